Source: an optimization exercise on an open RTL-to-GDS flow (aim: small area). Production flows keep margins and buffers that such runs may drop.
Function was checked by simulation only, so behaviour that the tests miss may differ from the original.
Runs are listed by start time; runs that overlapped did not see each other's results, and the first one shown may already differ from the original design.
The series may have gaps, and a smaller design here may also do less where the tests do not look.
Power figures rest on the tool's default switching activity, not on a simulated workload. No driver is modelled on the clock port, so clocking that relies on it looks cheaper here than on a real chip.

===== config.mk =====
export PLATFORM = sky130hd
export DESIGN_NAME = core_top
export DESIGN_NICKNAME = core_top
export VERILOG_FILES = /design/flow/design.v
export SDC_FILE = /design/flow/constraint.sdc
export NUM_CORES = 4
export LEC_CHECK = 0
export CAP_MARGIN = 20
export CORE_MARGIN = 2
export CORE_UTILIZATION = 40
export SLEW_MARGIN = 20

===== design.v =====
`default_nettype none
package core_pkg;
    localparam logic [6:0] OP_OP     = 7'b0110011;
    localparam logic [6:0] OP_OPIMM  = 7'b0010011;
    localparam logic [6:0] OP_LUI    = 7'b0110111;
    localparam logic [6:0] OP_LOAD   = 7'b0000011;
    localparam logic [6:0] OP_STORE  = 7'b0100011;
    localparam logic [6:0] OP_BRANCH = 7'b1100011;
endpackage
`default_nettype wire
`default_nettype none
module reg_file
(
    input  logic       clk,
    input  logic       clr_i,     
    input  logic       wen_i,
    input  logic [4:0] wrd_i,
    input  logic       wbit_i,
    input  logic [4:0] rs1_i,
    input  logic [4:0] rs2_i,
    output logic       rs1_bit_o,
    output logic       rs2_bit_o
);
    logic [31:0] tap;
    logic [7:0]  dec_lo;
    logic [3:0]  dec_hi;
    always_comb begin
        for (int i = 0; i < 8; i++) begin
            dec_lo[i] = clr_i | (wen_i && wrd_i[2:0] == 3'(i));
        end
        for (int i = 0; i < 4; i++) begin
            dec_hi[i] = clr_i | (wrd_i[4:3] == 2'(i));
        end
    end
    assign tap[0] = 1'b0;
    genvar r;
    generate
        for (r = 1; r < 32; r++) begin : g_reg
            logic [31:0] q;
            logic        we;
            assign we = dec_lo[r % 8] & dec_hi[r / 8];
            always_ff @(posedge clk) begin
                q <= {we ? wbit_i : q[0], q[31:1]};
            end
            assign tap[r] = q[0];
        end
    endgenerate
    assign rs1_bit_o = tap[rs1_i];
    assign rs2_bit_o = tap[rs2_i];
endmodule
`default_nettype wire
`default_nettype none
module core_top
#(
    parameter logic [31:0] RESET_PC = 32'h0000_0000
) (
    input  logic        clk,
    input  logic        reset_i,
    output logic [31:0] pc_o,
    input  logic [31:0] inst_i,
    output logic        dmem_req_valid_o,
    input  logic        dmem_req_ready_i,
    output logic [64:0] dmem_req_o,
    input  logic [31:0] dmem_rdata_i,
    output logic        retire_valid_o,
    output logic [68:0] retire_o
);
    localparam logic [2:0] S_CLR  = 3'd0;
    localparam logic [2:0] S_EX   = 3'd1;
    localparam logic [2:0] S_MEM  = 3'd2;
    localparam logic [2:0] S_WAIT = 3'd3;
    localparam logic [2:0] S_PCU  = 3'd4;
    logic [2:0]  st_q;
    logic [4:0]  cnt_q;
    logic        c_q;         
    logic        tk_q;        
    logic [4:0]  rd_q;
    logic        wb_q;        
    logic [31:1] pc_q;        
    logic [31:0] addr_q;
    logic [31:0] wdata_q;
    logic        st_clr, st_ex, st_mem, st_wait, st_pcu;
    logic        last;
    logic [6:0]  opc;
    logic [2:0]  f3;
    logic        is_op, is_opimm, is_lui, is_load, is_store, is_br;
    logic        logic_op, sub;
    logic        t1, t2;
    logic        immb;
    logic        a, b;
    logic        cin, sum, cout;
    logic        lres, res;
    logic        tk_acc;
    logic        off, pc_a, pc_sum, pc_cout;
    logic        wbit;
    assign st_clr  = (st_q == S_CLR);
    assign st_ex   = (st_q == S_EX);
    assign st_mem  = (st_q == S_MEM);
    assign st_wait = (st_q == S_WAIT);
    assign st_pcu  = (st_q == S_PCU);
    assign last    = (cnt_q == 5'd31);
    assign opc      = inst_i[6:0];
    assign f3       = inst_i[14:12];
    assign is_op    = (opc == core_pkg::OP_OP);
    assign is_opimm = (opc == core_pkg::OP_OPIMM);
    assign is_lui   = (opc == core_pkg::OP_LUI);
    assign is_load  = (opc == core_pkg::OP_LOAD);
    assign is_store = (opc == core_pkg::OP_STORE);
    assign is_br    = (opc == core_pkg::OP_BRANCH);
    assign logic_op = is_op && (f3 == 3'b100 || f3 == 3'b110 || f3 == 3'b111);
    assign sub      = is_op && inst_i[30] && !logic_op;
    always_comb begin
        if (is_lui) begin
            immb = (cnt_q >= 5'd12) ? inst_i[cnt_q] : 1'b0;
        end else if (cnt_q >= 5'd12) begin
            immb = inst_i[31];
        end else if (cnt_q == 5'd11) begin
            immb = is_br ? inst_i[7] : inst_i[31];
        end else if (cnt_q >= 5'd5) begin
            immb = inst_i[5'd20 + cnt_q];
        end else if (is_store || is_br) begin
            immb = (is_br && cnt_q == 5'd0) ? 1'b0 : inst_i[5'd7 + cnt_q];
        end else begin
            immb = inst_i[5'd20 + cnt_q];
        end
    end
    assign wbit = wdata_q[0] && !st_clr;
    reg_file reg_file_i (
        .clk       (clk),
        .clr_i     (st_clr),
        .wen_i     (st_pcu && wb_q),
        .wrd_i     (rd_q),
        .wbit_i    (wbit),
        .rs1_i     (inst_i[19:15]),
        .rs2_i     (inst_i[24:20]),
        .rs1_bit_o (t1),
        .rs2_bit_o (t2)
    );
    assign a    = t1 && !(is_lui || is_br);
    assign b    = (is_op ? t2 : immb) ^ sub;
    assign cin  = (cnt_q == 5'd0) ? sub : c_q;
    assign sum  = a ^ b ^ cin;
    assign cout = (a & b) | (cin & (a ^ b));
    assign lres = f3[1] ? (f3[0] ? (t1 & t2) : (t1 | t2)) : (t1 ^ t2);
    assign res  = logic_op ? lres : sum;
    assign tk_acc = ((cnt_q == 5'd0) ? 1'b0 : tk_q) | (t1 ^ t2);
    assign off     = tk_q ? addr_q[0] : (cnt_q == 5'd2);
    assign pc_a    = (cnt_q == 5'd0) ? 1'b0 : pc_q[1];
    assign pc_sum  = pc_a ^ off ^ ((cnt_q == 5'd0) ? 1'b0 : c_q);
    assign pc_cout = (pc_a & off) | (((cnt_q == 5'd0) ? 1'b0 : c_q) & (pc_a ^ off));
    always_ff @(posedge clk) begin
        if (reset_i) begin
            st_q  <= S_CLR;
            cnt_q <= 5'd0;
        end else begin
            cnt_q <= cnt_q + 5'd1;
            case (st_q)
                S_CLR:   if (last) st_q <= S_EX;
                S_EX:    if (last) st_q <= (is_load || is_store) ? S_MEM : S_PCU;
                S_MEM:   if (dmem_req_ready_i) st_q <= last ? S_PCU : S_WAIT;
                S_WAIT:  if (last) st_q <= S_PCU;
                S_PCU:   if (last) st_q <= S_EX;
                default: st_q <= S_CLR;
            endcase
        end
    end
    always_ff @(posedge clk) begin
        if (st_ex) begin
            c_q  <= cout;
            tk_q <= last ? (is_br && (tk_acc ^ (f3 == 3'b000))) : tk_acc;
            rd_q <= inst_i[11:7];
            wb_q <= is_op || is_opimm || is_lui || is_load;
        end else if (st_pcu) begin
            c_q <= pc_cout;
        end
    end
    always_ff @(posedge clk) begin
        if (st_clr) begin
            pc_q <= {RESET_PC[cnt_q], pc_q[31:2]};
        end else if (st_pcu && cnt_q != 5'd0) begin
            pc_q <= {pc_sum, pc_q[31:2]};
        end
    end
    always_ff @(posedge clk) begin
        if (!st_mem) begin
            addr_q <= {sum, addr_q[31:1]};
        end
    end
    always_ff @(posedge clk) begin
        if (st_mem && dmem_req_ready_i) begin
            wdata_q <= dmem_rdata_i;
        end else if (!(st_mem || st_wait)) begin
            wdata_q <= {st_pcu ? wdata_q[0] : (is_store ? t2 : res), wdata_q[31:1]};
        end
    end
    assign pc_o             = {pc_q, 1'b0};
    assign dmem_req_valid_o = st_mem;
    assign dmem_req_o       = {addr_q, wdata_q, !wb_q};
    assign retire_valid_o   = st_pcu && (cnt_q == 5'd0);
    assign retire_o         = {pc_q, 1'b0, (wb_q ? rd_q : 5'd0), wdata_q};
endmodule
`default_nettype wire

===== constraint.sdc =====
create_clock -name core_clock -period 6.0 [get_ports {clk}]
set_input_delay 1.2000 -clock core_clock [delete_from_list [all_inputs] [get_ports {clk}]]
set_output_delay 1.2000 -clock core_clock [all_outputs]
set_load 0.01 [all_outputs]

===== run.sh =====
#!/bin/bash
# synth_recipe.tcl (not shown) runs the flow's synth.tcl, then flattens the netlist and writes it again
# the make line also repeats each setting of config.mk as NAME=value (left out here)
make -C /OpenROAD-flow-scripts/flow DESIGN_CONFIG=/design/flow/config.mk WORK_HOME=/design/flow/orfs CLKGATE_MAP_FILE= SYNTH_SCRIPT=/design/flow/synth_recipe.tcl finish

==> flow_summary.rst, run 1 <==
.. list-table::
   :header-rows: 1

   * - Metric
     - Value
   * - Setup-violating endpoint count in the final report
     - 0
   * - Critical path peak fanout
     - 11
   * - Yosys cell types
     - 62
   * - Number of remaining DRC errors
     - 0
   * - Leakage
     - 13.0 nW
   * - Width of the die
     - 262 um
   * - Accumulated negative setup slack
     - 0 ns
   * - Status
     - no timing/DRC/antenna violations
   * - Synth-to-layout area growth
     - 23.4%
   * - Syn. warnings
     - 2
   * - Post-CTS setup buffer count
     - 0
   * - Count of max-cap constraint violations
     - 0
   * - Count leader, synth
     - sky130_fd_sc_hd__dfxtp_1
   * - Share of final-layout standard cells stronger than drive strength 1
     - 13.9%
   * - Critical Path End Type
     - flip-flop
   * - Final clock skew
     - 0.0260 ns
   * - Final critical delay including setup and external delays
     - 4.34 ns
   * - Critical path start-end classification
     - primary input to flip-flop
   * - Number of hold-repair buffers added at the cts stage
     - 0
   * - Startpoint type of the worst setup path
     - primary input
   * - Most numerous cell types in the synthesized netlist
     - sky130_fd_sc_hd__dfxtp_1 (1000), sky130_fd_sc_hd__edfxtp_1 (103), sky130_fd_sc_hd__buf_4 (67)
   * - Area contributors post-synth
     - sky130_fd_sc_hd__dfxtp_1 (75%), sky130_fd_sc_hd__edfxtp_1 (12%), sky130_fd_sc_hd__mux2_2 (2.7%)
   * - Global-route usage over all layers
     - 12.7%
   * - Port Buffer Count
     - 232
   * - Flip-flop and latch count after synthesis
     - 1103
   * - Most congested layer reported by global routing
     - met2
   * - Top Family by Delay on Critical Path
     - multiplexers
   * - Initial cell density of the core
     - 40.4%
   * - Antenna violations before repair
     - 3
   * - Core area
     - 65900 sq um
   * - Proportion of netlist area held by the largest area contributor
     - 75.2%
   * - Vias/cell
     - 4.21
   * - Detailed-route wire length
     - 44000 um
   * - Placed Cells incl. Taps
     - 2539
   * - Number of detailed-routing iterations run before antenna repair
     - 4
   * - Crit path max-delay cell type
     - sky130_fd_sc_hd__clkdlybuf4s50_1
   * - Slew at the pin closest to its max-slew limit
     - 1.02 ns
   * - FF+latch area
     - 23100 sq um
   * - Number of global-route vias before repair
     - 11210
   * - Cts bufs inserted
     - 98
   * - CTS sink count
     - 1103
   * - Die outline height
     - 262 um
   * - Power Dens Cells
     - 450 nW/um^2
   * - Hold/Removal Path Class
     - flip-flop to flip-flop
   * - Maximum buffer depth of the clock tree
     - 3
   * - Maximum ir drop on the vdd rail
     - 340 uV
   * - Net count reported at finish
     - 1856
   * - Number of synthesized flops with an enable pin
     - 103
   * - Number of H-tree levels
     - 3
   * - Worst relative slew slack
     - 32.0%
   * - Pin count of the biggest net entering global routing
     - 33
   * - Gate count of the mapped netlist
     - 1525
   * - Unrepaired setup endpoints after global routing
     - no
   * - Buf/Inv on CP
     - 1
   * - Clock Pin Slew Worst Setup and Hold Paths
     - 0.08 ns
   * - Met2 global-route usage
     - 20.2%
   * - Biggest area consumer among synthesized cells
     - sky130_fd_sc_hd__dfxtp_1
   * - Number of nets still failing antenna checks after routing
     - 0
   * - Post-detail-place hpwl
     - 29300 um
   * - Clock tree from TritonCTS
     - built
   * - Final cycle utilization of the critical path
     - 72.3%
   * - Part of the Yosys area used for sequential elements
     - 86.8%
   * - GPL Wtd Cong
     - 0.865
   * - Number of DRC markers after the initial detailed-route iteration
     - 624
   * - Die Area
     - 68600 sq um
   * - Peak clock frequency supported by timing
     - 0.230 GHz
   * - Wire length per cell after detailed routing
     - 16.2 um
   * - Cell row count
     - 94
   * - Arrival time at the worst endpoint
     - 4.69 ns
   * - Met1 track demand over resource
     - 16.6%
   * - Area occupied by multi-input gates
     - 2890 sq um
   * - Final slew viol count
     - 0
   * - Ys flop type
     - sky130_fd_sc_hd__dfxtp_1
   * - Non-filler cells, final
     - 2719
   * - Number of filler instances in the final layout
     - 5385
   * - Netlist area before placement
     - 26600 sq um
   * - Wire length of the first global-routing pass
     - 65800 um
   * - Clock latency reported for the late side of the worst-skew pair
     - 0.63 ns
   * - Remaining Overflow, GRT
     - 0
   * - Required arrival time at the worst endpoint
     - 6.35 ns
   * - Root Buffer
     - sky130_fd_sc_hd__clkbuf_16
   * - Top Ports
     - 235
   * - Async set-or-reset flop fraction in the synthesized netlist
     - 0%
   * - Total of cells resized after clock tree synthesis
     - 0
   * - Synthesized area divided by synthesized cell count
     - 17.5 sq um
   * - Diode insertion count for antenna repair
     - 0
   * - Met3 track demand over resource in global routing
     - 3.38%
   * - Ordered cell list for the critical path
     - clkdlybuf4s50_1 -> mux4_1 -> mux4_2 -> o21ai_4 -> xnor2_1 -> o32ai_2 -> fa_1 -> a221oi_1 -> a31o_2 -> o22ai_1
   * - Count of vias placed by the detailed router
     - 11449
   * - Worst stage delay on the critical path
     - 0.83 ns
   * - Fin Hold WS
     - 0.299 ns
   * - Final Hold Fails
     - 0
per-layer routing:
layer	wire length (um)	part of all wire, %	vias up
li1	-	-	5515
met1	20200	46	5481
met2	19700	45	365
met3	2850	6.5	88
met4	1250	2.8	0
met5	0	0	-
cells in the final DEF (no fill, tap or decap), types with 8 or more instances in the layout:
cell type                         instances
sky130_fd_sc_hd__xnor2_1                  8
sky130_fd_sc_hd__mux4_2                  24
sky130_fd_sc_hd__nor2_1                  21
sky130_fd_sc_hd__clkbuf_8                11
sky130_fd_sc_hd__dfxtp_1               1000
sky130_fd_sc_hd__clkbuf_16              101
sky130_fd_sc_hd__clkinv_2                16
sky130_fd_sc_hd__o21ai_0                  8
sky130_fd_sc_hd__nor2b_1                  8
sky130_fd_sc_hd__clkbuf_1                24
sky130_fd_sc_hd__mux2i_1                 12
sky130_fd_sc_hd__a21oi_1                 16
sky130_fd_sc_hd__ha_1                    12
sky130_fd_sc_hd__nand3_1                 13
sky130_fd_sc_hd__inv_1                   12
sky130_fd_sc_hd__bufinv_16               11
sky130_fd_sc_hd__nand2_1                 52
sky130_fd_sc_hd__clkdlybuf4s50_1        232
sky130_fd_sc_hd__mux2_2                  64
sky130_fd_sc_hd__edfxtp_1               103
registers in the layout, indices dropped and copies added (netlist names), 3 cells and up:
signal and flops:
reg_file_i.g.q 992, addr_q 32, wdata_q 32, pc_q 31, cnt_q 5, rd_q 5
st_q 3
final timing paths:
check                           cells past startpoint  slack, ns                          endpoint                        startpoint
worst min register to register                      0       0.30  reg_file_i.g_reg[1].q[0]$_DFF_P_  reg_file_i.g_reg[1].q[1]$_DFF_P_
worst max register to register                     14       1.82             wdata_q[31]$_DFFE_PP_               cnt_q[0]$_SDFF_PP0_
worst max-delay path                               10       1.66             wdata_q[31]$_DFFE_PP_                        inst_i[20]
worst min-delay path                                0       0.30  reg_file_i.g_reg[1].q[0]$_DFF_P_  reg_file_i.g_reg[1].q[1]$_DFF_P_
area by class of cell:
class,count,share of cell area [%]
clock buffer,137,8.44
clock inverter,43,1.77
inverter,14,0.160
multi-input combinational,321,8.81
sequential,1103,70.4
tap,864,3.29
timing repair buffer,237,7.18
where the power goes:
group	total (W)	leakage (nW)	switching [W]	internal, W
Sequential	0.00772	9.18	0.000110	0.00761
Clock	0.00627	1.64	0.00254	0.00373
Combinational	0.000782	2.20	0.000304	0.000478
Total	0.0148	13.0	0.00296	0.0118
cell families (layout without fill, tap and decap cells):
kind of cell    after synthesis  count (layout)  synth area share (%)
flops                      1103            1103                  86.8
simple gates                131             131                  2.39
mux                         107             107                  5.88
buf+inv                     102             431                  2.42
compound gates               57              57                  1.47
fa+ha+maj                    14              14                 0.714
xor+xnor                     10              10                 0.329
other cells                   1               2                0.0141
stage by stage:
step	utilization [%]	total power (W)	setup slack (ns)	instance area, sq um
CTS	49.9	0.0150	1.67	32900
detailed placement	44.8	0.00867	1.01	29500
global route	49.9	0.0153	1.54	32900
finish	49.9	0.0148	1.66	32900
global placement	44.8	0.00867	1.11	29500
floorplan	-	0.00821	1.99	26600
==> run 2, diff against run 1 <==
--- a/config.mk
+++ b/config.mk
@@ -6,6 +6,9 @@
 export NUM_CORES = 4
 export LEC_CHECK = 0
+export ABC_AREA = 1
 export CAP_MARGIN = 20
 export CORE_MARGIN = 2
 export CORE_UTILIZATION = 40
+export CTS_BUF_LIST = sky130_fd_sc_hd__clkbuf_8
+export CTS_CLUSTER_SIZE = 30
 export SLEW_MARGIN = 20
==> run 2 against run 1 <==
Against the previous run:
- critical path type is now flip-flop to output port
- design area up 0.61%
- count of clock-buffer cells in the layout rose by 54
- critical endpoint is now retire_valid_o
- sequential power grew 2%
- fmax down 1.5%
- power is 0.35% lower
- highest routed layer is now met5
- flip-flop and latch count unchanged
==> flow_summary.rst, run 2 <==
.. list-table::
   :header-rows: 1

   * - Metric
     - Value
   * - Status
     - no timing/DRC/antenna violations (unchanged)
   * - Number of H-tree levels
     - 4 (was 3)
   * - Power Dens Cells
     - 446 nW/um^2 (was 450 nW/um^2)
   * - Peak clock frequency supported by timing
     - 0.227 GHz (was 0.230 GHz)
   * - Wire length of the first global-routing pass
     - 72100 um (was 65800 um)
   * - GPL Wtd Cong
     - 0.840 (was 0.865)
   * - Final cycle utilization of the critical path
     - 73.4% (was 72.3%)
   * - Share of final-layout standard cells stronger than drive strength 1
     - 14.0% (was 13.9%)
   * - Proportion of power drawn by combinational gates
     - 7.5% (was 5.3%)
   * - Setup WS pre-CTS
     - 1.39 ns (was 1.01 ns)
   * - Detailed-route wire length
     - 46200 um (was 44000 um)
   * - Startpoint type of the worst setup path
     - flip-flop (was primary input)
   * - Syn. warnings
     - 2 (unchanged)
   * - Netlist area before placement
     - 27100 sq um (was 26600 sq um)
   * - Number of synthesized flops with an enable pin
     - 103 (unchanged)
   * - Final critical delay including setup and external delays
     - 4.40 ns (was 4.34 ns)
   * - Fin Hold WS
     - 0.299 ns (about the same)
   * - Critical path start-end classification
     - flip-flop to output port (was primary input to flip-flop)
   * - Worst stage delay on the critical path
     - 0.60 ns (was 0.83 ns)
   * - Number of detailed-routing iterations run before antenna repair
     - 7 (was 4)
   * - Port Buffer Count
     - 232 (unchanged)
   * - Gate count of the mapped netlist
     - 1760 (was 1525)
   * - Final slew viol count
     - 0 (unchanged)
   * - Switching Power
     - 0.00328 W (was 0.00296 W)
   * - Register with the highest flop count
     - reg_file_i.g.q (unchanged)
   * - Slew at the pin closest to its max-slew limit
     - 0.989 ns (was 1.02 ns)
   * - Global-route usage over all layers
     - 13.4% (was 12.7%)
   * - Area occupied by multi-input gates
     - 2970 sq um (was 2890 sq um)
   * - Number of remaining DRC errors
     - 0 (unchanged)
   * - Internal Dissipation
     - 0.0114 W (was 0.0118 W)
   * - Top Family by Delay on Critical Path
     - buffers and inverters (was multiplexers)
   * - Root Buffer
     - sky130_fd_sc_hd__clkbuf_8 (was sky130_fd_sc_hd__clkbuf_16)
   * - Commonest cells after routing, fill and taps aside
     - sky130_fd_sc_hd__dfxtp_1 (1000), sky130_fd_sc_hd__clkdlybuf4s50_1 (232), sky130_fd_sc_hd__clkbuf_8 (191) (was sky130_fd_sc_hd__dfxtp_1 (1000), sky130_fd_sc_hd__clkdlybuf4s50_1 (232), sky130_fd_sc_hd__edfxtp_1 (103))
   * - Number of flip-flops under the largest register name
     - 992 (unchanged)
   * - Initial cell density of the core
     - 40.3% (was 40.4%)
   * - Die Area
     - 69800 sq um (was 68600 sq um)
   * - Cts bufs inserted
     - 160 (was 98)
   * - Width of the die
     - 264 um (was 262 um)
   * - Vias/cell
     - 4.26 (was 4.21)
   * - Count leader, synth
     - sky130_fd_sc_hd__dfxtp_1 (unchanged)
   * - Placed Cells incl. Taps
     - 2774 (was 2539)
   * - Wire length per cell after detailed routing
     - 15.1 um (was 16.2 um)
   * - Hold/Removal Path Class
     - flip-flop to flip-flop (unchanged)
   * - Number of hold-repair buffers added at the cts stage
     - 0 (unchanged)
   * - Number of filler instances in the final layout
     - 5709 (was 5385)
   * - Arrival time at the worst endpoint
     - 3.20 ns (was 4.69 ns)
   * - Final clock skew
     - 0.0296 ns (was 0.0260 ns)
   * - Critical Path End Type
     - output port (was flip-flop)
   * - Clock latency reported for the late side of the worst-skew pair
     - 0.79 ns (was 0.63 ns)
   * - Synth-to-layout area growth
     - 22.0% (was 23.4%)
   * - Clock tree from TritonCTS
     - built (unchanged)
   * - Non-filler cells, final
     - 3057 (was 2719)
   * - Flip-flop and latch count after synthesis
     - 1103 (unchanged)
   * - Maximum buffer depth of the clock tree
     - 3 (unchanged)
   * - Part of the power in registers
     - 53.4% (was 52.3%)
   * - Number of global-route vias before repair
     - 12906 (was 11210)
   * - Final Hold Fails
     - 0 (unchanged)
   * - Part of the Yosys area used for sequential elements
     - 85.3% (was 86.8%)
   * - Crit path max-delay cell type
     - sky130_fd_sc_hd__clkdlybuf4s50_1 (unchanged)
   * - Leakage
     - 13.6 nW (was 13.0 nW)
   * - Area contributors post-synth
     - sky130_fd_sc_hd__dfxtp_1 (74%), sky130_fd_sc_hd__edfxtp_1 (11%), sky130_fd_sc_hd__buf_4 (2.0%) (was sky130_fd_sc_hd__dfxtp_1 (75%), sky130_fd_sc_hd__edfxtp_1 (12%), sky130_fd_sc_hd__mux2_2 (2.7%))
   * - Synthesized area divided by synthesized cell count
     - 15.4 sq um (was 17.5 sq um)
   * - Setup-violating endpoint count in the final report
     - 0 (unchanged)
   * - Post-detail-place hpwl
     - 30000 um (was 29300 um)
   * - Antenna violations before repair
     - 3 (unchanged)
   * - Pin count of the biggest net entering global routing
     - 40 (was 33)
   * - Count of vias placed by the detailed router
     - 13016 (was 11449)
   * - FF+latch area
     - 23100 sq um (unchanged)
   * - Async set-or-reset flop fraction in the synthesized netlist
     - 0% (unchanged)
   * - Net count reported at finish
     - 2144 (was 1856)
   * - Maximum ir drop on the vdd rail
     - 273 uV (was 340 uV)
   * - Count of max-cap constraint violations
     - 0 (unchanged)
   * - Most common cell after layout, fill and taps aside
     - sky130_fd_sc_hd__dfxtp_1 (unchanged)
   * - Most numerous cell types in the synthesized netlist
     - sky130_fd_sc_hd__dfxtp_1 (1000), sky130_fd_sc_hd__nand2_1 (137), sky130_fd_sc_hd__edfxtp_1 (103) (was sky130_fd_sc_hd__dfxtp_1 (1000), sky130_fd_sc_hd__edfxtp_1 (103), sky130_fd_sc_hd__buf_4 (67))
   * - Worst relative slew slack
     - 33.9% (was 32.0%)
   * - Die outline height
     - 264 um (was 262 um)
   * - Proportion of netlist area held by the largest area contributor
     - 73.9% (was 75.2%)
   * - Cell row count
     - 95 (was 94)
   * - Post-layout worst setup margin
     - 1.60 ns (was 1.66 ns)
   * - Unrepaired setup endpoints after global routing
     - no (unchanged)
   * - Required arrival time at the worst endpoint
     - 4.80 ns (was 6.35 ns)
   * - Critical path peak fanout
     - 13 (was 11)
   * - Biggest area consumer among synthesized cells
     - sky130_fd_sc_hd__dfxtp_1 (unchanged)
   * - Total power after layout
     - 0.0147 W (was 0.0148 W)
   * - Switching fraction of total power
     - 22.3% (was 20.0%)
   * - Yosys cell types
     - 52 (was 62)
   * - Remaining Overflow, GRT
     - 0 (unchanged)
   * - Leading registers by flop count
     - reg_file_i.g.q: 992 flops, addr_q: 32 flops, wdata_q: 32 flops (unchanged)
   * - CTS sink count
     - 1103 (unchanged)
   * - Number of nets still failing antenna checks after routing
     - 0 (unchanged)
   * - Total of cells resized after clock tree synthesis
     - 0 (unchanged)
   * - Core area
     - 67200 sq um (was 65900 sq um)
   * - Clk network pwr share
     - 39.1% (was 42.5%)
   * - Ys flop type
     - sky130_fd_sc_hd__dfxtp_1 (unchanged)
   * - Number of DRC markers after the initial detailed-route iteration
     - 828 (was 624)
   * - Top Ports
     - 235 (unchanged)
   * - Post-CTS setup buffer count
     - 0 (unchanged)
   * - Diode insertion count for antenna repair
     - 0 (unchanged)
   * - Ordered cell list for the critical path
     - inv_1 -> ha_1 -> nand3_1 -> nor2_1 -> clkdlybuf4s50_1 (was clkdlybuf4s50_1 -> mux4_1 -> mux4_2 -> o21ai_4 -> xnor2_1 -> o32ai_2 -> fa_1 -> a221oi_1 -> a31o_2 -> o22ai_1)
   * - Accumulated negative setup slack
     - 0 ns (unchanged)
   * - Clock Pin Slew Worst Setup and Hold Paths
     - 0.06 ns (was 0.08 ns)
   * - Buf/Inv on CP
     - 2 (was 1)
   * - Register-to-register path setup slack
     - 2.01 ns (was 1.82 ns)
[run 2: cell families after synthesis]
kind of cell	count (synthesis)	synth area share (%)
AO/OA/AOI/OAI	162	3.77
XOR/XNOR	4	0.129
adder cells (fa/ha/maj)	14	0.702
buffers and inverters	168	3.72
flip-flops	1103	85.3
multiplexers	31	1.66
other	1	0.0138
AND/OR/NAND/NOR	277	4.67
[run 2: worst paths after layout]
| check | start | endpoint | depth (start not counted) |
|---|---|---|---|
| max | cnt_q[1]$_SDFF_PP0_ | retire_valid_o | 5 |
| min | reg_file_i.g_reg[24].q[21]$_DFF_P_ | reg_file_i.g_reg[24].q[20]$_DFF_P_ | 0 |
| max reg2reg | cnt_q[1]$_SDFF_PP0_ | wdata_q[31]$_DFFE_PP_ | 21 |
| min reg2reg | reg_file_i.g_reg[24].q[21]$_DFF_P_ | reg_file_i.g_reg[24].q[20]$_DFF_P_ | 0 |
[run 2: per-layer routing]
metal	GRT usage (%)	vias up	share of wire (%)
li1	-	6345	-
met2	19.9	432	43
met5	0	-	0.026
met4	5.79	2	2.3
met3	4.74	90	6.5
met1	17.8	6147	48
[run 2: power groups by stage]
| stage | logic [W] | clock network [W] | registers (W) |
|---|---|---|---|
| after floorplan | 0.000451 | 0 | 0.00807 |
| after global placement | 0.00113 | 0 | 0.00802 |
| after detailed placement | 0.00112 | 0 | 0.00802 |
| after CTS | 0.00112 | 0.00598 | 0.00787 |
| after global routing | 0.00118 | 0.00632 | 0.00789 |
| final | 0.00111 | 0.00575 | 0.00786 |
[run 2: layout make-up]
type / instances / area share, %
inverter: 71 / 0.818
clock inverter: 92 / 1.87
multi-input combinational: 490 / 8.99
tap: 873 / 3.30
sequential: 1103 / 69.9
clock buffer: 191 / 7.95
timing repair buffer: 237 / 7.14
[run 2: metrics by stage]
step / area, sq um / util, %
after floorplan: 27100 / -
after global placement: 29800 / 44.4
after detailed placement: 29800 / 44.4
after CTS: 33100 / 49.2
after global routing: 33100 / 49.2
final: 33100 / 49.2
==> run 3, diff against run 2 <==
--- a/config.mk
+++ b/config.mk
@@ -10,5 +10,4 @@
 export CORE_MARGIN = 2
 export CORE_UTILIZATION = 40
-export CTS_BUF_LIST = sky130_fd_sc_hd__clkbuf_8
-export CTS_CLUSTER_SIZE = 30
+export CTS_BUF_LIST = sky130_fd_sc_hd__clkbuf_4
 export SLEW_MARGIN = 20
==> run 3 against run 2 <==
Against the previous run:
- first-iteration DRC count decreased by 15%
- hold slack got worse by 0.070 ns
- sequential share of layout area decreased by 0.090 points
- critical path type unchanged
- register-to-register slack gained 0.02 ns
- sequential power about the same
- power hardly changed
- combinational power barely moved
- still clean
- largest cell class unchanged
- clock skew grew 0.078 ns
- setup slack got worse by 0.21 ns
- wire length increased by 1.5%
- highest routed layer unchanged
- critical path depth unchanged
- global-route usage rose by 0.27 points
==> flow_summary.rst, run 3 <==
.. list-table::
   :header-rows: 1

   * - Metric
     - Value
   * - Number of global-route vias before repair
     - 13953 (was 12906)
   * - Unrepaired setup endpoints after global routing
     - no (unchanged)
   * - Number of nets still failing antenna checks after routing
     - 0 (unchanged)
   * - Post-detail-place hpwl
     - 30000 um (unchanged)
   * - Buf/Inv on CP
     - 2 (unchanged)
   * - Count of max-cap constraint violations
     - 0 (unchanged)
   * - Number of synthesized flops with an enable pin
     - 103 (unchanged)
   * - Gate count of the mapped netlist
     - 1760 (unchanged)
   * - Number of H-tree levels
     - 5 (was 4)
   * - Worst relative slew slack
     - 33.4% (was 33.9%)
   * - Setup-violating endpoint count in the final report
     - 0 (unchanged)
   * - Number of detailed-routing iterations run before antenna repair
     - 5 (was 7)
   * - Register with the highest flop count
     - reg_file_i.g.q (unchanged)
   * - Wire length per cell after detailed routing
     - 14.5 um (was 15.1 um)
   * - Commonest cells after routing, fill and taps aside
     - sky130_fd_sc_hd__dfxtp_1 (1000), sky130_fd_sc_hd__clkbuf_4 (407), sky130_fd_sc_hd__clkdlybuf4s50_1 (232) (was sky130_fd_sc_hd__dfxtp_1 (1000), sky130_fd_sc_hd__clkdlybuf4s50_1 (232), sky130_fd_sc_hd__clkbuf_8 (191))
   * - Pin count of the biggest net entering global routing
     - 40 (unchanged)
   * - Required arrival time at the worst endpoint
     - 4.80 ns (about the same)
   * - Remaining Overflow, GRT
     - 0 (unchanged)
   * - Proportion of netlist area held by the largest area contributor
     - 73.9% (unchanged)
   * - Most numerous cell types in the synthesized netlist
     - sky130_fd_sc_hd__dfxtp_1 (1000), sky130_fd_sc_hd__nand2_1 (137), sky130_fd_sc_hd__edfxtp_1 (103) (unchanged)
   * - Synthesized area divided by synthesized cell count
     - 15.4 sq um (unchanged)
   * - Final critical delay including setup and external delays
     - 4.61 ns (was 4.40 ns)
   * - Root Buffer
     - sky130_fd_sc_hd__clkbuf_4 (was sky130_fd_sc_hd__clkbuf_8)
   * - Detailed-route wire length
     - 46900 um (was 46200 um)
   * - Ordered cell list for the critical path
     - inv_1 -> ha_1 -> nand3_1 -> nor2_1 -> clkdlybuf4s50_1 (unchanged)
   * - Wire length of the first global-routing pass
     - 74100 um (was 72100 um)
   * - Async set-or-reset flop fraction in the synthesized netlist
     - 0% (unchanged)
   * - Most common cell after layout, fill and taps aside
     - sky130_fd_sc_hd__dfxtp_1 (unchanged)
   * - Final Hold Fails
     - 0 (unchanged)
   * - Biggest area consumer among synthesized cells
     - sky130_fd_sc_hd__dfxtp_1 (unchanged)
   * - Final cycle utilization of the critical path
     - 76.9% (was 73.4%)
   * - Syn. warnings
     - 2 (unchanged)
   * - Fin Hold WS
     - 0.229 ns (was 0.299 ns)
   * - Top Family by Delay on Critical Path
     - buffers and inverters (unchanged)
   * - Initial cell density of the core
     - 40.3% (unchanged)
   * - Total power after layout
     - 0.0147 W (about the same)
   * - Port Buffer Count
     - 232 (unchanged)
   * - Ys flop type
     - sky130_fd_sc_hd__dfxtp_1 (unchanged)
   * - Post-CTS setup buffer count
     - 0 (unchanged)
   * - Die Area
     - 69800 sq um (unchanged)
   * - Accumulated negative setup slack
     - 0 ns (unchanged)
   * - Top Ports
     - 235 (unchanged)
   * - Number of filler instances in the final layout
     - 5748 (was 5709)
   * - Peak clock frequency supported by timing
     - 0.217 GHz (was 0.227 GHz)
   * - Synth-to-layout area growth
     - 22.2% (was 22.0%)
   * - Critical path peak fanout
     - 13 (unchanged)
   * - Clock Pin Slew Worst Setup and Hold Paths
     - 0.06 ns (about the same)
   * - Count of vias placed by the detailed router
     - 13715 (was 13016)
   * - Final core utilization
     - 49.3% (was 49.2%)
   * - Clock tree from TritonCTS
     - built (unchanged)
   * - Netlist area before placement
     - 27100 sq um (unchanged)
   * - Final clock skew
     - 0.107 ns (was 0.0296 ns)
   * - Leading registers by flop count
     - reg_file_i.g.q: 992 flops, addr_q: 32 flops, wdata_q: 32 flops (unchanged)
   * - Setup WS pre-CTS
     - 1.39 ns (unchanged)
   * - Number of flip-flops under the largest register name
     - 992 (unchanged)
   * - Count leader, synth
     - sky130_fd_sc_hd__dfxtp_1 (unchanged)
   * - Startpoint type of the worst setup path
     - flip-flop (unchanged)
   * - Die outline height
     - 264 um (unchanged)
   * - Clock latency reported for the late side of the worst-skew pair
     - 1.06 ns (was 0.79 ns)
   * - Maximum buffer depth of the clock tree
     - 4 (was 3)
   * - Number of remaining DRC errors
     - 0 (unchanged)
   * - Hold/Removal Path Class
     - flip-flop to flip-flop (unchanged)
   * - Vias/cell
     - 4.25 (was 4.26)
   * - Width of the die
     - 264 um (unchanged)
   * - Cts bufs inserted
     - 279 (was 160)
   * - Number of hold-repair buffers added at the cts stage
     - 0 (unchanged)
   * - Net count reported at finish
     - 2263 (was 2144)
   * - Status
     - no timing/DRC/antenna violations (unchanged)
   * - Worst stage delay on the critical path
     - 0.60 ns (about the same)
   * - Final slew viol count
     - 0 (unchanged)
   * - Arrival time at the worst endpoint
     - 3.41 ns (was 3.20 ns)
   * - Leakage
     - 13.7 nW (was 13.6 nW)
   * - Total of cells resized after clock tree synthesis
     - 0 (unchanged)
   * - Part of the Yosys area used for sequential elements
     - 85.3% (unchanged)
   * - Crit path max-delay cell type
     - sky130_fd_sc_hd__clkdlybuf4s50_1 (unchanged)
   * - Power Dens Cells
     - 445 nW/um^2 (was 446 nW/um^2)
   * - Critical path start-end classification
     - flip-flop to output port (unchanged)
   * - Share of final-layout standard cells stronger than drive strength 1
     - 21.1% (was 14.0%)
   * - Number of DRC markers after the initial detailed-route iteration
     - 703 (was 828)
   * - Global-route usage over all layers
     - 13.7% (was 13.4%)
   * - Core area
     - 67200 sq um (unchanged)
   * - Cell row count
     - 95 (unchanged)
   * - CTS sink count
     - 1103 (unchanged)
   * - Antenna violations before repair
     - 6 (was 3)
   * - Area contributors post-synth
     - sky130_fd_sc_hd__dfxtp_1 (74%), sky130_fd_sc_hd__edfxtp_1 (11%), sky130_fd_sc_hd__buf_4 (2.0%) (unchanged)
   * - Yosys cell types
     - 52 (unchanged)
   * - Flip-flop and latch count after synthesis
     - 1103 (unchanged)
   * - GPL Wtd Cong
     - 0.840 (unchanged)
   * - Maximum ir drop on the vdd rail
     - 229 uV (was 273 uV)
   * - Post-layout worst setup margin
     - 1.39 ns (was 1.60 ns)
   * - Critical Path End Type
     - output port (unchanged)
   * - Slew at the pin closest to its max-slew limit
     - 0.997 ns (was 0.989 ns)
==> run 3: worst paths after layout <==
check,startpoint,slack [ns],to,cells past startpoint
worst max-delay path,cnt_q[1]$_SDFF_PP0_,1.39,retire_valid_o,5
worst min register to register,reg_file_i.g_reg[4].q[26]$_DFF_P_,0.23,reg_file_i.g_reg[4].q[25]$_DFF_P_,0
worst min-delay path,reg_file_i.g_reg[4].q[26]$_DFF_P_,0.23,reg_file_i.g_reg[4].q[25]$_DFF_P_,0
worst max register to register,cnt_q[1]$_SDFF_PP0_,2.03,wdata_q[31]$_DFFE_PP_,21
==> run 3: kinds of logic after synthesis <==
kind of cell | share of synthesized area, %
xor gates and xnor gates | 0.129
AOI/OAI and AO/OA | 3.77
other | 0.0138
DFF | 85.3
muxes | 1.66
and+or+nand+nor | 4.67
adders and majority gates | 0.702
buffers and inverters | 3.72
==> run 3: cell type report <==
class	instances	area, sq um	share of cell area, %
Antenna cell	3	7.51	0.0227
Clock buffer	407	3060	9.23
Clock inverter	45	226	0.684
Inverter	71	270	0.817
Multi-Input combinational cell	490	2970	8.98
Sequential cell	1103	23100	69.8
Tap cell	873	1090	3.30
Timing Repair Buffer	237	2360	7.13
==> run 3: layer usage <==
metal | up-vias | routed length [um] | share of wire [%] | GRT usage [%]
met5 | - | 12 | 0.026 | 0
met4 | 2 | 1320 | 2.8 | 7.65
met3 | 105 | 2870 | 6.1 | 5.03
met2 | 474 | 20400 | 44 | 20.0
met1 | 6415 | 22300 | 48 | 17.6
li1 | 6719 | - | - | -
==> run 3: where the power goes <==
part / switching, W / internal, W
registers: 0.000163 / 0.00769
clock network: 0.00260 / 0.00317
logic: 0.000431 / 0.000678
total: 0.00320 / 0.0115
==> run 3: through the flow <==
| step | instance area [sq um] | instances |
|---|---|---|
| after floorplan | 27100 | 1761 |
| after global placement | 29800 | 2774 |
| after detailed placement | 29800 | 2774 |
| after CTS | 33100 | 3226 |
| after global routing | 33100 | 3228 |
| final | 33100 | 3229 |
==> run 3: worst register-to-register path, delay by kind of cell, from the launching register on <==
kind            cells  cell delay, ns
simple gates       13            1.06
fa+ha+maj           2            1.05
buf+inv             3            0.77
flops               1            0.60
compound gates      3            0.23
==> run 4, diff against run 3 <==
==> flow/run.sh (new file) <==
#!/bin/bash
# Standard layout, with the smallest buffer on the ports.
set -euo pipefail
export BUFFER_PORTS_ARGS="-buffer_cell sky130_fd_sc_hd__buf_1"
bash standard.sh > flow_make.log 2>&1
==> standard.sh (new file) <==
#!/bin/bash
# synth_recipe.tcl (not shown) runs the flow's synth.tcl, then flattens the netlist and writes it again
# the make line also repeats each setting of config.mk as NAME=value (left out here)
make -C /OpenROAD-flow-scripts/flow DESIGN_CONFIG=/design/flow/config.mk WORK_HOME=/design/flow/orfs CLKGATE_MAP_FILE= SYNTH_SCRIPT=/design/flow/synth_recipe.tcl "${@:-finish}"
--- a/config.mk
+++ b/config.mk
@@ -6,8 +6,6 @@
 export NUM_CORES = 4
 export LEC_CHECK = 0
-export ABC_AREA = 1
 export CAP_MARGIN = 20
 export CORE_MARGIN = 2
 export CORE_UTILIZATION = 40
-export CTS_BUF_LIST = sky130_fd_sc_hd__clkbuf_4
 export SLEW_MARGIN = 20
removed: run.sh
==> run 4 against run 3 <==
Against the previous run:
- die area decreased by 1.7%
- utilization decreased by 1.7 points
- global-route usage decreased by 1.4 points
- sequential power decreased by 2%
- power decreased by 2.9%
- synthesized cell count decreased by 13%
- sequential share of layout area increased by 3.9 points
- largest cell class unchanged
- highest routed layer is now met4
==> flow_summary.rst, run 4 <==
.. list-table::
   :header-rows: 1

   * - Metric
     - Value
   * - Worst relative slew slack
     - 39.0% (was 33.4%)
   * - Clock Pin Slew Worst Setup and Hold Paths
     - 0.07 ns (was 0.06 ns)
   * - Number of DRC markers after the initial detailed-route iteration
     - 694 (was 703)
   * - Maximum ir drop on the vdd rail
     - 246 uV (was 229 uV)
   * - Leading registers by flop count
     - reg_file_i.g.q: 992 flops, addr_q: 32 flops, wdata_q: 32 flops (unchanged)
   * - Fin Hold WS
     - 0.300 ns (was 0.229 ns)
   * - Clock tree from TritonCTS
     - built (unchanged)
   * - Finished layout cell area
     - 31300 sq um (was 33100 sq um)
   * - Depth of the worst hold-timing path
     - 0 (unchanged)
   * - Net count reported at finish
     - 1855 (was 2263)
   * - Number of synthesized flops with an enable pin
     - 103 (unchanged)
   * - Number of remaining DRC errors
     - 0 (unchanged)
   * - Flip-flop and latch count after synthesis
     - 1103 (unchanged)
   * - Width of the die
     - 262 um (was 264 um)
   * - Synthesized area divided by synthesized cell count
     - 17.5 sq um (was 15.4 sq um)
   * - Synth-to-layout area growth
     - 17.6% (was 22.2%)
   * - Final Hold Fails
     - 0 (unchanged)
   * - Maximum buffer depth of the clock tree
     - 3 (was 4)
   * - Required arrival time at the worst endpoint
     - 6.36 ns (was 4.80 ns)
   * - Critical path start-end classification
     - flip-flop to flip-flop (was flip-flop to output port)
   * - Leakage
     - 12.4 nW (was 13.7 nW)
   * - Final critical delay including setup and external delays
     - 4.16 ns (was 4.61 ns)
   * - Detailed-route wire length
     - 43100 um (was 46900 um)
   * - Wire length per cell after detailed routing
     - 15.9 um (was 14.5 um)
   * - Total of cells resized after clock tree synthesis
     - 0 (unchanged)
   * - Number of nets still failing antenna checks after routing
     - 0 (unchanged)
   * - Yosys cell types
     - 62 (was 52)
   * - Number of hold-repair buffers added at the cts stage
     - 0 (unchanged)
   * - Top Ports
     - 235 (unchanged)
   * - Status
     - no timing/DRC/antenna violations (unchanged)
   * - Antenna violations before repair
     - 3 (was 6)
   * - Root Buffer
     - sky130_fd_sc_hd__clkbuf_16 (was sky130_fd_sc_hd__clkbuf_4)
   * - Number of detailed-routing iterations run before antenna repair
     - 4 (was 5)
   * - Critical path peak fanout
     - 22 (was 13)
   * - Vias/cell
     - 4.26 (was 4.25)
   * - Cell row count
     - 94 (was 95)
   * - Netlist area before placement
     - 26600 sq um (was 27100 sq um)
   * - Clock latency reported for the late side of the worst-skew pair
     - 0.64 ns (was 1.06 ns)
   * - Number of global-route vias before repair
     - 11185 (was 13953)
   * - Gate count of the mapped netlist
     - 1525 (was 1760)
   * - Final slew viol count
     - 0 (unchanged)
   * - Syn. warnings
     - 2 (unchanged)
   * - Final clock skew
     - 0.0296 ns (was 0.107 ns)
   * - Count of vias placed by the detailed router
     - 11569 (was 13715)
   * - Count leader, synth
     - sky130_fd_sc_hd__dfxtp_1 (unchanged)
   * - Most common cell after layout, fill and taps aside
     - sky130_fd_sc_hd__dfxtp_1 (unchanged)
   * - Startpoint type of the worst setup path
     - flip-flop (unchanged)
   * - Number of cell instances on the worst register-to-register path
     - 14 (was 21)
   * - Setup-violating endpoint count in the final report
     - 0 (unchanged)
   * - Die Area
     - 68600 sq um (was 69800 sq um)
   * - Area contributors post-synth
     - sky130_fd_sc_hd__dfxtp_1 (75%), sky130_fd_sc_hd__edfxtp_1 (12%), sky130_fd_sc_hd__mux2_2 (2.7%) (was sky130_fd_sc_hd__dfxtp_1 (74%), sky130_fd_sc_hd__edfxtp_1 (11%), sky130_fd_sc_hd__buf_4 (2.0%))
   * - Arrival time at the worst endpoint
     - 4.52 ns (was 3.41 ns)
   * - Pin count of the biggest net entering global routing
     - 33 (was 40)
   * - Register with the highest flop count
     - reg_file_i.g.q (unchanged)
   * - Most numerous cell types in the synthesized netlist
     - sky130_fd_sc_hd__dfxtp_1 (1000), sky130_fd_sc_hd__edfxtp_1 (103), sky130_fd_sc_hd__buf_4 (67) (was sky130_fd_sc_hd__dfxtp_1 (1000), sky130_fd_sc_hd__nand2_1 (137), sky130_fd_sc_hd__edfxtp_1 (103))
   * - Post-CTS setup buffer count
     - 0 (unchanged)
   * - Switching Power
     - 0.00296 W (was 0.00320 W)
   * - Switching fraction of total power
     - 20.7% (was 21.7%)
   * - Biggest area consumer among synthesized cells
     - sky130_fd_sc_hd__dfxtp_1 (unchanged)
   * - Port Buffer Count
     - 232 (unchanged)
   * - Die outline height
     - 262 um (was 264 um)
   * - Peak clock frequency supported by timing
     - 0.240 GHz (was 0.217 GHz)
   * - Accumulated negative setup slack
     - 0 ns (unchanged)
   * - Ys flop type
     - sky130_fd_sc_hd__dfxtp_1 (unchanged)
   * - Slew at the pin closest to its max-slew limit
     - 0.915 ns (was 0.997 ns)
   * - Share of final-layout standard cells stronger than drive strength 1
     - 14.2% (was 21.1%)
   * - Initial cell density of the core
     - 40.4% (was 40.3%)
   * - Unrepaired setup endpoints after global routing
     - no (unchanged)
   * - Power Dens Cells
     - 456 nW/um^2 (was 445 nW/um^2)
   * - Proportion of power drawn by combinational gates
     - 3.5% (was 7.5%)
   * - Total placed instance area
     - 28000 sq um (was 29800 sq um)
   * - Commonest cells after routing, fill and taps aside
     - sky130_fd_sc_hd__dfxtp_1 (1000), sky130_fd_sc_hd__buf_1 (232), sky130_fd_sc_hd__edfxtp_1 (103) (was sky130_fd_sc_hd__dfxtp_1 (1000), sky130_fd_sc_hd__clkbuf_4 (407), sky130_fd_sc_hd__clkdlybuf4s50_1 (232))
   * - Critical Path End Type
     - flip-flop (was output port)
   * - Async set-or-reset flop fraction in the synthesized netlist
     - 0% (unchanged)
   * - Number of flip-flops under the largest register name
     - 992 (unchanged)
   * - Number of H-tree levels
     - 3 (was 5)
   * - Global-route usage over all layers
     - 12.3% (was 13.7%)
   * - Total power after layout
     - 0.0143 W (was 0.0147 W)
   * - Hold/Removal Path Class
     - flip-flop to flip-flop (unchanged)
   * - Part of the power in registers
     - 54.0% (was 53.3%)
   * - Remaining Overflow, GRT
     - 0 (unchanged)
   * - Part of the Yosys area used for sequential elements
     - 86.8% (was 85.3%)
   * - CTS sink count
     - 1103 (unchanged)
   * - Count of max-cap constraint violations
     - 0 (unchanged)
   * - Cts bufs inserted
     - 96 (was 279)
   * - Core area
     - 65900 sq um (was 67200 sq um)
   * - Wire length of the first global-routing pass
     - 63300 um (was 74100 um)
   * - Internal Dissipation
     - 0.0113 W (was 0.0115 W)
   * - Clk network pwr share
     - 42.5% (was 39.1%)
   * - Final cycle utilization of the critical path
     - 69.3% (was 76.9%)
   * - Post-detail-place hpwl
     - 28500 um (was 30000 um)
   * - GPL Wtd Cong
     - 0.824 (was 0.840)
   * - Proportion of netlist area held by the largest area contributor
     - 75.2% (was 73.9%)
==> run 4: cell count changes after synthesis, sizes merged, moves of 23 or more <==
cell	previous run	this run
nand2	141	52
nand3	89	13
inv	68	13
a21oi	59	16
o21ai	52	14
mux2	31	64
mux4	0	31
a31oi	31	1
buf	96	73
==> run 4: worst max-delay path: stages (launching register included) <==
cell,delay (ns)
sky130_fd_sc_hd__dfxtp_1,0.31
sky130_fd_sc_hd__buf_4,0.35
sky130_fd_sc_hd__inv_1,0.23
sky130_fd_sc_hd__ha_1,0.30
sky130_fd_sc_hd__xor2_1,0.53
sky130_fd_sc_hd__mux4_2,0.39
sky130_fd_sc_hd__nand2b_1,0.16
sky130_fd_sc_hd__nand4_1,0.09
sky130_fd_sc_hd__nand3b_1,0.10
sky130_fd_sc_hd__a41oi_1,0.26
sky130_fd_sc_hd__o32ai_2,0.13
sky130_fd_sc_hd__fa_1,0.50
sky130_fd_sc_hd__a221oi_1,0.29
sky130_fd_sc_hd__a31o_2,0.15
sky130_fd_sc_hd__o22ai_1,0.07
==> run 4: path summary, 6_finish.rpt <==
check,startpoint,end,slack [ns]
setup / recovery,cnt_q[0]$_SDFF_PP0_,wdata_q[31]$_DFFE_PP_,1.84
hold / removal,reg_file_i.g_reg[28].q[28]$_DFF_P_,reg_file_i.g_reg[28].q[27]$_DFF_P_,0.30
setup reg to reg,cnt_q[0]$_SDFF_PP0_,wdata_q[31]$_DFFE_PP_,1.84
hold reg to reg,reg_file_i.g_reg[28].q[28]$_DFF_P_,reg_file_i.g_reg[28].q[27]$_DFF_P_,0.30
==> run 4: per-stage QoR <==
stage / std cells / worst slack (ns) / utilization (%)
final: 2716 / 1.84 / 47.6
after global routing: 2715 / 1.49 / 47.6
after CTS: 2712 / 1.76 / 47.5
after detailed placement: 2538 / 1.24 / 42.6
after global placement: 2538 / 1.31 / 42.6
after floorplan: 1526 / 1.99 / -
==> run 4: routing by layer <==
layer	vias up	wire, um	share of wire (%)	track usage, %
met3	104	2820	6.5	3.00
met1	5551	19300	45	15.8
met4	0	1730	4.0	6.34
met5	-	0	0	0
li1	5510	-	-	-
met2	404	19300	45	19.5
==> run 4: power groups by stage <==
stage / logic, W / clock network (W) / registers (W)
after global placement: 0.000504 / 0 / 0.00787
after CTS: 0.000505 / 0.00627 / 0.00772
after detailed placement: 0.000502 / 0 / 0.00788
after floorplan: 0.000294 / 0 / 0.00792
final: 0.000498 / 0.00608 / 0.00772
after global routing: 0.000554 / 0.00656 / 0.00773
==> run 4: layout make-up <==
type	instances	area [sq um]
antenna	2	5.00
clock buffer	135	2830
clock inverter	39	404
fill	5625	34500
inverter	14	52.6
multi-input combinational	321	2890
sequential	1103	23100
tap	864	1080
timing repair buffer	238	943
==> run 4: kinds of logic after synthesis <==
logic type | synth area share [%]
AO/OA/AOI/OAI | 1.47
XOR/XNOR | 0.329
adder cells (fa/ha/maj) | 0.714
buffers and inverters | 2.42
flip-flops | 86.8
multiplexers | 5.88
other | 0.0141
AND/OR/NAND/NOR | 2.39
==> run 5, diff against run 4 <==
==> flow/run.sh (replaced) <==
#!/bin/bash
# Standard layout, with the smallest buffer on the ports and larger clock-sink clusters.
set -euo pipefail
export BUFFER_PORTS_ARGS="-buffer_cell sky130_fd_sc_hd__buf_1"
export CTS_ARGS="-sink_clustering_enable -repair_clock_nets -sink_clustering_size 32 -sink_clustering_max_diameter 80 -dont_use_dummy_load"
bash standard.sh > flow_make.log 2>&1
==> run 5 against run 4 <==
Against the previous run:
- utilization shrank 3.3 points
- sequential power about the same
- design area is 7.0% lower
- power shrank 20%
- final cell count shrank 4.9%
- sequential share of layout area rose by 5.5 points
- clock power down 47%
- non-clock buffer count shrank 1
- highest routed layer unchanged
- largest power group unchanged
- register-to-register slack lost 0.02 ns
- flip-flop and latch count is the same
- count of clock-buffer cells in the layout fell by 92
- critical path depth is 4 lower
- still clean
==> flow_summary.rst, run 5 <==
.. list-table::
   :header-rows: 1

   * - Metric
     - Value
   * - Status
     - no timing/DRC/antenna violations (unchanged)
   * - Start point of the worst min-delay path
     - reg_file_i.g_reg[26].q[21]$_DFF_P_ (was reg_file_i.g_reg[28].q[28]$_DFF_P_)
   * - Accumulated negative setup slack
     - 0 ns (unchanged)
   * - Number of detailed-routing iterations run before antenna repair
     - 4 (unchanged)
   * - Critical Path End Type
     - flip-flop (unchanged)
   * - Unrepaired setup endpoints after global routing
     - no (unchanged)
   * - Commonest cells after routing, fill and taps aside
     - sky130_fd_sc_hd__dfxtp_1 (1000), sky130_fd_sc_hd__buf_1 (232), sky130_fd_sc_hd__edfxtp_1 (103) (unchanged)
   * - Pin count of the biggest net entering global routing
     - 33 (unchanged)
   * - Setup-violating endpoint count in the final report
     - 0 (unchanged)
   * - Yosys cell types
     - 62 (unchanged)
   * - Launching point of the worst reg2reg path
     - cnt_q[0]$_SDFF_PP0_ (unchanged)
   * - Share of cell area taken by muxes after synthesis
     - 5.88% (unchanged)
   * - Syn. warnings
     - 2 (unchanged)
   * - Synth-to-layout area growth
     - 9.45% (was 17.6%)
   * - Leading registers by flop count
     - reg_file_i.g.q: 992 flops, addr_q: 32 flops, wdata_q: 32 flops (unchanged)
   * - Post-CTS setup buffer count
     - 0 (unchanged)
   * - Critical path peak fanout
     - 11 (was 22)
   * - Arrival time at the worst endpoint
     - 4.49 ns (was 4.52 ns)
   * - Die outline height
     - 262 um (unchanged)
   * - Clock Pin Slew Worst Setup and Hold Paths
     - 0.10 ns (was 0.07 ns)
   * - Internal Dissipation
     - 0.00910 W (was 0.0113 W)
   * - FF-to-FF End
     - wdata_q[31]$_DFFE_PP_ (unchanged)
   * - Wire length per cell after detailed routing
     - 16.0 um (was 15.9 um)
   * - Critical path start-end classification
     - primary input to flip-flop (was flip-flop to flip-flop)
   * - Cts bufs inserted
     - 43 (was 96)
   * - Startpoint type of the worst setup path
     - primary input (was flip-flop)
   * - Area occupied by multi-input gates
     - 2890 sq um (unchanged)
   * - Clock tree from TritonCTS
     - built (unchanged)
   * - Final critical delay including setup and external delays
     - 4.18 ns (was 4.16 ns)
   * - Number of filler instances in the final layout
     - 5843 (was 5625)
   * - Synthesized area divided by synthesized cell count
     - 17.5 sq um (unchanged)
   * - Number of global-route vias before repair
     - 10448 (was 11185)
   * - Ys flop type
     - sky130_fd_sc_hd__dfxtp_1 (unchanged)
   * - Global-route usage over all layers
     - 11.6% (was 12.3%)
   * - Post-layout worst setup margin
     - 1.82 ns (was 1.84 ns)
   * - Number of nets still failing antenna checks after routing
     - 0 (unchanged)
   * - Ordered cell list for the critical path
     - buf_1 -> mux4_1 -> mux4_2 -> o21ai_4 -> xnor2_1 -> o32ai_2 -> fa_1 -> a221oi_1 -> a31o_2 -> o22ai_1 (was buf_4 -> inv_1 -> ha_1 -> xor2_1 -> mux4_2 -> nand2b_1 -> nand4_1 -> nand3b_1 -> a41oi_1 -> o32ai_2 -> fa_1 -> a221oi_1 -> a31o_2 -> o22ai_1)
   * - Required arrival time at the worst endpoint
     - 6.31 ns (was 6.36 ns)
   * - Netlist area before placement
     - 26600 sq um (unchanged)
   * - Switching Power
     - 0.00234 W (was 0.00296 W)
   * - Top Ports
     - 235 (unchanged)
   * - Part of the power in registers
     - 67.4% (was 54.0%)
   * - Number of flip-flops under the largest register name
     - 992 (unchanged)
   * - Count leader, synth
     - sky130_fd_sc_hd__dfxtp_1 (unchanged)
   * - Number of synthesized flops with an enable pin
     - 103 (unchanged)
   * - Async set-or-reset flop fraction in the synthesized netlist
     - 0% (unchanged)
   * - Post-detail-place hpwl
     - 28500 um (unchanged)
   * - FF+latch area
     - 23100 sq um (unchanged)
   * - Number of H-tree levels
     - 2 (was 3)
   * - Most common cell after layout, fill and taps aside
     - sky130_fd_sc_hd__dfxtp_1 (unchanged)
   * - Number of remaining DRC errors
     - 0 (unchanged)
   * - Net count reported at finish
     - 1801 (was 1855)
   * - Vias/cell
     - 4.25 (was 4.26)
   * - Flip-flop and latch count after synthesis
     - 1103 (unchanged)
   * - Number of DRC markers after the initial detailed-route iteration
     - 769 (was 694)
   * - Final cycle utilization of the critical path
     - 69.7% (was 69.3%)
   * - Total of cells resized after clock tree synthesis
     - 0 (unchanged)
   * - Register with the highest flop count
     - reg_file_i.g.q (unchanged)
   * - Die Area
     - 68600 sq um (unchanged)
   * - Top Family by Delay on Critical Path
     - multiplexers (was compound AO/OA/AOI/OAI gates)
   * - Number of hold-repair buffers added at the cts stage
     - 0 (unchanged)
   * - Core area
     - 65900 sq um (unchanged)
   * - Cell row count
     - 94 (unchanged)
   * - Leakage
     - 11.3 nW (was 12.4 nW)
   * - Biggest area consumer among synthesized cells
     - sky130_fd_sc_hd__dfxtp_1 (unchanged)
   * - Width of the die
     - 262 um (unchanged)
   * - Port Buffer Count
     - 232 (unchanged)
   * - Area contributors post-synth
     - sky130_fd_sc_hd__dfxtp_1 (75%), sky130_fd_sc_hd__edfxtp_1 (12%), sky130_fd_sc_hd__mux2_2 (2.7%) (unchanged)
   * - Power Dens Cells
     - 392 nW/um^2 (was 456 nW/um^2)
   * - Hold/Removal Path Class
     - flip-flop to flip-flop (unchanged)
   * - Setup WS pre-CTS
     - 1.24 ns (unchanged)
   * - Clock latency reported for the late side of the worst-skew pair
     - 0.60 ns (was 0.64 ns)
   * - Post-synthesis compound-gate area fraction
     - 1.47% (unchanged)
   * - Count of vias placed by the detailed router
     - 10978 (was 11569)
   * - Buf/Inv on CP
     - 1 (was 2)
   * - Antenna violations before repair
     - 3 (unchanged)
   * - Slew at the pin closest to its max-slew limit
     - 1.04 ns (was 0.915 ns)
   * - Share of final-layout standard cells stronger than drive strength 1
     - 8.32% (was 14.2%)
   * - Worst stage delay on the critical path
     - 0.65 ns (was 0.53 ns)
   * - Detailed-route wire length
     - 41300 um (was 43100 um)
   * - Xor/xnor cell area share of the yosys netlist
     - 0.329% (unchanged)
   * - Initial cell density of the core
     - 40.4% (unchanged)
   * - Peak clock frequency supported by timing
     - 0.239 GHz (was 0.240 GHz)
   * - Final clock skew
     - 0.0609 ns (was 0.0296 ns)
   * - Register-to-register path setup slack
     - 1.82 ns (was 1.84 ns)
   * - Most numerous cell types in the synthesized netlist
     - sky130_fd_sc_hd__dfxtp_1 (1000), sky130_fd_sc_hd__edfxtp_1 (103), sky130_fd_sc_hd__buf_4 (67) (unchanged)
   * - Number of cell instances on the worst register-to-register path
     - 14 (unchanged)
   * - Proportion of power drawn by combinational gates
     - 4.3% (was 3.5%)
   * - Final Hold Fails
     - 0 (unchanged)
   * - Proportion of netlist area held by the largest area contributor
     - 75.2% (unchanged)
   * - Crit path max-delay cell type
     - sky130_fd_sc_hd__mux4_1 (was sky130_fd_sc_hd__xor2_1)
   * - Remaining Overflow, GRT
     - 0 (unchanged)
   * - Wire length of the first global-routing pass
     - 59900 um (was 63300 um)
   * - Final slew viol count
     - 0 (unchanged)
   * - Gate count of the mapped netlist
     - 1525 (unchanged)
   * - Part of the Yosys area used for sequential elements
     - 86.8% (unchanged)
   * - Count of max-cap constraint violations
     - 0 (unchanged)
   * - Worst relative slew slack
     - 30.5% (was 39.0%)
   * - GPL Wtd Cong
     - 0.824 (unchanged)
   * - Depth of the worst hold-timing path
     - 0 (unchanged)
   * - CTS sink count
     - 1103 (unchanged)
   * - Post-synthesis simple-gate area fraction
     - 2.39% (unchanged)
   * - Maximum buffer depth of the clock tree
     - 3 (unchanged)
   * - Maximum ir drop on the vdd rail
     - 245 uV (was 246 uV)
   * - Adder and majority cell fraction of the synthesized area
     - 0.714% (unchanged)
   * - Root Buffer
     - sky130_fd_sc_hd__clkbuf_16 (unchanged)
   * - Switching fraction of total power
     - 20.5% (was 20.7%)
   * - Clk network pwr share
     - 28.2% (was 42.5%)
   * - Combinational family with the most area after synthesis
     - multiplexers (unchanged)
   * - Terminating pin of the worst hold path
     - reg_file_i.g_reg[26].q[20]$_DFF_P_ (was reg_file_i.g_reg[28].q[27]$_DFF_P_)
## run 5: cell types whose count changed in the layout (fill, tap and decap cells not counted), sizes merged
cell,delta
inv,-10
clkinvlp,-3
clkbuf,-92
diode,-1
bufinv,-5
clkinv,-21
buf,-1
## run 5: power groups by stage
stage	registers, W	logic (W)	clock network [W]
after floorplan	0.00792	0.000294	0
after global placement	0.00787	0.000504	0
after detailed placement	0.00788	0.000502	0
after CTS	0.00771	0.000504	0.00339
after global routing	0.00773	0.000553	0.00362
final	0.00771	0.000497	0.00323
## run 5: final cells by class
| cell class | count | area share, % |
|---|---|---|
| Clock buffer | 43 | 3.69 |
| Timing Repair Buffer | 237 | 3.19 |
| Multi-Input combinational cell | 321 | 9.93 |
| Inverter | 14 | 0.180 |
| Tap cell | 864 | 3.71 |
| Antenna cell | 1 | 0.00859 |
| Sequential cell | 1103 | 79.3 |
## run 5: cell families after synthesis
| logic type | count (synthesis) |
|---|---|
| compound gates | 57 |
| xor+xnor | 10 |
| fa+ha+maj | 14 |
| buf+inv | 102 |
| flops | 1103 |
| mux | 107 |
| other cells | 1 |
| simple gates | 131 |
## run 5: worst max-delay path by stage
stage | start | end | slack, ns | cells after the start
after floorplan | cnt_q[1]$_SDFF_PP0_ | pc_q[10]$_DFFE_PP_ | 1.99 | 5
after global placement | inst_i[20] | wdata_q[31]$_DFFE_PP_ | 1.31 | 10
after detailed placement | inst_i[20] | wdata_q[31]$_DFFE_PP_ | 1.24 | 10
after CTS | cnt_q[0]$_SDFF_PP0_ | wdata_q[31]$_DFFE_PP_ | 1.76 | 14
after global routing | cnt_q[0]$_SDFF_PP0_ | wdata_q[31]$_DFFE_PP_ | 1.49 | 14
final | inst_i[20] | wdata_q[31]$_DFFE_PP_ | 1.82 | 10
## run 5: worst reg2reg max path, stage by stage, from the launching register on
cell and delay (ns):
sky130_fd_sc_hd__dfxtp_1 0.32, sky130_fd_sc_hd__buf_4 0.33, sky130_fd_sc_hd__inv_1 0.24, sky130_fd_sc_hd__ha_1 0.30
sky130_fd_sc_hd__xor2_1 0.55, sky130_fd_sc_hd__mux4_2 0.40, sky130_fd_sc_hd__nand2b_1 0.16, sky130_fd_sc_hd__nand4_1 0.10
sky130_fd_sc_hd__nand3b_1 0.11, sky130_fd_sc_hd__a41oi_1 0.26, sky130_fd_sc_hd__o32ai_2 0.13, sky130_fd_sc_hd__fa_1 0.50
sky130_fd_sc_hd__a221oi_1 0.29, sky130_fd_sc_hd__a31o_2 0.15, sky130_fd_sc_hd__o22ai_1 0.07
## run 5: metal layers
layer  global-route usage [%]  wire (um)
met1                     15.2      18900
met2                     18.7      18200
met3                     2.21       2500
met4                     5.56       1710
met5                        0          0
## run 5: stage by stage
| step | power, W | hold WS [ns] | area (sq um) | util (%) | cells |
|---|---|---|---|---|---|
| 2_1_floorplan | 0.00821 | 0.310 | 26600 | - | 1526 |
| 3_3_place_gp | 0.00838 | 0.310 | 28000 | 42.6 | 2538 |
| 3_5_place_dp | 0.00838 | 0.312 | 28000 | 42.6 | 2538 |
| 4_1_cts | 0.0116 | 0.263 | 29100 | 44.2 | 2581 |
| 5_1_grt | 0.0119 | 0.261 | 29100 | 44.3 | 2583 |
| 6_report | 0.0114 | 0.261 | 29100 | 44.3 | 2583 |
==> run 6, diff against run 5 <==
==> flow/run.sh (replaced) <==
#!/bin/bash
# Standard layout, with the smallest buffer on the ports and larger clock-sink clusters.
set -euo pipefail
export BUFFER_PORTS_ARGS="-buffer_cell sky130_fd_sc_hd__buf_1"
export CTS_ARGS="-sink_clustering_enable -repair_clock_nets -sink_clustering_size 30 -sink_clustering_max_diameter 120 -dont_use_dummy_load"
bash standard.sh > flow_make.log 2>&1
==> run 6 against run 5 <==
Against the previous run:
- area after synthesis unchanged
- register-to-register slack improved by 0.07 ns
- critical endpoint unchanged
- synthesized cell count stayed put
- final cell count barely moved
- combinational power about the same
- fmax rose by 1.1%
==> flow_summary.rst, run 6 <==
.. list-table::
   :header-rows: 1

   * - Metric
     - Value
   * - Critical path start-end classification
     - primary input to flip-flop (unchanged)
   * - Post-layout worst setup margin
     - 1.86 ns (was 1.82 ns)
   * - Most common cell after layout, fill and taps aside
     - sky130_fd_sc_hd__dfxtp_1 (unchanged)
   * - Initial cell density of the core
     - 40.4% (unchanged)
   * - Netlist area before placement
     - 26600 sq um (unchanged)
   * - Die Area
     - 68600 sq um (unchanged)
   * - Cts bufs inserted
     - 42 (was 43)
   * - Detailed-route wire length
     - 41200 um (was 41300 um)
   * - Global-route usage over all layers
     - 11.6% (about the same)
   * - Commonest cells after routing, fill and taps aside
     - sky130_fd_sc_hd__dfxtp_1 (1000), sky130_fd_sc_hd__buf_1 (232), sky130_fd_sc_hd__edfxtp_1 (103) (unchanged)
   * - Clock Pin Slew Worst Setup and Hold Paths
     - 0.11 ns (was 0.10 ns)
   * - Total of cells resized after clock tree synthesis
     - 0 (unchanged)
   * - Launching point of the worst reg2reg path
     - cnt_q[0]$_SDFF_PP0_ (unchanged)
   * - Number of flip-flops under the largest register name
     - 992 (unchanged)
   * - Start point of the worst min-delay path
     - reg_file_i.g_reg[17].q[1]$_DFF_P_ (was reg_file_i.g_reg[26].q[21]$_DFF_P_)
   * - Length of routed met2 wiring
     - 18100 um (was 18200 um)
   * - Final core utilization
     - 44.2% (was 44.3%)
   * - Accumulated negative setup slack
     - 0 ns (unchanged)
   * - FF-to-FF End
     - wdata_q[31]$_DFFE_PP_ (unchanged)
   * - Synthesized area divided by synthesized cell count
     - 17.5 sq um (unchanged)
   * - Area contributors post-synth
     - sky130_fd_sc_hd__dfxtp_1 (75%), sky130_fd_sc_hd__edfxtp_1 (12%), sky130_fd_sc_hd__mux2_2 (2.7%) (unchanged)
   * - Peak clock frequency supported by timing
     - 0.242 GHz (was 0.239 GHz)
   * - Flip-flop and latch count after synthesis
     - 1103 (unchanged)
   * - Number of cell instances on the worst register-to-register path
     - 14 (unchanged)
   * - Depth of the worst hold-timing path
     - 0 (unchanged)
   * - Critical Path End Type
     - flip-flop (unchanged)
   * - Register with the highest flop count
     - reg_file_i.g.q (unchanged)
   * - Post-detail-place hpwl
     - 28500 um (unchanged)
   * - Die outline height
     - 262 um (unchanged)
   * - Count of max-cap constraint violations
     - 0 (unchanged)
   * - Remaining Overflow, GRT
     - 0 (unchanged)
   * - Clock tree from TritonCTS
     - built (unchanged)
   * - Net count reported at finish
     - 1800 (was 1801)
   * - Number of H-tree levels
     - 2 (unchanged)
   * - Final cycle utilization of the critical path
     - 68.9% (was 69.7%)
   * - Number of detailed-routing iterations run before antenna repair
     - 5 (was 4)
   * - Synth-to-layout area growth
     - 9.36% (was 9.45%)
   * - Maximum buffer depth of the clock tree
     - 3 (unchanged)
   * - Detailed route wirelength on metal3
     - 2510 um (was 2500 um)
   * - Post-CTS setup buffer count
     - 0 (unchanged)
   * - Part of the Yosys area used for sequential elements
     - 86.8% (unchanged)
   * - Number of global-route vias before repair
     - 10385 (was 10448)
   * - Leading registers by flop count
     - reg_file_i.g.q: 992 flops, addr_q: 32 flops, wdata_q: 32 flops (unchanged)
   * - Ys flop type
     - sky130_fd_sc_hd__dfxtp_1 (unchanged)
   * - Startpoint type of the worst setup path
     - primary input (unchanged)
   * - Port Buffer Count
     - 232 (unchanged)
   * - Highest metal layer with signal wires
     - met4 (unchanged)
   * - Power Dens Cells
     - 392 nW/um^2 (about the same)
   * - Final clock skew
     - 0.0403 ns (was 0.0609 ns)
   * - Number of synthesized flops with an enable pin
     - 103 (unchanged)
   * - Critical path peak fanout
     - 11 (unchanged)
   * - Wire length per cell after detailed routing
     - 16.0 um (about the same)
   * - GPL Wtd Cong
     - 0.824 (unchanged)
   * - Fin Hold WS
     - 0.302 ns (was 0.261 ns)
   * - Final Hold Fails
     - 0 (unchanged)
   * - Arrival time at the worst endpoint
     - 4.48 ns (was 4.49 ns)
   * - Unrepaired setup endpoints after global routing
     - no (unchanged)
   * - Met1 routed wirelength after detailed routing
     - 19100 um (was 18900 um)
   * - Terminating pin of the worst hold path
     - reg_file_i.g_reg[17].q[0]$_DFF_P_ (was reg_file_i.g_reg[26].q[20]$_DFF_P_)
   * - Pin count of the biggest net entering global routing
     - 33 (unchanged)
   * - Hold/Removal Path Class
     - flip-flop to flip-flop (unchanged)
   * - Clock latency reported for the late side of the worst-skew pair
     - 0.60 ns (about the same)
   * - Slew at the pin closest to its max-slew limit
     - 1.04 ns (about the same)
   * - Async set-or-reset flop fraction in the synthesized netlist
     - 0% (unchanged)
   * - Leakage
     - 11.3 nW (about the same)
   * - CTS sink count
     - 1103 (unchanged)
   * - Required arrival time at the worst endpoint
     - 6.35 ns (was 6.31 ns)
   * - Biggest area consumer among synthesized cells
     - sky130_fd_sc_hd__dfxtp_1 (unchanged)
   * - Core area
     - 65900 sq um (unchanged)
   * - Vias/cell
     - 4.25 (about the same)
   * - Status
     - no timing/DRC/antenna violations (unchanged)
   * - Most numerous cell types in the synthesized netlist
     - sky130_fd_sc_hd__dfxtp_1 (1000), sky130_fd_sc_hd__edfxtp_1 (103), sky130_fd_sc_hd__buf_4 (67) (unchanged)
   * - Count leader, synth
     - sky130_fd_sc_hd__dfxtp_1 (unchanged)
   * - Setup WS pre-CTS
     - 1.24 ns (unchanged)
   * - Yosys cell types
     - 62 (unchanged)
   * - Register-to-register path setup slack
     - 1.89 ns (was 1.82 ns)
   * - Cell row count
     - 94 (unchanged)
   * - Number of hold-repair buffers added at the cts stage
     - 0 (unchanged)
   * - Setup-violating endpoint count in the final report
     - 0 (unchanged)
   * - Gate count of the mapped netlist
     - 1525 (unchanged)
   * - Root Buffer
     - sky130_fd_sc_hd__clkbuf_16 (unchanged)
   * - Top Ports
     - 235 (unchanged)
   * - Antenna violations before repair
     - 3 (unchanged)
   * - Number of nets still failing antenna checks after routing
     - 0 (unchanged)
   * - Maximum ir drop on the vdd rail
     - 263 uV (was 245 uV)
   * - Count of vias placed by the detailed router
     - 10984 (was 10978)
   * - Share of final-layout standard cells stronger than drive strength 1
     - 8.27% (was 8.32%)
   * - Final critical delay including setup and external delays
     - 4.14 ns (was 4.18 ns)
   * - Number of remaining DRC errors
     - 0 (unchanged)
   * - Final slew viol count
     - 0 (unchanged)
   * - Worst relative slew slack
     - 30.6% (was 30.5%)
   * - Proportion of netlist area held by the largest area contributor
     - 75.2% (unchanged)
   * - Number of DRC markers after the initial detailed-route iteration
     - 753 (was 769)
   * - Wire length of the first global-routing pass
     - 59700 um (was 59900 um)
   * - Width of the die
     - 262 um (unchanged)
   * - Syn. warnings
     - 2 (unchanged)
[run 6: per-stage QoR]
stage / instances / total power, W / instance area, sq um
finish: 2582 / 0.0114 / 29100
global route: 2582 / 0.0119 / 29100
CTS: 2580 / 0.0116 / 29100
detailed placement: 2538 / 0.00838 / 28000
global placement: 2538 / 0.00838 / 28000
floorplan: 1526 / 0.00821 / 26600
[run 6: per-layer routing]
metal	vias to the layer above	GRT usage, %
li1	5305	-
met1	5278	15.4
met2	332	18.6
met3	69	2.52
met4	0	4.60
met5	-	0
[run 6: how the worst max path moves through the flow]
stage | startpoint | to | slack (ns) | depth (start not counted)
2_1_floorplan | cnt_q[1]$_SDFF_PP0_ | pc_q[10]$_DFFE_PP_ | 1.99 | 5
3_3_place_gp | inst_i[20] | wdata_q[31]$_DFFE_PP_ | 1.31 | 10
3_5_place_dp | inst_i[20] | wdata_q[31]$_DFFE_PP_ | 1.24 | 10
4_1_cts | cnt_q[0]$_SDFF_PP0_ | wdata_q[31]$_DFFE_PP_ | 1.81 | 14
5_1_grt | cnt_q[0]$_SDFF_PP0_ | wdata_q[31]$_DFFE_PP_ | 1.52 | 14
6_report | inst_i[20] | wdata_q[31]$_DFFE_PP_ | 1.86 | 10
[run 6: cells by family after synthesis]
group | count (synthesis) | synth area share (%)
other cells | 1 | 0.0141
mux | 107 | 5.88
fa+ha+maj | 14 | 0.714
buf+inv | 102 | 2.42
simple gates | 131 | 2.39
flops | 1103 | 86.8
compound gates | 57 | 1.47
xor+xnor | 10 | 0.329
[run 6: worst max-delay path, cell delays in order]
cell	delay [ns]
sky130_fd_sc_hd__buf_1	0.58
sky130_fd_sc_hd__mux4_1	0.65
sky130_fd_sc_hd__mux4_2	0.49
sky130_fd_sc_hd__o21ai_4	0.20
sky130_fd_sc_hd__xnor2_1	0.12
sky130_fd_sc_hd__o32ai_2	0.24
sky130_fd_sc_hd__fa_1	0.48
sky130_fd_sc_hd__a221oi_1	0.29
sky130_fd_sc_hd__a31o_2	0.16
sky130_fd_sc_hd__o22ai_1	0.07
[run 6: layout make-up]
type                       count  area, sq um
antenna                        1         2.50
clock buffer                  42         1050
fill                        5845        36700
inverter                      14         52.6
multi-input combinational    321         2890
sequential                  1103        23100
tap                          864         1080
timing repair buffer         237          928
[run 6: power breakdown]
part           total, W  leakage (nW)  switching (W)  internal, W
registers       0.00771          9.18       0.000105      0.00760
clock network   0.00320         0.518        0.00193      0.00127
logic          0.000498          1.61       0.000302     0.000196
==> run 7, diff against run 6 <==
--- a/design.v
+++ b/design.v
@@ -110,17 +110,26 @@
     assign logic_op = is_op && (f3 == 3'b100 || f3 == 3'b110 || f3 == 3'b111);
     assign sub      = is_op && inst_i[30] && !logic_op;
+    logic sb;
+    assign sb = is_store || is_br;
     always_comb begin
-        if (is_lui) begin
-            immb = (cnt_q >= 5'd12) ? inst_i[cnt_q] : 1'b0;
-        end else if (cnt_q >= 5'd12) begin
-            immb = inst_i[31];
-        end else if (cnt_q == 5'd11) begin
-            immb = is_br ? inst_i[7] : inst_i[31];
-        end else if (cnt_q >= 5'd5) begin
-            immb = inst_i[5'd20 + cnt_q];
-        end else if (is_store || is_br) begin
-            immb = (is_br && cnt_q == 5'd0) ? 1'b0 : inst_i[5'd7 + cnt_q];
+        if (cnt_q >= 5'd12) begin
+            immb = is_lui ? inst_i[cnt_q] : inst_i[31];
+        end else if (is_lui) begin
+            immb = 1'b0;
         end else begin
-            immb = inst_i[5'd20 + cnt_q];
+            case (cnt_q[3:0])
+                4'd0:    immb = is_store ? inst_i[7] : (is_br ? 1'b0 : inst_i[20]);
+                4'd1:    immb = sb ? inst_i[8]  : inst_i[21];
+                4'd2:    immb = sb ? inst_i[9]  : inst_i[22];
+                4'd3:    immb = sb ? inst_i[10] : inst_i[23];
+                4'd4:    immb = sb ? inst_i[11] : inst_i[24];
+                4'd5:    immb = inst_i[25];
+                4'd6:    immb = inst_i[26];
+                4'd7:    immb = inst_i[27];
+                4'd8:    immb = inst_i[28];
+                4'd9:    immb = inst_i[29];
+                4'd10:   immb = inst_i[30];
+                default: immb = is_br ? inst_i[7] : inst_i[31];
+            endcase
         end
     end
==> flow/run.sh (replaced) <==
#!/bin/bash
# Standard layout, with the smallest buffer on the ports and larger clock-sink clusters.
set -euo pipefail
export BUFFER_PORTS_ARGS="-buffer_cell sky130_fd_sc_hd__buf_1"
export CTS_ARGS="-sink_clustering_enable -repair_clock_nets -sink_clustering_size 34 -sink_clustering_max_diameter 80 -dont_use_dummy_load"
bash standard.sh > flow_make.log 2>&1
--- a/config.mk
+++ b/config.mk
@@ -8,4 +8,5 @@
 export CAP_MARGIN = 20
 export CORE_MARGIN = 2
-export CORE_UTILIZATION = 40
+export CORE_UTILIZATION = 65
+export PLACE_DENSITY = 0.75
 export SLEW_MARGIN = 20
==> run 7 against run 6 <==
Against the previous run:
- global-route usage up 7.4 points
- design area shrank 3.1%
- clock skew rose by 0.036 ns
- count of clock-buffer cells in the layout fell by 2
- synthesized cell count fell by 1.9%
- first-iteration DRC count down 27%
- clock power about the same
- largest cell class unchanged
- sequential power up 0.8%
- sequential share of layout area rose by 2.6 points
- via count down 3.5%
==> flow_summary.rst, run 7 <==
.. list-table::
   :header-rows: 1

   * - Metric
     - Value
   * - Status
     - no timing/DRC/antenna violations (unchanged)
   * - Final cycle utilization of the critical path
     - 66.2% (was 68.9%)
   * - Post-layout worst setup margin
     - 2.03 ns (was 1.86 ns)
   * - Startpoint type of the worst setup path
     - primary input (unchanged)
   * - Wire length per cell after detailed routing
     - 18.1 um (was 16.0 um)
   * - Total of cells resized after clock tree synthesis
     - 0 (unchanged)
   * - Final slew viol count
     - 0 (unchanged)
   * - Number of global-route vias before repair
     - 10447 (was 10385)
   * - Antenna violations before repair
     - 4 (was 3)
   * - Proportion of power drawn by combinational gates
     - 3.9% (was 4.4%)
   * - Count of vias placed by the detailed router
     - 10601 (was 10984)
   * - Number of synthesized flops with an enable pin
     - 103 (unchanged)
   * - Wire length of the first global-routing pass
     - 59600 um (was 59700 um)
   * - Part of the power in registers
     - 68.2% (was 67.6%)
   * - GPL Wtd Cong
     - 0.898 (was 0.824)
   * - Async set-or-reset flop fraction in the synthesized netlist
     - 0% (unchanged)
   * - Port Buffer Count
     - 232 (unchanged)
   * - Part of the Yosys area used for sequential elements
     - 88.2% (was 86.8%)
   * - Share of final-layout standard cells stronger than drive strength 1
     - 5.04% (was 8.27%)
   * - Number of remaining DRC errors
     - 0 (unchanged)
   * - Number of nets still failing antenna checks after routing
     - 0 (unchanged)
   * - Gate count of the mapped netlist
     - 1496 (was 1525)
   * - Hold/Removal Path Class
     - flip-flop to flip-flop (unchanged)
   * - FF+latch area
     - 23100 sq um (unchanged)
   * - Final Hold Fails
     - 0 (unchanged)
   * - Leading registers by flop count
     - reg_file_i.g.q: 992 flops, addr_q: 32 flops, wdata_q: 32 flops (unchanged)
   * - Critical path start-end classification
     - primary input to flip-flop (unchanged)
   * - Net count reported at finish
     - 1764 (was 1800)
   * - Number of hold-repair buffers added at the cts stage
     - 0 (unchanged)
   * - Worst relative slew slack
     - 42.6% (was 30.6%)
   * - Leakage
     - 11.1 nW (was 11.3 nW)
   * - Detailed-route wire length
     - 40000 um (was 41200 um)
   * - Top Ports
     - 235 (unchanged)
   * - Syn. warnings
     - 2 (unchanged)
   * - Clock latency reported for the late side of the worst-skew pair
     - 0.59 ns (was 0.60 ns)
   * - Pin count of the biggest net entering global routing
     - 35 (was 33)
   * - Critical Path End Type
     - flip-flop (unchanged)
   * - Maximum ir drop on the vdd rail
     - 289 uV (was 263 uV)
   * - Accumulated negative setup slack
     - 0 ns (unchanged)
   * - Cell row count
     - 73 (was 94)
   * - Vias/cell
     - 4.78 (was 4.25)
   * - Count of max-cap constraint violations
     - 0 (unchanged)
   * - Power Dens Cells
     - 404 nW/um^2 (was 392 nW/um^2)
   * - Netlist area before placement
     - 26200 sq um (was 26600 sq um)
   * - Required arrival time at the worst endpoint
     - 6.25 ns (was 6.35 ns)
   * - Die Area
     - 41900 sq um (was 68600 sq um)
   * - Maximum buffer depth of the clock tree
     - 3 (unchanged)
   * - Switching Power
     - 0.00237 W (was 0.00234 W)
   * - Register with the highest flop count
     - reg_file_i.g.q (unchanged)
   * - Global-route usage over all layers
     - 19.0% (was 11.6%)
   * - Initial cell density of the core
     - 66.0% (was 40.4%)
   * - Register-to-register path setup slack
     - 2.44 ns (was 1.89 ns)
   * - Final clock skew
     - 0.0761 ns (was 0.0403 ns)
   * - Count leader, synth
     - sky130_fd_sc_hd__dfxtp_1 (unchanged)
   * - CTS sink count
     - 1103 (unchanged)
   * - Flip-flop and latch count after synthesis
     - 1103 (unchanged)
   * - Most numerous cell types in the synthesized netlist
     - sky130_fd_sc_hd__dfxtp_1 (1000), sky130_fd_sc_hd__edfxtp_1 (103), sky130_fd_sc_hd__buf_4 (65) (was sky130_fd_sc_hd__dfxtp_1 (1000), sky130_fd_sc_hd__edfxtp_1 (103), sky130_fd_sc_hd__buf_4 (67))
   * - Area occupied by multi-input gates
     - 2480 sq um (was 2890 sq um)
   * - Number of filler instances in the final layout
     - 2452 (was 5845)
   * - Clock tree from TritonCTS
     - built (unchanged)
   * - Cts bufs inserted
     - 40 (was 42)
   * - Core area
     - 39700 sq um (was 65900 sq um)
   * - Clk network pwr share
     - 27.8% (was 28.0%)
   * - Clock Pin Slew Worst Setup and Hold Paths
     - 0.12 ns (was 0.11 ns)
   * - Post-CTS setup buffer count
     - 0 (unchanged)
   * - Final critical delay including setup and external delays
     - 3.97 ns (was 4.14 ns)
   * - Peak clock frequency supported by timing
     - 0.252 GHz (was 0.242 GHz)
   * - Synthesized area divided by synthesized cell count
     - 17.5 sq um (about the same)
   * - Die outline height
     - 205 um (was 262 um)
   * - Setup-violating endpoint count in the final report
     - 0 (unchanged)
   * - Number of H-tree levels
     - 2 (unchanged)
   * - Switching fraction of total power
     - 20.8% (was 20.5%)
   * - Slew at the pin closest to its max-slew limit
     - 0.854 ns (was 1.04 ns)
   * - Number of cell instances on the worst register-to-register path
     - 13 (was 14)
   * - Synth-to-layout area growth
     - 7.65% (was 9.36%)
   * - Number of DRC markers after the initial detailed-route iteration
     - 551 (was 753)
   * - Post-detail-place hpwl
     - 25900 um (was 28500 um)
   * - Commonest cells after routing, fill and taps aside
     - sky130_fd_sc_hd__dfxtp_1 (1000), sky130_fd_sc_hd__buf_1 (232), sky130_fd_sc_hd__edfxtp_1 (103) (unchanged)
   * - Width of the die
     - 205 um (was 262 um)
   * - Proportion of netlist area held by the largest area contributor
     - 76.4% (was 75.2%)
   * - Final core utilization
     - 71.0% (was 44.2%)
   * - Root Buffer
     - sky130_fd_sc_hd__clkbuf_16 (unchanged)
   * - Yosys cell types
     - 65 (was 62)
   * - Number of flip-flops under the largest register name
     - 992 (unchanged)
   * - Biggest area consumer among synthesized cells
     - sky130_fd_sc_hd__dfxtp_1 (unchanged)
   * - Unrepaired setup endpoints after global routing
     - no (unchanged)
   * - Internal Dissipation
     - 0.00901 W (was 0.00907 W)
   * - Arrival time at the worst endpoint
     - 4.22 ns (was 4.48 ns)
   * - Most common cell after layout, fill and taps aside
     - sky130_fd_sc_hd__dfxtp_1 (unchanged)
   * - Critical path peak fanout
     - 10 (was 11)
   * - Ys flop type
     - sky130_fd_sc_hd__dfxtp_1 (unchanged)
   * - Setup WS pre-CTS
     - 1.44 ns (was 1.24 ns)
   * - Depth of the worst hold-timing path
     - 0 (unchanged)
   * - Area contributors post-synth
     - sky130_fd_sc_hd__dfxtp_1 (76%), sky130_fd_sc_hd__edfxtp_1 (12%), sky130_fd_sc_hd__mux2_1 (2.1%) (was sky130_fd_sc_hd__dfxtp_1 (75%), sky130_fd_sc_hd__edfxtp_1 (12%), sky130_fd_sc_hd__mux2_2 (2.7%))
   * - Remaining Overflow, GRT
     - 0 (unchanged)
   * - Number of detailed-routing iterations run before antenna repair
     - 4 (was 5)
[run 7: critical path: stages]
cell                      delay [ns]
sky130_fd_sc_hd__buf_1          0.56
sky130_fd_sc_hd__mux4_2         0.61
sky130_fd_sc_hd__mux4_2         0.49
sky130_fd_sc_hd__mux2i_2        0.29
sky130_fd_sc_hd__nor3_1         0.13
sky130_fd_sc_hd__fa_1           0.50
sky130_fd_sc_hd__mux2i_1        0.15
sky130_fd_sc_hd__o21ai_0        0.12
sky130_fd_sc_hd__o21ai_0        0.09
sky130_fd_sc_hd__o22ai_1        0.09
[run 7: path summary, 6_finish.rpt]
| check | from | to |
|---|---|---|
| hold reg to reg | reg_file_i.g_reg[28].q[27]$_DFF_P_ | reg_file_i.g_reg[28].q[26]$_DFF_P_ |
| hold / removal | reg_file_i.g_reg[28].q[27]$_DFF_P_ | reg_file_i.g_reg[28].q[26]$_DFF_P_ |
| setup / recovery | inst_i[15] | wdata_q[31]$_DFFE_PP_ |
| setup reg to reg | cnt_q[0]$_SDFF_PP0_ | wdata_q[31]$_DFFE_PP_ |
[run 7: kinds of logic (layout without fill, tap and decap cells)]
kind of cell / after synthesis / in the layout / synth area share [%]
adder cells (fa/ha/maj): 9 / 9 / 0.487
buffers and inverters: 99 / 288 / 2.41
flip-flops: 1103 / 1103 / 88.2
multiplexers: 92 / 92 / 4.76
AND/OR/NAND/NOR: 124 / 124 / 2.38
other: 1 / 7 / 0.0143
AO/OA/AOI/OAI: 63 / 63 / 1.59
XOR/XNOR: 5 / 5 / 0.167
[run 7: power by group through the flow]
| stage | combinational [W] | sequential (W) | clock (W) |
|---|---|---|---|
| 6_report | 0.000449 | 0.00777 | 0.00317 |
| 5_1_grt | 0.000492 | 0.00779 | 0.00348 |
| 4_1_cts | 0.000454 | 0.00777 | 0.00324 |
| 3_5_place_dp | 0.000452 | 0.00794 | 0 |
| 3_3_place_gp | 0.000447 | 0.00793 | 0 |
| 2_1_floorplan | 0.000263 | 0.00796 | 0 |
[run 7: through the flow]
| stage | cell area (sq um) | hold WS [ns] | cells | total power (W) |
|---|---|---|---|---|
| final | 28200 | 0.291 | 2216 | 0.0114 |
| after global routing | 28200 | 0.290 | 2211 | 0.0118 |
| after CTS | 28200 | 0.298 | 2211 | 0.0115 |
| after detailed placement | 27200 | 0.312 | 2171 | 0.00839 |
| after global placement | 27200 | 0.310 | 2171 | 0.00837 |
| after floorplan | 26200 | 0.310 | 1497 | 0.00822 |
[run 7: cell type report]
type | count | share of cell area [%]
Tap cell | 525 | 2.33
Timing Repair Buffer | 236 | 3.19
Inverter | 12 | 0.160
Multi-Input combinational cell | 295 | 8.80
Sequential cell | 1103 | 81.9
Clock buffer | 40 | 3.55
Antenna cell | 5 | 0.0443
[run 7: per-layer routing]
metal | vias up | wire, um | GRT usage, %
li1 | 5192 | - | -
met1 | 5069 | 18300 | 25.9
met2 | 266 | 18900 | 31.4
met3 | 70 | 1800 | 3.71
met4 | 4 | 1050 | 5.59
met5 | - | 28 | 0
==> run 8, diff against run 7 <==
==> flow/run.sh (replaced) <==
#!/bin/bash
# Standard layout, with the smallest buffer on the ports and larger clock-sink clusters.
set -euo pipefail
export BUFFER_PORTS_ARGS="-buffer_cell sky130_fd_sc_hd__buf_1"
export CTS_ARGS="-sink_clustering_enable -repair_clock_nets -sink_clustering_size 34 -sink_clustering_max_diameter 100 -dont_use_dummy_load"
bash standard.sh > flow_make.log 2>&1
--- a/config.mk
+++ b/config.mk
@@ -8,5 +8,4 @@
 export CAP_MARGIN = 20
 export CORE_MARGIN = 2
-export CORE_UTILIZATION = 65
-export PLACE_DENSITY = 0.75
+export CORE_UTILIZATION = 40
 export SLEW_MARGIN = 20
==> run 8 against run 7 <==
Against the previous run:
- setup slack got worse by 0.041 ns
- clock power is essentially flat
- synthesized cell count did not move
- design area is 1.5% higher
- critical path depth rose by 2
- fmax fell by 1.0%
- utilization is 27 points lower
- critical endpoint unchanged
==> flow_summary.rst, run 8 <==
.. list-table::
   :header-rows: 1

   * - Metric
     - Value
   * - Status
     - no timing/DRC/antenna violations (unchanged)
   * - Antenna violations before repair
     - 5 (was 4)
   * - Most numerous cell types in the synthesized netlist
     - sky130_fd_sc_hd__dfxtp_1 (1000), sky130_fd_sc_hd__edfxtp_1 (103), sky130_fd_sc_hd__buf_4 (65) (unchanged)
   * - Number of global-route vias before repair
     - 9951 (was 10447)
   * - Core area
     - 64600 sq um (was 39700 sq um)
   * - Number of remaining DRC errors
     - 0 (unchanged)
   * - Detailed-route wire length
     - 39200 um (was 40000 um)
   * - Number of cell instances on the worst register-to-register path
     - 13 (unchanged)
   * - Biggest area consumer among synthesized cells
     - sky130_fd_sc_hd__dfxtp_1 (unchanged)
   * - Hold/Removal Path Class
     - flip-flop to flip-flop (unchanged)
   * - Critical Path End Type
     - flip-flop (unchanged)
   * - Clock tree from TritonCTS
     - built (unchanged)
   * - Commonest cells after routing, fill and taps aside
     - sky130_fd_sc_hd__dfxtp_1 (1000), sky130_fd_sc_hd__buf_1 (232), sky130_fd_sc_hd__edfxtp_1 (103) (unchanged)
   * - Final cycle utilization of the critical path
     - 66.9% (was 66.2%)
   * - Post-detail-place hpwl
     - 26300 um (was 25900 um)
   * - Width of the die
     - 260 um (was 205 um)
   * - Netlist area before placement
     - 26200 sq um (unchanged)
   * - Die Area
     - 67600 sq um (was 41900 sq um)
   * - Wire length per cell after detailed routing
     - 15.4 um (was 18.1 um)
   * - Launching point of the worst reg2reg path
     - cnt_q[0]$_SDFF_PP0_ (unchanged)
   * - Final Hold Fails
     - 0 (unchanged)
   * - Async set-or-reset flop fraction in the synthesized netlist
     - 0% (unchanged)
   * - Number of DRC markers after the initial detailed-route iteration
     - 724 (was 551)
   * - Register-to-register path setup slack
     - 2.23 ns (was 2.44 ns)
   * - Required arrival time at the worst endpoint
     - 6.27 ns (was 6.25 ns)
   * - Wire length of the first global-routing pass
     - 58200 um (was 59600 um)
   * - Accumulated negative setup slack
     - 0 ns (unchanged)
   * - Number of hold-repair buffers added at the cts stage
     - 0 (unchanged)
   * - Final slew viol count
     - 0 (unchanged)
   * - Critical path startpoint
     - inst_i[20] (was inst_i[15])
   * - Clock latency reported for the late side of the worst-skew pair
     - 0.59 ns (about the same)
   * - Internal Dissipation
     - 0.00904 W (was 0.00901 W)
   * - Count leader, synth
     - sky130_fd_sc_hd__dfxtp_1 (unchanged)
   * - GPL Wtd Cong
     - 0.859 (was 0.898)
   * - Global-route usage over all layers
     - 11.3% (was 19.0%)
   * - Proportion of netlist area held by the largest area contributor
     - 76.4% (unchanged)
   * - Cts bufs inserted
     - 41 (was 40)
   * - Root Buffer
     - sky130_fd_sc_hd__clkbuf_16 (unchanged)
   * - Setup-violating endpoint count in the final report
     - 0 (unchanged)
   * - Met1 routed wirelength after detailed routing
     - 18400 um (was 18300 um)
   * - Part of the Yosys area used for sequential elements
     - 88.2% (unchanged)
   * - Die outline height
     - 260 um (was 205 um)
   * - Count of max-cap constraint violations
     - 0 (unchanged)
   * - Detailed route wirelength on metal3
     - 2130 um (was 1800 um)
   * - Gate count of the mapped netlist
     - 1496 (unchanged)
   * - Number of nets still failing antenna checks after routing
     - 0 (unchanged)
   * - Synthesized area divided by synthesized cell count
     - 17.5 sq um (unchanged)
   * - Ys flop type
     - sky130_fd_sc_hd__dfxtp_1 (unchanged)
   * - Slew at the pin closest to its max-slew limit
     - 0.824 ns (was 0.854 ns)
   * - Maximum ir drop on the vdd rail
     - 184 uV (was 289 uV)
   * - Part of the power in registers
     - 68.2% (about the same)
   * - Most common cell after layout, fill and taps aside
     - sky130_fd_sc_hd__dfxtp_1 (unchanged)
   * - Cell row count
     - 93 (was 73)
   * - Initial cell density of the core
     - 40.6% (was 66.0%)
   * - Maximum buffer depth of the clock tree
     - 3 (unchanged)
   * - Highest metal layer with signal wires
     - met5 (unchanged)
   * - Clk network pwr share
     - 27.8% (about the same)
   * - Clock Pin Slew Worst Setup and Hold Paths
     - 0.11 ns (was 0.12 ns)
   * - Area contributors post-synth
     - sky130_fd_sc_hd__dfxtp_1 (76%), sky130_fd_sc_hd__edfxtp_1 (12%), sky130_fd_sc_hd__mux2_1 (2.1%) (unchanged)
   * - Final clock skew
     - 0.0556 ns (was 0.0761 ns)
   * - Last element of the critical path
     - wdata_q[31]$_DFFE_PP_ (unchanged)
   * - Vias/cell
     - 4.20 (was 4.78)
   * - Number of detailed-routing iterations run before antenna repair
     - 6 (was 4)
   * - Arrival time at the worst endpoint
     - 4.29 ns (was 4.22 ns)
   * - Total power after layout
     - 0.0114 W (about the same)
   * - Length of routed met2 wiring
     - 17300 um (was 18900 um)
   * - Switching Power
     - 0.00234 W (was 0.00237 W)
   * - Unrepaired setup endpoints after global routing
     - no (unchanged)
   * - Proportion of power drawn by combinational gates
     - 4.0% (was 3.9%)
   * - Number of synthesized flops with an enable pin
     - 103 (unchanged)
   * - Yosys cell types
     - 65 (unchanged)
   * - Count of vias placed by the detailed router
     - 10683 (was 10601)
   * - Number of H-tree levels
     - 2 (unchanged)
   * - Syn. warnings
     - 2 (unchanged)
   * - FF-to-FF End
     - wdata_q[31]$_DFFE_PP_ (unchanged)
   * - Leading registers by flop count
     - reg_file_i.g.q: 992 flops, addr_q: 32 flops, wdata_q: 32 flops (unchanged)
   * - Total of cells resized after clock tree synthesis
     - 0 (unchanged)
   * - Pin count of the biggest net entering global routing
     - 35 (unchanged)
   * - Number of flip-flops under the largest register name
     - 992 (unchanged)
   * - CTS sink count
     - 1103 (unchanged)
   * - Share of final-layout standard cells stronger than drive strength 1
     - 5.10% (was 5.04%)
   * - Peak clock frequency supported by timing
     - 0.249 GHz (was 0.252 GHz)
   * - Critical path peak fanout
     - 11 (was 10)
   * - Register with the highest flop count
     - reg_file_i.g.q (unchanged)
   * - Leakage
     - 11.2 nW (was 11.1 nW)
   * - Switching fraction of total power
     - 20.6% (was 20.8%)
   * - Synth-to-layout area growth
     - 9.29% (was 7.65%)
   * - Port Buffer Count
     - 232 (unchanged)
   * - Critical path start-end classification
     - primary input to flip-flop (unchanged)
   * - Top Ports
     - 235 (unchanged)
   * - Final critical delay including setup and external delays
     - 4.01 ns (was 3.97 ns)
   * - Flip-flop and latch count after synthesis
     - 1103 (unchanged)
   * - Post-CTS setup buffer count
     - 0 (unchanged)
   * - Remaining Overflow, GRT
     - 0 (unchanged)
   * - Startpoint type of the worst setup path
     - primary input (unchanged)
   * - Worst relative slew slack
     - 45.1% (was 42.6%)
   * - Net count reported at finish
     - 1765 (was 1764)
   * - Power Dens Cells
     - 397 nW/um^2 (was 404 nW/um^2)
run 8: cell counts after synthesis:
No cell type changed its count.
run 8: how the worst min path moves through the flow:
stage	from	end	slack, ns	cells after the start
6_report	reg_file_i.g_reg[19].q[22]$_DFF_P_	reg_file_i.g_reg[19].q[21]$_DFF_P_	0.26	0
5_1_grt	reg_file_i.g_reg[3].q[26]$_DFF_P_	reg_file_i.g_reg[3].q[25]$_DFF_P_	0.25	0
4_1_cts	reg_file_i.g_reg[19].q[22]$_DFF_P_	reg_file_i.g_reg[19].q[21]$_DFF_P_	0.26	0
3_5_place_dp	reg_file_i.g_reg[13].q[18]$_DFF_P_	reg_file_i.g_reg[13].q[17]$_DFF_P_	0.31	0
3_3_place_gp	reg_file_i.g_reg[7].q[2]$_DFF_P_	reg_file_i.g_reg[7].q[1]$_DFF_P_	0.31	0
2_1_floorplan	reg_file_i.g_reg[10].q[1]$_DFF_P_	reg_file_i.g_reg[10].q[0]$_DFF_P_	0.31	0
run 8: kinds of logic after synthesis:
kind of cell    share of synthesized area (%)
buf+inv                                  2.41
xor+xnor                                0.167
compound gates                           1.59
mux                                      4.76
simple gates                             2.38
other cells                            0.0143
fa+ha+maj                               0.487
flops                                    88.2
run 8: final cells by class:
cell class              count  area [sq um]
multi-input cells         295          2480
fillers                  5606         35900
flip-flops and latches   1103         23100
inverters                  12          45.0
clock buffers              41          1030
well taps                 855          1070
repair buffers            236           901
diodes                      1          2.50
run 8: per-stage QoR:
stage | worst slack [ns] | hold slack (ns) | instance area, sq um | std cells | util (%)
after CTS | 2.00 | 0.265 | 28600 | 2542 | 44.3
after floorplan | 1.84 | 0.310 | 26200 | 1497 | -
final | 1.99 | 0.263 | 28600 | 2543 | 44.3
after global placement | 1.52 | 0.310 | 27600 | 2501 | 42.8
after global routing | 1.71 | 0.255 | 28600 | 2542 | 44.3
after detailed placement | 1.40 | 0.312 | 27600 | 2501 | 42.8
run 8: power by group through the flow:
stage	combinational, W	sequential [W]	clock [W]
after floorplan	0.000263	0.00796	0
after global placement	0.000460	0.00793	0
after detailed placement	0.000457	0.00793	0
after CTS	0.000459	0.00777	0.00331
after global routing	0.000499	0.00779	0.00355
final	0.000453	0.00777	0.00316
run 8: critical path, stage by stage:
cell and delay [ns]:
sky130_fd_sc_hd__buf_1 0.56, sky130_fd_sc_hd__mux4_2 0.58, sky130_fd_sc_hd__nor4b_1 0.15, sky130_fd_sc_hd__a41oi_1 0.23, sky130_fd_sc_hd__nand4_2 0.23, sky130_fd_sc_hd__xor2_1 0.22
sky130_fd_sc_hd__a22oi_2 0.15, sky130_fd_sc_hd__fa_1 0.48, sky130_fd_sc_hd__mux2i_1 0.18, sky130_fd_sc_hd__o21ai_0 0.12, sky130_fd_sc_hd__o21ai_0 0.09, sky130_fd_sc_hd__o22ai_1 0.09
run 8: metal layers:
metal,global-route usage (%),vias to the layer above
li1,-,5184
met1,15.2,5147
met2,17.4,274
met3,2.57,70
met4,4.85,8
met5,0,-
==> run 9, diff against run 8 <==
==> flow/run.sh (replaced) <==
#!/bin/bash
# Standard layout, with the smallest buffer on the ports and larger clock-sink clusters.
set -euo pipefail
export BUFFER_PORTS_ARGS="-buffer_cell sky130_fd_sc_hd__buf_1"
export CTS_ARGS="-sink_clustering_enable -repair_clock_nets -sink_clustering_size 30 -sink_clustering_max_diameter 120 -dont_use_dummy_load"
bash standard.sh > flow_make.log 2>&1
==> run 9 against run 8 <==
Against the previous run:
- combinational power about the same
- largest power group unchanged
- non-clock buffer count unchanged
- final cell count about the same
- global-route usage is 0.12 points higher
- count of clock-buffer cells in the layout rose by 1
- via count fell by 0.34%
- critical path type unchanged
==> flow_summary.rst, run 9 <==
.. list-table::
   :header-rows: 1

   * - Metric
     - Value
   * - Status
     - no timing/DRC/antenna violations (unchanged)
   * - Hold/Removal Path Class
     - flip-flop to flip-flop (unchanged)
   * - Remaining Overflow, GRT
     - 0 (unchanged)
   * - Net count reported at finish
     - 1766 (was 1765)
   * - Core area
     - 64600 sq um (unchanged)
   * - Global-route usage over all layers
     - 11.4% (was 11.3%)
   * - Count of max-cap constraint violations
     - 0 (unchanged)
   * - Port Buffer Count
     - 232 (unchanged)
   * - Required arrival time at the worst endpoint
     - 6.34 ns (was 6.27 ns)
   * - Post-detail-place hpwl
     - 26300 um (unchanged)
   * - Startpoint type of the worst setup path
     - primary input (unchanged)
   * - Buf/Inv on CP
     - 1 (unchanged)
   * - Crit path max-delay cell type
     - sky130_fd_sc_hd__mux4_2 (unchanged)
   * - Syn. warnings
     - 2 (unchanged)
   * - Final Hold Fails
     - 0 (unchanged)
   * - Clock Pin Slew Worst Setup and Hold Paths
     - 0.11 ns (about the same)
   * - Count leader, synth
     - sky130_fd_sc_hd__dfxtp_1 (unchanged)
   * - Gate count of the mapped netlist
     - 1496 (unchanged)
   * - Number of DRC markers after the initial detailed-route iteration
     - 730 (was 724)
   * - Number of detailed-routing iterations run before antenna repair
     - 6 (unchanged)
   * - Area contributors post-synth
     - sky130_fd_sc_hd__dfxtp_1 (76%), sky130_fd_sc_hd__edfxtp_1 (12%), sky130_fd_sc_hd__mux2_1 (2.1%) (unchanged)
   * - Maximum ir drop on the vdd rail
     - 200 uV (was 184 uV)
   * - Non-filler cells, final
     - 2545 (was 2543)
   * - Placed Cells incl. Taps
     - 2501 (unchanged)
   * - Number of H-tree levels
     - 2 (unchanged)
   * - Ys flop type
     - sky130_fd_sc_hd__dfxtp_1 (unchanged)
   * - Wire length per cell after detailed routing
     - 15.5 um (was 15.4 um)
   * - Netlist area before placement
     - 26200 sq um (unchanged)
   * - Met1 routed wirelength after detailed routing
     - 18400 um (about the same)
   * - Accumulated negative setup slack
     - 0 ns (unchanged)
   * - Slew at the pin closest to its max-slew limit
     - 0.835 ns (was 0.824 ns)
   * - Part of the Yosys area used for sequential elements
     - 88.2% (unchanged)
   * - Wire length of the first global-routing pass
     - 58800 um (was 58200 um)
   * - Clock latency reported for the late side of the worst-skew pair
     - 0.59 ns (about the same)
   * - Synthesized area divided by synthesized cell count
     - 17.5 sq um (unchanged)
   * - Width of the die
     - 260 um (unchanged)
   * - Pin count of the biggest net entering global routing
     - 33 (was 35)
   * - Most common cell after layout, fill and taps aside
     - sky130_fd_sc_hd__dfxtp_1 (unchanged)
   * - Flip-flop and latch count after synthesis
     - 1103 (unchanged)
   * - CTS sink count
     - 1103 (unchanged)
   * - Most numerous cell types in the synthesized netlist
     - sky130_fd_sc_hd__dfxtp_1 (1000), sky130_fd_sc_hd__edfxtp_1 (103), sky130_fd_sc_hd__buf_4 (65) (unchanged)
   * - Number of hold-repair buffers added at the cts stage
     - 0 (unchanged)
   * - Ordered cell list for the critical path
     - buf_1 -> mux4_2 -> nor4b_1 -> a41oi_1 -> nand4_2 -> xor2_1 -> a22oi_2 -> fa_1 -> mux2i_1 -> o21ai_0 -> o21ai_0 -> o22ai_1 (unchanged)
   * - Die Area
     - 67600 sq um (unchanged)
   * - Final core utilization
     - 44.4% (was 44.3%)
   * - Power Dens Cells
     - 399 nW/um^2 (was 397 nW/um^2)
   * - Arrival time at the worst endpoint
     - 4.28 ns (was 4.29 ns)
   * - Critical Path End Type
     - flip-flop (unchanged)
   * - Total of cells resized after clock tree synthesis
     - 0 (unchanged)
   * - Proportion of netlist area held by the largest area contributor
     - 76.4% (unchanged)
   * - Biggest area consumer among synthesized cells
     - sky130_fd_sc_hd__dfxtp_1 (unchanged)
   * - Async set-or-reset flop fraction in the synthesized netlist
     - 0% (unchanged)
   * - Final slew viol count
     - 0 (unchanged)
   * - Commonest cells after routing, fill and taps aside
     - sky130_fd_sc_hd__dfxtp_1 (1000), sky130_fd_sc_hd__buf_1 (232), sky130_fd_sc_hd__edfxtp_1 (103) (unchanged)
   * - Leakage
     - 11.2 nW (about the same)
   * - Top Family by Delay on Critical Path
     - multiplexers (unchanged)
   * - Cts bufs inserted
     - 42 (was 41)
   * - Number of synthesized flops with an enable pin
     - 103 (unchanged)
   * - Cell row count
     - 93 (unchanged)
   * - Setup WS pre-CTS
     - 1.40 ns (unchanged)
   * - Number of nets still failing antenna checks after routing
     - 0 (unchanged)
   * - Worst stage delay on the critical path
     - 0.58 ns (about the same)
   * - Antenna violations before repair
     - 4 (was 5)
   * - Initial cell density of the core
     - 40.6% (unchanged)
   * - Clock tree from TritonCTS
     - built (unchanged)
   * - Number of global-route vias before repair
     - 9999 (was 9951)
   * - GPL Wtd Cong
     - 0.859 (unchanged)
   * - Final cycle utilization of the critical path
     - 65.7% (was 66.9%)
   * - Critical path peak fanout
     - 11 (unchanged)
   * - Detailed-route wire length
     - 39500 um (was 39200 um)
   * - Peak clock frequency supported by timing
     - 0.254 GHz (was 0.249 GHz)
   * - Number of filler instances in the final layout
     - 5610 (was 5606)
   * - Vias/cell
     - 4.18 (was 4.20)
   * - Top Ports
     - 235 (unchanged)
   * - Unrepaired setup endpoints after global routing
     - no (unchanged)
   * - Highest metal layer with signal wires
     - met5 (unchanged)
   * - Setup-violating endpoint count in the final report
     - 0 (unchanged)
   * - Yosys cell types
     - 65 (unchanged)
   * - Number of remaining DRC errors
     - 0 (unchanged)
   * - Final critical delay including setup and external delays
     - 3.94 ns (was 4.01 ns)
   * - Cell mode on critical path
     - sky130_fd_sc_hd__o21ai_0 (unchanged)
   * - Synth-to-layout area growth
     - 9.39% (was 9.29%)
   * - Post-layout worst setup margin
     - 2.06 ns (was 1.99 ns)
   * - Length of routed met2 wiring
     - 17500 um (was 17300 um)
   * - Maximum buffer depth of the clock tree
     - 3 (unchanged)
   * - Count of vias placed by the detailed router
     - 10647 (was 10683)
   * - Critical path start-end classification
     - primary input to flip-flop (unchanged)
   * - Root Buffer
     - sky130_fd_sc_hd__clkbuf_16 (unchanged)
   * - Register with the highest flop count
     - reg_file_i.g.q (unchanged)
   * - Number of flip-flops under the largest register name
     - 992 (unchanged)
   * - Worst relative slew slack
     - 44.3% (was 45.1%)
   * - Post-CTS setup buffer count
     - 0 (unchanged)
   * - Detailed route wirelength on metal3
     - 2340 um (was 2130 um)
   * - Leading registers by flop count
     - reg_file_i.g.q: 992 flops, addr_q: 32 flops, wdata_q: 32 flops (unchanged)
   * - Share of final-layout standard cells stronger than drive strength 1
     - 5.15% (was 5.10%)
   * - Final clock skew
     - 0.0218 ns (was 0.0556 ns)
   * - Die outline height
     - 260 um (unchanged)
## run 9: area by class of cell
class,instances,area [sq um],area share [%]
inverter,12,45.0,0.157
clock buffer,42,1050,3.67
tap,855,1070,3.73
timing repair buffer,236,901,3.14
multi-input combinational,295,2480,8.66
antenna,2,5.00,0.0175
sequential,1103,23100,80.6
## run 9: where the power goes
| group | total [W] | internal (W) | switching, W |
|---|---|---|---|
| combinational | 0.000454 | 0.000172 | 0.000281 |
| sequential | 0.00776 | 0.00763 | 0.000136 |
| clock | 0.00321 | 0.00127 | 0.00195 |
| total | 0.0114 | 0.00907 | 0.00236 |
## run 9: metal layers
metal | track usage [%] | vias to the layer above
li1 | - | 5190
met1 | 15.3 | 5099
met2 | 17.7 | 273
met3 | 3.01 | 77
met4 | 4.07 | 8
met5 | 0 | -
## run 9: final timing paths
path                                         start                          endpoint  slack (ns)  depth (start not counted)
hold / removal    reg_file_i.g_reg[4].q[1]$_DFF_P_  reg_file_i.g_reg[4].q[0]$_DFF_P_        0.31                          0
hold reg to reg   reg_file_i.g_reg[4].q[1]$_DFF_P_  reg_file_i.g_reg[4].q[0]$_DFF_P_        0.31                          0
setup / recovery                        inst_i[20]             wdata_q[31]$_DFFE_PP_        2.06                         12
setup reg to reg               cnt_q[0]$_SDFF_PP0_             wdata_q[31]$_DFFE_PP_        2.21                         13
## run 9: metrics by stage
stage | power [W] | hold slack [ns] | area (sq um)
after floorplan | 0.00822 | 0.310 | 26200
after global placement | 0.00839 | 0.310 | 27600
after detailed placement | 0.00839 | 0.312 | 27600
after CTS | 0.0116 | 0.311 | 28700
after global routing | 0.0119 | 0.319 | 28700
final | 0.0114 | 0.313 | 28700
## run 9: cell families (layout without fill, tap and decap cells)
logic type | after synthesis | in the layout | synth area share [%]
other | 1 | 4 | 0.0143
flip-flops | 1103 | 1103 | 88.2
adder cells (fa/ha/maj) | 9 | 9 | 0.487
buffers and inverters | 99 | 290 | 2.41
AO/OA/AOI/OAI | 63 | 63 | 1.59
AND/OR/NAND/NOR | 124 | 124 | 2.38
multiplexers | 92 | 92 | 4.76
XOR/XNOR | 5 | 5 | 0.167
## run 9: worst register-to-register path, stage by stage, from the launching register on
cell	delay, ns
sky130_fd_sc_hd__dfxtp_1	0.72
sky130_fd_sc_hd__inv_1	0.19
sky130_fd_sc_hd__ha_1	0.37
sky130_fd_sc_hd__a22oi_1	0.21
sky130_fd_sc_hd__a32oi_1	0.14
sky130_fd_sc_hd__a221oi_1	0.37
sky130_fd_sc_hd__o221ai_1	0.24
sky130_fd_sc_hd__a21oi_1	0.22
sky130_fd_sc_hd__a22oi_2	0.11
sky130_fd_sc_hd__fa_1	0.50
sky130_fd_sc_hd__mux2i_1	0.18
sky130_fd_sc_hd__o21ai_0	0.12
sky130_fd_sc_hd__o21ai_0	0.09
sky130_fd_sc_hd__o22ai_1	0.09
==> run 10, diff against run 9 <==
--- a/design.v
+++ b/design.v
@@ -75,6 +75,5 @@
     logic        c_q;         
     logic        tk_q;        
-    logic [4:0]  rd_q;
-    logic        wb_q;        
+    logic [4:0]  rd_q;        
     logic [31:1] pc_q;        
     logic [31:0] addr_q;
@@ -138,5 +137,5 @@
         .clk       (clk),
         .clr_i     (st_clr),
-        .wen_i     (st_pcu && wb_q),
+        .wen_i     (st_pcu),
         .wrd_i     (rd_q),
         .wbit_i    (wbit),
@@ -175,11 +174,10 @@
     end
     always_ff @(posedge clk) begin
+        c_q <= st_pcu ? pc_cout : cout;
+    end
+    always_ff @(posedge clk) begin
         if (st_ex) begin
-            c_q  <= cout;
             tk_q <= last ? (is_br && (tk_acc ^ (f3 == 3'b000))) : tk_acc;
-            rd_q <= inst_i[11:7];
-            wb_q <= is_op || is_opimm || is_lui || is_load;
-        end else if (st_pcu) begin
-            c_q <= pc_cout;
+            rd_q <= (is_op || is_opimm || is_lui || is_load) ? inst_i[11:7] : 5'd0;
         end
     end
@@ -205,7 +203,7 @@
     assign pc_o             = {pc_q, 1'b0};
     assign dmem_req_valid_o = st_mem;
-    assign dmem_req_o       = {addr_q, wdata_q, !wb_q};
+    assign dmem_req_o       = {addr_q, wdata_q, is_store};
     assign retire_valid_o   = st_pcu && (cnt_q == 5'd0);
-    assign retire_o         = {pc_q, 1'b0, (wb_q ? rd_q : 5'd0), wdata_q};
+    assign retire_o         = {pc_q, 1'b0, rd_q, wdata_q};
 endmodule
 `default_nettype wire
==> run 10 against run 9 <==
Against the previous run:
- utilization is essentially flat
- setup slack got worse by 0.11 ns
- wire length decreased by 0.34%
- largest power group unchanged
- sequential power fell by 0.8%
- die area decreased by 0.42%
- critical path depth decreased by 2
- synthesized cell count down 1.0%
- first-iteration DRC count down 18%
==> flow_summary.rst, run 10 <==
.. list-table::
   :header-rows: 1

   * - Metric
     - Value
   * - Post-synthesis simple-gate area fraction
     - 2.15% (was 2.38%)
   * - Critical path peak fanout
     - 10 (was 11)
   * - Non-filler cells, final
     - 2532 (was 2545)
   * - Share of cell area taken by muxes after synthesis
     - 5.04% (was 4.76%)
   * - Yosys cell types
     - 49 (was 65)
   * - Leakage
     - 11.1 nW (was 11.2 nW)
   * - Maximum buffer depth of the clock tree
     - 3 (unchanged)
   * - Netlist area before placement
     - 26100 sq um (was 26200 sq um)
   * - Arrival time at the worst endpoint
     - 4.45 ns (was 4.28 ns)
   * - Proportion of power drawn by combinational gates
     - 3.6% (was 4.0%)
   * - Most numerous cell types in the synthesized netlist
     - sky130_fd_sc_hd__dfxtp_1 (1001), sky130_fd_sc_hd__edfxtp_1 (101), sky130_fd_sc_hd__buf_4 (70) (was sky130_fd_sc_hd__dfxtp_1 (1000), sky130_fd_sc_hd__edfxtp_1 (103), sky130_fd_sc_hd__buf_4 (65))
   * - Switching fraction of total power
     - 20.1% (was 20.7%)
   * - Cell row count
     - 93 (unchanged)
   * - Final slew viol count
     - 0 (unchanged)
   * - Combinational family with the most area after synthesis
     - multiplexers (unchanged)
   * - Clk network pwr share
     - 28.4% (was 28.1%)
   * - Post-layout worst setup margin
     - 1.95 ns (was 2.06 ns)
   * - Fin Hold WS
     - 0.262 ns (was 0.313 ns)
   * - Power Dens Cells
     - 396 nW/um^2 (was 399 nW/um^2)
   * - Root Buffer
     - sky130_fd_sc_hd__clkbuf_16 (unchanged)
   * - Most common cell after layout, fill and taps aside
     - sky130_fd_sc_hd__dfxtp_1 (unchanged)
   * - Biggest area consumer among synthesized cells
     - sky130_fd_sc_hd__dfxtp_1 (unchanged)
   * - Hold/Removal Path Class
     - flip-flop to flip-flop (unchanged)
   * - Number of synthesized flops with an enable pin
     - 101 (was 103)
   * - Required arrival time at the worst endpoint
     - 6.40 ns (was 6.34 ns)
   * - Width of the die
     - 259 um (was 260 um)
   * - GPL Wtd Cong
     - 0.879 (was 0.859)
   * - Number of DRC markers after the initial detailed-route iteration
     - 602 (was 730)
   * - Detailed-route wire length
     - 39400 um (was 39500 um)
   * - Register with the highest flop count
     - reg_file_i.g.q (unchanged)
   * - Most congested layer reported by global routing
     - met2 (unchanged)
   * - Placed Cells incl. Taps
     - 2484 (was 2501)
   * - Maximum ir drop on the vdd rail
     - 227 uV (was 200 uV)
   * - Die outline height
     - 259 um (was 260 um)
   * - Count leader, synth
     - sky130_fd_sc_hd__dfxtp_1 (unchanged)
   * - Wire length of the first global-routing pass
     - 58400 um (was 58800 um)
   * - Part of the power in registers
     - 68.0% (was 67.9%)
   * - Met2 global-route usage
     - 18.2% (was 17.7%)
   * - Setup WS pre-CTS
     - 1.35 ns (was 1.40 ns)
   * - Total power after layout
     - 0.0113 W (was 0.0114 W)
   * - Met1 track demand over resource
     - 15.0% (was 15.3%)
   * - Count of max-cap constraint violations
     - 0 (unchanged)
   * - Number of detailed-routing iterations run before antenna repair
     - 5 (was 6)
   * - Worst relative slew slack
     - 30.3% (was 44.3%)
   * - Number of filler instances in the final layout
     - 5663 (was 5610)
   * - Number of hold-repair buffers added at the cts stage
     - 0 (unchanged)
   * - Critical path start-end classification
     - primary input to flip-flop (unchanged)
   * - Peak clock frequency supported by timing
     - 0.247 GHz (was 0.254 GHz)
   * - Share of final-layout standard cells stronger than drive strength 1
     - 8.25% (was 5.15%)
   * - Antenna violations before repair
     - 2 (was 4)
   * - Proportion of netlist area held by the largest area contributor
     - 76.8% (was 76.4%)
   * - Status
     - no timing/DRC/antenna violations (unchanged)
   * - Area contributors post-synth
     - sky130_fd_sc_hd__dfxtp_1 (77%), sky130_fd_sc_hd__edfxtp_1 (12%), sky130_fd_sc_hd__mux2_2 (2.8%) (was sky130_fd_sc_hd__dfxtp_1 (76%), sky130_fd_sc_hd__edfxtp_1 (12%), sky130_fd_sc_hd__mux2_1 (2.1%))
   * - Commonest cells after routing, fill and taps aside
     - sky130_fd_sc_hd__dfxtp_1 (1001), sky130_fd_sc_hd__buf_1 (232), sky130_fd_sc_hd__edfxtp_1 (101) (was sky130_fd_sc_hd__dfxtp_1 (1000), sky130_fd_sc_hd__buf_1 (232), sky130_fd_sc_hd__edfxtp_1 (103))
   * - Count of vias placed by the detailed router
     - 10586 (was 10647)
   * - Adder and majority cell fraction of the synthesized area
     - 0.489% (was 0.487%)
   * - Number of flip-flops under the largest register name
     - 992 (unchanged)
   * - Async set-or-reset flop fraction in the synthesized netlist
     - 0% (unchanged)
   * - Net count reported at finish
     - 1751 (was 1766)
   * - Flip-flop and latch count after synthesis
     - 1102 (was 1103)
   * - Switching Power
     - 0.00228 W (was 0.00236 W)
   * - Final critical delay including setup and external delays
     - 4.05 ns (was 3.94 ns)
   * - Port Buffer Count
     - 232 (unchanged)
   * - Part of the Yosys area used for sequential elements
     - 88.4% (was 88.2%)
   * - Synthesized area divided by synthesized cell count
     - 17.6 sq um (was 17.5 sq um)
   * - Xor/xnor cell area share of the yosys netlist
     - 0.101% (was 0.167%)
   * - Met3 track demand over resource in global routing
     - 2.63% (was 3.01%)
   * - Setup-violating endpoint count in the final report
     - 0 (unchanged)
   * - Final cycle utilization of the critical path
     - 67.5% (was 65.7%)
   * - Ys flop type
     - sky130_fd_sc_hd__dfxtp_1 (unchanged)
   * - Core area
     - 64500 sq um (was 64600 sq um)
   * - Accumulated negative setup slack
     - 0 ns (unchanged)
   * - Wire length per cell after detailed routing
     - 15.5 um (about the same)
   * - Startpoint type of the worst setup path
     - primary input (unchanged)
   * - Post-CTS setup buffer count
     - 0 (unchanged)
   * - Top Ports
     - 235 (unchanged)
   * - Remaining Overflow, GRT
     - 0 (unchanged)
   * - Synth-to-layout area growth
     - 9.58% (was 9.39%)
   * - Number of global-route vias before repair
     - 10068 (was 9999)
   * - Unrepaired setup endpoints after global routing
     - no (unchanged)
   * - CTS sink count
     - 1102 (was 1103)
   * - Pin count of the biggest net entering global routing
     - 33 (unchanged)
   * - Die Area
     - 67300 sq um (was 67600 sq um)
   * - Post-detail-place hpwl
     - 26900 um (was 26300 um)
   * - Gate count of the mapped netlist
     - 1481 (was 1496)
   * - Slew at the pin closest to its max-slew limit
     - 1.05 ns (was 0.835 ns)
   * - Initial cell density of the core
     - 40.5% (was 40.6%)
   * - Vias/cell
     - 4.18 (about the same)
   * - Global-route usage over all layers
     - 11.4% (about the same)
   * - Clock Pin Slew Worst Setup and Hold Paths
     - 0.11 ns (about the same)
   * - Final Hold Fails
     - 0 (unchanged)
   * - Syn. warnings
     - 2 (unchanged)
   * - Leading registers by flop count
     - reg_file_i.g.q: 992 flops, addr_q: 32 flops, wdata_q: 32 flops (unchanged)
   * - Clock tree from TritonCTS
     - built (unchanged)
   * - Number of H-tree levels
     - 2 (unchanged)
   * - Cts bufs inserted
     - 43 (was 42)
   * - Number of remaining DRC errors
     - 0 (unchanged)
   * - Total of cells resized after clock tree synthesis
     - 0 (unchanged)
   * - Post-synthesis compound-gate area fraction
     - 1.33% (was 1.59%)
   * - Critical Path End Type
     - flip-flop (unchanged)
   * - Number of nets still failing antenna checks after routing
     - 0 (unchanged)
   * - Internal Dissipation
     - 0.00904 W (was 0.00907 W)
   * - Final clock skew
     - 0.0536 ns (was 0.0218 ns)
   * - Clock latency reported for the late side of the worst-skew pair
     - 0.60 ns (was 0.59 ns)
[run 10: changes by cell type after synthesis, sizes merged, moves of 4 or more]
cell,delta
a21oi,+8
a22oi,-4
and2,-5
and3,+5
nand3,-4
nor2,+5
o21ai,-10
[run 10: path summary, 6_finish.rpt]
kind	from	slack, ns	end	depth (start not counted)
max reg2reg	cnt_q[0]$_SDFF_PP0_	2.44	wdata_q[31]$_DFFE_PP_	11
max	inst_i[15]	1.95	wdata_q[31]$_DFFE_PP_	10
min	reg_file_i.g_reg[23].q[24]$_DFF_P_	0.26	reg_file_i.g_reg[23].q[23]$_DFF_P_	0
min reg2reg	reg_file_i.g_reg[23].q[24]$_DFF_P_	0.26	reg_file_i.g_reg[23].q[23]$_DFF_P_	0
[run 10: area by class of cell]
| class | instances | area (sq um) | area share [%] |
|---|---|---|---|
| clock buffers | 43 | 1080 | 3.76 |
| well taps | 855 | 1070 | 3.74 |
| multi-input cells | 281 | 2400 | 8.41 |
| diodes | 4 | 10.0 | 0.0350 |
| repair buffers | 236 | 921 | 3.22 |
| flip-flops and latches | 1102 | 23100 | 80.7 |
| inverters | 11 | 41.3 | 0.144 |
[run 10: stage by stage]
| step | util, % | instance area, sq um |
|---|---|---|
| floorplan | - | 26100 |
| detailed placement | 42.6 | 27500 |
| global route | 44.3 | 28600 |
| global placement | 42.6 | 27500 |
| CTS | 44.3 | 28600 |
| finish | 44.4 | 28600 |
[run 10: worst max-delay path: stages]
cell	delay [ns]
sky130_fd_sc_hd__buf_1	0.61
sky130_fd_sc_hd__mux4_2	0.60
sky130_fd_sc_hd__mux4_2	0.47
sky130_fd_sc_hd__mux2i_1	0.28
sky130_fd_sc_hd__inv_2	0.09
sky130_fd_sc_hd__and3_1	0.17
sky130_fd_sc_hd__fa_1	0.56
sky130_fd_sc_hd__o21ai_0	0.09
sky130_fd_sc_hd__o311a_1	0.14
sky130_fd_sc_hd__o32ai_1	0.24
[run 10: power groups by stage]
stage	clock (W)	sequential (W)	combinational [W]
3_3_place_gp	0	0.00786	0.000411
2_1_floorplan	0	0.00789	0.000238
5_1_grt	0.00362	0.00772	0.000444
6_report	0.00321	0.00770	0.000402
3_5_place_dp	0	0.00787	0.000406
4_1_cts	0.00337	0.00771	0.000407
[run 10: kinds of logic (layout without fill, tap and decap cells)]
| logic type | count (synthesis) | count (layout) |
|---|---|---|
| adder cells (fa/ha/maj) | 9 | 9 |
| multiplexers | 97 | 97 |
| other | 1 | 6 |
| flip-flops | 1102 | 1102 |
| AND/OR/NAND/NOR | 116 | 116 |
| XOR/XNOR | 3 | 3 |
| AO/OA/AOI/OAI | 54 | 54 |
| buffers and inverters | 99 | 290 |
[run 10: routing by layer]
metal | vias to the layer above | wire length (um)
met2 | 313 | 17400
li1 | 5125 | -
met3 | 72 | 2390
met5 | - | 23
met4 | 4 | 1330
met1 | 5072 | 18200
==> run 11, diff against run 10 <==
==> flow/run.sh (replaced) <==
#!/bin/bash
# Standard layout, with the smallest buffer on the ports and a tuned clock tree.
set -euo pipefail
export BUFFER_PORTS_ARGS="-buffer_cell sky130_fd_sc_hd__buf_1"
export CTS_ARGS="-sink_clustering_enable -repair_clock_nets -sink_clustering_size 20 -sink_clustering_max_diameter 80 -buf_list sky130_fd_sc_hd__clkbuf_8 -dont_use_dummy_load"
bash standard.sh > flow_make.log 2>&1
==> run 11 against run 10 <==
Against the previous run:
- still clean
- flip-flop and latch count did not move
- critical path depth did not move
- clock skew rose by 0.013 ns
- power fell by 2.6%
- register-to-register slack barely moved
- die area did not move
- fmax rose by 1.9%
- combinational power barely moved
- via count rose by 0.54%
- first-iteration DRC count fell by 2.8%
- critical path type unchanged
- largest power group unchanged
==> flow_summary.rst, run 11 <==
.. list-table::
   :header-rows: 1

   * - Metric
     - Value
   * - Status
     - no timing/DRC/antenna violations (unchanged)
   * - Finished layout cell area
     - 28400 sq um (was 28600 sq um)
   * - Net count reported at finish
     - 1774 (was 1751)
   * - Switching Power
     - 0.00228 W (about the same)
   * - Number of hold-repair buffers added at the cts stage
     - 0 (unchanged)
   * - Launching point of the worst reg2reg path
     - cnt_q[0]$_SDFF_PP0_ (unchanged)
   * - Port Buffer Count
     - 232 (unchanged)
   * - Area contributors post-synth
     - sky130_fd_sc_hd__dfxtp_1 (77%), sky130_fd_sc_hd__edfxtp_1 (12%), sky130_fd_sc_hd__mux2_2 (2.8%) (unchanged)
   * - Share of final-layout standard cells stronger than drive strength 1
     - 9.49% (was 8.25%)
   * - Commonest cells after routing, fill and taps aside
     - sky130_fd_sc_hd__dfxtp_1 (1001), sky130_fd_sc_hd__buf_1 (232), sky130_fd_sc_hd__edfxtp_1 (101) (unchanged)
   * - Number of filler instances in the final layout
     - 5703 (was 5663)
   * - Post-synthesis compound-gate area fraction
     - 1.33% (unchanged)
   * - Vias/cell
     - 4.17 (was 4.18)
   * - Part of the Yosys area used for sequential elements
     - 88.4% (unchanged)
   * - Number of cell instances on the worst register-to-register path
     - 11 (unchanged)
   * - Number of remaining DRC errors
     - 0 (unchanged)
   * - Clock latency reported for the late side of the worst-skew pair
     - 0.60 ns (about the same)
   * - Met2 global-route usage
     - 18.1% (was 18.2%)
   * - Met3 track demand over resource in global routing
     - 3.25% (was 2.63%)
   * - Adder and majority cell fraction of the synthesized area
     - 0.489% (unchanged)
   * - Accumulated negative setup slack
     - 0 ns (unchanged)
   * - Clock tree from TritonCTS
     - built (unchanged)
   * - Setup-violating endpoint count in the final report
     - 0 (unchanged)
   * - Clk network pwr share
     - 26.5% (was 28.4%)
   * - Arrival time at the worst endpoint
     - 4.43 ns (was 4.45 ns)
   * - Power Dens Cells
     - 388 nW/um^2 (was 396 nW/um^2)
   * - Required arrival time at the worst endpoint
     - 6.45 ns (was 6.40 ns)
   * - Part of the power in registers
     - 69.9% (was 68.0%)
   * - Share of cell area taken by muxes after synthesis
     - 5.04% (unchanged)
   * - Die outline height
     - 259 um (unchanged)
   * - FF-to-FF End
     - wdata_q[31]$_DFFE_PP_ (unchanged)
   * - Slew at the pin closest to its max-slew limit
     - 1.06 ns (was 1.05 ns)
   * - Total placed instance area
     - 27500 sq um (unchanged)
   * - Maximum ir drop on the vdd rail
     - 195 uV (was 227 uV)
   * - Most numerous cell types in the synthesized netlist
     - sky130_fd_sc_hd__dfxtp_1 (1001), sky130_fd_sc_hd__edfxtp_1 (101), sky130_fd_sc_hd__buf_4 (70) (unchanged)
   * - Clock Pin Slew Worst Setup and Hold Paths
     - 0.12 ns (was 0.11 ns)
   * - Peak clock frequency supported by timing
     - 0.251 GHz (was 0.247 GHz)
   * - Critical path peak fanout
     - 10 (unchanged)
   * - Number of detailed-routing iterations run before antenna repair
     - 5 (unchanged)
   * - Met1 track demand over resource
     - 15.1% (was 15.0%)
   * - Wire length of the first global-routing pass
     - 59200 um (was 58400 um)
   * - Final Hold Fails
     - 0 (unchanged)
   * - Cts bufs inserted
     - 66 (was 43)
   * - Proportion of power drawn by combinational gates
     - 3.6% (about the same)
   * - Final critical delay including setup and external delays
     - 3.98 ns (was 4.05 ns)
   * - Register with the highest flop count
     - reg_file_i.g.q (unchanged)
   * - Number of H-tree levels
     - 3 (was 2)
   * - Netlist area before placement
     - 26100 sq um (unchanged)
   * - Startpoint type of the worst setup path
     - primary input (unchanged)
   * - Post-CTS setup buffer count
     - 0 (unchanged)
   * - Number of nets still failing antenna checks after routing
     - 0 (unchanged)
   * - Unrepaired setup endpoints after global routing
     - no (unchanged)
   * - Crit path max-delay cell type
     - sky130_fd_sc_hd__buf_1 (unchanged)
   * - Last element of the critical path
     - wdata_q[31]$_DFFE_PP_ (unchanged)
   * - Biggest area consumer among synthesized cells
     - sky130_fd_sc_hd__dfxtp_1 (unchanged)
   * - Register-to-register path setup slack
     - 2.43 ns (was 2.44 ns)
   * - Number of flip-flops under the largest register name
     - 992 (unchanged)
   * - Maximum buffer depth of the clock tree
     - 3 (unchanged)
   * - Async set-or-reset flop fraction in the synthesized netlist
     - 0% (unchanged)
   * - Leakage
     - 11.1 nW (about the same)
   * - Wire length per cell after detailed routing
     - 15.5 um (about the same)
   * - Number of DRC markers after the initial detailed-route iteration
     - 585 (was 602)
   * - Synth-to-layout area growth
     - 8.93% (was 9.58%)
   * - Post-layout worst setup margin
     - 2.02 ns (was 1.95 ns)
   * - GPL Wtd Cong
     - 0.879 (unchanged)
   * - Root Buffer
     - sky130_fd_sc_hd__clkbuf_8 (was sky130_fd_sc_hd__clkbuf_16)
   * - Detailed-route wire length
     - 39700 um (was 39400 um)
   * - Gate count of the mapped netlist
     - 1481 (unchanged)
   * - Total of cells resized after clock tree synthesis
     - 0 (unchanged)
   * - Total power after layout
     - 0.0110 W (was 0.0113 W)
   * - Most congested layer reported by global routing
     - met2 (unchanged)
   * - Cell row count
     - 93 (unchanged)
   * - Critical path startpoint
     - inst_i[15] (unchanged)
   * - Leading registers by flop count
     - reg_file_i.g.q: 992 flops, addr_q: 32 flops, wdata_q: 32 flops (unchanged)
   * - Core area
     - 64500 sq um (unchanged)
   * - Yosys cell types
     - 49 (unchanged)
   * - Ordered cell list for the critical path
     - buf_1 -> mux4_2 -> mux4_2 -> mux2i_1 -> inv_2 -> and3_1 -> fa_1 -> o21ai_0 -> o311a_1 -> o32ai_1 (unchanged)
   * - Worst relative slew slack
     - 29.5% (was 30.3%)
   * - Synthesized area divided by synthesized cell count
     - 17.6 sq um (unchanged)
   * - CTS sink count
     - 1102 (unchanged)
   * - Hold/Removal Path Class
     - flip-flop to flip-flop (unchanged)
   * - Count leader, synth
     - sky130_fd_sc_hd__dfxtp_1 (unchanged)
   * - Initial cell density of the core
     - 40.5% (unchanged)
   * - Fin Hold WS
     - 0.249 ns (was 0.262 ns)
   * - Proportion of netlist area held by the largest area contributor
     - 76.8% (unchanged)
   * - Worst stage delay on the critical path
     - 0.60 ns (was 0.61 ns)
   * - Global-route usage over all layers
     - 11.6% (was 11.4%)
   * - Final clock skew
     - 0.0665 ns (was 0.0536 ns)
   * - Cell mode on critical path
     - sky130_fd_sc_hd__mux4_2 (unchanged)
   * - Die Area
     - 67300 sq um (unchanged)
   * - Number of global-route vias before repair
     - 10328 (was 10068)
   * - Switching fraction of total power
     - 20.7% (was 20.1%)
   * - Final cycle utilization of the critical path
     - 66.3% (was 67.5%)
   * - Critical Path End Type
     - flip-flop (unchanged)
   * - Pin count of the biggest net entering global routing
     - 33 (unchanged)
   * - Count of vias placed by the detailed router
     - 10643 (was 10586)
   * - Setup WS pre-CTS
     - 1.35 ns (unchanged)
   * - Count of max-cap constraint violations
     - 0 (unchanged)
   * - Remaining Overflow, GRT
     - 0 (unchanged)
   * - Post-synthesis simple-gate area fraction
     - 2.15% (unchanged)
   * - Top Ports
     - 235 (unchanged)
   * - Syn. warnings
     - 2 (unchanged)
   * - Combinational family with the most area after synthesis
     - multiplexers (unchanged)
   * - Final slew viol count
     - 0 (unchanged)
   * - Number of synthesized flops with an enable pin
     - 101 (unchanged)
   * - Antenna violations before repair
     - 3 (was 2)
   * - Post-detail-place hpwl
     - 26900 um (unchanged)
   * - Flip-flop and latch count after synthesis
     - 1102 (unchanged)
   * - Ys flop type
     - sky130_fd_sc_hd__dfxtp_1 (unchanged)
   * - Xor/xnor cell area share of the yosys netlist
     - 0.101% (unchanged)
   * - Width of the die
     - 259 um (unchanged)
   * - Internal Dissipation
     - 0.00874 W (was 0.00904 W)
   * - Most common cell after layout, fill and taps aside
     - sky130_fd_sc_hd__dfxtp_1 (unchanged)
   * - Critical path start-end classification
     - primary input to flip-flop (unchanged)
[run 11: critical path: cells and delay by family]
| kind | cells | cell delay, ns |
|---|---|---|
| AND/OR/NAND/NOR | 1 | 0.17 |
| adder cells (fa/ha/maj) | 1 | 0.56 |
| multiplexers | 3 | 1.33 |
| AO/OA/AOI/OAI | 3 | 0.46 |
| buffers and inverters | 2 | 0.68 |
[run 11: cell type report]
class	instances	area, sq um	share of cell area (%)
Sequential cell	1102	23100	81.2
Multi-Input combinational cell	281	2400	8.46
Tap cell	855	1070	3.76
Timing Repair Buffer	236	921	3.24
Clock buffer	66	908	3.20
Inverter	11	41.3	0.145
Antenna cell	4	10.0	0.0352
[run 11: power groups by stage]
| stage | logic (W) | registers [W] | clock network, W |
|---|---|---|---|
| 2_1_floorplan | 0.000238 | 0.00789 | 0 |
| 3_3_place_gp | 0.000411 | 0.00786 | 0 |
| 3_5_place_dp | 0.000406 | 0.00787 | 0 |
| 4_1_cts | 0.000407 | 0.00771 | 0.00308 |
| 5_1_grt | 0.000444 | 0.00772 | 0.00335 |
| 6_report | 0.000401 | 0.00770 | 0.00292 |
[run 11: cell families after synthesis]
| logic type | count (synthesis) |
|---|---|
| xor+xnor | 3 |
| flops | 1102 |
| compound gates | 54 |
| fa+ha+maj | 9 |
| buf+inv | 99 |
| mux | 97 |
| simple gates | 116 |
| other cells | 1 |
[run 11: worst min-delay path by stage]
stage	slack [ns]	cells after the start	startpoint	end
2_1_floorplan	0.31	0	reg_file_i.g_reg[10].q[1]$_DFF_P_	reg_file_i.g_reg[10].q[0]$_DFF_P_
3_3_place_gp	0.31	0	reg_file_i.g_reg[8].q[16]$_DFF_P_	reg_file_i.g_reg[8].q[15]$_DFF_P_
3_5_place_dp	0.31	0	reg_file_i.g_reg[1].q[3]$_DFF_P_	reg_file_i.g_reg[1].q[2]$_DFF_P_
4_1_cts	0.25	0	reg_file_i.g_reg[3].q[26]$_DFF_P_	reg_file_i.g_reg[3].q[25]$_DFF_P_
5_1_grt	0.24	0	reg_file_i.g_reg[7].q[5]$_DFF_P_	reg_file_i.g_reg[7].q[4]$_DFF_P_
6_report	0.25	0	reg_file_i.g_reg[3].q[26]$_DFF_P_	reg_file_i.g_reg[3].q[25]$_DFF_P_
[run 11: metrics by stage]
stage	utilization, %	std cells
CTS	44.0	2550
global placement	42.6	2484
global route	44.1	2551
finish	44.1	2555
floorplan	-	1482
detailed placement	42.6	2484
[run 11: metal layers]
layer,routed length [um],vias up
met5,23,-
met4,1550,4
met3,2420,99
met2,17400,338
met1,18300,5034
li1,-,5168
==> run 12, diff against run 11 <==
==> flow/run.sh (replaced) <==
#!/bin/bash
# Standard layout, with the smallest buffer on the ports and a tuned clock tree.
set -euo pipefail
export BUFFER_PORTS_ARGS="-buffer_cell sky130_fd_sc_hd__buf_1"
export CTS_ARGS="-sink_clustering_enable -repair_clock_nets -sink_clustering_size 12 -sink_clustering_max_diameter 60 -buf_list sky130_fd_sc_hd__clkbuf_4 -root_buf sky130_fd_sc_hd__clkbuf_16 -tree_buf sky130_fd_sc_hd__clkbuf_16 -dont_use_dummy_load"
bash standard.sh > flow_make.log 2>&1
==> run 12 against run 11 <==
Against the previous run:
- first-iteration DRC count fell by 2.9%
- sequential power barely moved
- area after synthesis did not move
- register-to-register slack barely moved
- setup slack got worse by 0.050 ns
- non-clock buffer count did not move
- via count rose by 2.8%
- critical path type unchanged
- hold slack improved by 0.062 ns
- still clean
==> flow_summary.rst, run 12 <==
.. list-table::
   :header-rows: 1

   * - Metric
     - Value
   * - Peak clock frequency supported by timing
     - 0.248 GHz (was 0.251 GHz)
   * - Internal Dissipation
     - 0.00874 W (about the same)
   * - Cts bufs inserted
     - 102 (was 66)
   * - Cell row count
     - 93 (unchanged)
   * - Gate count of the mapped netlist
     - 1481 (unchanged)
   * - Wire length of the first global-routing pass
     - 60000 um (was 59200 um)
   * - Netlist area before placement
     - 26100 sq um (unchanged)
   * - Clock latency reported for the late side of the worst-skew pair
     - 0.59 ns (was 0.60 ns)
   * - Final core utilization
     - 44.1% (about the same)
   * - Switching fraction of total power
     - 21.0% (was 20.7%)
   * - Number of global-route vias before repair
     - 10627 (was 10328)
   * - Number of cell instances on the worst register-to-register path
     - 11 (unchanged)
   * - Global-route usage over all layers
     - 11.8% (was 11.6%)
   * - Commonest cells after routing, fill and taps aside
     - sky130_fd_sc_hd__dfxtp_1 (1001), sky130_fd_sc_hd__buf_1 (232), sky130_fd_sc_hd__edfxtp_1 (101) (unchanged)
   * - Accumulated negative setup slack
     - 0 ns (unchanged)
   * - Count of vias placed by the detailed router
     - 10944 (was 10643)
   * - Final critical delay including setup and external delays
     - 4.03 ns (was 3.98 ns)
   * - Non-filler cells, final
     - 2589 (was 2555)
   * - Power Dens Cells
     - 389 nW/um^2 (was 388 nW/um^2)
   * - Clock tree from TritonCTS
     - built (unchanged)
   * - Slew at the pin closest to its max-slew limit
     - 1.06 ns (about the same)
   * - Count leader, synth
     - sky130_fd_sc_hd__dfxtp_1 (unchanged)
   * - Placed Cells incl. Taps
     - 2484 (unchanged)
   * - Status
     - no timing/DRC/antenna violations (unchanged)
   * - Port Buffer Count
     - 232 (unchanged)
   * - Number of filler instances in the final layout
     - 5728 (was 5703)
   * - Clk network pwr share
     - 26.7% (was 26.5%)
   * - Wire length per cell after detailed routing
     - 15.5 um (about the same)
   * - Part of the power in registers
     - 69.6% (was 69.9%)
   * - Yosys cell types
     - 49 (unchanged)
   * - Number of remaining DRC errors
     - 0 (unchanged)
   * - Number of DRC markers after the initial detailed-route iteration
     - 568 (was 585)
   * - Arrival time at the worst endpoint
     - 4.43 ns (about the same)
   * - Number of detailed-routing iterations run before antenna repair
     - 8 (was 5)
   * - Biggest area consumer among synthesized cells
     - sky130_fd_sc_hd__dfxtp_1 (unchanged)
   * - Post-CTS setup buffer count
     - 0 (unchanged)
   * - Initial cell density of the core
     - 40.5% (unchanged)
   * - Total placed instance area
     - 27500 sq um (unchanged)
   * - Register-to-register path setup slack
     - 2.43 ns (about the same)
   * - Ys flop type
     - sky130_fd_sc_hd__dfxtp_1 (unchanged)
   * - Die outline height
     - 259 um (unchanged)
   * - Net count reported at finish
     - 1810 (was 1774)
   * - Root Buffer
     - sky130_fd_sc_hd__clkbuf_16 (was sky130_fd_sc_hd__clkbuf_8)
   * - Leakage
     - 11.1 nW (about the same)
   * - Flip-flop and latch count after synthesis
     - 1102 (unchanged)
   * - Antenna violations before repair
     - 3 (unchanged)
   * - Most numerous cell types in the synthesized netlist
     - sky130_fd_sc_hd__dfxtp_1 (1001), sky130_fd_sc_hd__edfxtp_1 (101), sky130_fd_sc_hd__buf_4 (70) (unchanged)
   * - Number of hold-repair buffers added at the cts stage
     - 0 (unchanged)
   * - Switching Power
     - 0.00232 W (was 0.00228 W)
   * - Pin count of the biggest net entering global routing
     - 33 (unchanged)
   * - Count of max-cap constraint violations
     - 0 (unchanged)
   * - Critical path peak fanout
     - 10 (unchanged)
   * - Vias/cell
     - 4.23 (was 4.17)
   * - Share of final-layout standard cells stronger than drive strength 1
     - 11.4% (was 9.49%)
   * - Synthesized area divided by synthesized cell count
     - 17.6 sq um (unchanged)
   * - Synth-to-layout area growth
     - 8.97% (was 8.93%)
   * - Register with the highest flop count
     - reg_file_i.g.q (unchanged)
   * - Start point of the worst min-delay path
     - reg_file_i.g_reg[27].q[26]$_DFF_P_ (was reg_file_i.g_reg[3].q[26]$_DFF_P_)
   * - Async set-or-reset flop fraction in the synthesized netlist
     - 0% (unchanged)
   * - Number of nets still failing antenna checks after routing
     - 0 (unchanged)
   * - FF-to-FF End
     - wdata_q[31]$_DFFE_PP_ (unchanged)
   * - Critical path start-end classification
     - primary input to flip-flop (unchanged)
   * - Part of the Yosys area used for sequential elements
     - 88.4% (unchanged)
   * - Die Area
     - 67300 sq um (unchanged)
   * - Core area
     - 64500 sq um (unchanged)
   * - Area contributors post-synth
     - sky130_fd_sc_hd__dfxtp_1 (77%), sky130_fd_sc_hd__edfxtp_1 (12%), sky130_fd_sc_hd__mux2_2 (2.8%) (unchanged)
   * - Proportion of netlist area held by the largest area contributor
     - 76.8% (unchanged)
   * - Finished layout cell area
     - 28400 sq um (about the same)
   * - Remaining Overflow, GRT
     - 0 (unchanged)
   * - Unrepaired setup endpoints after global routing
     - no (unchanged)
   * - Number of H-tree levels
     - 3 (unchanged)
   * - Startpoint type of the worst setup path
     - primary input (unchanged)
   * - Worst relative slew slack
     - 29.2% (was 29.5%)
   * - Critical Path End Type
     - flip-flop (unchanged)
   * - Maximum ir drop on the vdd rail
     - 201 uV (was 195 uV)
   * - Top Ports
     - 235 (unchanged)
   * - Final clock skew
     - 0.0323 ns (was 0.0665 ns)
   * - Post-detail-place hpwl
     - 26900 um (unchanged)
   * - Clock Pin Slew Worst Setup and Hold Paths
     - 0.12 ns (about the same)
   * - Proportion of power drawn by combinational gates
     - 3.6% (about the same)
   * - Terminating pin of the worst hold path
     - reg_file_i.g_reg[27].q[25]$_DFF_P_ (was reg_file_i.g_reg[3].q[25]$_DFF_P_)
   * - Number of synthesized flops with an enable pin
     - 101 (unchanged)
   * - Required arrival time at the worst endpoint
     - 6.40 ns (was 6.45 ns)
   * - Final slew viol count
     - 0 (unchanged)
   * - Final Hold Fails
     - 0 (unchanged)
   * - Number of flip-flops under the largest register name
     - 992 (unchanged)
   * - Hold/Removal Path Class
     - flip-flop to flip-flop (unchanged)
   * - Total of cells resized after clock tree synthesis
     - 0 (unchanged)
   * - Most common cell after layout, fill and taps aside
     - sky130_fd_sc_hd__dfxtp_1 (unchanged)
   * - Depth of the worst hold-timing path
     - 0 (unchanged)
   * - Setup-violating endpoint count in the final report
     - 0 (unchanged)
   * - Width of the die
     - 259 um (unchanged)
   * - Final cycle utilization of the critical path
     - 67.2% (was 66.3%)
   * - GPL Wtd Cong
     - 0.879 (unchanged)
   * - Maximum buffer depth of the clock tree
     - 3 (unchanged)
   * - Leading registers by flop count
     - reg_file_i.g.q: 992 flops, addr_q: 32 flops, wdata_q: 32 flops (unchanged)
   * - CTS sink count
     - 1102 (unchanged)
   * - Syn. warnings
     - 2 (unchanged)
   * - Detailed-route wire length
     - 40100 um (was 39700 um)
   * - Launching point of the worst reg2reg path
     - cnt_q[0]$_SDFF_PP0_ (unchanged)
run 12: per-stage QoR:
stage,setup slack (ns),power (W),hold WS (ns)
floorplan,2.16,0.00813,0.310
global placement,1.48,0.00828,0.309
detailed placement,1.35,0.00828,0.312
CTS,1.99,0.0113,0.311
global route,1.85,0.0116,0.320
finish,1.97,0.0111,0.311
run 12: critical path, stage by stage:
cell and delay, ns:
sky130_fd_sc_hd__buf_1 0.60, sky130_fd_sc_hd__mux4_2 0.60, sky130_fd_sc_hd__mux4_2 0.47, sky130_fd_sc_hd__mux2i_1 0.27, sky130_fd_sc_hd__inv_2 0.09, sky130_fd_sc_hd__and3_1 0.17, sky130_fd_sc_hd__fa_1 0.56, sky130_fd_sc_hd__o21ai_0 0.09
sky130_fd_sc_hd__o311a_1 0.14, sky130_fd_sc_hd__o32ai_1 0.24
run 12: power groups by stage:
stage               combinational (W)  clock, W  sequential, W
global route                 0.000444   0.00341        0.00772
global placement             0.000411         0        0.00786
detailed placement           0.000406         0        0.00787
finish                       0.000402   0.00296        0.00770
CTS                          0.000407   0.00314        0.00771
floorplan                    0.000238         0        0.00789
run 12: worst max path at each step:
stage | from | to | cells after the start
after global placement | inst_i[15] | wdata_q[31]$_DFFE_PP_ | 10
final | inst_i[15] | wdata_q[31]$_DFFE_PP_ | 10
after detailed placement | inst_i[15] | wdata_q[31]$_DFFE_PP_ | 10
after CTS | inst_i[15] | wdata_q[31]$_DFFE_PP_ | 10
after floorplan | inst_i[15] | wdata_q[31]$_DFFE_PP_ | 10
after global routing | inst_i[15] | wdata_q[31]$_DFFE_PP_ | 10
run 12: final cells by class:
cell class | instances | area [sq um] | area share [%]
Tap cell | 855 | 1070 | 3.76
Timing Repair Buffer | 236 | 921 | 3.24
Sequential cell | 1102 | 23100 | 81.1
Inverter | 11 | 41.3 | 0.145
Antenna cell | 2 | 5.00 | 0.0176
Clock buffer | 102 | 923 | 3.25
Multi-Input combinational cell | 281 | 2400 | 8.45
run 12: kinds of logic (layout without fill, tap and decap cells):
kind of cell,Yosys count,in the layout,synth area share (%)
fa+ha+maj,9,9,0.489
other cells,1,4,0.0144
xor+xnor,3,3,0.101
flops,1102,1102,88.4
compound gates,54,54,1.33
mux,97,97,5.04
simple gates,116,116,2.15
buf+inv,99,349,2.46
run 12: layer usage:
| metal | part of all wire, % | GRT usage [%] | up-vias |
|---|---|---|---|
| li1 | - | - | 5264 |
| met2 | 44 | 18.5 | 375 |
| met5 | 0.075 | 0 | - |
| met4 | 3.7 | 5.49 | 4 |
| met3 | 6.8 | 3.47 | 113 |
| met1 | 45 | 14.9 | 5188 |
==> run 13, diff against run 12 <==
==> flow/run.sh (replaced) <==
#!/bin/bash
# Standard layout, with the smallest buffer on the ports and a tuned clock tree.
set -euo pipefail
export BUFFER_PORTS_ARGS="-buffer_cell sky130_fd_sc_hd__buf_1"
export CTS_ARGS="-sink_clustering_enable -repair_clock_nets -sink_clustering_size 10 -sink_clustering_max_diameter 60 -buf_list sky130_fd_sc_hd__clkbuf_4 -dont_use_dummy_load"
bash standard.sh > flow_make.log 2>&1
==> run 13 against run 12 <==
Against the previous run:
- still clean on timing, DRC and antenna
- critical path depth is 6 lower
- power decreased by 0.63%
- sequential share of layout area about the same
- sequential power hardly changed
- first-iteration DRC count fell by 11%
- critical endpoint is now retire_valid_o
==> flow_summary.rst, run 13 <==
.. list-table::
   :header-rows: 1

   * - Metric
     - Value
   * - CTS sink count
     - 1102 (unchanged)
   * - Core area
     - 64500 sq um (unchanged)
   * - Die Area
     - 67300 sq um (unchanged)
   * - Share of final-layout standard cells stronger than drive strength 1
     - 12.3% (was 11.4%)
   * - Remaining Overflow, GRT
     - 0 (unchanged)
   * - Met1 track demand over resource
     - 14.9% (about the same)
   * - Count of vias placed by the detailed router
     - 11028 (was 10944)
   * - Critical path peak fanout
     - 16 (was 10)
   * - Antenna violations before repair
     - 4 (was 3)
   * - Number of hold-repair buffers added at the cts stage
     - 0 (unchanged)
   * - Total of cells resized after clock tree synthesis
     - 0 (unchanged)
   * - Most numerous cell types in the synthesized netlist
     - sky130_fd_sc_hd__dfxtp_1 (1001), sky130_fd_sc_hd__edfxtp_1 (101), sky130_fd_sc_hd__buf_4 (70) (unchanged)
   * - Most congested layer reported by global routing
     - met2 (unchanged)
   * - Vias/cell
     - 4.22 (was 4.23)
   * - Post-synthesis simple-gate area fraction
     - 2.15% (unchanged)
   * - Most common cell after layout, fill and taps aside
     - sky130_fd_sc_hd__dfxtp_1 (unchanged)
   * - Final Hold Fails
     - 0 (unchanged)
   * - GPL Wtd Cong
     - 0.879 (unchanged)
   * - Cts bufs inserted
     - 121 (was 102)
   * - Biggest area consumer among synthesized cells
     - sky130_fd_sc_hd__dfxtp_1 (unchanged)
   * - Yosys cell types
     - 49 (unchanged)
   * - Critical Path End Type
     - output port (was flip-flop)
   * - Pin count of the biggest net entering global routing
     - 33 (unchanged)
   * - Initial cell density of the core
     - 40.5% (unchanged)
   * - Crit path max-delay cell type
     - sky130_fd_sc_hd__nor3_1 (was sky130_fd_sc_hd__buf_1)
   * - Combinational family with the most area after synthesis
     - multiplexers (unchanged)
   * - Share of cell area taken by muxes after synthesis
     - 5.04% (unchanged)
   * - Finished layout cell area
     - 28400 sq um (about the same)
   * - Root Buffer
     - sky130_fd_sc_hd__clkbuf_4 (was sky130_fd_sc_hd__clkbuf_16)
   * - Number of H-tree levels
     - 3 (unchanged)
   * - Synth-to-layout area growth
     - 8.98% (was 8.97%)
   * - Cell row count
     - 93 (unchanged)
   * - Critical path start-end classification
     - flip-flop to output port (was primary input to flip-flop)
   * - Synthesized area divided by synthesized cell count
     - 17.6 sq um (unchanged)
   * - Met2 global-route usage
     - 18.9% (was 18.5%)
   * - Non-filler cells, final
     - 2615 (was 2589)
   * - Number of global-route vias before repair
     - 10862 (was 10627)
   * - Leading registers by flop count
     - reg_file_i.g.q: 992 flops, addr_q: 32 flops, wdata_q: 32 flops (unchanged)
   * - Power Dens Cells
     - 386 nW/um^2 (was 389 nW/um^2)
   * - Post-CTS setup buffer count
     - 0 (unchanged)
   * - Ordered cell list for the critical path
     - nor3_1 -> nand2_1 -> nor2_1 -> buf_1 (was buf_1 -> mux4_2 -> mux4_2 -> mux2i_1 -> inv_2 -> and3_1 -> fa_1 -> o21ai_0 -> o311a_1 -> o32ai_1)
   * - Number of DRC markers after the initial detailed-route iteration
     - 503 (was 568)
   * - Gate count of the mapped netlist
     - 1481 (unchanged)
   * - Part of the Yosys area used for sequential elements
     - 88.4% (unchanged)
   * - Clock latency reported for the late side of the worst-skew pair
     - 0.92 ns (was 0.59 ns)
   * - Xor/xnor cell area share of the yosys netlist
     - 0.101% (unchanged)
   * - Port Buffer Count
     - 232 (unchanged)
   * - Total placed instance area
     - 27500 sq um (unchanged)
   * - Die outline height
     - 259 um (unchanged)
   * - Startpoint type of the worst setup path
     - flip-flop (was primary input)
   * - Async set-or-reset flop fraction in the synthesized netlist
     - 0% (unchanged)
   * - Flip-flop and latch count after synthesis
     - 1102 (unchanged)
   * - Required arrival time at the worst endpoint
     - 4.80 ns (was 6.40 ns)
   * - Top Ports
     - 235 (unchanged)
   * - Post-synthesis compound-gate area fraction
     - 1.33% (unchanged)
   * - Met3 track demand over resource in global routing
     - 3.67% (was 3.47%)
   * - Syn. warnings
     - 2 (unchanged)
   * - Setup-violating endpoint count in the final report
     - 0 (unchanged)
   * - Hold/Removal Path Class
     - flip-flop to flip-flop (unchanged)
   * - Number of filler instances in the final layout
     - 5712 (was 5728)
   * - Clock Pin Slew Worst Setup and Hold Paths
     - 0.10 ns (was 0.12 ns)
   * - Detailed-route wire length
     - 40100 um (about the same)
   * - Placed Cells incl. Taps
     - 2484 (unchanged)
   * - Global-route usage over all layers
     - 11.8% (about the same)
   * - Proportion of netlist area held by the largest area contributor
     - 76.8% (unchanged)
   * - Worst relative slew slack
     - 28.9% (was 29.2%)
   * - Arrival time at the worst endpoint
     - 2.69 ns (was 4.43 ns)
   * - Netlist area before placement
     - 26100 sq um (unchanged)
   * - Status
     - no timing/DRC/antenna violations (unchanged)
   * - Register with the highest flop count
     - reg_file_i.g.q (unchanged)
   * - Commonest cells after routing, fill and taps aside
     - sky130_fd_sc_hd__dfxtp_1 (1001), sky130_fd_sc_hd__buf_1 (232), sky130_fd_sc_hd__clkbuf_4 (121) (was sky130_fd_sc_hd__dfxtp_1 (1001), sky130_fd_sc_hd__buf_1 (232), sky130_fd_sc_hd__edfxtp_1 (101))
   * - Slew at the pin closest to its max-slew limit
     - 1.07 ns (was 1.06 ns)
   * - Wire length per cell after detailed routing
     - 15.3 um (was 15.5 um)
   * - Number of synthesized flops with an enable pin
     - 101 (unchanged)
   * - Final critical delay including setup and external delays
     - 3.89 ns (was 4.03 ns)
   * - Post-detail-place hpwl
     - 26900 um (unchanged)
   * - Number of nets still failing antenna checks after routing
     - 0 (unchanged)
   * - Maximum ir drop on the vdd rail
     - 195 uV (was 201 uV)
   * - Peak clock frequency supported by timing
     - 0.257 GHz (was 0.248 GHz)
   * - Area contributors post-synth
     - sky130_fd_sc_hd__dfxtp_1 (77%), sky130_fd_sc_hd__edfxtp_1 (12%), sky130_fd_sc_hd__mux2_2 (2.8%) (unchanged)
   * - Number of remaining DRC errors
     - 0 (unchanged)
   * - Accumulated negative setup slack
     - 0 ns (unchanged)
   * - Maximum buffer depth of the clock tree
     - 3 (unchanged)
   * - Worst stage delay on the critical path
     - 0.53 ns (was 0.60 ns)
   * - Net count reported at finish
     - 1829 (was 1810)
   * - Wire length of the first global-routing pass
     - 60500 um (was 60000 um)
   * - Number of detailed-routing iterations run before antenna repair
     - 5 (was 8)
   * - Clock tree from TritonCTS
     - built (unchanged)
   * - Leakage
     - 11.2 nW (was 11.1 nW)
   * - Unrepaired setup endpoints after global routing
     - no (unchanged)
   * - Width of the die
     - 259 um (unchanged)
   * - Final clock skew
     - 0.118 ns (was 0.0323 ns)
   * - Final cycle utilization of the critical path
     - 64.9% (was 67.2%)
   * - Adder and majority cell fraction of the synthesized area
     - 0.489% (unchanged)
   * - Count leader, synth
     - sky130_fd_sc_hd__dfxtp_1 (unchanged)
   * - Final slew viol count
     - 0 (unchanged)
   * - Ys flop type
     - sky130_fd_sc_hd__dfxtp_1 (unchanged)
   * - Count of max-cap constraint violations
     - 0 (unchanged)
   * - Number of flip-flops under the largest register name
     - 992 (unchanged)
run 13: cell counts after synthesis:
Identical to the previous run, type by type.
run 13: worst max-delay path, delay by kind of cell, from the launching register on:
| kind | cells | cell delay (ns) |
|---|---|---|
| buf+inv | 1 | 0.23 |
| simple gates | 3 | 1.01 |
| flops | 1 | 0.51 |
run 13: layout make-up:
class | count | area (sq um) | share of cell area (%)
sequential | 1102 | 23100 | 81.1
timing repair buffer | 236 | 921 | 3.24
inverter | 11 | 41.3 | 0.145
multi-input combinational | 281 | 2400 | 8.45
antenna | 9 | 22.5 | 0.0792
tap | 855 | 1070 | 3.76
clock buffer | 121 | 908 | 3.19
run 13: metal layers:
metal,part of all wire (%),routed length [um]
met5,0.065,26
met4,3.0,1200
met3,6.5,2610
met2,46,18300
met1,45,18000
run 13: kinds of logic (layout without fill, tap and decap cells):
kind of cell,count (synthesis),in the layout
buffers and inverters,99,368
xor gates and xnor gates,3,3
AOI/OAI and AO/OA,54,54
DFF,1102,1102
muxes,97,97
and+or+nand+nor,116,116
adders and majority gates,9,9
other,1,11
run 13: power by group:
group          leakage (nW)  internal (W)  total (W)  switching (W)
registers              9.19       0.00758    0.00770       0.000115
clock network         0.557      0.000922    0.00289        0.00197
logic                  1.42      0.000160   0.000402       0.000242
run 13: path summary, 6_finish.rpt:
kind,start,end,slack (ns),cells after the start
hold / removal,reg_file_i.g_reg[5].q[11]$_DFF_P_,reg_file_i.g_reg[5].q[10]$_DFF_P_,0.24,0
hold reg to reg,reg_file_i.g_reg[5].q[11]$_DFF_P_,reg_file_i.g_reg[5].q[10]$_DFF_P_,0.24,0
setup / recovery,cnt_q[2]$_SDFF_PP0_,retire_valid_o,2.11,4
setup reg to reg,cnt_q[0]$_SDFF_PP0_,wdata_q[31]$_DFFE_PP_,2.50,11
run 13: metrics by stage:
stage	utilization [%]	setup slack (ns)	hold slack (ns)	total power [W]
after detailed placement	42.6	1.35	0.312	0.00828
after global routing	44.1	1.80	0.248	0.0115
after global placement	42.6	1.48	0.309	0.00828
final	44.1	2.11	0.240	0.0110
after floorplan	-	2.16	0.310	0.00813
after CTS	44.0	1.91	0.214	0.0112
==> run 14, diff against run 13 <==
==> flow/run.sh (replaced) <==
#!/bin/bash
# Standard layout, with the smallest buffer on the ports and a tuned clock tree.
set -euo pipefail
export BUFFER_PORTS_ARGS="-buffer_cell sky130_fd_sc_hd__buf_1"
export CTS_ARGS="-sink_clustering_enable -repair_clock_nets -sink_clustering_size 12 -sink_clustering_max_diameter 60 -buf_list sky130_fd_sc_hd__clkbuf_4 -dont_use_dummy_load"
bash standard.sh > flow_make.log 2>&1
==> run 14 against run 13 <==
Against the previous run:
- hold slack better by 0.062 ns
- global-route usage shrank 0.10 points
- design area fell by 0.53%
- area after synthesis unchanged
- sequential power barely moved
- critical path type unchanged
- highest routed layer unchanged
- setup slack better by 0.075 ns
- clock power decreased by 6%
- register-to-register slack worse by 0.11 ns
- still clean on timing, DRC and antenna
- sequential share of layout area up 0.43 points
- power fell by 1.5%
- wire length barely moved
- largest cell class unchanged
==> flow_summary.rst, run 14 <==
.. list-table::
   :header-rows: 1

   * - Metric
     - Value
   * - Status
     - no timing/DRC/antenna violations (unchanged)
   * - Part of the power in registers
     - 71.2% (was 70.1%)
   * - Top Ports
     - 235 (unchanged)
   * - Clock latency reported for the late side of the worst-skew pair
     - 0.84 ns (was 0.92 ns)
   * - Total power after layout
     - 0.0108 W (was 0.0110 W)
   * - Switching fraction of total power
     - 21.2% (was 21.1%)
   * - Critical Path End Type
     - output port (unchanged)
   * - Launching point of the worst reg2reg path
     - cnt_q[0]$_SDFF_PP0_ (unchanged)
   * - Peak clock frequency supported by timing
     - 0.262 GHz (was 0.257 GHz)
   * - Ordered cell list for the critical path
     - inv_1 -> ha_1 -> nand2_1 -> nor2_1 -> buf_1 (was nor3_1 -> nand2_1 -> nor2_1 -> buf_1)
   * - Last element of the critical path
     - retire_valid_o (unchanged)
   * - Setup WS pre-CTS
     - 1.35 ns (unchanged)
   * - Ys flop type
     - sky130_fd_sc_hd__dfxtp_1 (unchanged)
   * - Global-route usage over all layers
     - 11.7% (was 11.8%)
   * - Count of max-cap constraint violations
     - 0 (unchanged)
   * - Wire length of the first global-routing pass
     - 60000 um (was 60500 um)
   * - Root Buffer
     - sky130_fd_sc_hd__clkbuf_4 (unchanged)
   * - Number of H-tree levels
     - 3 (unchanged)
   * - Port Buffer Count
     - 232 (unchanged)
   * - Cts bufs inserted
     - 102 (was 121)
   * - Adder and majority cell fraction of the synthesized area
     - 0.489% (unchanged)
   * - Most numerous cell types in the synthesized netlist
     - sky130_fd_sc_hd__dfxtp_1 (1001), sky130_fd_sc_hd__edfxtp_1 (101), sky130_fd_sc_hd__buf_4 (70) (unchanged)
   * - Commonest cells after routing, fill and taps aside
     - sky130_fd_sc_hd__dfxtp_1 (1001), sky130_fd_sc_hd__buf_1 (232), sky130_fd_sc_hd__clkbuf_4 (102) (was sky130_fd_sc_hd__dfxtp_1 (1001), sky130_fd_sc_hd__buf_1 (232), sky130_fd_sc_hd__clkbuf_4 (121))
   * - Number of global-route vias before repair
     - 10645 (was 10862)
   * - Die outline height
     - 259 um (unchanged)
   * - Detailed-route wire length
     - 40100 um (about the same)
   * - Initial cell density of the core
     - 40.5% (unchanged)
   * - Setup-violating endpoint count in the final report
     - 0 (unchanged)
   * - Final critical delay including setup and external delays
     - 3.82 ns (was 3.89 ns)
   * - Number of cell instances on the worst register-to-register path
     - 11 (unchanged)
   * - Startpoint type of the worst setup path
     - flip-flop (unchanged)
   * - WP depth
     - 5 (was 4)
   * - Syn. warnings
     - 2 (unchanged)
   * - Total placed instance area
     - 27500 sq um (unchanged)
   * - Width of the die
     - 259 um (unchanged)
   * - Leakage
     - 11.1 nW (was 11.2 nW)
   * - Async set-or-reset flop fraction in the synthesized netlist
     - 0% (unchanged)
   * - Arrival time at the worst endpoint
     - 2.62 ns (was 2.69 ns)
   * - Number of remaining DRC errors
     - 0 (unchanged)
   * - Post-layout worst setup margin
     - 2.18 ns (was 2.11 ns)
   * - Wire length per cell after detailed routing
     - 15.4 um (was 15.3 um)
   * - Accumulated negative setup slack
     - 0 ns (unchanged)
   * - Slew at the pin closest to its max-slew limit
     - 1.10 ns (was 1.07 ns)
   * - Unrepaired setup endpoints after global routing
     - no (unchanged)
   * - Post-CTS setup buffer count
     - 0 (unchanged)
   * - Number of DRC markers after the initial detailed-route iteration
     - 689 (was 503)
   * - Final slew viol count
     - 0 (unchanged)
   * - Final cycle utilization of the critical path
     - 63.6% (was 64.9%)
   * - Synthesized area divided by synthesized cell count
     - 17.6 sq um (unchanged)
   * - Worst relative slew slack
     - 27.0% (was 28.9%)
   * - Vias/cell
     - 4.22 (about the same)
   * - Maximum ir drop on the vdd rail
     - 200 uV (was 195 uV)
   * - Synth-to-layout area growth
     - 8.41% (was 8.98%)
   * - Antenna violations before repair
     - 4 (unchanged)
   * - Combinational family with the most area after synthesis
     - multiplexers (unchanged)
   * - Net count reported at finish
     - 1810 (was 1829)
   * - Total of cells resized after clock tree synthesis
     - 0 (unchanged)
   * - Post-synthesis compound-gate area fraction
     - 1.33% (unchanged)
   * - Final Hold Fails
     - 0 (unchanged)
   * - Netlist area before placement
     - 26100 sq um (unchanged)
   * - Clock Pin Slew Worst Setup and Hold Paths
     - 0.11 ns (was 0.10 ns)
   * - Number of synthesized flops with an enable pin
     - 101 (unchanged)
   * - Number of hold-repair buffers added at the cts stage
     - 0 (unchanged)
   * - Part of the Yosys area used for sequential elements
     - 88.4% (unchanged)
   * - Final clock skew
     - 0.0578 ns (was 0.118 ns)
   * - Switching Power
     - 0.00229 W (was 0.00232 W)
   * - Post-synthesis simple-gate area fraction
     - 2.15% (unchanged)
   * - Pin count of the biggest net entering global routing
     - 33 (unchanged)
   * - Final core utilization
     - 43.9% (was 44.1%)
   * - CTS sink count
     - 1102 (unchanged)
   * - Remaining Overflow, GRT
     - 0 (unchanged)
   * - Leading registers by flop count
     - reg_file_i.g.q: 992 flops, addr_q: 32 flops, wdata_q: 32 flops (unchanged)
   * - Number of detailed-routing iterations run before antenna repair
     - 4 (was 5)
   * - Die Area
     - 67300 sq um (unchanged)
   * - Clock tree from TritonCTS
     - built (unchanged)
   * - Biggest area consumer among synthesized cells
     - sky130_fd_sc_hd__dfxtp_1 (unchanged)
   * - Cell row count
     - 93 (unchanged)
   * - Number of flip-flops under the largest register name
     - 992 (unchanged)
   * - Critical path startpoint
     - cnt_q[0]$_SDFF_PP0_ (was cnt_q[2]$_SDFF_PP0_)
   * - Share of cell area taken by muxes after synthesis
     - 5.04% (unchanged)
   * - Xor/xnor cell area share of the yosys netlist
     - 0.101% (unchanged)
   * - Hold/Removal Path Class
     - flip-flop to flip-flop (unchanged)
   * - Power Dens Cells
     - 383 nW/um^2 (was 386 nW/um^2)
   * - Buf/Inv on CP
     - 2 (was 1)
   * - Internal Dissipation
     - 0.00853 W (was 0.00867 W)
   * - Critical path peak fanout
     - 11 (was 16)
   * - Crit path max-delay cell type
     - sky130_fd_sc_hd__dfxtp_1 (was sky130_fd_sc_hd__nor3_1)
   * - Share of final-layout standard cells stronger than drive strength 1
     - 11.4% (was 12.3%)
   * - Post-detail-place hpwl
     - 26900 um (unchanged)
   * - Critical path start-end classification
     - flip-flop to output port (unchanged)
   * - Number of nets still failing antenna checks after routing
     - 0 (unchanged)
   * - Yosys cell types
     - 49 (unchanged)
   * - Gate count of the mapped netlist
     - 1481 (unchanged)
   * - Worst stage delay on the critical path
     - 0.52 ns (was 0.53 ns)
   * - Core area
     - 64500 sq um (unchanged)
   * - GPL Wtd Cong
     - 0.879 (unchanged)
   * - Finished layout cell area
     - 28300 sq um (was 28400 sq um)
   * - Most common cell after layout, fill and taps aside
     - sky130_fd_sc_hd__dfxtp_1 (unchanged)
   * - Flip-flop and latch count after synthesis
     - 1102 (unchanged)
   * - Proportion of netlist area held by the largest area contributor
     - 76.8% (unchanged)
   * - Required arrival time at the worst endpoint
     - 4.80 ns (about the same)
   * - Area contributors post-synth
     - sky130_fd_sc_hd__dfxtp_1 (77%), sky130_fd_sc_hd__edfxtp_1 (12%), sky130_fd_sc_hd__mux2_2 (2.8%) (unchanged)
   * - Maximum buffer depth of the clock tree
     - 3 (unchanged)
   * - Count of vias placed by the detailed router
     - 10948 (was 11028)
   * - Register-to-register path setup slack
     - 2.39 ns (was 2.50 ns)
   * - Top Family by Delay on Critical Path
     - flip-flops (was simple AND/OR/NAND/NOR gates)
   * - Register with the highest flop count
     - reg_file_i.g.q (unchanged)
   * - Clk network pwr share
     - 25.1% (was 26.3%)
   * - Proportion of power drawn by combinational gates
     - 3.7% (about the same)
   * - FF-to-FF End
     - wdata_q[31]$_DFFE_PP_ (unchanged)
   * - Count leader, synth
     - sky130_fd_sc_hd__dfxtp_1 (unchanged)
==> run 14: cell counts after synthesis <==
No cell type changed its count.
==> run 14: logic make-up (layout without fill, tap and decap cells) <==
kind of cell,after synthesis,in the layout
AOI/OAI and AO/OA,54,54
xor gates and xnor gates,3,3
adders and majority gates,9,9
buffers and inverters,99,349
DFF,1102,1102
muxes,97,97
other,1,8
and+or+nand+nor,116,116
==> run 14: how the worst min path moves through the flow <==
stage / startpoint / to / cells past startpoint
CTS: reg_file_i.g_reg[24].q[13]$_DFF_P_ / reg_file_i.g_reg[24].q[12]$_DFF_P_ / 0
global placement: reg_file_i.g_reg[8].q[16]$_DFF_P_ / reg_file_i.g_reg[8].q[15]$_DFF_P_ / 0
finish: reg_file_i.g_reg[15].q[8]$_DFF_P_ / reg_file_i.g_reg[15].q[7]$_DFF_P_ / 0
detailed placement: reg_file_i.g_reg[1].q[3]$_DFF_P_ / reg_file_i.g_reg[1].q[2]$_DFF_P_ / 0
floorplan: reg_file_i.g_reg[10].q[1]$_DFF_P_ / reg_file_i.g_reg[10].q[0]$_DFF_P_ / 0
global route: reg_file_i.g_reg[15].q[8]$_DFF_P_ / reg_file_i.g_reg[15].q[7]$_DFF_P_ / 0
==> run 14: stage by stage <==
step	hold slack, ns	std cells
floorplan	0.310	1482
global placement	0.309	2484
detailed placement	0.312	2484
CTS	0.282	2586
global route	0.299	2590
finish	0.302	2593
==> run 14: per-layer routing <==
metal,vias to the layer above,GRT usage [%],wire length [um]
li1,5272,-,-
met1,5180,14.9,18100
met2,382,18.5,17800
met3,110,3.45,2650
met4,4,5.35,1470
met5,-,0,23
==> run 14: layout make-up <==
type	count	area, sq um
fill	5745	36200
sequential	1102	23100
multi-input combinational	281	2400
tap	855	1070
timing repair buffer	236	921
clock buffer	102	766
inverter	11	41.3
antenna	6	15.0
==> run 14: power groups by stage <==
stage                     logic [W]  registers (W)  clock network [W]
final                      0.000402        0.00770            0.00272
after global routing       0.000444        0.00772            0.00317
after CTS                  0.000407        0.00771            0.00290
after detailed placement   0.000406        0.00787                  0
after global placement     0.000411        0.00786                  0
after floorplan            0.000238        0.00789                  0
==> run 14: worst reg2reg max path, stage by stage, from the launching register on <==
cell and delay [ns]:
sky130_fd_sc_hd__dfxtp_1 0.72, sky130_fd_sc_hd__inv_1 0.15, sky130_fd_sc_hd__ha_1 0.38, sky130_fd_sc_hd__a222oi_1 0.47, sky130_fd_sc_hd__mux2i_1 0.13, sky130_fd_sc_hd__a2bb2oi_1 0.22
sky130_fd_sc_hd__a21oi_1 0.11, sky130_fd_sc_hd__o22a_1 0.23, sky130_fd_sc_hd__fa_1 0.53, sky130_fd_sc_hd__o21ai_0 0.09, sky130_fd_sc_hd__o311a_1 0.14, sky130_fd_sc_hd__o32ai_1 0.24

[port drivers added, routing unchanged]
The results above use ideal ports. As a check the final layouts listed here were re-extracted and re-timed, cells and wires unchanged. Step 1 (the two cells are an assumption about what drives the block):
set clk [get_ports {clk}]
set_driving_cell -lib_cell sky130_fd_sc_hd__clkbuf_16 $clk
set_driving_cell -lib_cell sky130_fd_sc_hd__buf_2 [delete_from_list [all_inputs] $clk]
Step 2 also shifts input and output timing later by t, the mid clock arrival at the registers, as if the neighbouring blocks saw the same clock. a / b / c = no drivers / after step 1 / after step 2; a / b = the first two.
| run | t (ns) | slack for setup (ns) | worst register clock-pin slew, ns | cell pins on the clock port's net |
|---|---|---|---|---|
| run 1 | 0.675 | 1.661 / 1.627 / 0.952 | 0.08 / 0.08 | 1 |
| run 2 | 0.824 | 1.597 / 1.546 / 1.348 | 0.07 / 0.07 | 1 |
| run 3 | 1.052 | 1.385 / 1.333 / 1.338 | 0.07 / 0.07 | 1 |
| run 4 | 0.681 | 1.840 / 1.840 / 1.234 | 0.07 / 0.07 | 1 |
| run 5 | 0.615 | 1.819 / 1.820 / 1.229 | 0.11 / 0.11 | 1 |
| run 6 | 0.635 | 1.865 / 1.888 / 1.253 | 0.11 / 0.11 | 1 |
| run 7 | 0.607 | 2.027 / 2.042 / 1.435 | 0.12 / 0.12 | 1 |
| run 8 | 0.606 | 1.986 / 1.918 / 1.312 | 0.12 / 0.12 | 1 |
| run 9 | 0.637 | 2.060 / 1.996 / 1.359 | 0.11 / 0.11 | 1 |
| run 10 | 0.627 | 1.947 / 1.959 / 1.332 | 0.11 / 0.11 | 1 |
| run 11 | 0.643 | 2.021 / 2.027 / 1.383 | 0.12 / 0.12 | 1 |
| run 12 | 0.629 | 1.971 / 1.982 / 1.352 | 0.12 / 0.12 | 1 |
| run 13 | 0.900 | 2.106 / 2.057 / 1.355 | 0.11 / 0.11 | 1 |
| run 14 | 0.857 | 2.181 / 2.131 / 1.349 | 0.12 / 0.12 | 1 |
After both steps every run listed still meets setup and hold. For run 14, which loses most, drivers alone change the setup slack by -0.050 ns; drivers and shift together by -0.832 ns.
